What follows belongs to an exercise in optimizing a design on an open flow for small area, a short achievable clock period and few clock cycles per item; a production flow would make more cautious choices.
At most, simulation tests tie the RTL to the original design; equivalence was not proved.
Order is by start time. A run may have started before the one above it ended, and the first run may already hold edits.
Some runs may be left out. An edit can pass the tests and still lose a function that they never use.
Only the layout flow was run in runs 3 to 7 and 10 to 22; the RTL was not checked for function there.
Power figures rest on the tool's default switching activity, not on a simulated workload.

<file path="design/flow/constraint.sdc">
create_clock -name core_clock -period 10.0 [get_ports {i_clk}]
set_input_delay 2.0000 -clock core_clock [delete_from_list [all_inputs] [get_ports {i_clk}]]
set_output_delay 2.0000 -clock core_clock [all_outputs]
set_load 0.01 [all_outputs]
</file>
<file path="design/flow/config.mk">
export PLATFORM = sky130hd
export DESIGN_NAME = image_rotate_scatter_address
export DESIGN_NICKNAME = image_rotate_scatter_address
export VERILOG_FILES = /design/flow/design.v
export SDC_FILE = /design/flow/constraint.sdc
export NUM_CORES = 4
export LEC_CHECK = 0
export CAP_MARGIN = 20
export CORE_MARGIN = 2
export CORE_UTILIZATION = 40
export SLEW_MARGIN = 20
</file>
<file path="design/flow/design.v">
package irsa_pkg;
    localparam int unsigned MAX_DIM = 4096;
    localparam int unsigned CFG_W   = 13;
    localparam int unsigned IDX_W   = 2;
    localparam int unsigned DIM_W   = 13;
    localparam int unsigned POS_W   = 12;
    localparam int unsigned ROT_W   = 2;
    localparam int unsigned BPP_W   = 5;
    localparam int unsigned PROD_W  = POS_W + DIM_W;
    localparam int unsigned ADDR_W  = 28;
    localparam logic [IDX_W-1:0] REG_SRC_WIDTH       = 2'd0;
    localparam logic [IDX_W-1:0] REG_SRC_HEIGHT      = 2'd1;
    localparam logic [IDX_W-1:0] REG_ROTATION        = 2'd2;
    localparam logic [IDX_W-1:0] REG_BYTES_PER_PIXEL = 2'd3;
    localparam logic [ROT_W-1:0] ROT_INVALID = 2'd0;
    localparam logic [ROT_W-1:0] ROT_90      = 2'd1;
    localparam logic [ROT_W-1:0] ROT_180     = 2'd2;
    localparam logic [ROT_W-1:0] ROT_270     = 2'd3;
    localparam logic [DIM_W-1:0] DIM_MAX = DIM_W'(MAX_DIM);
    localparam logic [DIM_W-1:0] DIM_RST = 13'd1;
    localparam logic [BPP_W-1:0] BPP_MAX = 5'd16;
    localparam logic [BPP_W-1:0] BPP_RST = 5'd4;
    typedef struct packed {
        logic accept;
        logic map_en;
        logic out_load;
    } t_dp_cmd;
endpackage
import irsa_pkg::*;
module irsa_ctrl
(
    input  logic    i_clk,
    input  logic    i_rst_n,
    input  logic    i_in_valid,
    output logic    o_in_stall,
    output logic    o_out_valid,
    input  logic    i_out_stall,
    output irsa_pkg::t_dp_cmd o_cmd
);
    localparam logic [1:0] S_IDLE  = 2'd0;
    localparam logic [1:0] S_MAP   = 2'd1;
    localparam logic [1:0] S_SCALE = 2'd2;
    logic [1:0] r_state;
    logic [1:0] n_state;
    logic       r_out_valid;
    logic       n_out_valid;
    irsa_pkg::t_dp_cmd    cmd;
    always_comb begin
        n_state      = r_state;
        cmd.accept   = 1'b0;
        cmd.map_en   = 1'b0;
        cmd.out_load = 1'b0;
        unique case (r_state)
            S_IDLE: begin
                if (i_in_valid) begin
                    cmd.accept = 1'b1;
                    n_state    = S_MAP;
                end
            end
            S_MAP: begin
                cmd.map_en = 1'b1;
                n_state    = S_SCALE;
            end
            S_SCALE: begin
                if (!r_out_valid || !i_out_stall) begin
                    cmd.out_load = 1'b1;
                    n_state      = S_IDLE;
                end
            end
            default: begin
                n_state = S_IDLE;
            end
        endcase
    end
    always_comb begin
        n_out_valid = r_out_valid;
        if (cmd.out_load) begin
            n_out_valid = 1'b1;
        end else if (!i_out_stall) begin
            n_out_valid = 1'b0;
        end
    end
    always_ff @(posedge i_clk) begin
        if (!i_rst_n) begin
            r_state     <= S_IDLE;
            r_out_valid <= 1'b0;
        end else begin
            r_state     <= n_state;
            r_out_valid <= n_out_valid;
        end
    end
    assign o_in_stall  = (r_state != S_IDLE);
    assign o_out_valid = r_out_valid;
    assign o_cmd       = cmd;
endmodule
import irsa_pkg::*;
module irsa_datapath
#(
    parameter int unsigned PIXEL_BITS = 32
) (
    input  logic                  i_clk,
    input  logic                  i_rst_n,
    input  logic                  i_cfg_wr_en,
    input  logic [IDX_W-1:0]      i_cfg_index,
    input  logic [CFG_W-1:0]      i_cfg_wdata,
    input  irsa_pkg::t_dp_cmd               i_cmd,
    input  logic [PIXEL_BITS-1:0] i_pixel_in,
    input  logic                  i_frame_start,
    output logic [PIXEL_BITS-1:0] o_pixel_out,
    output logic [POS_W-1:0]      o_dest_col,
    output logic [POS_W-1:0]      o_dest_row,
    output logic [ADDR_W-1:0]     o_byte_address,
    output logic                  o_frame_last,
    output logic                  o_bad_rotation
);
    logic [DIM_W-1:0] r_src_width;
    logic [DIM_W-1:0] r_src_height;
    logic [ROT_W-1:0] r_rotation;
    logic [BPP_W-1:0] r_bpp;
    logic [POS_W-1:0] r_col_count;
    logic [POS_W-1:0] r_row_count;
    logic [PIXEL_BITS-1:0] r_pix;
    logic [POS_W-1:0]      r_c;
    logic [POS_W-1:0]      r_r;
    logic                  r_last;
    logic                  r_bad;
    logic [PROD_W-1:0] r_prod;
    logic [POS_W-1:0]  r_dc;
    logic [POS_W-1:0]  r_dr;
    logic [PIXEL_BITS-1:0] r_pixel_out;
    logic [POS_W-1:0]      r_dest_col;
    logic [POS_W-1:0]      r_dest_row;
    logic [ADDR_W-1:0]     r_byte_address;
    logic                  r_frame_last;
    logic                  r_bad_rotation;
    logic [DIM_W-1:0] w;
    logic [DIM_W-1:0] h;
    logic [POS_W-1:0] w_m1;
    logic [POS_W-1:0] h_m1;
    logic [BPP_W-1:0] bpp;
    logic             restart;
    logic [POS_W-1:0] c;
    logic [POS_W-1:0] r;
    logic             col_end;
    logic             row_end;
    logic [POS_W-1:0] dc;
    logic [POS_W-1:0] dr;
    logic [DIM_W-1:0] dw;
    logic [PROD_W-1:0] sum;
    logic [PROD_W+BPP_W-1:0] scaled;
    always_comb begin
        w = r_src_width;
        if (r_src_width == '0) begin
            w = DIM_W'(1);
        end else if (r_src_width > DIM_MAX) begin
            w = DIM_MAX;
        end
        h = r_src_height;
        if (r_src_height == '0) begin
            h = DIM_W'(1);
        end else if (r_src_height > DIM_MAX) begin
            h = DIM_MAX;
        end
        bpp = r_bpp;
        if (r_bpp == '0) begin
            bpp = BPP_W'(1);
        end else if (r_bpp > BPP_MAX) begin
            bpp = BPP_MAX;
        end
    end
    assign w_m1 = POS_W'(w - DIM_W'(1));
    assign h_m1 = POS_W'(h - DIM_W'(1));
    assign restart = i_frame_start || ({1'b0, r_col_count} >= w)
                     || ({1'b0, r_row_count} >= h);
    assign c       = restart ? '0 : r_col_count;
    assign r       = restart ? '0 : r_row_count;
    assign col_end = (c == w_m1);
    assign row_end = (r == h_m1);
    always_ff @(posedge i_clk) begin
        if (!i_rst_n) begin
            r_src_width  <= DIM_RST;
            r_src_height <= DIM_RST;
            r_rotation   <= ROT_90;
            r_bpp        <= BPP_RST;
        end else if (i_cfg_wr_en) begin
            unique case (i_cfg_index)
                REG_SRC_WIDTH:       r_src_width  <= i_cfg_wdata;
                REG_SRC_HEIGHT:      r_src_height <= i_cfg_wdata;
                REG_ROTATION:        r_rotation   <= i_cfg_wdata[ROT_W-1:0];
                REG_BYTES_PER_PIXEL: r_bpp        <= i_cfg_wdata[BPP_W-1:0];
                default: begin
                end
            endcase
        end
    end
    always_ff @(posedge i_clk) begin
        if (!i_rst_n) begin
            r_col_count <= '0;
            r_row_count <= '0;
        end else if (i_cmd.accept) begin
            if (col_end) begin
                r_col_count <= '0;
                r_row_count <= row_end ? '0 : r + POS_W'(1);
            end else begin
                r_col_count <= c + POS_W'(1);
                r_row_count <= r;
            end
        end
    end
    always_ff @(posedge i_clk) begin
        if (i_cmd.accept) begin
            r_pix  <= i_pixel_in;
            r_c    <= c;
            r_r    <= r;
            r_last <= col_end && row_end;
            r_bad  <= (r_rotation == ROT_INVALID);
        end
    end
    always_comb begin
        dc = '0;
        dr = '0;
        dw = '0;
        unique case (r_rotation)
            ROT_90: begin
                dw = h;
                dr = r_c;
                dc = h_m1 - r_r;
            end
            ROT_180: begin
                dw = w;
                dr = h_m1 - r_r;
                dc = w_m1 - r_c;
            end
            ROT_270: begin
                dw = h;
                dr = w_m1 - r_c;
                dc = r_r;
            end
            default: begin
            end
        endcase
    end
    always_ff @(posedge i_clk) begin
        if (i_cmd.map_en) begin
            r_prod <= PROD_W'(dr) * PROD_W'(dw);
            r_dc   <= dc;
            r_dr   <= dr;
        end
    end
    assign sum    = r_prod + PROD_W'(r_dc);
    assign scaled = sum * bpp;
    always_ff @(posedge i_clk) begin
        if (i_cmd.out_load) begin
            r_pixel_out    <= r_pix;
            r_dest_col     <= r_dc;
            r_dest_row     <= r_dr;
            r_byte_address <= r_bad ? '0 : scaled[ADDR_W-1:0];
            r_frame_last   <= r_last;
            r_bad_rotation <= r_bad;
        end
    end
    assign o_pixel_out    = r_pixel_out;
    assign o_dest_col     = r_dest_col;
    assign o_dest_row     = r_dest_row;
    assign o_byte_address = r_byte_address;
    assign o_frame_last   = r_frame_last;
    assign o_bad_rotation = r_bad_rotation;
endmodule
import irsa_pkg::*;
module image_rotate_scatter_address
#(
    parameter int unsigned PIXEL_BITS = 32
) (
    input  logic                  i_clk,
    input  logic                  i_rst_n,
    input  logic                  i_cfg_wr_en,
    input  logic [IDX_W-1:0]      i_cfg_index,
    input  logic [CFG_W-1:0]      i_cfg_wdata,
    input  logic                  i_in_valid,
    output logic                  o_in_stall,
    input  logic [PIXEL_BITS-1:0] i_pixel_in,
    input  logic                  i_frame_start,
    output logic                  o_out_valid,
    input  logic                  i_out_stall,
    output logic [PIXEL_BITS-1:0] o_pixel_out,
    output logic [POS_W-1:0]      o_dest_col,
    output logic [POS_W-1:0]      o_dest_row,
    output logic [ADDR_W-1:0]     o_byte_address,
    output logic                  o_frame_last,
    output logic                  o_bad_rotation
);
    irsa_pkg::t_dp_cmd cmd;
    irsa_ctrl u_ctrl (
        .i_clk       (i_clk),
        .i_rst_n     (i_rst_n),
        .i_in_valid  (i_in_valid),
        .o_in_stall  (o_in_stall),
        .o_out_valid (o_out_valid),
        .i_out_stall (i_out_stall),
        .o_cmd       (cmd)
    );
    irsa_datapath #(
        .PIXEL_BITS (PIXEL_BITS)
    ) u_datapath (
        .i_clk          (i_clk),
        .i_rst_n        (i_rst_n),
        .i_cfg_wr_en    (i_cfg_wr_en),
        .i_cfg_index    (i_cfg_index),
        .i_cfg_wdata    (i_cfg_wdata),
        .i_cmd          (cmd),
        .i_pixel_in     (i_pixel_in),
        .i_frame_start  (i_frame_start),
        .o_pixel_out    (o_pixel_out),
        .o_dest_col     (o_dest_col),
        .o_dest_row     (o_dest_row),
        .o_byte_address (o_byte_address),
        .o_frame_last   (o_frame_last),
        .o_bad_rotation (o_bad_rotation)
    );
endmodule
</file>
<file path="design/flow/run.sh">
#!/bin/bash
# synth_recipe.tcl (not shown) runs the flow's synth.tcl, then flattens the netlist and writes it again
# the make line also repeats each setting of config.mk as NAME=value (left out here)
make -C /OpenROAD-flow-scripts/flow DESIGN_CONFIG=/design/flow/config.mk WORK_HOME=/design/flow/orfs CLKGATE_MAP_FILE= SYNTH_SCRIPT=/design/flow/synth_recipe.tcl finish
</file>
==> results of run 1 <==
[layout make-up]
cell class                 count  share of cell area [%]
timing repair buffer         202                    7.27
inverter                     301                    4.40
tap                          704                    3.43
clock buffer                  39                    3.51
clock inverter                23                   0.945
multi-input combinational   1701                    53.2
sequential                   253                    27.3
[repair_timing]
| item | in CTS | in global routing |
|---|---|---|
| hold buffers | 0 | 0 |
| endpoints found under the setup margin | 1 | 3 |
| resized for setup | 2 | 23 |
| pin swaps | 0 | 2 |
| setup buffers | 0 | 2 |
[report_power, final]
| group | internal (mW) | switching [mW] | leakage [nW] |
|---|---|---|---|
| clock network | 0.734 | 0.499 | 0.543 |
| registers | 1.21 | 0.0328 | 2.30 |
| logic | 0.420 | 0.625 | 8.50 |
| total | 2.36 | 1.16 | 11.3 |
[worst register-to-register path, delay by kind of cell, from the launching register on]
kind / cells / cell delay [ps]
adder cells (fa/ha/maj): 8 / 3600
AO/OA/AOI/OAI: 12 / 2900
AND/OR/NAND/NOR: 7 / 1620
flip-flops: 1 / 460
buffers and inverters: 5 / 420
XOR/XNOR: 1 / 270
multiplexers: 1 / 130
[metal layers]
metal  part of all wire [%]  GRT usage [%]  vias to the layer above
met5                      0              0                        -
met4                    2.9           6.91                        0
met3                    4.4           2.66                       95
met2                     48           35.8                      404
met1                     45           27.7                     8326
li1                       -              -                     8243
[registers in the layout, indices dropped and copies added, names as in the netlist, 13 cells and up]
signal,cells
u_datapath.r_pixel_out,32
u_datapath.r_src_width,13
u_datapath.r_prod,25
u_datapath.r_pix,32
u_datapath.r_byte_address,28
u_datapath.r_src_height,13
[cells by family (layout without fill, tap and decap cells)]
| kind of cell | count (synthesis) | in the layout | synth area share, % |
|---|---|---|---|
| XOR/XNOR | 106 | 106 | 4.21 |
| flip-flops | 253 | 253 | 31.7 |
| adder cells (fa/ha/maj) | 339 | 339 | 25.4 |
| AO/OA/AOI/OAI | 355 | 355 | 11.2 |
| AND/OR/NAND/NOR | 865 | 865 | 18.9 |
| multiplexers | 36 | 36 | 1.68 |
| buffers and inverters | 394 | 565 | 6.83 |
[cell usage after synthesis, types with 5 or more instances]
cell / n / area (µm²)
nand3b_1: 7 / 52.6
nor3_1: 53 / 265
o21ai_0: 53 / 265
o22ai_1: 8 / 50.1
a211oi_1: 8 / 60.1
xnor2_1: 67 / 587
edfxtp_1: 193 / 5800
mux2_2: 8 / 90.1
clkbuf_1: 79 / 297
nor3b_1: 8 / 60.1
a22o_1: 10 / 87.6
dfxtp_1: 60 / 1200
buf_1: 7 / 26.3
o211ai_1: 7 / 52.6
a21boi_0: 40 / 300
mux2i_1: 28 / 280
a22oi_1: 10 / 75.1
xor2_1: 39 / 342
or4_1: 11 / 82.6
nor2_1: 183 / 687
a31oi_1: 7 / 43.8
o21bai_1: 8 / 60.1
nor4_1: 12 / 75.1
or3_1: 9 / 56.3
or2_2: 5 / 31.3
inv_1: 300 / 1130
a21o_1: 30 / 225
nand2_1: 320 / 1200
nand4_1: 16 / 100
nand2b_1: 30 / 188
ha_1: 158 / 1980
a31o_2: 9 / 78.8
nand4b_1: 7 / 61.3
and2_1: 61 / 382
nand3_1: 56 / 280
nor2b_1: 40 / 250
and3_1: 24 / 150
nor4b_1: 5 / 43.8
a21oi_1: 68 / 340
o21a_1: 24 / 180
fa_1: 181 / 3620
o31ai_1: 10 / 75.1
[placed cells by master, fill, tap and decap left out, types with 16 or more instances in the layout]
cell / n
nand2_1: 320
xnor2_1: 66
a21oi_1: 66
nor3_1: 52
edfxtp_1: 193
fa_1: 181
nand2b_1: 30
clkdlybuf4s50_1: 140
and2_1: 61
buf_4: 62
nor2b_1: 39
clkbuf_16: 35
ha_1: 157
o21a_1: 24
o21ai_0: 49
nand3_1: 56
dfxtp_1: 50
a21boi_0: 39
nor2_1: 182
inv_1: 299
and3_1: 23
mux2i_1: 28
xor2_1: 38
a21o_1: 30
nand4_1: 16
[through the flow]
step,cells,hold WS (ps),area (µm²)
after floorplan,2348,400,22100
after global placement,3159,401,24400
after detailed placement,3159,405,24400
after CTS,3221,395,25600
after global routing,3223,410,25700
final,3223,408,25700
[how the worst max path moves through the flow]
stage | from | end | slack (ps) | cells after the start
2_1_floorplan | u_datapath.r_src_height[5]$_SDFFE_PN0P_ | u_datapath.r_prod[24]$_DFFE_PN_ | 110 | 39
3_3_place_gp | u_datapath.r_src_height[2]$_SDFFE_PN0P_ | u_datapath.r_prod[24]$_DFFE_PN_ | -50 | 36
3_5_place_dp | u_datapath.r_src_height[2]$_SDFFE_PN0P_ | u_datapath.r_prod[24]$_DFFE_PN_ | -130 | 34
4_1_cts | u_datapath.r_src_width[3]$_SDFFE_PN0P_ | u_datapath.r_prod[24]$_DFFE_PN_ | 140 | 33
5_1_grt | u_datapath.r_src_width[7]$_SDFFE_PN0P_ | u_datapath.r_prod[24]$_DFFE_PN_ | -20 | 34
6_report | u_datapath.r_src_width[3]$_SDFFE_PN0P_ | u_datapath.r_prod[24]$_DFFE_PN_ | 350 | 34
==> flow_metrics.tcl, run 1 <==
set metrics [dict create \
    clkTransAtPathRegs_ps 50 \
    cp_common_cell "fa_1" \
    setup_viol 0 \
    synth_cell_type_count 83 \
    grt_pass1_vias 16900 \
    slew_viol_final 0 \
    fillCellCount 5161 \
    antennaDiodeCount 0 \
    drive_gt1_share_pct 6.95 \
    critPathArrivalTime_ps 9960 \
    std_cell_rows 86 \
    ff2ff_setup_slack_ps 350 \
    path_max_fanout 10 \
    min_to "u_datapath.r_dest_row[2]$_DFFE_PP_" \
    critPathLaunchType "flip-flop" \
    worst_slack_ps 349 \
    cts_max_level 2 \
    ant_nets 0 \
    grt_pass1_wl_um 93700 \
    period_minus_slack_ps 9650 \
    firstDrtPassIters 6 \
    core_mm2 0.0548 \
    syn-cell-area_mm2 0.0220 \
    clock_latency_ps 570 \
    ir_drop_mv 0.112 \
    yosysWarnings 2 \
    required_ps 10310 \
    gr-total-overflow 0 \
    vias_per_cell 5.30 \
    wire_per_inst_um 18.4 \
    r2r-end "u_datapath.r_prod[24]$_DFFE_PN_" \
    cts_tree "built" \
    grt_max_degree 72 \
    leakage_nw 11.3 \
    die-area_mm2 0.0570 \
    io_pins 141 \
    multi_input_area_mm2 0.0137 \
    final.setup.tns_ps 0 \
    synthesis.nets 2740 \
    clock_path_buffers 3 \
    min_path_cells 0 \
    syn_to_final_growth_pct 16.5 \
    synth-seq-area-share_pct 31.7 \
    p_per_area_mw_per_mm2 137 \
    synth_edf_count 193 \
    grt.total_usage_pct 21.0 \
    critPathSlowestCell "or4b_2" \
    p_total_mw 3.52 \
    drc 0 \
    ff_latch_area_mm2 0.00701 \
    r2r-start "u_datapath.r_src_width[3]$_SDFFE_PN0P_" \
    gp_congestion 0.891 \
    clock_sinks 253 \
    numCtsBuffers 35 \
    hold_class "reg -> reg" \
    drtIter0Drc 1215 \
    crit_family "adder cells" \
    vias 17100 \
    start_util_pct 40.3 \
    slew_headroom_pct 24.9 \
    avgSynthCellArea_um2 9.39 \
    ys_ff_latch 253 \
    path_buf_inv 5 \
    worstHoldStart "u_datapath.r_dr[2]$_DFFE_PN_" \
    cpPeakStageDelay_ps 600 \
    worst-slew-pin-transition_ps 1120 \
    endpoint_kind "flip-flop" \
    timing_worst_setup_path_type "reg -> reg" \
    ys_async_sr_fraction_pct 0 \
    wirelength_um 59400 \
    port_buffers 140 \
    max_freq_mhz 104 \
    place_ws_ps -128 \
    ys.flop_type "edfxtp_1" \
    die_y_um 239 \
    min_period_over_period_pct 96.5 \
    clock-root-buffer "clkbuf_16" \
    syn_inst 2348 \
    nNetsFinal 2886 \
    die_w_um 239 \
    ff2ff_path_depth 34 \
    fin_skew_ps 28.9 \
    dp_hpwl_um 47100 \
    hold_viol 0 \
    cap_violations 0 \
    antenna_found_initial 0 \
    fin_util_pct 46.9 \
    status "timing/DRC/antenna clean" \
]
Testbench counts, summed over its fixed seeds: cycles 107,214, items 35,658.
==> run 2, diff against run 1 <==
==> design/flow/design.v (replaced) <==
package irsa_pkg;
    localparam int unsigned MAX_DIM = 4096;
    localparam int unsigned CFG_W   = 13;
    localparam int unsigned IDX_W   = 2;
    localparam int unsigned DIM_W   = 13;
    localparam int unsigned POS_W   = 12;
    localparam int unsigned ROT_W   = 2;
    localparam int unsigned BPP_W   = 5;
    localparam int unsigned PROD_W  = POS_W + DIM_W;
    localparam int unsigned ADDR_W  = 28;
    localparam logic [IDX_W-1:0] REG_SRC_WIDTH       = 2'd0;
    localparam logic [IDX_W-1:0] REG_SRC_HEIGHT      = 2'd1;
    localparam logic [IDX_W-1:0] REG_ROTATION        = 2'd2;
    localparam logic [IDX_W-1:0] REG_BYTES_PER_PIXEL = 2'd3;
    localparam logic [ROT_W-1:0] ROT_INVALID = 2'd0;
    localparam logic [ROT_W-1:0] ROT_90      = 2'd1;
    localparam logic [ROT_W-1:0] ROT_180     = 2'd2;
    localparam logic [ROT_W-1:0] ROT_270     = 2'd3;
    localparam logic [DIM_W-1:0] DIM_MAX = DIM_W'(MAX_DIM);
    localparam logic [DIM_W-1:0] DIM_RST = 13'd1;
    localparam logic [BPP_W-1:0] BPP_MAX = 5'd16;
    localparam logic [BPP_W-1:0] BPP_RST = 5'd4;
    typedef struct packed {
        logic accept;
        logic map_en;
        logic out_load;
    } t_dp_cmd;
endpackage
import irsa_pkg::*;
module image_rotate_scatter_address
#(
    parameter int unsigned PIXEL_BITS = 32
) (
    input  logic                  i_clk,
    input  logic                  i_rst_n,
    input  logic                  i_cfg_wr_en,
    input  logic [IDX_W-1:0]      i_cfg_index,
    input  logic [CFG_W-1:0]      i_cfg_wdata,
    input  logic                  i_in_valid,
    output logic                  o_in_stall,
    input  logic [PIXEL_BITS-1:0] i_pixel_in,
    input  logic                  i_frame_start,
    output logic                  o_out_valid,
    input  logic                  i_out_stall,
    output logic [PIXEL_BITS-1:0] o_pixel_out,
    output logic [POS_W-1:0]      o_dest_col,
    output logic [POS_W-1:0]      o_dest_row,
    output logic [ADDR_W-1:0]     o_byte_address,
    output logic                  o_frame_last,
    output logic                  o_bad_rotation
);
    logic [POS_W-1:0] r_wm1;      
    logic [POS_W-1:0] r_hm1;      
    logic [ROT_W-1:0] r_rot;
    logic [BPP_W-1:0] r_bpp;      
    logic [POS_W-1:0] cfg_dm1;
    logic [BPP_W-1:0] cfg_bpp;
    always_comb begin
        if (i_cfg_wdata == '0) begin
            cfg_dm1 = '0;
        end else if (i_cfg_wdata > CFG_W'(MAX_DIM)) begin
            cfg_dm1 = POS_W'(MAX_DIM - 1);
        end else begin
            cfg_dm1 = POS_W'(i_cfg_wdata - CFG_W'(1));
        end
        if (i_cfg_wdata[BPP_W-1:0] == '0) begin
            cfg_bpp = BPP_W'(1);
        end else if (i_cfg_wdata[BPP_W-1:0] > BPP_MAX) begin
            cfg_bpp = BPP_MAX;
        end else begin
            cfg_bpp = i_cfg_wdata[BPP_W-1:0];
        end
    end
    always_ff @(posedge i_clk) begin
        if (!i_rst_n) begin
            r_wm1 <= '0;
            r_hm1 <= '0;
            r_rot <= ROT_90;
            r_bpp <= BPP_RST;
        end else if (i_cfg_wr_en) begin
            unique case (i_cfg_index)
                REG_SRC_WIDTH:       r_wm1 <= cfg_dm1;
                REG_SRC_HEIGHT:      r_hm1 <= cfg_dm1;
                REG_ROTATION:        r_rot <= i_cfg_wdata[ROT_W-1:0];
                REG_BYTES_PER_PIXEL: r_bpp <= cfg_bpp;
                default: begin
                end
            endcase
        end
    end
    wire rot90  = (r_rot == ROT_90);
    wire rot180 = (r_rot == ROT_180);
    wire rot270 = (r_rot == ROT_270);
    wire bad    = (r_rot == ROT_INVALID);
    localparam int unsigned DB_W = 17;
    localparam int unsigned RB_W = 16;
    logic [POS_W-1:0]      r_pc, r_pr;         
    logic [DB_W-1:0]       r_db;               
    logic [ADDR_W-1:0]     r_s;                
    logic [RB_W-1:0]       r_rb;               
    logic                  r_direct;           
    logic                  r_ov;
    logic                  r_stall;
    logic                  r_sv;
    logic [PIXEL_BITS-1:0] r_spix;
    logic                  r_sfs;
    logic [PIXEL_BITS-1:0] r_pix;
    logic [POS_W-1:0]      r_dr, r_dc;
    logic [ADDR_W-1:0]     r_addr;
    logic                  r_last;
    logic                  r_bad;
    localparam logic [2:0] E_INIT = 3'd0;
    localparam logic [2:0] E_Y    = 3'd1;
    localparam logic [2:0] E_DB   = 3'd2;
    localparam logic [2:0] E_S    = 3'd3;
    localparam logic [2:0] E_SF   = 3'd4;
    localparam logic [2:0] E_P    = 3'd5;
    localparam logic [2:0] E_PF   = 3'd6;
    localparam logic [2:0] E_R    = 3'd7;
    logic       r_busy;
    logic [2:0] r_est;
    logic [3:0] r_idx;
    wire accept   = i_in_valid && !r_stall;
    wire can_load = !r_ov || !i_out_stall;
    wire have     = r_sv || accept;
    wire load     = can_load && have;
    wire skid_ld  = accept && !can_load;
    wire                  fs  = r_sv ? r_sfs  : i_frame_start;
    wire [PIXEL_BITS-1:0] pix = r_sv ? r_spix : i_pixel_in;
    logic [POS_W:0] wd_x, hd_x;
    assign wd_x = {1'b0, r_wm1} - {1'b0, r_pc};
    assign hd_x = {1'b0, r_hm1} - {1'b0, r_pr};
    wire [POS_W-1:0] wd = wd_x[POS_W-1:0];
    wire [POS_W-1:0] hd = hd_x[POS_W-1:0];
    wire oor      = wd_x[POS_W] || hd_x[POS_W];
    wire colend_s = (wd == '0);
    wire rowend_s = (hd == '0);
    wire pc_zero  = (r_pc == '0);
    wire org_s    = pc_zero && (r_pr == '0);
    wire [POS_W-1:0] pc1 = r_pc + POS_W'(1);
    wire [POS_W-1:0] pr1 = r_pr + POS_W'(1);
    wire colend_o = (r_wm1 == '0);
    wire rowend_o = (r_hm1 == '0);
    logic [POS_W-1:0] dr_s, dc_s, dr_o, dc_o;
    always_comb begin
        dr_s = '0; dc_s = '0; dr_o = '0; dc_o = '0;
        unique case (r_rot)
            ROT_90:  begin dr_s = r_pc; dc_s = hd;   dr_o = '0;    dc_o = r_hm1; end
            ROT_180: begin dr_s = hd;   dc_s = wd;   dr_o = r_hm1; dc_o = r_wm1; end
            ROT_270: begin dr_s = wd;   dc_s = r_pr; dr_o = r_wm1; dc_o = '0;    end
            default: begin end
        endcase
    end
    wire restart = fs || oor;
    wire at_org  = restart || org_s;
    wire [POS_W-1:0] npc_s = colend_s ? '0 : pc1;
    wire [POS_W-1:0] npr_s = colend_s ? (rowend_s ? '0 : pr1) : r_pr;
    wire [POS_W-1:0] npc_o = colend_o ? '0 : POS_W'(1);
    wire [POS_W-1:0] npr_o = (colend_o && !rowend_o) ? POS_W'(1) : '0;
    logic [ADDR_W-1:0] add_a, add_b;
    logic              add_sub;
    wire               mbit;
    wire [ADDR_W-1:0]  add_sum = add_a + (add_sub ? ~add_b : add_b) + ADDR_W'(add_sub);
    always_comb begin
        add_a   = r_addr;
        add_b   = '0;
        add_sub = 1'b0;
        if (r_busy) begin
            unique case (r_est)
                E_S, E_P: begin
                    add_a = {r_addr[ADDR_W-2:0], 1'b0};
                    add_b = mbit ? ADDR_W'(r_db) : '0;
                end
                default: begin   
                    add_a = r_addr;
                    add_b = (r_est == E_SF && rot270) ? '0 : ADDR_W'(r_rb);
                end
            endcase
        end else if (pc_zero && !rot180) begin
            add_a   = r_s;
            add_b   = ADDR_W'(r_rb);
            add_sub = rot90;
        end else begin
            add_a   = r_addr;
            add_b   = rot180 ? ADDR_W'(r_bpp) : ADDR_W'(r_db);
            add_sub = !rot90;
        end
    end
    wire             rbit;
    wire             rb_dbl = r_busy && (r_est == E_Y || r_est == E_P || r_est == E_R);
    wire [RB_W:0]    rb_sum = {1'b0, (rb_dbl ? {r_rb[RB_W-2:0], 1'b0} : r_rb)}
                              + ((rb_dbl && !rbit) ? '0 : (RB_W+1)'(r_bpp));
    wire [POS_W-1:0] ymul = rot180 ? r_wm1 : r_hm1;
    wire [POS_W-1:0] rr   = pc_zero ? r_pr : pr1;
    wire [POS_W-1:0] mmul = (r_est == E_P) ? dr_s : dr_o;
    logic [POS_W-1:0] rmul;
    always_comb begin
        unique case (r_est)
            E_P:     rmul = dc_s;
            E_R:     rmul = rr;
            default: rmul = ymul;
        endcase
    end
    assign mbit = mmul[r_idx];
    assign rbit = rmul[r_idx];
    wire [POS_W-1:0] lz_in = (r_est == E_INIT) ? ymul : dr_o;
    logic [3:0] lz_top;
    always_comb begin
        lz_top = '0;
        for (int i = 0; i < POS_W; i++) begin
            if (lz_in[i]) lz_top = 4'(i);
        end
    end
    wire idx_last = (r_idx == '0);
    wire mid      = !oor && !org_s;
    always_ff @(posedge i_clk) begin
        if (!i_rst_n) begin
            r_pc     <= '0;
            r_pr     <= '0;
            r_ov     <= 1'b0;
            r_sv     <= 1'b0;
            r_busy   <= 1'b1;
            r_stall  <= 1'b1;
            r_est    <= E_INIT;
            r_direct <= 1'b0;
        end else begin
            r_ov <= load || (r_ov && i_out_stall);
            if (skid_ld) begin
                r_sv <= 1'b1;
            end else if (load) begin
                r_sv <= 1'b0;
            end
            if (load) begin
                r_direct <= 1'b0;
                if (restart) begin
                    r_pc <= npc_o;
                    r_pr <= npr_o;
                end else begin
                    r_pc <= npc_s;
                    r_pr <= npr_s;
                end
            end
            if (i_cfg_wr_en) begin
                r_busy <= 1'b1;
                r_est  <= E_INIT;
            end else if (r_busy) begin
                unique case (r_est)
                    E_INIT: begin
                        r_est <= E_Y;
                    end
                    E_Y: begin
                        if (idx_last) r_est <= E_DB;
                    end
                    E_DB: begin
                        r_est <= (dr_o == '0) ? E_SF : E_S;
                    end
                    E_S: begin
                        if (idx_last) r_est <= E_SF;
                    end
                    E_SF: begin
                        if (mid) begin
                            r_est <= E_P;
                        end else begin
                            r_busy <= 1'b0;
                        end
                    end
                    E_P: begin
                        if (idx_last) r_est <= E_PF;
                    end
                    E_PF: begin
                        r_est <= E_R;
                    end
                    default: begin   
                        if (idx_last) begin
                            r_busy   <= 1'b0;
                            r_direct <= 1'b1;
                        end
                    end
                endcase
            end
            r_stall <= (i_cfg_wr_en || (r_busy && !(
                           (r_est == E_SF && !mid) || (r_est == E_R && idx_last))))
                       || skid_ld || (r_sv && !load);
        end
    end
    always_ff @(posedge i_clk) begin
        if (r_busy) begin
            unique case (r_est)
                E_INIT: begin
                    r_idx <= lz_top;
                    r_rb  <= '0;
                end
                E_Y: begin
                    r_idx <= r_idx - 4'd1;
                    r_rb  <= rb_sum[RB_W-1:0];
                end
                E_DB: begin
                    r_db   <= rb_sum[DB_W-1:0];
                    r_idx  <= lz_top;
                    r_addr <= '0;
                end
                E_S: begin
                    r_idx  <= r_idx - 4'd1;
                    r_addr <= add_sum;
                end
                E_SF: begin
                    r_s    <= add_sum;
                    r_addr <= '0;
                    r_rb   <= '0;
                    r_idx  <= 4'(POS_W - 1);
                end
                E_P: begin
                    r_idx  <= r_idx - 4'd1;
                    r_addr <= add_sum;
                    r_rb   <= rb_sum[RB_W-1:0];
                end
                E_PF: begin
                    r_addr <= add_sum;
                    r_rb   <= '0;
                    r_idx  <= 4'(POS_W - 1);
                end
                default: begin   
                    r_idx <= r_idx - 4'd1;
                    r_rb  <= rb_sum[RB_W-1:0];
                end
            endcase
        end else if (load) begin
            if (at_org) begin
                r_rb <= r_bpp;
            end else if (pc_zero) begin
                r_rb <= rb_sum[RB_W-1:0];
            end
            if (bad) begin
                r_addr <= '0;
            end else if (at_org) begin
                r_addr <= r_s;
            end else if (!r_direct) begin
                r_addr <= add_sum;
            end
        end
    end
    always_ff @(posedge i_clk) begin
        if (skid_ld) begin
            r_spix <= i_pixel_in;
            r_sfs  <= i_frame_start;
        end
        if (load) begin
            r_pix  <= pix;
            r_bad  <= bad;
            if (restart) begin
                r_dr   <= dr_o;
                r_dc   <= dc_o;
                r_last <= colend_o && rowend_o;
            end else begin
                r_dr   <= dr_s;
                r_dc   <= dc_s;
                r_last <= colend_s && rowend_s;
            end
        end
    end
    assign o_in_stall     = r_stall;
    assign o_out_valid    = r_ov;
    assign o_pixel_out    = r_pix;
    assign o_dest_col     = r_dc;
    assign o_dest_row     = r_dr;
    assign o_byte_address = r_addr;
    assign o_frame_last   = r_last;
    assign o_bad_rotation = r_bad;
endmodule
==> run 2 against run 1 <==
Compared with the run above: die area shrank 23%; critical path depth decreased by 8; power decreased by 20%; highest routed layer unchanged; clock power down 15%; sequential cell count is 6 lower.
==> flow_metrics.tcl, run 2 <==
set metrics [dict create \
    critPathLaunchType "flip-flop" \
    synth-seq-area-share_pct 40.3 \
    synth_cell_type_count 87 \
    grt_pass1_vias 14200 \
    leakage_nw 7.34 \
    die_w_um 209 \
    clock_latency_ps 570 \
    r2r-start "r_wm1[0]$_SDFFE_PN0P_" \
    port_buffers 140 \
    grt_max_degree 57 \
    hold_class "reg -> reg" \
    endpoint_kind "flip-flop" \
    status "timing/DRC/antenna clean" \
    ff_latch_area_mm2 0.00679 \
    syn-cell-area_mm2 0.0168 \
    avgSynthCellArea_um2 9.01 \
    seqPwrFrac_pct 42.6 \
    ys.flop_type "edfxtp_1" \
    gp_congestion 0.996 \
    clkTransAtPathRegs_ps 70 \
    synth_edf_count 184 \
    synthesis.nets 1988 \
    yosysWarnings 1 \
    fin_cells 2516 \
    vias 15100 \
    die_y_um 209 \
    max_freq_mhz 134 \
    wirelength_um 54500 \
    nNetsFinal 2076 \
    drc 0 \
    slew_viol_final 0 \
    ant_nets 0 \
    ys_ff_latch 247 \
    slew_headroom_pct 33.4 \
    switching_power_mw 0.858 \
    cts-resized-gates 0 \
    ir_drop_mv 0.115 \
    cts_setup_buffers 0 \
    drtIter0Drc 1476 \
    grt_setup_unrepaired "false" \
    setup_viol 0 \
    clock-root-buffer "clkbuf_16" \
    crit_path_start "r_wm1[0]$_SDFFE_PN0P_" \
    period_minus_slack_ps 7470 \
    cts_hold_buf 0 \
    ff2ff_setup_slack_ps 2530 \
    antenna_found_initial 1 \
    final.setup.tns_ps 0 \
    worstHoldStart "r_direct$_SDFF_PN0_" \
    p_per_area_mw_per_mm2 144 \
    critPathArrivalTime_ps 7900 \
    clock_sinks 247 \
    largestRegisters "r_pix (32), r_spix (32)" \
    switching_share_pct 30.3 \
    std_cell_rows 75 \
    multi_input_area_mm2 0.00931 \
    ys_top_cells_by_count "nand2_1, edfxtp_1, nor2_1" \
    fin_skew_ps 23.0 \
    firstDrtPassIters 7 \
    fillCellCount 3973 \
    die-area_mm2 0.0437 \
    ys_async_sr_fraction_pct 0 \
    grt.total_usage_pct 24.3 \
    clock_path_buffers 3 \
    dp_cells 2463 \
    cap_violations 0 \
    grt_pass1_wl_um 83900 \
    path_max_fanout 16 \
    worst-slew-pin-transition_ps 987 \
    start_util_pct 40.3 \
    wire_per_inst_um 21.7 \
    drive_gt1_share_pct 7.59 \
    io_pins 141 \
    min_period_over_period_pct 74.7 \
    syn_to_final_growth_pct 16.8 \
    core_mm2 0.0418 \
    final_common_cell "nand2_1" \
    yosysMostFrequentCell "nand2_1" \
    final_cell_mix "nand2_1, edfxtp_1, clkdlybuf4s50_1" \
    synth_top_area_share_pct 32.8 \
    dp_hpwl_um 39100 \
    syn_inst 1866 \
    required_ps 10430 \
    hold_viol 0 \
    p_int_mw 1.97 \
    synth.area.top_cells "edfxtp_1, dfxtp_1, nand2_1" \
    cts_tree "built" \
    synth_top_area_cell "edfxtp_1" \
    vias_per_cell 6.01 \
    numCtsBuffers 28 \
    timing_worst_setup_path_type "reg -> reg" \
    gr-total-overflow 0 \
    clockPowerShare_pct 36.7 \
    cts_max_level 1 \
    combPwrFrac_pct 20.8 \
]
-- run 2: cell types whose count changed after synthesis, moves of 41 or more --
cell	before	now
fa_1	181	4
and2_1	61	20
inv_1	300	79
nor2_1	183	119
ha_1	158	65
-- run 2: logic make-up after synthesis --
logic type      after synthesis  synth area share (%)
compound gates              512                  20.9
xor+xnor                    107                  5.57
fa+ha+maj                    70                  5.37
buf+inv                     197                  4.55
flops                       247                  40.3
mux                          76                  4.78
simple gates                657                  18.5
-- run 2: final timing paths --
path,to,cells after the start
worst min register to register,r_direct$_SDFF_PN0_,2
worst max register to register,r_addr[26]$_DFFE_PP_,26
worst max-delay path,r_addr[26]$_DFFE_PP_,26
worst min-delay path,r_direct$_SDFF_PN0_,2
-- run 2: stage by stage --
step / total power [mW] / setup WS, ps / util (%) / cell area (µm²) / hold slack (ps)
floorplan: 1.60 / 3800 / - / 16800 / 457
global placement: 1.79 / 2870 / 44.8 / 18700 / 473
detailed placement: 1.79 / 2610 / 44.8 / 18700 / 502
CTS: 2.83 / 2590 / 47.0 / 19600 / 515
global route: 2.95 / 1950 / 47.0 / 19600 / 544
finish: 2.83 / 2530 / 47.1 / 19600 / 514
-- run 2: metal layers --
metal | GRT usage (%) | routed length [µm] | up-vias | share of wire (%)
li1 | - | - | 7117 | -
met1 | 36.4 | 25300 | 7210 | 46
met2 | 35.3 | 22400 | 702 | 41
met3 | 4.18 | 5100 | 103 | 9.4
met4 | 7.76 | 1660 | 0 | 3.0
met5 | 0 | 0 | - | 0
-- run 2: critical path, cell delays in order, from the launching register on --
cell	delay [ps]
dfxtp_1	410
inv_1	120
ha_1	240
fa_1	420
nor2b_1	240
o2111ai_1	160
nand2_1	100
xor2_1	540
a221o_1	280
o311ai_0	190
a311o_1	430
a21oi_2	610
a221oi_1	200
a21oi_1	270
xnor2_1	130
fa_1	450
nor2b_1	120
o21ai_0	90
a21boi_0	260
o21ai_0	150
a21o_1	210
nand3_1	100
or3b_2	500
a31oi_1	270
a211oi_1	230
or4_1	510
nand4_1	90
-- run 2: cell type report --
cell class                 instances  share of cell area (%)
multi-input combinational       1422                    47.4
sequential                       247                    34.5
timing repair buffer             172                    8.36
clock buffer                      37                    4.11
tap                              539                    3.43
inverter                          83                    1.59
clock inverter                    15                   0.586
antenna                            1                  0.0127
-- run 2: power by group through the flow --
stage / logic (mW) / clock network (mW) / registers, mW
floorplan: 0.417 / 0 / 1.19
global placement: 0.569 / 0 / 1.22
detailed placement: 0.570 / 0 / 1.22
CTS: 0.574 / 1.06 / 1.20
global route: 0.640 / 1.10 / 1.21
finish: 0.587 / 1.04 / 1.20
Testbench counts for the RTL of run 2, summed over its fixed seeds: cycles 36,404, items 35,658.
==> run 3, diff against run 2 <==
==> design/flow/design.v (replaced) <==
package irsa_pkg;
    localparam int unsigned MAX_DIM = 4096;
    localparam int unsigned CFG_W   = 13;
    localparam int unsigned IDX_W   = 2;
    localparam int unsigned DIM_W   = 13;
    localparam int unsigned POS_W   = 12;
    localparam int unsigned ROT_W   = 2;
    localparam int unsigned BPP_W   = 5;
    localparam int unsigned PROD_W  = POS_W + DIM_W;
    localparam int unsigned ADDR_W  = 28;
    localparam logic [IDX_W-1:0] REG_SRC_WIDTH       = 2'd0;
    localparam logic [IDX_W-1:0] REG_SRC_HEIGHT      = 2'd1;
    localparam logic [IDX_W-1:0] REG_ROTATION        = 2'd2;
    localparam logic [IDX_W-1:0] REG_BYTES_PER_PIXEL = 2'd3;
    localparam logic [ROT_W-1:0] ROT_INVALID = 2'd0;
    localparam logic [ROT_W-1:0] ROT_90      = 2'd1;
    localparam logic [ROT_W-1:0] ROT_180     = 2'd2;
    localparam logic [ROT_W-1:0] ROT_270     = 2'd3;
    localparam logic [DIM_W-1:0] DIM_MAX = DIM_W'(MAX_DIM);
    localparam logic [DIM_W-1:0] DIM_RST = 13'd1;
    localparam logic [BPP_W-1:0] BPP_MAX = 5'd16;
    localparam logic [BPP_W-1:0] BPP_RST = 5'd4;
    typedef struct packed {
        logic accept;
        logic map_en;
        logic out_load;
    } t_dp_cmd;
endpackage
import irsa_pkg::*;
module image_rotate_scatter_address
#(
    parameter int unsigned PIXEL_BITS = 32
) (
    input  logic                  i_clk,
    input  logic                  i_rst_n,
    input  logic                  i_cfg_wr_en,
    input  logic [IDX_W-1:0]      i_cfg_index,
    input  logic [CFG_W-1:0]      i_cfg_wdata,
    input  logic                  i_in_valid,
    output logic                  o_in_stall,
    input  logic [PIXEL_BITS-1:0] i_pixel_in,
    input  logic                  i_frame_start,
    output logic                  o_out_valid,
    input  logic                  i_out_stall,
    output logic [PIXEL_BITS-1:0] o_pixel_out,
    output logic [POS_W-1:0]      o_dest_col,
    output logic [POS_W-1:0]      o_dest_row,
    output logic [ADDR_W-1:0]     o_byte_address,
    output logic                  o_frame_last,
    output logic                  o_bad_rotation
);
    logic [POS_W-1:0] r_wm1;      
    logic [POS_W-1:0] r_hm1;      
    logic [ROT_W-1:0] r_rot;
    logic [BPP_W-1:0] r_bpp;      
    logic [POS_W-1:0] cfg_dm1;
    logic [BPP_W-1:0] cfg_bpp;
    always_comb begin
        if (i_cfg_wdata == '0) begin
            cfg_dm1 = '0;
        end else if (i_cfg_wdata > CFG_W'(MAX_DIM)) begin
            cfg_dm1 = POS_W'(MAX_DIM - 1);
        end else begin
            cfg_dm1 = POS_W'(i_cfg_wdata - CFG_W'(1));
        end
        if (i_cfg_wdata[BPP_W-1:0] == '0) begin
            cfg_bpp = BPP_W'(1);
        end else if (i_cfg_wdata[BPP_W-1:0] > BPP_MAX) begin
            cfg_bpp = BPP_MAX;
        end else begin
            cfg_bpp = i_cfg_wdata[BPP_W-1:0];
        end
    end
    always_ff @(posedge i_clk) begin
        if (!i_rst_n) begin
            r_wm1 <= '0;
            r_hm1 <= '0;
            r_rot <= ROT_90;
            r_bpp <= BPP_RST;
        end else if (i_cfg_wr_en) begin
            unique case (i_cfg_index)
                REG_SRC_WIDTH:       r_wm1 <= cfg_dm1;
                REG_SRC_HEIGHT:      r_hm1 <= cfg_dm1;
                REG_ROTATION:        r_rot <= i_cfg_wdata[ROT_W-1:0];
                REG_BYTES_PER_PIXEL: r_bpp <= cfg_bpp;
                default: begin
                end
            endcase
        end
    end
    wire rot90  = (r_rot == ROT_90);
    wire rot180 = (r_rot == ROT_180);
    wire rot270 = (r_rot == ROT_270);
    wire bad    = (r_rot == ROT_INVALID);
    localparam int unsigned DB_W = 17;
    logic [POS_W-1:0]      r_pc, r_pr;         
    logic                  r_pcz;              
    logic                  r_org;              
    logic [DB_W-1:0]       r_db;               
    logic [ADDR_W-1:0]     r_k;                
    logic                  r_direct;           
    logic                  r_ov;
    logic                  r_stall;
    logic                  r_sv;
    logic [PIXEL_BITS-1:0] r_spix;
    logic                  r_sfs;
    logic [PIXEL_BITS-1:0] r_pix;
    logic [POS_W-1:0]      r_dr, r_dc;
    logic [ADDR_W-1:0]     r_addr;
    logic                  r_last;
    localparam logic [2:0] E_INIT = 3'd0;    
    localparam logic [2:0] E_Y    = 3'd1;    
    localparam logic [2:0] E_DB   = 3'd2;    
    localparam logic [2:0] E_T    = 3'd3;    
    localparam logic [2:0] E_FIN  = 3'd4;    
    localparam logic [2:0] E_P    = 3'd5;    
    localparam logic [2:0] E_Q    = 3'd6;    
    logic       r_busy;
    logic [2:0] r_est;
    logic [3:0] r_idx;
    logic       r_bit;
    wire                  fs  = r_sv ? r_sfs  : i_frame_start;
    wire [PIXEL_BITS-1:0] pix = r_sv ? r_spix : i_pixel_in;
    wire accept   = i_in_valid && !r_stall;
    wire fs_wait  = fs && !r_org;
    wire can_load = (!r_ov || !i_out_stall) && !fs_wait;
    wire have     = r_sv || accept;
    wire load     = can_load && have;
    wire skid_ld  = accept && !can_load;
    logic [POS_W:0] wd_x, hd_x;
    assign wd_x = {1'b0, r_wm1} - {1'b0, r_pc};
    assign hd_x = {1'b0, r_hm1} - {1'b0, r_pr};
    wire [POS_W-1:0] wd = wd_x[POS_W-1:0];
    wire [POS_W-1:0] hd = hd_x[POS_W-1:0];
    wire oor      = wd_x[POS_W] || hd_x[POS_W];
    wire colend_s = (r_pc == r_wm1);
    wire rowend_s = (r_pr == r_hm1);
    wire [POS_W-1:0] pc1 = r_pc + POS_W'(1);
    wire [POS_W-1:0] pr1 = r_pr + POS_W'(1);
    wire colend_o = (r_wm1 == '0);
    wire rowend_o = (r_hm1 == '0);
    logic [POS_W-1:0] dr_s, dc_s, dr_o, dc_o;
    always_comb begin
        dr_s = '0; dc_s = '0; dr_o = '0; dc_o = '0;
        unique case (r_rot)
            ROT_90:  begin dr_s = r_pc; dc_s = hd;   dr_o = '0;    dc_o = r_hm1; end
            ROT_180: begin dr_s = hd;   dc_s = wd;   dr_o = r_hm1; dc_o = r_wm1; end
            ROT_270: begin dr_s = wd;   dc_s = r_pr; dr_o = r_wm1; dc_o = '0;    end
            default: begin end
        endcase
    end
    wire [POS_W-1:0] npc_s = colend_s ? '0 : pc1;
    wire [POS_W-1:0] npr_s = colend_s ? (rowend_s ? '0 : pr1) : r_pr;
    wire [POS_W-1:0] npc_o = colend_o ? '0 : POS_W'(1);
    wire [POS_W-1:0] npr_o = (colend_o && !rowend_o) ? POS_W'(1) : '0;
    wire             colend = r_org ? colend_o : colend_s;
    wire             rowend = r_org ? rowend_o : rowend_s;
    logic [ADDR_W-1:0] add_a, add_b;
    logic              add_sub;
    wire [ADDR_W-1:0]  add_sum = add_a + (add_sub ? ~add_b : add_b) + ADDR_W'(add_sub);
    wire               rowstart = r_pcz && r_rot[0];    
    always_comb begin
        add_a   = r_addr;
        add_b   = '0;
        add_sub = 1'b0;
        if (r_busy) begin
            unique case (r_est)
                E_Y: begin
                    add_a = {r_addr[ADDR_W-2:0], 1'b0};
                    add_b = r_bit ? ADDR_W'(r_bpp) : '0;
                end
                E_T, E_P: begin
                    add_a = {r_addr[ADDR_W-2:0], 1'b0};
                    add_b = r_bit ? ADDR_W'(r_db) : '0;
                end
                E_Q: begin
                    add_b = ADDR_W'(r_dc);
                end
                E_FIN: begin
                    add_b = rot180 ? ADDR_W'(r_db) : ADDR_W'(r_bpp);
                end
                default: begin   
                    add_b = ADDR_W'(r_bpp);
                end
            endcase
        end else if (r_org) begin
            add_a   = rot90 ? ADDR_W'(r_db) : r_k;
            add_b   = ADDR_W'(r_bpp);
            add_sub = 1'b1;
        end else if (rowstart) begin
            add_b   = r_k;
            add_sub = rot90;
        end else begin
            add_b   = rot180 ? ADDR_W'(r_bpp) : ADDR_W'(r_db);
            add_sub = !rot90;
        end
    end
    wire [POS_W-1:0] ymul = rot180 ? r_wm1 : r_hm1;
    wire [POS_W-1:0] xmul = rot180 ? r_hm1 : r_wm1;
    logic [POS_W-1:0] bmul;
    always_comb begin
        unique case (r_est)
            E_INIT, E_Y: bmul = ymul;
            E_P:         bmul = r_dr;
            default:     bmul = xmul;
        endcase
    end
    wire [3:0] idx_m1 = r_idx - 4'd1;
    logic [3:0] idx_top;
    always_comb begin
        if (bmul[11:9] != '0)     idx_top = 4'd11;
        else if (bmul[8:6] != '0) idx_top = 4'd8;
        else if (bmul[5:3] != '0) idx_top = 4'd5;
        else                      idx_top = 4'd2;
    end
    wire idx_last = (r_idx == '0);
    wire mid      = !oor && !r_org;    
    wire eng_done = (r_est == E_FIN && !mid) || (r_est == E_Q && idx_last);
    always_ff @(posedge i_clk) begin
        if (!i_rst_n) begin
            r_pc     <= '0;
            r_pr     <= '0;
            r_pcz    <= 1'b1;
            r_org    <= 1'b1;
            r_ov     <= 1'b0;
            r_sv     <= 1'b0;
            r_busy   <= 1'b1;
            r_stall  <= 1'b1;
            r_est    <= E_INIT;
            r_direct <= 1'b0;
        end else begin
            r_ov <= load || (r_ov && i_out_stall);
            if (skid_ld) begin
                r_sv <= 1'b1;
            end else if (load) begin
                r_sv <= 1'b0;
            end
            if (load) begin
                r_direct <= 1'b0;
                r_pcz    <= colend;
                r_org    <= colend && rowend;
                if (r_org) begin
                    r_pc <= npc_o;
                    r_pr <= npr_o;
                end else begin
                    r_pc <= npc_s;
                    r_pr <= npr_s;
                end
            end else if (have && fs_wait) begin
                r_org    <= 1'b1;
            end
            if (i_cfg_wr_en) begin
                r_busy <= 1'b1;
                r_est  <= E_INIT;
            end else if (r_busy) begin
                unique case (r_est)
                    E_INIT: r_est <= E_Y;
                    E_Y:    if (idx_last) r_est <= E_DB;
                    E_DB:   r_est <= E_T;
                    E_T:    if (idx_last) r_est <= E_FIN;
                    E_FIN: begin
                        if (oor) r_org <= 1'b1;
                        r_est <= E_P;
                    end
                    E_P:    if (idx_last) r_est <= E_Q;
                    default: begin end
                endcase
                if (eng_done) begin
                    r_busy   <= 1'b0;
                    r_direct <= (r_est == E_Q);
                end
            end
            r_stall <= (i_cfg_wr_en || (r_busy && !eng_done)) || skid_ld || (r_sv && !load);
        end
    end
    always_ff @(posedge i_clk) begin
        if (r_busy) begin
            r_idx <= idx_m1;
            r_bit <= bmul[idx_m1];
            unique case (r_est)
                E_INIT: begin
                    r_idx  <= idx_top;
                    r_bit  <= bmul[idx_top];
                    r_addr <= '0;
                end
                E_Y: begin
                    r_addr <= add_sum;
                end
                E_DB: begin
                    r_db   <= bad ? '0 : add_sum[DB_W-1:0];
                    r_idx  <= idx_top;
                    r_bit  <= bmul[idx_top];
                    r_addr <= '0;
                end
                E_T: begin
                    r_addr <= add_sum;
                end
                E_FIN: begin
                    r_k    <= add_sum;
                    r_dr   <= dr_s;
                    r_dc   <= dc_s;
                    r_idx  <= 4'(POS_W - 1);
                    r_bit  <= dr_s[POS_W-1];
                    r_addr <= '0;
                end
                E_P: begin
                    r_addr <= add_sum;
                    if (idx_last) r_idx <= 4'(r_bpp - BPP_W'(1));
                end
                default: begin   
                    r_addr <= add_sum;
                end
            endcase
        end else if (load) begin
            if (r_org || !r_direct) begin
                r_addr <= add_sum;
            end
            if (r_org) begin
                r_dr   <= dr_o;
                r_dc   <= dc_o;
            end else begin
                r_dr   <= dr_s;
                r_dc   <= dc_s;
            end
        end
    end
    always_ff @(posedge i_clk) begin
        if (skid_ld) begin
            r_spix <= i_pixel_in;
            r_sfs  <= i_frame_start;
        end
        if (load) begin
            r_pix  <= pix;
            r_last <= colend && rowend;
        end
    end
    assign o_in_stall     = r_stall;
    assign o_out_valid    = r_ov;
    assign o_pixel_out    = r_pix;
    assign o_dest_col     = r_dc;
    assign o_dest_row     = r_dr;
    assign o_byte_address = r_addr;
    assign o_frame_last   = r_last;
    assign o_bad_rotation = bad;
endmodule
==> run 3 against run 2 <==
Compared with the run above: still clean on timing, DRC and antenna; sequential power decreased by 7%; cell count is 18% lower; clock skew increased by 1.4 ps; clock-buffer cell count decreased by 4; utilization rose by 1.1 points; power down 11%; die area decreased by 14%; via count fell by 21%; critical path depth fell by 10; sequential share of layout area grew 2.6 points; critical endpoint unchanged.
==> flow_metrics.tcl, run 3 <==
set metrics [dict create \
    die_y_um 194 \
    dp_hpwl_um 30400 \
    antennaDiodeCount 0 \
    clkTransAtPathRegs_ps 60 \
    final_cell_mix "edfxtp_1, nand2_1, nor2_1" \
    std_cell_rows 69 \
    slew_viol_final 0 \
    syn_inst 1471 \
    wire_per_inst_um 20.7 \
    ys_async_sr_fraction_pct 0 \
    drive_gt1_share_pct 8.36 \
    core_mm2 0.0355 \
    path_max_fanout 18 \
    nNetsFinal 1700 \
    numCtsBuffers 27 \
    syn-cell-area_mm2 0.0144 \
    cts-resized-gates 0 \
    grt_pass1_wl_um 66600 \
    timing_worst_setup_path_type "reg -> reg" \
    clock_latency_ps 580 \
    wirelength_um 42700 \
    synth_edf_count 168 \
    min_period_over_period_pct 55.3 \
    final_common_cell "edfxtp_1" \
    largestRegisters "r_pix (32), r_spix (32)" \
    required_ps 10300 \
    grt.total_usage_pct 22.3 \
    worst-slew-pin-transition_ps 1160 \
    synth_cell_type_count 78 \
    clock-root-buffer "clkbuf_16" \
    met1Wirelength_um 19100 \
    hold_viol 0 \
    gr-total-overflow 0 \
    synth_top_area_share_pct 35.1 \
    avgSynthCellArea_um2 9.78 \
    final.setup.tns_ps 0 \
    ys_top_cells_by_count "edfxtp_1, nand2_1, nor2_1" \
    max_freq_mhz 181 \
    start_util_pct 40.5 \
    vias_per_cell 5.81 \
    synth_top_area_cell "edfxtp_1" \
    status "timing/DRC/antenna clean" \
    cap_violations 0 \
    synthesis.nets 1589 \
    p_per_area_mw_per_mm2 148 \
    fillCellCount 3326 \
    vias 12000 \
    hold_class "reg -> reg" \
    grt_setup_unrepaired "false" \
    cts_setup_buffers 0 \
    die_w_um 194 \
    ys.flop_type "edfxtp_1" \
    syn_to_final_growth_pct 18.8 \
    cts_tree "built" \
    synth.area.top_cells "edfxtp_1, dfxtp_1, ha_1" \
    clock_path_buffers 3 \
    gp_congestion 0.979 \
    grt_pass1_vias 11600 \
    port_buffers 140 \
    endpoint_kind "flip-flop" \
    slew_headroom_pct 22.0 \
    firstDrtPassIters 10 \
    period_minus_slack_ps 5530 \
    cts_max_level 1 \
    fin_skew_ps 24.4 \
    setup_viol 0 \
    synth-seq-area-share_pct 44.1 \
    route.met2.wl_um 19100 \
    die-area_mm2 0.0375 \
    critPathLaunchType "flip-flop" \
    fin_util_pct 48.2 \
    cts_hold_buf 0 \
    antenna_found_initial 0 \
    drtIter0Drc 1313 \
    top_layer "met4" \
    leakage_nw 6.66 \
    yosysWarnings 1 \
    ir_drop_mv 0.114 \
    ys_ff_latch 233 \
    met3_length_um 3290 \
    yosysMostFrequentCell "edfxtp_1" \
    clock_sinks 233 \
    ant_nets 0 \
    drc 0 \
    io_pins 141 \
    critPathArrivalTime_ps 5830 \
    grt_max_degree 58 \
]
-- run 3: cell types whose count changed after synthesis, sizes merged, moves of 16 or more --
| cell | before | now |
|---|---|---|
| a211oi | 34 | 8 |
| nor2 | 119 | 143 |
| o21ai | 94 | 42 |
| and3 | 45 | 9 |
| a31oi | 34 | 16 |
| a21oi | 106 | 87 |
| nand2 | 290 | 146 |
| o211a | 2 | 21 |
| a22o | 40 | 0 |
| edfxtp | 184 | 168 |
| clkbuf | 93 | 61 |
| a222oi | 16 | 38 |
-- run 3: where the power goes --
group	internal, mW	leakage, nW	switching (mW)	total, mW
sequential	1.08	2.16	0.0412	1.12
clock	0.560	0.427	0.416	0.976
combinational	0.185	4.07	0.248	0.434
total	1.82	6.66	0.705	2.53
-- run 3: path summary, 6_finish.rpt --
| path | cells past startpoint | end | from | slack [ps] |
|---|---|---|---|---|
| setup / recovery | 16 | r_addr[26]$_DFFE_PP_ | r_est[2]$_SDFFE_PP0P_ | 4470 |
| hold / removal | 2 | r_direct$_SDFF_PN0_ | r_direct$_SDFF_PN0_ | 480 |
| setup reg to reg | 16 | r_addr[26]$_DFFE_PP_ | r_est[2]$_SDFFE_PP0P_ | 4470 |
| hold reg to reg | 2 | r_direct$_SDFF_PN0_ | r_direct$_SDFF_PN0_ | 480 |
-- run 3: final cells by class --
cell class	count	area (µm²)	area share, %
multi-input combinational	1079	7440	43.6
sequential	233	6350	37.1
timing repair buffer	159	1540	9.03
clock buffer	33	708	4.14
tap	461	577	3.37
inverter	82	308	1.80
clock inverter	17	164	0.959
-- run 3: critical path, stage by stage (launching register included) --
cell       delay (ps)
dfxtp_1           670
or3b_2            570
o21ai_0           480
nor2b_1           740
a222oi_1          280
xnor2_1           210
ha_1              350
a21oi_1           210
o21bai_1           80
o2bb2ai_1         140
o22a_1            250
a211o_1           350
o2bb2ai_1         180
nor4_1            290
o31ai_1           160
xnor2_1           150
nor2b_1           130
-- run 3: per-stage QoR --
stage               hold slack, ps  worst slack [ps]  std cells  area [µm²]  power [mW]
CTS                            484              4540       2064       17100        2.55
detailed placement             475              4580       2014       16200        1.56
global placement               468              4670       2014       16200        1.56
floorplan                      447              4810       1471       14400        1.42
global route                   509              4110       2064       17100        2.64
finish                         481              4470       2064       17100        2.53
-- run 3: logic make-up after synthesis --
group | Yosys count | synth area share (%)
DFF | 233 | 44.1
and+or+nand+nor | 465 | 15.2
buffers and inverters | 159 | 4.26
adders and majority gates | 68 | 6.02
xor gates and xnor gates | 98 | 5.97
AOI/OAI and AO/OA | 380 | 19.2
muxes | 68 | 5.19
-- run 3: per-layer routing --
layer / vias to the layer above / track usage [%]
li1: 5699 / -
met1: 5751 / 31.7
met3: 74 / 3.24
met4: 0 / 6.76
met5: - / 0
met2: 458 / 35.1
==> run 4, diff against run 3 <==
--- a/design/flow/config.mk
+++ b/design/flow/config.mk
@@ -8,4 +8,6 @@
 export CAP_MARGIN = 20
 export CORE_MARGIN = 2
-export CORE_UTILIZATION = 40
+export CORE_UTILIZATION = 60
+export SETUP_SLACK_MARGIN = 5
 export SLEW_MARGIN = 20
+export TNS_END_PERCENT = 100
==> run 4 against run 3 <==
Compared with the run above: still clean; worst hold slack worse by 4.2 ps; clock-buffer cell count increased by 3; non-clock buffer count is 1 higher; synthesized area did not move; sequential cell count stayed put; fmax grew 18%; sequential share of layout area is 0.23 points higher; via count rose by 2.9%; clock power is 2.5% lower; largest cell class unchanged; largest power group unchanged.
==> flow_metrics.tcl, run 4 <==
set metrics [dict create \
    status "timing/DRC/antenna clean" \
    core_mm2 0.0235 \
    die-area_mm2 0.0252 \
    required_ps 10280 \
    fin_skew_ps 10.4 \
    yosysWarnings 1 \
    combPwrFrac_pct 17.4 \
    critPathLaunchType "flip-flop" \
    clockPowerShare_pct 38.0 \
    synth_top_area_share_pct 35.1 \
    synth-seq-area-share_pct 44.1 \
    min_period_over_period_pct 46.9 \
    ir_drop_mv 0.144 \
    clock-root-buffer "clkbuf_16" \
    setup_viol 0 \
    clock_path_buffers 3 \
    final.setup.tns_ps 0 \
    crit_chain "inv_1, ha_2, clkbuf_8, xnor2_1, nor2_1, nor2_4, buf_4, xnor2_1, ha_1, a21o_1, a21o_1, a21o_1, a21oi_1, nand2b_1, a31oi_1, a21bo_2, a41o_1, xor2_1, nor2b_1" \
    ys_async_sr_fraction_pct 0 \
    drive_gt1_share_pct 9.43 \
    drtIter0Drc 1523 \
    switching_power_mw 0.682 \
    vias_per_cell 6.42 \
    firstDrtPassIters 8 \
    grt_pass1_vias 11700 \
    cts_tree "built" \
    leakage_nw 6.68 \
    synthesis.nets 1589 \
    worst-slew-pin-transition_ps 1040 \
    synth.area.top_cells "edfxtp_1, dfxtp_1, ha_1" \
    synth_cell_type_count 78 \
    numCtsBuffers 26 \
    p_int_mw 1.82 \
    wirelength_um 40300 \
    vias 12300 \
    antenna_found_initial 0 \
    fillCellCount 1779 \
    syn_to_final_growth_pct 18.2 \
    cts_hold_buf 0 \
    cts_setup_buffers 0 \
    critPathArrivalTime_ps 4970 \
    synth_top_area_cell "edfxtp_1" \
    seqPwrFrac_pct 44.6 \
    die_y_um 159 \
    final_cell_mix "edfxtp_1, nand2_1, clkdlybuf4s50_1" \
    switching_share_pct 27.3 \
    io_pins 141 \
    die_w_um 159 \
    port_buffers 140 \
    cpPeakStageDelay_ps 410 \
    ys.flop_type "edfxtp_1" \
    cts-resized-gates 6 \
    nNetsFinal 1700 \
    syn-cell-area_mm2 0.0144 \
    grt.total_usage_pct 31.6 \
    grt_max_degree 58 \
    ant_nets 0 \
    cp_common_cell "a21o_1" \
    grt_pass1_wl_um 64300 \
    ys_top_cells_by_count "edfxtp_1, nand2_1, nor2_1" \
    clock_sinks 233 \
    gr-total-overflow 0 \
    final_common_cell "edfxtp_1" \
    cap_violations 0 \
    syn_inst 1471 \
    p_per_area_mw_per_mm2 147 \
    largestRegisters "r_pix (32), r_spix (32)" \
    ys_ff_latch 233 \
    avgSynthCellArea_um2 9.78 \
    clock_latency_ps 540 \
    dp_hpwl_um 28000 \
    cts_max_level 1 \
    wire_per_inst_um 21.0 \
    path_max_fanout 57 \
    std_cell_rows 56 \
    endpoint_kind "flip-flop" \
    yosysMostFrequentCell "edfxtp_1" \
    timing_worst_setup_path_type "reg -> reg" \
    antennaDiodeCount 0 \
    clkTransAtPathRegs_ps 60 \
    multi_input_area_mm2 0.00751 \
    ff_latch_area_mm2 0.00635 \
    fin_util_pct 72.4 \
    synth_edf_count 168 \
    grt_setup_unrepaired "false" \
    drc 0 \
    hold_class "reg -> reg" \
    gp_congestion 0.953 \
    slew_headroom_pct 30.8 \
    max_freq_mhz 213 \
    period_minus_slack_ps 4690 \
    start_util_pct 61.3 \
    critPathSlowestCell "dfxtp_1" \
    slew_viol_final 0 \
    hold_viol 0 \
]
run 4: cell counts after synthesis:
No cell type changed its count.
run 4: path summary, 6_finish.rpt:
kind / to / depth (start not counted) / from / slack, ps
setup / recovery: r_addr[25]$_DFFE_PP_ / 19 / r_rot[1]$_SDFFE_PN0P_ / 5310
hold / removal: r_direct$_SDFF_PN0_ / 2 / r_direct$_SDFF_PN0_ / 480
setup reg to reg: r_addr[25]$_DFFE_PP_ / 19 / r_rot[1]$_SDFFE_PN0P_ / 5310
hold reg to reg: r_direct$_SDFF_PN0_ / 2 / r_direct$_SDFF_PN0_ / 480
run 4: power groups by stage:
stage                     clock, mW  sequential [mW]  combinational (mW)
after CTS                     0.960             1.11               0.427
after global placement            0             1.13               0.416
final                         0.952             1.12               0.435
after global routing          0.996             1.12               0.478
after detailed placement          0             1.13               0.423
after floorplan                   0             1.12               0.297
run 4: cell families (layout without fill, tap and decap cells):
group,Yosys count,after routing,share of synthesized area (%)
flops,233,233,44.1
xor+xnor,98,98,5.97
fa+ha+maj,68,68,6.02
mux,68,68,5.19
compound gates,380,380,19.2
buf+inv,159,290,4.26
simple gates,465,465,15.2
run 4: area by class of cell:
type / instances / area share [%]
clock inverters: 12 / 0.589
well taps: 319 / 2.35
flip-flops and latches: 233 / 37.4
multi-input cells: 1079 / 44.2
inverters: 82 / 1.85
clock buffers: 36 / 4.47
repair buffers: 160 / 9.19
run 4: worst max-delay path: cells and delay by family, from the launching register on:
kind | cells | cell delay, ps
AO/OA/AOI/OAI | 7 | 1510
buffers and inverters | 3 | 640
AND/OR/NAND/NOR | 4 | 620
adder cells (fa/ha/maj) | 2 | 590
XOR/XNOR | 3 | 580
flip-flops | 1 | 410
run 4: through the flow:
stage          std cells  power, mW  hold slack (ps)  setup slack, ps  cell area, µm²
2_1_floorplan       1471       1.42              447             5100           14400
3_3_place_gp        1873       1.55              464             4790           16100
3_5_place_dp        1873       1.56              471             4690           16100
4_1_cts             1921       2.50              479             5010           16900
5_1_grt             1921       2.59              504             4980           17000
6_report            1921       2.50              477             5310           17000
run 4: layer usage:
metal	track usage, %	wire, µm
met5	0	0
met3	6.27	4190
met4	9.51	1050
met1	45.3	17300
met2	48.5	17700
==> run 5, diff against run 4 <==
--- a/design/flow/design.v
+++ b/design/flow/design.v
@@ -54,4 +54,5 @@
     logic [ROT_W-1:0] r_rot;
     logic [BPP_W-1:0] r_bpp;      
+    logic             r_bad;      
     logic [POS_W-1:0] cfg_dm1;
     logic [BPP_W-1:0] cfg_bpp;
@@ -78,9 +79,13 @@
             r_rot <= ROT_90;
             r_bpp <= BPP_RST;
+            r_bad <= 1'b0;
         end else if (i_cfg_wr_en) begin
             unique case (i_cfg_index)
                 REG_SRC_WIDTH:       r_wm1 <= cfg_dm1;
                 REG_SRC_HEIGHT:      r_hm1 <= cfg_dm1;
-                REG_ROTATION:        r_rot <= i_cfg_wdata[ROT_W-1:0];
+                REG_ROTATION: begin
+                    r_rot <= i_cfg_wdata[ROT_W-1:0];
+                    r_bad <= (i_cfg_wdata[ROT_W-1:0] == ROT_INVALID);
+                end
                 REG_BYTES_PER_PIXEL: r_bpp <= cfg_bpp;
                 default: begin
@@ -120,4 +125,5 @@
     logic [3:0] r_idx;
     logic       r_bit;
+    logic       r_a_dbl, r_a_c, r_b_b, r_b_db, r_b_k, r_b_dc, r_sub;
     wire                  fs  = r_sv ? r_sfs  : i_frame_start;
     wire [PIXEL_BITS-1:0] pix = r_sv ? r_spix : i_pixel_in;
@@ -156,44 +162,4 @@
     wire             colend = r_org ? colend_o : colend_s;
     wire             rowend = r_org ? rowend_o : rowend_s;
-    logic [ADDR_W-1:0] add_a, add_b;
-    logic              add_sub;
-    wire [ADDR_W-1:0]  add_sum = add_a + (add_sub ? ~add_b : add_b) + ADDR_W'(add_sub);
-    wire               rowstart = r_pcz && r_rot[0];    
-    always_comb begin
-        add_a   = r_addr;
-        add_b   = '0;
-        add_sub = 1'b0;
-        if (r_busy) begin
-            unique case (r_est)
-                E_Y: begin
-                    add_a = {r_addr[ADDR_W-2:0], 1'b0};
-                    add_b = r_bit ? ADDR_W'(r_bpp) : '0;
-                end
-                E_T, E_P: begin
-                    add_a = {r_addr[ADDR_W-2:0], 1'b0};
-                    add_b = r_bit ? ADDR_W'(r_db) : '0;
-                end
-                E_Q: begin
-                    add_b = ADDR_W'(r_dc);
-                end
-                E_FIN: begin
-                    add_b = rot180 ? ADDR_W'(r_db) : ADDR_W'(r_bpp);
-                end
-                default: begin   
-                    add_b = ADDR_W'(r_bpp);
-                end
-            endcase
-        end else if (r_org) begin
-            add_a   = rot90 ? ADDR_W'(r_db) : r_k;
-            add_b   = ADDR_W'(r_bpp);
-            add_sub = 1'b1;
-        end else if (rowstart) begin
-            add_b   = r_k;
-            add_sub = rot90;
-        end else begin
-            add_b   = rot180 ? ADDR_W'(r_bpp) : ADDR_W'(r_db);
-            add_sub = !rot90;
-        end
-    end
     wire [POS_W-1:0] ymul = rot180 ? r_wm1 : r_hm1;
     wire [POS_W-1:0] xmul = rot180 ? r_hm1 : r_wm1;
@@ -216,5 +182,119 @@
     wire idx_last = (r_idx == '0);
     wire mid      = !oor && !r_org;    
-    wire eng_done = (r_est == E_FIN && !mid) || (r_est == E_Q && idx_last);
+    logic       n_busy, n_org, n_pcz, n_direct, n_bit;
+    logic [2:0] n_est;
+    logic [3:0] n_idx;
+    always_comb begin
+        n_busy   = r_busy;
+        n_est    = r_est;
+        n_idx    = idx_m1;
+        n_bit    = bmul[idx_m1];
+        n_org    = r_org;
+        n_pcz    = r_pcz;
+        n_direct = r_direct;
+        if (load) begin
+            n_direct = 1'b0;
+            n_pcz    = colend;
+            n_org    = colend && rowend;
+        end else if (have && fs_wait) begin
+            n_org    = 1'b1;
+        end
+        if (i_cfg_wr_en) begin
+            n_busy = 1'b1;
+            n_est  = E_INIT;
+        end else if (r_busy) begin
+            unique case (r_est)
+                E_INIT: begin
+                    n_est = E_Y;
+                    n_idx = idx_top;
+                    n_bit = bmul[idx_top];
+                end
+                E_Y: begin
+                    if (idx_last) n_est = E_DB;
+                end
+                E_DB: begin
+                    n_est = E_T;
+                    n_idx = idx_top;
+                    n_bit = bmul[idx_top];
+                end
+                E_T: begin
+                    if (idx_last) n_est = E_FIN;
+                end
+                E_FIN: begin
+                    if (oor) n_org = 1'b1;
+                    n_idx = 4'(POS_W - 1);
+                    n_bit = dr_s[POS_W-1];
+                    if (mid) begin
+                        n_est = E_P;
+                    end else begin
+                        n_busy = 1'b0;
+                    end
+                end
+                E_P: begin
+                    if (idx_last) begin
+                        n_est = E_Q;
+                        n_idx = 4'(r_bpp - BPP_W'(1));
+                    end
+                end
+                default: begin   
+                    if (idx_last) begin
+                        n_busy   = 1'b0;
+                        n_direct = 1'b1;
+                    end
+                end
+            endcase
+        end
+    end
+    logic n_a_dbl, n_a_c, n_b_b, n_b_db, n_b_k, n_b_dc, n_sub;
+    always_comb begin
+        n_a_dbl = 1'b0;
+        n_a_c   = 1'b0;
+        n_b_b   = 1'b0;
+        n_b_db  = 1'b0;
+        n_b_k   = 1'b0;
+        n_b_dc  = 1'b0;
+        n_sub   = 1'b0;
+        if (n_busy) begin
+            unique case (n_est)
+                E_Y: begin
+                    n_a_dbl = 1'b1;
+                    n_b_b   = n_bit;
+                end
+                E_T, E_P: begin
+                    n_a_dbl = 1'b1;
+                    n_b_db  = n_bit;
+                end
+                E_DB: begin
+                    n_b_b   = 1'b1;
+                end
+                E_FIN: begin
+                    n_b_db  = rot180;
+                    n_b_b   = !rot180;
+                end
+                E_Q: begin
+                    n_b_dc  = 1'b1;
+                end
+                default: begin end
+            endcase
+        end else if (n_org) begin
+            n_a_c   = 1'b1;
+            n_b_b   = 1'b1;
+            n_sub   = 1'b1;
+        end else if (n_pcz && r_rot[0]) begin
+            n_b_k   = 1'b1;
+            n_sub   = rot90;
+        end else begin
+            n_b_b   = rot180;
+            n_b_db  = !rot180;
+            n_sub   = !rot90;
+        end
+    end
+    wire [ADDR_W-1:0] c_val   = rot90 ? ADDR_W'(r_db) : r_k;
+    wire [ADDR_W-1:0] add_a   = r_a_dbl ? {r_addr[ADDR_W-2:0], 1'b0} : (r_a_c ? c_val : r_addr);
+    wire [ADDR_W-1:0] add_b   = ({ADDR_W{r_b_b}}  & ADDR_W'(r_bpp))
+                              | ({ADDR_W{r_b_db}} & ADDR_W'(r_db))
+                              | ({ADDR_W{r_b_k}}  & r_k)
+                              | ({ADDR_W{r_b_dc}} & ADDR_W'(r_dc));
+    wire [ADDR_W-1:0] add_sum = add_a + (r_sub ? ~add_b : add_b) + ADDR_W'(r_sub);
     always_ff @(posedge i_clk) begin
         if (!i_rst_n) begin
@@ -230,14 +310,13 @@
             r_direct <= 1'b0;
         end else begin
-            r_ov <= load || (r_ov && i_out_stall);
-            if (skid_ld) begin
-                r_sv <= 1'b1;
-            end else if (load) begin
-                r_sv <= 1'b0;
-            end
+            r_ov     <= load || (r_ov && i_out_stall);
+            r_sv     <= skid_ld || (r_sv && !load);
+            r_stall  <= n_busy || skid_ld || (r_sv && !load);
+            r_busy   <= n_busy;
+            r_est    <= n_est;
+            r_org    <= n_org;
+            r_pcz    <= n_pcz;
+            r_direct <= n_direct;
             if (load) begin
-                r_direct <= 1'b0;
-                r_pcz    <= colend;
-                r_org    <= colend && rowend;
                 if (r_org) begin
                     r_pc <= npc_o;
@@ -247,65 +326,32 @@
                     r_pr <= npr_s;
                 end
-            end else if (have && fs_wait) begin
-                r_org    <= 1'b1;
             end
-            if (i_cfg_wr_en) begin
-                r_busy <= 1'b1;
-                r_est  <= E_INIT;
-            end else if (r_busy) begin
-                unique case (r_est)
-                    E_INIT: r_est <= E_Y;
-                    E_Y:    if (idx_last) r_est <= E_DB;
-                    E_DB:   r_est <= E_T;
-                    E_T:    if (idx_last) r_est <= E_FIN;
-                    E_FIN: begin
-                        if (oor) r_org <= 1'b1;
-                        r_est <= E_P;
-                    end
-                    E_P:    if (idx_last) r_est <= E_Q;
-                    default: begin end
-                endcase
-                if (eng_done) begin
-                    r_busy   <= 1'b0;
-                    r_direct <= (r_est == E_Q);
-                end
-            end
-            r_stall <= (i_cfg_wr_en || (r_busy && !eng_done)) || skid_ld || (r_sv && !load);
         end
     end
     always_ff @(posedge i_clk) begin
+        r_idx   <= n_idx;
+        r_bit   <= n_bit;
+        r_a_dbl <= n_a_dbl;
+        r_a_c   <= n_a_c;
+        r_b_b   <= n_b_b;
+        r_b_db  <= n_b_db;
+        r_b_k   <= n_b_k;
+        r_b_dc  <= n_b_dc;
+        r_sub   <= n_sub;
         if (r_busy) begin
-            r_idx <= idx_m1;
-            r_bit <= bmul[idx_m1];
             unique case (r_est)
                 E_INIT: begin
-                    r_idx  <= idx_top;
-                    r_bit  <= bmul[idx_top];
                     r_addr <= '0;
                 end
-                E_Y: begin
-                    r_addr <= add_sum;
-                end
                 E_DB: begin
                     r_db   <= bad ? '0 : add_sum[DB_W-1:0];
-                    r_idx  <= idx_top;
-                    r_bit  <= bmul[idx_top];
                     r_addr <= '0;
                 end
-                E_T: begin
-                    r_addr <= add_sum;
-                end
                 E_FIN: begin
                     r_k    <= add_sum;
                     r_dr   <= dr_s;
                     r_dc   <= dc_s;
-                    r_idx  <= 4'(POS_W - 1);
-                    r_bit  <= dr_s[POS_W-1];
                     r_addr <= '0;
                 end
-                E_P: begin
-                    r_addr <= add_sum;
-                    if (idx_last) r_idx <= 4'(r_bpp - BPP_W'(1));
-                end
                 default: begin   
                     r_addr <= add_sum;
@@ -342,4 +388,4 @@
     assign o_byte_address = r_addr;
     assign o_frame_last   = r_last;
-    assign o_bad_rotation = bad;
+    assign o_bad_rotation = r_bad;
 endmodule
==> run 5 against run 4 <==
Compared with the run above: still clean; sequential share of layout area rose by 0.60 points; fmax rose by 1.3%; synthesized area rose by 0.37%; via count fell by 2.3%; critical path depth fell by 9; sequential cell count rose by 7; cell count fell by 1.2%; critical endpoint is now r_b_db$_DFF_P_; largest power group unchanged.
==> flow_metrics.tcl, run 5 <==
set metrics [dict create \
    status "timing/DRC/antenna clean" \
    ir_drop_mv 0.141 \
    avgSynthCellArea_um2 9.96 \
    fin_util_pct 72.0 \
    setup_viol 0 \
    synth_top_area_cell "edfxtp_1" \
    syn_inst 1450 \
    grt.total_usage_pct 30.6 \
    fin_skew_ps 10.4 \
    leakage_nw 6.51 \
    die_w_um 159 \
    vias_per_cell 6.35 \
    grt_pass1_wl_um 62500 \
    clock_sinks 240 \
    antenna_found_initial 0 \
    cts_max_level 1 \
    gr-total-overflow 0 \
    wire_per_inst_um 21.1 \
    cap_violations 0 \
    crit_chain "clkdlybuf4s50_1, nor2b_1, nor2_1, or2_2, clkinv_1, buf_4, a21oi_1, a211oi_1, o2111ai_1, o211ai_1" \
    clock-root-buffer "clkbuf_16" \
    drive_gt1_share_pct 8.11 \
    io_pins 141 \
    ys_top_cells_by_count "edfxtp_1, nand2_1, nor2_1, o21ai_0, xnor2_1" \
    drc 0 \
    endpoint_kind "flip-flop" \
    slew_viol_final 0 \
    ys_async_sr_fraction_pct 0 \
    clock_latency_ps 540 \
    final_common_cell "edfxtp_1" \
    grt_max_degree 72 \
    die_y_um 159 \
    final_cell_mix "edfxtp_1, clkdlybuf4s50_1, nand2_1" \
    grt_setup_unrepaired "false" \
    cts_tree "built" \
    max_freq_mhz 216 \
    die-area_mm2 0.0253 \
    slew_headroom_pct 33.8 \
    grt_pass1_vias 11200 \
    period_minus_slack_ps 4630 \
    ff2ff_path_depth 16 \
    std_cell_rows 56 \
    synth.area.top_cells "edfxtp_1, dfxtp_1, ha_1" \
    synth_edf_count 163 \
    cpPeakStageDelay_ps 820 \
    worst-slew-pin-transition_ps 992 \
    yosysMostFrequentCell "edfxtp_1" \
    syn-cell-area_mm2 0.0144 \
    start_util_pct 61.3 \
    ys.flop_type "edfxtp_1" \
    r2r-start "r_rot[0]$_SDFFE_PN1P_" \
    port_buffers 140 \
    wirelength_um 40100 \
    largestRegisters "r_pix (32), r_spix (32)" \
    clock_path_buffers 3 \
    gp_congestion 0.932 \
    synth-seq-area-share_pct 44.6 \
    path_max_fanout 41 \
    numCtsBuffers 26 \
    min_to "r_direct$_SDFF_PN0_" \
    syn_to_final_growth_pct 17.4 \
    ys_ff_latch 240 \
    hold_viol 0 \
    critPathLaunchType "input pin" \
    critPathSlowestCell "a211oi_1" \
    drtIter0Drc 1521 \
    p_per_area_mw_per_mm2 143 \
    core_mm2 0.0235 \
    ff2ff_setup_slack_ps 5460 \
    nNetsFinal 1675 \
    min_period_over_period_pct 46.3 \
    ant_nets 0 \
    dp_hpwl_um 27500 \
    antennaDiodeCount 0 \
    hold_class "reg -> reg" \
    firstDrtPassIters 11 \
    clkTransAtPathRegs_ps 60 \
    r2r-end "r_addr[27]$_DFFE_PP_" \
    yosysWarnings 1 \
    vias 12000 \
    synth_top_area_share_pct 33.9 \
    worstHoldStart "r_direct$_SDFF_PN0_" \
    critPathArrivalTime_ps 5090 \
    synthesis.nets 1566 \
    min_path_cells 2 \
    synth_cell_type_count 92 \
    required_ps 10460 \
    final.setup.tns_ps 0 \
    timing_worst_setup_path_type "in -> reg" \
    cts_hold_buf 0 \
]
## run 5: repair_timing
action	in CTS	in global routing
gates resized for setup	0	2
setup buffers	0	1
setup endpoints to repair	0	27
## run 5: metal layers
| layer | wire (µm) | vias up | global-route usage, % |
|---|---|---|---|
| li1 | - | 5632 | - |
| met1 | 17900 | 5699 | 45.9 |
| met2 | 17100 | 630 | 46.5 |
| met3 | 4100 | 83 | 4.87 |
| met4 | 1030 | 0 | 7.77 |
| met5 | 0 | - | 0 |
## run 5: final cells by class
| class | count | area [µm²] |
|---|---|---|
| timing repair buffer | 158 | 1540 |
| multi-input combinational | 1060 | 7390 |
| fill | 1755 | 6590 |
| clock buffer | 31 | 753 |
| clock inverter | 17 | 151 |
| inverter | 73 | 274 |
| sequential | 240 | 6440 |
| tap | 319 | 399 |
## run 5: how the worst max path moves through the flow
stage | start | to | slack, ps
6_report | i_in_valid | r_b_db$_DFF_P_ | 5370
5_1_grt | r_rot[1]$_SDFFE_PN0P_ | r_db[12]$_SDFFCE_PN0P_ | 5130
4_1_cts | r_rot[0]$_SDFFE_PN1P_ | r_addr[26]$_DFFE_PP_ | 5080
3_5_place_dp | i_in_valid | r_b_db$_DFF_P_ | 4910
3_3_place_gp | i_in_valid | r_b_db$_DFF_P_ | 4880
2_1_floorplan | i_frame_start | r_dc[0]$_DFFE_PP_ | 5720
## run 5: where the power goes
group / leakage, nW / switching, mW / total (mW) / internal (mW)
logic: 3.86 / 0.179 / 0.308 / 0.130
registers: 2.20 / 0.0355 / 1.11 / 1.07
clock network: 0.444 / 0.410 / 1.00 / 0.591
## run 5: metrics by stage
| step | area, µm² | hold slack (ps) | instances | power, mW | setup WS [ps] |
|---|---|---|---|---|---|
| finish | 17000 | 488 | 1898 | 2.42 | 5370 |
| global route | 17000 | 510 | 1898 | 2.49 | 5130 |
| CTS | 16900 | 487 | 1897 | 2.42 | 5080 |
| detailed placement | 16000 | 478 | 1849 | 1.42 | 4910 |
| global placement | 16000 | 454 | 1849 | 1.42 | 4880 |
| floorplan | 14400 | 444 | 1450 | 1.32 | 5720 |
## run 5: critical path: cells and delay by family
| family | cells | cell delay, ps |
|---|---|---|
| simple gates | 3 | 720 |
| buf+inv | 3 | 1000 |
| compound gates | 4 | 1360 |
## run 5: cell families after synthesis
logic type	Yosys count	synth area share [%]
compound gates	405	19.6
mux	65	5.01
buf+inv	150	4.45
xor+xnor	102	6.19
flops	240	44.6
simple gates	423	14.4
fa+ha+maj	65	5.75
==> run 6, diff against run 5 <==
==> design/flow/flow/run.sh (new file) <==
#!/bin/bash
set -euo pipefail
bash standard.sh SETUP_SLACK_MARGIN=7 finish > flow_make.log 2>&1
==> design/flow/standard.sh (new file) <==
#!/bin/bash
# synth_recipe.tcl (not shown) runs the flow's synth.tcl, then flattens the netlist and writes it again
# the make line also repeats each setting of config.mk as NAME=value (left out here)
make -C /OpenROAD-flow-scripts/flow DESIGN_CONFIG=/design/flow/config.mk WORK_HOME=/design/flow/orfs CLKGATE_MAP_FILE= SYNTH_SCRIPT=/design/flow/synth_recipe.tcl "${@:-finish}"
removed: design/flow/run.sh
==> run 6 against run 5 <==
Compared with the run above: global-route usage rose by 4.7 points; largest cell class unchanged; register-to-register slack improved by 900 ps; still clean; via count rose by 14%; sequential power barely moved; non-clock buffer count rose by 173; cell count rose by 9.3%; critical endpoint is now r_addr[26]$_DFFE_PP_.
==> flow_metrics.tcl, run 6 <==
set metrics [dict create \
    critPathArrivalTime_ps 3900 \
    vias_per_cell 6.60 \
    ys_top_cells_by_count "edfxtp_1, nand2_1, nor2_1, o21ai_0, xnor2_1" \
    antennaDiodeCount 0 \
    die-area_mm2 0.0253 \
    timing_worst_setup_path_type "reg -> reg" \
    worst_slack_ps 6360 \
    wire_per_inst_um 24.0 \
    clock-root-buffer "clkbuf_16" \
    yosysWarnings 1 \
    dp_hpwl_um 27900 \
    firstDrtPassIters 9 \
    p_total_mw 2.44 \
    synth_edf_count 163 \
    grt_pass1_vias 12900 \
    slew_viol_final 0 \
    ff2ff_setup_slack_ps 6360 \
    ir_drop_mv 0.128 \
    status "timing/DRC/antenna clean" \
    final.setup.tns_ps 0 \
    crit_path_start "r_rot[1]$_SDFFE_PN0P_" \
    r2r-start "r_rot[1]$_SDFFE_PN0P_" \
    cts_max_level 1 \
    drtIter0Drc 2069 \
    synth_top_area_cell "edfxtp_1" \
    p_per_area_mw_per_mm2 126 \
    setup_viol 0 \
    gp_congestion 0.954 \
    clock_latency_ps 530 \
    ys_async_sr_fraction_pct 0 \
    vias 13700 \
    path_max_fanout 5 \
    std_cell_rows 56 \
    ys_ff_latch 240 \
    grt_pass1_wl_um 71700 \
    holdWs_ps 477 \
    place_ws_ps 5510 \
    grt.total_usage_pct 35.3 \
    gr-total-overflow 0 \
    cap_violations 0 \
    clkTransAtPathRegs_ps 60 \
    clock_path_buffers 3 \
    drive_gt1_share_pct 32.6 \
    core_mm2 0.0235 \
    ant_nets 0 \
    io_pins 141 \
    synthesis.nets 1566 \
    clock_sinks 240 \
    avgSynthCellArea_um2 9.96 \
    grt_setup_unrepaired "true" \
    die_y_um 159 \
    grt_max_degree 56 \
    slew_headroom_pct 23.2 \
    ys.flop_type "edfxtp_1" \
    endpoint_kind "flip-flop" \
    hold_viol 0 \
    min_period_over_period_pct 36.4 \
    synth_top_area_share_pct 33.9 \
    final_cell_mix "edfxtp_1, buf_4, nand2_1" \
    synth-seq-area-share_pct 44.6 \
    numCtsBuffers 25 \
    start_util_pct 61.3 \
    ff2ff_path_depth 17 \
    antenna_found_initial 0 \
    nNetsFinal 1853 \
    syn_inst 1450 \
    leakage_nw 8.04 \
    worst-slew-pin-transition_ps 1150 \
    port_buffers 140 \
    fin_skew_ps 19.2 \
    period_minus_slack_ps 3640 \
    yosysMostFrequentCell "edfxtp_1" \
    largestRegisters "r_pix (32), r_spix (32)" \
    drc 0 \
    synth.area.top_cells "edfxtp_1, dfxtp_1, ha_1" \
    min_path_cells 2 \
    syn_to_final_growth_pct 34.4 \
    worstHoldStart "r_direct$_SDFF_PN0_" \
    required_ps 10260 \
    wirelength_um 49800 \
    synth_cell_type_count 92 \
    max_freq_mhz 275 \
    hold_class "reg -> reg" \
    critPathLaunchType "flip-flop" \
    die_w_um 159 \
    final_common_cell "edfxtp_1" \
    syn-cell-area_mm2 0.0144 \
    cts_tree "built" \
]
-- run 6: cell counts after synthesis --
No cell type changed its count.
-- run 6: kinds of logic after synthesis --
logic type	synth area share, %
and+or+nand+nor	14.4
AOI/OAI and AO/OA	19.6
DFF	44.6
buffers and inverters	4.45
xor gates and xnor gates	6.19
muxes	5.01
adders and majority gates	5.75
-- run 6: worst max-delay path: stages, from the launching register on --
cell	delay, ps
dfxtp_4	350
inv_4	70
ha_4	190
buf_6	140
buf_16	120
mux2i_1	230
nand2_1	100
o21ai_1	90
o21ai_1	140
ha_4	370
o21a_1	130
o21ai_1	170
o31ai_4	350
nand2b_1	150
a31o_4	270
o21ai_4	130
mux2i_1	250
a31oi_1	110
-- run 6: final timing paths --
kind                                        endpoint
worst max register to register  r_addr[26]$_DFFE_PP_
worst min-delay path             r_direct$_SDFF_PN0_
worst min register to register   r_direct$_SDFF_PN0_
worst max-delay path            r_addr[26]$_DFFE_PP_
-- run 6: metrics by stage --
stage	std cells	utilization, %	instance area (µm²)
5_1_grt	2075	82.4	19400
2_1_floorplan	1450	-	14700
4_1_cts	2029	78.1	18400
3_3_place_gp	1845	68.8	16200
3_5_place_dp	1845	68.8	16200
6_report	2075	82.4	19400
-- run 6: final cells by class --
cell class	instances	area (µm²)
Clock buffer	33	696
Tap cell	319	399
Clock inverter	13	150
Timing Repair inverter	2	32.5
Multi-Input combinational cell	1064	8560
Inverter	73	325
Sequential cell	240	6470
Timing Repair Buffer	331	2780
Fill cell	1346	4140
-- run 6: timing repair --
item	in CTS	in global routing
gates resized for setup	547	155
hold buffers	0	0
pin swaps	70	72
cloned	8	3
setup endpoints to repair	342	270
setup buffers	130	43
endpoints found under the hold margin	0	0
-- run 6: report_power, final --
group	internal [mW]	switching [mW]
Combinational	0.157	0.203
Sequential	1.07	0.0430
Clock	0.568	0.399
Total	1.80	0.645
-- run 6: metal layers --
layer	vias to the layer above	global-route usage (%)	share of wire, %
li1	5999	-	-
met1	6511	48.3	38
met2	959	56.3	46
met3	227	7.03	12
met4	0	12.7	4.7
met5	-	0	0
==> run 7, diff against run 6 <==
--- a/design/flow/design.v
+++ b/design/flow/design.v
@@ -125,5 +125,5 @@
     logic [3:0] r_idx;
     logic       r_bit;
-    logic       r_a_dbl, r_a_c, r_b_b, r_b_db, r_b_k, r_b_dc, r_sub;
+    logic       r_a_dbl, r_a_addr, r_a_db, r_a_k, r_b_b, r_b_db, r_b_k, r_b_dc, r_sub;
     wire                  fs  = r_sv ? r_sfs  : i_frame_start;
     wire [PIXEL_BITS-1:0] pix = r_sv ? r_spix : i_pixel_in;
@@ -246,8 +246,10 @@
         end
     end
-    logic n_a_dbl, n_a_c, n_b_b, n_b_db, n_b_k, n_b_dc, n_sub;
+    logic n_a_dbl, n_a_addr, n_a_db, n_a_k, n_b_b, n_b_db, n_b_k, n_b_dc, n_sub;
     always_comb begin
-        n_a_dbl = 1'b0;
-        n_a_c   = 1'b0;
+        n_a_dbl  = 1'b0;
+        n_a_addr = 1'b1;
+        n_a_db   = 1'b0;
+        n_a_k    = 1'b0;
         n_b_b   = 1'b0;
         n_b_db  = 1'b0;
@@ -258,10 +260,12 @@
             unique case (n_est)
                 E_Y: begin
-                    n_a_dbl = 1'b1;
-                    n_b_b   = n_bit;
+                    n_a_dbl  = 1'b1;
+                    n_a_addr = 1'b0;
+                    n_b_b    = n_bit;
                 end
                 E_T, E_P: begin
-                    n_a_dbl = 1'b1;
-                    n_b_db  = n_bit;
+                    n_a_dbl  = 1'b1;
+                    n_a_addr = 1'b0;
+                    n_b_db   = n_bit;
                 end
                 E_DB: begin
@@ -278,5 +282,7 @@
             endcase
         end else if (n_org) begin
-            n_a_c   = 1'b1;
+            n_a_addr = 1'b0;
+            n_a_db   = rot90;
+            n_a_k    = !rot90;
             n_b_b   = 1'b1;
             n_sub   = 1'b1;
@@ -290,6 +296,8 @@
         end
     end
-    wire [ADDR_W-1:0] c_val   = rot90 ? ADDR_W'(r_db) : r_k;
-    wire [ADDR_W-1:0] add_a   = r_a_dbl ? {r_addr[ADDR_W-2:0], 1'b0} : (r_a_c ? c_val : r_addr);
+    wire [ADDR_W-1:0] add_a   = ({ADDR_W{r_a_dbl}}  & {r_addr[ADDR_W-2:0], 1'b0})
+                              | ({ADDR_W{r_a_addr}} & r_addr)
+                              | ({ADDR_W{r_a_db}}   & ADDR_W'(r_db))
+                              | ({ADDR_W{r_a_k}}    & r_k);
     wire [ADDR_W-1:0] add_b   = ({ADDR_W{r_b_b}}  & ADDR_W'(r_bpp))
                               | ({ADDR_W{r_b_db}} & ADDR_W'(r_db))
@@ -332,6 +340,8 @@
         r_idx   <= n_idx;
         r_bit   <= n_bit;
-        r_a_dbl <= n_a_dbl;
-        r_a_c   <= n_a_c;
+        r_a_dbl  <= n_a_dbl;
+        r_a_addr <= n_a_addr;
+        r_a_db   <= n_a_db;
+        r_a_k    <= n_a_k;
         r_b_b   <= n_b_b;
         r_b_db  <= n_b_db;
==> design/flow/flow/run.sh (replaced) <==
#!/bin/bash
set -euo pipefail
bash standard.sh SETUP_SLACK_MARGIN=7 'BUFFER_PORTS_ARGS=-buffer_cell sky130_fd_sc_hd__buf_2' finish > flow_make.log 2>&1
==> run 7 against run 6 <==
Compared with the run above: clock power is 7% higher; largest power group unchanged; sequential power hardly changed; fmax is 2.0% lower; global-route usage is 0.84 points lower.
==> flow_metrics.tcl, run 7 <==
set metrics [dict create \
    status "timing/DRC/antenna clean" \
    max_freq_mhz 269 \
    synth_top_area_cell "edfxtp_1" \
    slew_headroom_pct 34.8 \
    use_met3_pct 6.18 \
    critPathSlowestCell "fa_2" \
    wirelength_um 45500 \
    antenna_found_initial 0 \
    synth_cell_type_count 87 \
    grt_setup_unrepaired "true" \
    port_buffers 140 \
    holdWs_ps 467 \
    timing_worst_setup_path_type "reg -> reg" \
    place_ws_ps 5830 \
    slew_viol_final 0 \
    clock_path_buffers 3 \
    ys_top_cells_by_count "edfxtp_1, nor2_1, inv_1" \
    seqPwrFrac_pct 44.9 \
    syn_inst 1441 \
    core_mm2 0.0234 \
    ys_ff_latch 242 \
    antennaDiodeCount 0 \
    hold_viol 0 \
    drc 0 \
    gp_congestion 0.970 \
    cpPeakStageDelay_ps 390 \
    drive_gt1_share_pct 32.8 \
    firstDrtPassIters 11 \
    io_pins 141 \
    ys_async_sr_fraction_pct 0 \
    leakage_nw 7.34 \
    cts_tree "built" \
    synth_top_area_share_pct 34.2 \
    combPwrFrac_pct 13.7 \
    final.setup.tns_ps 0 \
    grt_pass1_vias 11900 \
    critPathArrivalTime_ps 3960 \
    grt.total_usage_pct 34.5 \
    hold_class "reg -> reg" \
    cap_violations 0 \
    grt_use_met2_pct 54.3 \
    required_ps 10250 \
    final_cell_mix "edfxtp_1, nor2_1, buf_2" \
    clkTransAtPathRegs_ps 60 \
    clock_latency_ps 540 \
    r2r-start "r_b_k$_SDFF_PP0_" \
    syn_to_final_growth_pct 29.0 \
    synth.area.top_cells "edfxtp_1, dfxtp_1, ha_1" \
    die_w_um 158 \
    final_common_cell "edfxtp_1" \
    path_max_fanout 6 \
    avgSynthCellArea_um2 9.92 \
    path_buf_inv 3 \
    drtIter0Drc 1568 \
    grt_use_met1_pct 48.3 \
    clock_sinks 242 \
    yosysWarnings 1 \
    fin_skew_ps 7.37 \
    yosysMostFrequentCell "edfxtp_1" \
    clockPowerShare_pct 41.4 \
    p_per_area_mw_per_mm2 135 \
    crit_path_start "r_b_k$_SDFF_PP0_" \
    ff_latch_area_mm2 0.00652 \
    min_period_over_period_pct 37.1 \
    gr-total-overflow 0 \
    die-area_mm2 0.0251 \
    worstHoldStart "r_direct$_SDFF_PN0_" \
    wire_per_inst_um 22.7 \
    crit_chain "buf_12, a22o_1, a221oi_2, xnor2_2, fa_2, a211o_1, a2111oi_4, o32a_4, buf_6, buf_6, o21ba_4, o21bai_1, a21oi_1, xor2_1, nor2_1" \
    die_y_um 158 \
    fin_util_pct 78.8 \
    cts_hold_buf 0 \
    switching_share_pct 26.2 \
    endpoint_kind "flip-flop" \
    crit_family "compound AO/OA/AOI/OAI gates" \
    dp_hpwl_um 28300 \
    cts_max_level 1 \
    grt_pass1_wl_um 66500 \
    switching_power_mw 0.649 \
    clock-root-buffer "clkbuf_16" \
    syn-cell-area_mm2 0.0143 \
    numCtsBuffers 26 \
    largestRegisters "r_pix (32), r_spix (32)" \
    setup_viol 0 \
    vias 13000 \
    nNetsFinal 1782 \
    grt_max_degree 65 \
    p_int_mw 1.83 \
    synthesis.nets 1558 \
    ir_drop_mv 0.138 \
    fillCellCount 1594 \
    critPathLaunchType "flip-flop" \
    ant_nets 0 \
    multi_input_area_mm2 0.00828 \
    synth_edf_count 163 \
    ys.flop_type "edfxtp_1" \
    grt_busiest_layer "met2" \
    worst-slew-pin-transition_ps 978 \
    period_minus_slack_ps 3710 \
    synth-seq-area-share_pct 45.3 \
    placed_cell_area_mm2 0.0155 \
    std_cell_rows 56 \
    vias_per_cell 6.50 \
    worst_slack_ps 6290 \
    finalInstanceArea_mm2 0.0184 \
    start_util_pct 61.1 \
    cp_common_cell "buf_6" \
]
-- run 7: cell types whose count changed after synthesis, moves of 12 or more --
cell | before | now
nor2b_1 | 49 | 22
o21ai_0 | 96 | 45
nand2_1 | 137 | 86
inv_1 | 71 | 90
a22oi_1 | 35 | 64
nor2_1 | 96 | 158
a211oi_1 | 8 | 28
mux2i_1 | 28 | 11
o211a_1 | 19 | 1
a222oi_1 | 29 | 43
clkbuf_1 | 49 | 61
-- run 7: power groups by stage --
stage / clock [mW] / sequential [mW] / combinational [mW]
floorplan: 0 / 1.12 / 0.216
global placement: 0 / 1.13 / 0.287
detailed placement: 0 / 1.13 / 0.292
CTS: 1.03 / 1.11 / 0.312
global route: 1.08 / 1.11 / 0.365
finish: 1.03 / 1.11 / 0.339
-- run 7: metal layers --
layer  wire length (µm)  vias up
li1                   -     5898
met1              18300     6218
met2              20300      757
met3               5040      148
met4               1870        0
met5                  0        -
-- run 7: timing repair --
action,CTS,global route
cloned,11,2
resized for setup,132,94
pin swaps,65,45
setup buffers,72,34
setup endpoints to repair,328,315
-- run 7: cell type report --
cell class,instances,area share [%]
clock buffer,30,3.86
clock inverter,18,1.13
inverter,92,2.05
multi-input combinational,1036,44.9
sequential,242,35.3
tap,319,2.16
timing repair buffer,264,10.4
timing repair inverter,3,0.183
-- run 7: tightest hold or removal path: stages, from the launching register on --
cell and delay (ps):
dfxtp_1 310, nand2_1 60, a21oi_1 50
-- run 7: worst paths after layout --
path                           to  slack, ps  depth (start not counted)
max reg2reg  r_addr[16]$_DFFE_PP_       6290                         15
min           r_direct$_SDFF_PN0_        470                          2
max          r_addr[16]$_DFFE_PP_       6290                         15
min reg2reg   r_direct$_SDFF_PN0_        470                          2
-- run 7: cell families (layout without fill, tap and decap cells) --
family                   Yosys count  count (layout)  synth area share, %
multiplexers                      47              47                 3.69
buffers and inverters            171             407                 4.66
AO/OA/AOI/OAI                    405             411                 20.8
adder cells (fa/ha/maj)           66              66                 5.90
AND/OR/NAND/NOR                  412             414                 13.6
flip-flops                       242             242                 45.3
XOR/XNOR                          98              98                 6.01
-- run 7: per-stage QoR --
step                cells  total power, mW
floorplan            1441             1.33
global placement     1837             1.42
detailed placement   1837             1.43
CTS                  1968             2.46
global route         2004             2.56
finish               2004             2.48
==> run 8, diff against run 7 <==
--- a/design/flow/design.v
+++ b/design/flow/design.v
@@ -182,118 +182,133 @@
     wire idx_last = (r_idx == '0);
     wire mid      = !oor && !r_org;    
-    logic       n_busy, n_org, n_pcz, n_direct, n_bit;
-    logic [2:0] n_est;
-    logic [3:0] n_idx;
+    localparam int unsigned CTL_W = 9;
+    function automatic logic [CTL_W-1:0] ctl_run(input logic org, input logic pcz,
+                                                 input logic [ROT_W-1:0] rot);
+        logic r90, r180;
+        r90  = (rot == ROT_90);
+        r180 = (rot == ROT_180);
+        if (org) begin
+            ctl_run = {1'b0, 1'b0, r90, !r90, 1'b1, 1'b0, 1'b0, 1'b0, 1'b1};
+        end else if (pcz && rot[0]) begin
+            ctl_run = {1'b0, 1'b1, 1'b0, 1'b0, 1'b0, 1'b0, 1'b1, 1'b0, r90};
+        end else begin
+            ctl_run = {1'b0, 1'b1, 1'b0, 1'b0, r180, !r180, 1'b0, 1'b0, !r90};
+        end
+    endfunction
+    function automatic logic [CTL_W-1:0] ctl_eng(input logic [2:0] est, input logic bit_,
+                                                 input logic r180);
+        unique case (est)
+            E_Y:      ctl_eng = {1'b1, 1'b0, 1'b0, 1'b0, bit_, 1'b0, 1'b0, 1'b0, 1'b0};
+            E_T, E_P: ctl_eng = {1'b1, 1'b0, 1'b0, 1'b0, 1'b0, bit_, 1'b0, 1'b0, 1'b0};
+            E_DB:     ctl_eng = {1'b0, 1'b1, 1'b0, 1'b0, 1'b1, 1'b0, 1'b0, 1'b0, 1'b0};
+            E_FIN:    ctl_eng = {1'b0, 1'b1, 1'b0, 1'b0, !r180, r180, 1'b0, 1'b0, 1'b0};
+            E_Q:      ctl_eng = {1'b0, 1'b1, 1'b0, 1'b0, 1'b0, 1'b0, 1'b0, 1'b1, 1'b0};
+            default:  ctl_eng = {1'b0, 1'b1, 1'b0, 1'b0, 1'b0, 1'b0, 1'b0, 1'b0, 1'b0};
+        endcase
+    endfunction
+    logic       e_busy, e_org, e_direct, e_bit;
+    logic [2:0] e_est;
+    logic [3:0] e_idx;
+    always_comb begin
+        e_busy   = r_busy;
+        e_est    = r_est;
+        e_idx    = idx_m1;
+        e_bit    = bmul[idx_m1];
+        e_org    = r_org;
+        e_direct = r_direct;
+        unique case (r_est)
+            E_INIT: begin
+                e_est = E_Y;
+                e_idx = idx_top;
+                e_bit = bmul[idx_top];
+            end
+            E_Y: begin
+                if (idx_last) e_est = E_DB;
+            end
+            E_DB: begin
+                e_est = E_T;
+                e_idx = idx_top;
+                e_bit = bmul[idx_top];
+            end
+            E_T: begin
+                if (idx_last) e_est = E_FIN;
+            end
+            E_FIN: begin
+                if (oor) e_org = 1'b1;
+                e_idx = 4'(POS_W - 1);
+                e_bit = dr_s[POS_W-1];
+                if (mid) begin
+                    e_est = E_P;
+                end else begin
+                    e_busy = 1'b0;
+                    e_est  = E_INIT;
+                end
+            end
+            E_P: begin
+                if (idx_last) begin
+                    e_est = E_Q;
+                    e_idx = 4'(r_bpp - BPP_W'(1));
+                end
+            end
+            default: begin   
+                if (idx_last) begin
+                    e_busy   = 1'b0;
+                    e_direct = 1'b1;
+                    e_est    = E_INIT;
+                end
+            end
+        endcase
+    end
+    wire       w_quick = (i_cfg_index == REG_BYTES_PER_PIXEL) && (r_est == E_INIT || r_est == E_Y);
+    wire [3:0] w_idx   = idx_top;
+    wire       w_bit   = bmul[idx_top];
+    wire [CTL_W-1:0] ctl_busy  = e_busy ? ctl_eng(e_est, e_bit, rot180) : ctl_run(e_org, r_pcz, r_rot);
+    wire [CTL_W-1:0] ctl_load  = ctl_run(colend && rowend, colend, r_rot);
+    wire [CTL_W-1:0] ctl_hold  = ctl_run(r_org, r_pcz, r_rot);
+    wire [CTL_W-1:0] ctl_wait  = ctl_run(1'b1, r_pcz, r_rot);
+    wire [CTL_W-1:0] ctl_quick = ctl_eng(E_Y, w_bit, rot180);
+    wire fs_block = have && fs_wait;
+    logic [CTL_W-1:0] n_ctl;
+    logic             n_busy, n_org, n_pcz, n_direct, n_bit;
+    logic [2:0]       n_est;
+    logic [3:0]       n_idx;
     always_comb begin
         n_busy   = r_busy;
         n_est    = r_est;
         n_idx    = idx_m1;
-        n_bit    = bmul[idx_m1];
+        n_bit    = e_bit;
         n_org    = r_org;
         n_pcz    = r_pcz;
         n_direct = r_direct;
-        if (load) begin
+        n_ctl    = ctl_hold;
+        if (i_cfg_wr_en) begin
+            n_busy = 1'b1;
+            if (w_quick) begin
+                n_est = E_Y;
+                n_idx = w_idx;
+                n_bit = w_bit;
+                n_ctl = ctl_quick;
+            end else begin
+                n_est = E_INIT;
+            end
+        end else if (r_busy) begin
+            n_busy   = e_busy;
+            n_est    = e_est;
+            n_idx    = e_idx;
+            n_org    = e_org;
+            n_direct = e_direct;
+            n_ctl    = ctl_busy;
+        end else if (load) begin
             n_direct = 1'b0;
             n_pcz    = colend;
             n_org    = colend && rowend;
-        end else if (have && fs_wait) begin
+            n_ctl    = ctl_load;
+        end else if (fs_block) begin
             n_org    = 1'b1;
-        end
-        if (i_cfg_wr_en) begin
-            n_busy = 1'b1;
-            n_est  = E_INIT;
-        end else if (r_busy) begin
-            unique case (r_est)
-                E_INIT: begin
-                    n_est = E_Y;
-                    n_idx = idx_top;
-                    n_bit = bmul[idx_top];
-                end
-                E_Y: begin
-                    if (idx_last) n_est = E_DB;
-                end
-                E_DB: begin
-                    n_est = E_T;
-                    n_idx = idx_top;
-                    n_bit = bmul[idx_top];
-                end
-                E_T: begin
-                    if (idx_last) n_est = E_FIN;
-                end
-                E_FIN: begin
-                    if (oor) n_org = 1'b1;
-                    n_idx = 4'(POS_W - 1);
-                    n_bit = dr_s[POS_W-1];
-                    if (mid) begin
-                        n_est = E_P;
-                    end else begin
-                        n_busy = 1'b0;
-                    end
-                end
-                E_P: begin
-                    if (idx_last) begin
-                        n_est = E_Q;
-                        n_idx = 4'(r_bpp - BPP_W'(1));
-                    end
-                end
-                default: begin   
-                    if (idx_last) begin
-                        n_busy   = 1'b0;
-                        n_direct = 1'b1;
-                    end
-                end
-            endcase
-        end
-    end
-    logic n_a_dbl, n_a_addr, n_a_db, n_a_k, n_b_b, n_b_db, n_b_k, n_b_dc, n_sub;
-    always_comb begin
-        n_a_dbl  = 1'b0;
-        n_a_addr = 1'b1;
-        n_a_db   = 1'b0;
-        n_a_k    = 1'b0;
-        n_b_b   = 1'b0;
-        n_b_db  = 1'b0;
-        n_b_k   = 1'b0;
-        n_b_dc  = 1'b0;
-        n_sub   = 1'b0;
-        if (n_busy) begin
-            unique case (n_est)
-                E_Y: begin
-                    n_a_dbl  = 1'b1;
-                    n_a_addr = 1'b0;
-                    n_b_b    = n_bit;
-                end
-                E_T, E_P: begin
-                    n_a_dbl  = 1'b1;
-                    n_a_addr = 1'b0;
-                    n_b_db   = n_bit;
-                end
-                E_DB: begin
-                    n_b_b   = 1'b1;
-                end
-                E_FIN: begin
-                    n_b_db  = rot180;
-                    n_b_b   = !rot180;
-                end
-                E_Q: begin
-                    n_b_dc  = 1'b1;
-                end
-                default: begin end
-            endcase
-        end else if (n_org) begin
-            n_a_addr = 1'b0;
-            n_a_db   = rot90;
-            n_a_k    = !rot90;
-            n_b_b   = 1'b1;
-            n_sub   = 1'b1;
-        end else if (n_pcz && r_rot[0]) begin
-            n_b_k   = 1'b1;
-            n_sub   = rot90;
-        end else begin
-            n_b_b   = rot180;
-            n_b_db  = !rot180;
-            n_sub   = !rot90;
+            n_ctl    = ctl_wait;
         end
     end
+    wire n_a_dbl, n_a_addr, n_a_db, n_a_k, n_b_b, n_b_db, n_b_k, n_b_dc, n_sub;
+    assign {n_a_dbl, n_a_addr, n_a_db, n_a_k, n_b_b, n_b_db, n_b_k, n_b_dc, n_sub} = n_ctl;
     wire [ADDR_W-1:0] add_a   = ({ADDR_W{r_a_dbl}}  & {r_addr[ADDR_W-2:0], 1'b0})
                               | ({ADDR_W{r_a_addr}} & r_addr)
@@ -349,5 +364,7 @@
         r_b_dc  <= n_b_dc;
         r_sub   <= n_sub;
-        if (r_busy) begin
+        if (i_cfg_wr_en) begin
+            r_addr <= '0;
+        end else if (r_busy) begin
             unique case (r_est)
                 E_INIT: begin
--- a/design/flow/config.mk
+++ b/design/flow/config.mk
@@ -8,5 +8,5 @@
 export CAP_MARGIN = 20
 export CORE_MARGIN = 2
-export CORE_UTILIZATION = 60
+export CORE_UTILIZATION = 50
 export SETUP_SLACK_MARGIN = 5
 export SLEW_MARGIN = 20
==> run 8 against run 7 <==
Compared with the run above: sequential share of layout area is 3.5 points lower; critical path type unchanged; cell area increased by 8.0%; die area is 20% higher; fmax rose by 6.4%; critical endpoint is now r_addr[22]$_SDFFE_PP0P_; clock power is essentially flat; still clean on timing, DRC and antenna.
==> flow_metrics.tcl, run 8 <==
set metrics [dict create \
    clock-root-buffer "clkbuf_16" \
    cp.depth 13 \
    max_freq_mhz 286 \
    dp_hpwl_um 30900 \
    synth_top_area_share_pct 28.3 \
    switching_share_pct 30.0 \
    worst_slack_ps 6510 \
    critPathArrivalTime_ps 3940 \
    period_minus_slack_ps 3490 \
    die-area_mm2 0.0300 \
    grt.total_usage_pct 31.4 \
    placed_cell_area_mm2 0.0158 \
    path_buf_inv 1 \
    finalInstanceArea_mm2 0.0199 \
    cpPeakStageDelay_ps 400 \
    ys_top_cells_by_count "edfxtp_1, nor2_1, nand2_1" \
    ir_drop_mv 0.146 \
    slew_headroom_pct 32.3 \
    drive_gt1_share_pct 39.6 \
    leakage_nw 7.58 \
    synthesis.nets 1599 \
    status "timing/DRC/antenna clean" \
    ff2ff_path_depth 13 \
    worst-slew-pin-transition_ps 1010 \
    largestRegisters "r_pix (32), r_spix (32)" \
    switching_power_mw 0.891 \
    hold_class "reg -> reg" \
    p_total_mw 2.97 \
    timing_worst_setup_path_type "reg -> reg" \
    die_y_um 173 \
    ys_ff_latch 242 \
    clkTransAtPathRegs_ps 60 \
    final_common_cell "buf_4" \
    syn-cell-area_mm2 0.0143 \
    slew_viol_final 0 \
    wirelength_um 50400 \
    hold_viol 0 \
    antennaDiodeCount 0 \
    gp_congestion 0.934 \
    vias_per_cell 6.36 \
    syn_to_final_growth_pct 38.8 \
    crit_family "compound AO/OA/AOI/OAI gates" \
    ant_nets 0 \
    antenna_found_initial 0 \
    p_int_mw 2.08 \
    clock_latency_ps 560 \
    clock_sinks 242 \
    wire_per_inst_um 23.3 \
    synth-seq-area-share_pct 43.2 \
    synth.area.top_cells "edfxtp_1, dfxtp_1, ha_1" \
    nNetsFinal 1882 \
    cts_tree "built" \
    cap_violations 0 \
    min_period_over_period_pct 34.9 \
    grt_pass1_wl_um 74400 \
    place_ws_ps 5310 \
    final.setup.tns_ps 0 \
    synth_edf_count 135 \
    firstDrtPassIters 9 \
    seqPwrFrac_pct 38.5 \
    combPwrFrac_pct 25.6 \
    path_max_fanout 7 \
    avgSynthCellArea_um2 9.66 \
    synth_top_area_cell "edfxtp_1" \
    ys_async_sr_fraction_pct 0 \
    numCtsBuffers 28 \
    ff2ff_setup_slack_ps 6510 \
    grt_setup_unrepaired "true" \
    endpoint_kind "flip-flop" \
    core_mm2 0.0280 \
    crit_path_start "r_b_k$_DFF_P_" \
    die_w_um 173 \
    port_buffers 140 \
    fillCellCount 2098 \
    fin_skew_ps 9.83 \
    drc 0 \
    synth_cell_type_count 85 \
    worstSetupEndpoint "r_addr[22]$_SDFFE_PP0P_" \
    critPathSlowestCell "a311o_2" \
    setup_viol 0 \
    required_ps 10450 \
    grt_max_degree 37 \
    critPathLaunchType "flip-flop" \
    p_per_area_mw_per_mm2 149 \
    clock_path_buffers 3 \
    std_cell_rows 61 \
    multi_input_area_mm2 0.00904 \
    final_cell_mix "buf_4, edfxtp_1, nor2_1" \
    r2r-end "r_addr[22]$_SDFFE_PP0P_" \
    gr-total-overflow 0 \
    drtIter0Drc 1884 \
    syn_inst 1484 \
    yosysMostFrequentCell "edfxtp_1" \
    r2r-start "r_b_k$_DFF_P_" \
    clockPowerShare_pct 35.9 \
    crit_chain "buf_12, a222oi_1, xnor2_1, ha_1, a21o_1, a31o_1, a221oi_2, o31ai_2, a311o_2, a31o_4, a31oi_4, xnor2_2, a22o_1" \
    grt_pass1_vias 12800 \
    ys.flop_type "edfxtp_1" \
    vias 13800 \
    cts_max_level 1 \
    ff_latch_area_mm2 0.00634 \
    yosysWarnings 1 \
    start_util_pct 51.2 \
    io_pins 141 \
]
run 8: changes by cell type after synthesis, sizes merged, moves of 7 or more:
| cell | change |
|---|---|
| a21oi | +13 |
| a22o | +13 |
| a22oi | +18 |
| and2 | +7 |
| dfxtp | +28 |
| edfxtp | -28 |
| inv | -29 |
| nand2 | +30 |
| nand3 | +8 |
| nor2 | -27 |
| nor2b | +7 |
| xor2 | -7 |
run 8: metrics by stage:
stage               utilization, %  hold WS [ps]  instances
floorplan                        -           463       1484
CTS                           67.9           504       2121
global route                  71.1           533       2167
global placement              56.5           496       1939
detailed placement            56.5           496       1939
finish                        71.1           505       2167
run 8: cells by family (layout without fill, tap and decap cells):
kind of cell | after synthesis | after routing | share of synthesized area, %
compound gates | 463 | 466 | 23.5
fa+ha+maj | 64 | 64 | 5.71
mux | 47 | 47 | 3.74
buf+inv | 147 | 447 | 3.94
xor+xnor | 95 | 95 | 5.80
simple gates | 426 | 428 | 14.1
flops | 242 | 242 | 43.2
run 8: final cells by class:
class / count / area share [%]
Tap cell: 378 / 2.38
Clock buffer: 32 / 3.75
Timing Repair inverter: 2 / 0.0880
Inverter: 65 / 1.48
Sequential cell: 242 / 31.9
Timing Repair Buffer: 328 / 14.0
Clock inverter: 20 / 1.02
Multi-Input combinational cell: 1100 / 45.4
run 8: worst reg2reg max path, delay by kind of cell (launching register included):
family                   cells  cell delay [ps]
adder cells (fa/ha/maj)      1              340
buffers and inverters        1              140
XOR/XNOR                     2              230
AO/OA/AOI/OAI                9             2310
flip-flops                   1              360
run 8: worst min-delay path by stage:
stage | end | cells after the start | startpoint | slack (ps)
floorplan | r_bpp[4]$_SDFFE_PN0P_ | 2 | r_bpp[4]$_SDFFE_PN0P_ | 460
global placement | r_direct$_SDFFE_PN0P_ | 2 | r_direct$_SDFFE_PN0P_ | 500
detailed placement | r_direct$_SDFFE_PN0P_ | 2 | r_direct$_SDFFE_PN0P_ | 500
CTS | r_direct$_SDFFE_PN0P_ | 2 | r_direct$_SDFFE_PN0P_ | 500
global route | r_pr[1]$_SDFFE_PN0P_ | 2 | r_pr[1]$_SDFFE_PN0P_ | 530
finish | r_direct$_SDFFE_PN0P_ | 2 | r_direct$_SDFFE_PN0P_ | 510
run 8: power groups by stage:
stage | clock, mW | combinational (mW) | sequential (mW)
floorplan | 0 | 0.422 | 1.14
global placement | 0 | 0.544 | 1.16
detailed placement | 0 | 0.547 | 1.16
CTS | 1.07 | 0.680 | 1.14
global route | 1.11 | 0.812 | 1.14
finish | 1.06 | 0.761 | 1.14
run 8: repair_timing:
item / CTS / global route
endpoints found under the setup margin: 267 / 236
resized for setup: 274 / 121
cloned: 12 / 2
setup buffers: 118 / 44
pin swaps: 107 / 96
hold buffers: 0 / 0
run 8: layer usage:
layer	wire length [µm]	vias up	share of wire, %	global-route usage [%]
li1	-	6253	-	-
met1	21400	6629	42	46.1
met2	22200	779	44	48.0
met3	5190	119	10	5.04
met4	1570	0	3.1	8.62
met5	0	-	0	0
Testbench counts for the RTL of run 8, summed over its fixed seeds: cycles 36,510, items 35,658.
==> run 9, diff against run 8 <==
--- a/design/flow/config.mk
+++ b/design/flow/config.mk
@@ -8,5 +8,5 @@
 export CAP_MARGIN = 20
 export CORE_MARGIN = 2
-export CORE_UTILIZATION = 50
+export CORE_UTILIZATION = 55
 export SETUP_SLACK_MARGIN = 5
 export SLEW_MARGIN = 20
==> run 9 against run 8 <==
Compared with the run above: still clean on timing, DRC and antenna; non-clock buffer count decreased by 10; via count rose by 1.5%; clock-buffer cell count is the same; utilization is 5.7 points higher; fmax decreased by 1.6%; critical path type unchanged; critical endpoint is now r_db[14]$_SDFFCE_PN0P_; highest routed layer is now met5.
==> flow_metrics.tcl, run 9 <==
set metrics [dict create \
    status "timing/DRC/antenna clean" \
    port_buffers 140 \
    synth_top_area_share_pct 28.3 \
    largestRegisters "r_pix (32), r_spix (32)" \
    die_w_um 165 \
    critPathLaunchType "flip-flop" \
    final.setup.tns_ps 0 \
    io_pins 141 \
    grt_setup_unrepaired "true" \
    cts_tree "built" \
    avgSynthCellArea_um2 9.66 \
    ys_ff_latch 242 \
    grt_pass1_wl_um 72200 \
    holdWs_ps 498 \
    ir_drop_mv 0.145 \
    required_ps 10280 \
    clock_path_buffers 3 \
    ys_async_sr_fraction_pct 0 \
    placed_cell_area_mm2 0.0158 \
    gp_congestion 0.916 \
    syn_to_final_growth_pct 38.4 \
    cap_violations 0 \
    wire_per_inst_um 23.8 \
    drive_gt1_share_pct 39.6 \
    finalInstanceArea_mm2 0.0198 \
    synth_edf_count 135 \
    yosysMostFrequentCell "edfxtp_1" \
    clock_sinks 242 \
    synth_top_area_cell "edfxtp_1" \
    final_cell_mix "edfxtp_1, buf_4, nor2_1" \
    ys_top_cells_by_count "edfxtp_1, nor2_1, nand2_1" \
    grt.total_usage_pct 34.1 \
    critPathSlowestCell "fa_2" \
    path_max_fanout 3 \
    synth-seq-area-share_pct 43.2 \
    p_per_area_mw_per_mm2 149 \
    vias 14000 \
    final_common_cell "edfxtp_1" \
    yosysWarnings 1 \
    drtIter0Drc 2196 \
    ys.flop_type "edfxtp_1" \
    clock_latency_ps 540 \
    drc 0 \
    crit_chain "buf_12, a222oi_1, a21bo_2, and2_4, fa_2, a21oi_4, o2111ai_4, buf_6, a41o_1, a211oi_2, nor2_1, o21a_1, nor2_2, xnor2_2, nor2b_1" \
    slew_viol_final 0 \
    antennaDiodeCount 0 \
    min_period_over_period_pct 35.5 \
    grt_pass1_vias 12600 \
    synth_cell_type_count 85 \
    die_y_um 165 \
    path_buf_inv 2 \
    grt_max_degree 37 \
    hold_class "reg -> reg" \
    core_mm2 0.0258 \
    cts_max_level 1 \
    slew_headroom_pct 38.6 \
    nNetsFinal 1870 \
    dp_hpwl_um 30000 \
    numCtsBuffers 27 \
    synthesis.nets 1599 \
    period_minus_slack_ps 3550 \
    std_cell_rows 59 \
    clock-root-buffer "clkbuf_16" \
    critPathArrivalTime_ps 3820 \
    syn_inst 1484 \
    p_total_mw 2.96 \
    clkTransAtPathRegs_ps 70 \
    firstDrtPassIters 8 \
    wirelength_um 50100 \
    cpPeakStageDelay_ps 390 \
    worst-slew-pin-transition_ps 921 \
    vias_per_cell 6.63 \
    leakage_nw 7.55 \
    synth.area.top_cells "edfxtp_1, dfxtp_1, ha_1" \
    setup_viol 0 \
    syn-cell-area_mm2 0.0143 \
    fin_skew_ps 14.4 \
    endpoint_kind "flip-flop" \
    timing_worst_setup_path_type "reg -> reg" \
    start_util_pct 55.5 \
    gr-total-overflow 0 \
    ant_nets 0 \
    antenna_found_initial 0 \
    fin_util_pct 76.8 \
    crit_family "compound AO/OA/AOI/OAI gates" \
    hold_viol 0 \
    max_freq_mhz 282 \
    die-area_mm2 0.0274 \
]
## run 9: changes by cell type in the layout (fill, tap and decap cells not counted), sizes merged
cell      previous run  this run
clkinv              16        10
inv                 63        65
clkinvlp             3         4
o21ai               57        56
buf                325       314
clkbuf              32        33
## run 9: power breakdown
group | total (mW) | switching, mW | leakage, nW | internal [mW]
sequential | 1.14 | 0.0486 | 2.12 | 1.09
clock | 1.05 | 0.422 | 0.451 | 0.624
combinational | 0.773 | 0.424 | 4.98 | 0.349
total | 2.96 | 0.894 | 7.55 | 2.06
## run 9: layout make-up
cell class / count / area [µm²]
clock buffer: 32 / 726
clock inverter: 17 / 203
fill: 1712 / 5990
inverter: 65 / 294
multi-input combinational: 1099 / 9130
sequential: 242 / 6330
tap: 335 / 419
timing repair buffer: 318 / 2730
timing repair inverter: 2 / 17.5
## run 9: worst min-delay path: stages, from the launching register on
cell and delay (ps):
dfxtp_4 350, nand2_1 60, a21oi_1 50
## run 9: kinds of logic (layout without fill, tap and decap cells)
family          count (synthesis)  after routing  synth area share [%]
flops                         242            242                  43.2
compound gates                463            465                  23.5
fa+ha+maj                      64             64                  5.71
buf+inv                       147            434                  3.94
xor+xnor                       95             95                  5.80
mux                            47             47                  3.74
simple gates                  426            428                  14.1
## run 9: what timing repair did
item / in CTS / in global routing
endpoints found under the setup margin: 268 / 236
cloned: 12 / 2
hold endpoints to repair: 0 / 0
hold buffers: 0 / 0
resized for setup: 297 / 110
setup buffers: 116 / 35
pin swaps: 117 / 79
## run 9: final timing paths
| kind | startpoint | to | slack, ps | depth (start not counted) |
|---|---|---|---|---|
| min reg2reg | r_pr[1]$_SDFFE_PN0P_ | r_pr[1]$_SDFFE_PN0P_ | 500 | 2 |
| max reg2reg | r_a_addr$_DFF_P_ | r_db[14]$_SDFFCE_PN0P_ | 6450 | 15 |
| min | r_pr[1]$_SDFFE_PN0P_ | r_pr[1]$_SDFFE_PN0P_ | 500 | 2 |
| max | r_a_addr$_DFF_P_ | r_db[14]$_SDFFCE_PN0P_ | 6450 | 15 |
## run 9: layer usage
| metal | vias up | GRT usage (%) | share of wire, % |
|---|---|---|---|
| li1 | 6227 | - | - |
| met1 | 6705 | 49.9 | 41 |
| met2 | 888 | 50.8 | 44 |
| met3 | 164 | 5.82 | 10 |
| met4 | 2 | 12.3 | 3.8 |
| met5 | - | 0 | 0.11 |
## run 9: stage by stage
step,worst slack (ps),std cells
after global placement,5400,1896
final,6450,2110
after floorplan,6480,1484
after CTS,6470,2073
after detailed placement,5270,1896
after global routing,6350,2110
==> run 10, diff against run 9 <==
--- a/design/flow/design.v
+++ b/design/flow/design.v
@@ -50,18 +50,18 @@
     output logic                  o_bad_rotation
 );
-    logic [POS_W-1:0] r_wm1;      
-    logic [POS_W-1:0] r_hm1;      
+    logic [DIM_W-1:0] r_w;        
+    logic [DIM_W-1:0] r_h;        
     logic [ROT_W-1:0] r_rot;
     logic [BPP_W-1:0] r_bpp;      
     logic             r_bad;      
-    logic [POS_W-1:0] cfg_dm1;
+    logic [DIM_W-1:0] cfg_dim;
     logic [BPP_W-1:0] cfg_bpp;
     always_comb begin
         if (i_cfg_wdata == '0) begin
-            cfg_dm1 = '0;
+            cfg_dim = DIM_W'(1);
         end else if (i_cfg_wdata > CFG_W'(MAX_DIM)) begin
-            cfg_dm1 = POS_W'(MAX_DIM - 1);
+            cfg_dim = DIM_MAX;
         end else begin
-            cfg_dm1 = POS_W'(i_cfg_wdata - CFG_W'(1));
+            cfg_dim = DIM_W'(i_cfg_wdata);
         end
         if (i_cfg_wdata[BPP_W-1:0] == '0) begin
@@ -75,6 +75,6 @@
     always_ff @(posedge i_clk) begin
         if (!i_rst_n) begin
-            r_wm1 <= '0;
-            r_hm1 <= '0;
+            r_w   <= DIM_RST;
+            r_h   <= DIM_RST;
             r_rot <= ROT_90;
             r_bpp <= BPP_RST;
@@ -82,6 +82,6 @@
         end else if (i_cfg_wr_en) begin
             unique case (i_cfg_index)
-                REG_SRC_WIDTH:       r_wm1 <= cfg_dm1;
-                REG_SRC_HEIGHT:      r_hm1 <= cfg_dm1;
+                REG_SRC_WIDTH:       r_w <= cfg_dim;
+                REG_SRC_HEIGHT:      r_h <= cfg_dim;
                 REG_ROTATION: begin
                     r_rot <= i_cfg_wdata[ROT_W-1:0];
@@ -102,4 +102,5 @@
     logic                  r_pcz;              
     logic                  r_org;              
+    logic                  r_zp;               
     logic [DB_W-1:0]       r_db;               
     logic [ADDR_W-1:0]     r_k;                
@@ -134,34 +135,29 @@
     wire load     = can_load && have;
     wire skid_ld  = accept && !can_load;
-    logic [POS_W:0] wd_x, hd_x;
-    assign wd_x = {1'b0, r_wm1} - {1'b0, r_pc};
-    assign hd_x = {1'b0, r_hm1} - {1'b0, r_pr};
-    wire [POS_W-1:0] wd = wd_x[POS_W-1:0];
-    wire [POS_W-1:0] hd = hd_x[POS_W-1:0];
-    wire oor      = wd_x[POS_W] || hd_x[POS_W];
-    wire colend_s = (r_pc == r_wm1);
-    wire rowend_s = (r_pr == r_hm1);
-    wire [POS_W-1:0] pc1 = r_pc + POS_W'(1);
-    wire [POS_W-1:0] pr1 = r_pr + POS_W'(1);
-    wire colend_o = (r_wm1 == '0);
-    wire rowend_o = (r_hm1 == '0);
-    logic [POS_W-1:0] dr_s, dc_s, dr_o, dc_o;
+    wire [POS_W-1:0] pe_c = r_zp ? '0 : r_pc;
+    wire [POS_W-1:0] pe_r = r_zp ? '0 : r_pr;
+    wire [DIM_W-1:0] wd_x = r_w + {1'b0, ~pe_c};
+    wire [DIM_W-1:0] hd_x = r_h + {1'b0, ~pe_r};
+    wire [POS_W-1:0] wd   = wd_x[POS_W-1:0];
+    wire [POS_W-1:0] hd   = hd_x[POS_W-1:0];
+    wire oor    = !wd_x[POS_W] || !hd_x[POS_W];
+    wire colend = (wd == '0);
+    wire rowend = (hd == '0);
+    wire [POS_W-1:0] pc1 = r_zp ? POS_W'(1) : r_pc + POS_W'(1);
+    wire [POS_W-1:0] pr1 = r_zp ? POS_W'(1) : r_pr + POS_W'(1);
+    logic [POS_W-1:0] dr_s, dc_s;
     always_comb begin
-        dr_s = '0; dc_s = '0; dr_o = '0; dc_o = '0;
+        dr_s = '0; dc_s = '0;
         unique case (r_rot)
-            ROT_90:  begin dr_s = r_pc; dc_s = hd;   dr_o = '0;    dc_o = r_hm1; end
-            ROT_180: begin dr_s = hd;   dc_s = wd;   dr_o = r_hm1; dc_o = r_wm1; end
-            ROT_270: begin dr_s = wd;   dc_s = r_pr; dr_o = r_wm1; dc_o = '0;    end
+            ROT_90:  begin dr_s = pe_c; dc_s = hd;   end
+            ROT_180: begin dr_s = hd;   dc_s = wd;   end
+            ROT_270: begin dr_s = wd;   dc_s = pe_r; end
             default: begin end
         endcase
     end
-    wire [POS_W-1:0] npc_s = colend_s ? '0 : pc1;
-    wire [POS_W-1:0] npr_s = colend_s ? (rowend_s ? '0 : pr1) : r_pr;
-    wire [POS_W-1:0] npc_o = colend_o ? '0 : POS_W'(1);
-    wire [POS_W-1:0] npr_o = (colend_o && !rowend_o) ? POS_W'(1) : '0;
-    wire             colend = r_org ? colend_o : colend_s;
-    wire             rowend = r_org ? rowend_o : rowend_s;
-    wire [POS_W-1:0] ymul = rot180 ? r_wm1 : r_hm1;
-    wire [POS_W-1:0] xmul = rot180 ? r_hm1 : r_wm1;
+    wire [POS_W-1:0] npc = colend ? '0 : pc1;
+    wire [POS_W-1:0] npr = colend ? (rowend ? '0 : pr1) : pe_r;
+    wire [POS_W-1:0] ymul = rot180 ? wd : hd;
+    wire [POS_W-1:0] xmul = rot180 ? hd : wd;
     logic [POS_W-1:0] bmul;
     always_comb begin
@@ -260,5 +256,5 @@
         endcase
     end
-    wire       w_quick = (i_cfg_index == REG_BYTES_PER_PIXEL) && (r_est == E_INIT || r_est == E_Y);
+    wire       w_quick = (i_cfg_index == REG_BYTES_PER_PIXEL) && r_zp && (r_est == E_INIT || r_est == E_Y);
     wire [3:0] w_idx   = idx_top;
     wire       w_bit   = bmul[idx_top];
@@ -319,11 +315,29 @@
                               | ({ADDR_W{r_b_k}}  & r_k)
                               | ({ADDR_W{r_b_dc}} & ADDR_W'(r_dc));
-    wire [ADDR_W-1:0] add_sum = add_a + (r_sub ? ~add_b : add_b) + ADDR_W'(r_sub);
+    wire [ADDR_W-1:0] add_b2  = r_sub ? ~add_b : add_b;
+    localparam int unsigned NPOS = ADDR_W + 1;
+    localparam int unsigned NLEV = $clog2(NPOS);
+    logic [NPOS-1:0] pg_g [0:NLEV];
+    logic [NPOS-1:0] pg_p [0:NLEV];
+    assign pg_g[0] = {add_a & add_b2, r_sub};
+    assign pg_p[0] = {add_a ^ add_b2, 1'b0};
+    for (genvar l = 0; l < NLEV; l++) begin : g_lev
+        for (genvar j = 0; j < NPOS; j++) begin : g_pos
+            if (((j >> l) & 1) == 1) begin : g_comb
+                localparam int unsigned K = ((j >> l) << l) - 1;
+                assign pg_g[l+1][j] = pg_g[l][j] | (pg_p[l][j] & pg_g[l][K]);
+                assign pg_p[l+1][j] = pg_p[l][j] & pg_p[l][K];
+            end else begin : g_pass
+                assign pg_g[l+1][j] = pg_g[l][j];
+                assign pg_p[l+1][j] = pg_p[l][j];
+            end
+        end
+    end
+    wire [ADDR_W-1:0] add_sum = pg_p[0][ADDR_W:1] ^ pg_g[NLEV][ADDR_W-1:0];
     always_ff @(posedge i_clk) begin
         if (!i_rst_n) begin
-            r_pc     <= '0;
-            r_pr     <= '0;
             r_pcz    <= 1'b1;
             r_org    <= 1'b1;
+            r_zp     <= 1'b1;
             r_ov     <= 1'b0;
             r_sv     <= 1'b0;
@@ -341,13 +355,11 @@
             r_pcz    <= n_pcz;
             r_direct <= n_direct;
-            if (load) begin
-                if (r_org) begin
-                    r_pc <= npc_o;
-                    r_pr <= npr_o;
-                end else begin
-                    r_pc <= npc_s;
-                    r_pr <= npr_s;
-                end
-            end
+            r_zp     <= n_org || (n_busy && n_est != E_FIN && n_est != E_P && n_est != E_Q);
+        end
+    end
+    always_ff @(posedge i_clk) begin
+        if (load) begin
+            r_pc <= npc;
+            r_pr <= npr;
         end
     end
@@ -389,11 +401,6 @@
                 r_addr <= add_sum;
             end
-            if (r_org) begin
-                r_dr   <= dr_o;
-                r_dc   <= dc_o;
-            end else begin
-                r_dr   <= dr_s;
-                r_dc   <= dc_s;
-            end
+            r_dr   <= dr_s;
+            r_dc   <= dc_s;
         end
     end
--- a/design/flow/config.mk
+++ b/design/flow/config.mk
@@ -8,6 +8,6 @@
 export CAP_MARGIN = 20
 export CORE_MARGIN = 2
-export CORE_UTILIZATION = 55
+export CORE_UTILIZATION = 45
 export SETUP_SLACK_MARGIN = 5
 export SLEW_MARGIN = 20
-export TNS_END_PERCENT = 100
+export TNS_END_PERCENT = 0
==> run 10 against run 9 <==
Compared with the run above: cell count is 1.7% lower; sequential cell count is 3 higher; synthesized area is 1.3% higher; critical path type unchanged.
==> flow_metrics.tcl, run 10 <==
set metrics [dict create \
    gr-total-overflow 0 \
    final_common_cell "nand2_1" \
    fin_skew_ps 21.6 \
    timing_worst_setup_path_type "reg -> reg" \
    die-area_mm2 0.0337 \
    critPathLaunchType "flip-flop" \
    clock_path_buffers 3 \
    grt_pass1_wl_um 70600 \
    crit_family "simple AND/OR/NAND/NOR gates" \
    wire_per_inst_um 21.9 \
    die_w_um 184 \
    p_per_area_mw_per_mm2 158 \
    vias 12600 \
    grt_max_degree 61 \
    period_minus_slack_ps 3720 \
    ir_drop_mv 0.118 \
    critPathSlowestCell "or4_4" \
    cpPeakStageDelay_ps 540 \
    synth_edf_count 159 \
    die_y_um 184 \
    hold_class "reg -> reg" \
    ys_async_sr_fraction_pct 0 \
    synth-seq-area-share_pct 44.7 \
    drtIter0Drc 1260 \
    nNetsFinal 1765 \
    syn_to_final_growth_pct 21.6 \
    ys_ff_latch 245 \
    synth_top_area_cell "edfxtp_1" \
    antenna_found_initial 0 \
    yosysMostFrequentCell "nand2_1" \
    required_ps 10400 \
    ant_nets 0 \
    grt.total_usage_pct 26.8 \
    synth.area.top_cells "edfxtp_1, dfxtp_1, ha_1" \
    dp_hpwl_um 31500 \
    ys_top_cells_by_count "nand2_1, edfxtp_1, nor2_1" \
    synthesis.nets 1625 \
    clkTransAtPathRegs_ps 60 \
    clock_sinks 245 \
    gp_congestion 0.968 \
    slew_viol_final 0 \
    max_freq_mhz 269 \
    synth_top_area_share_pct 32.9 \
    core_mm2 0.0316 \
    path_max_fanout 8 \
    p_total_mw 2.80 \
    syn-cell-area_mm2 0.0145 \
    wirelength_um 45400 \
    clock_latency_ps 570 \
    yosysWarnings 3 \
    min_period_over_period_pct 37.2 \
    antennaDiodeCount 0 \
    clock-root-buffer "clkbuf_16" \
    cts_tree "built" \
    avgSynthCellArea_um2 9.62 \
    endpoint_kind "flip-flop" \
    leakage_nw 6.81 \
    largestRegisters "r_pix (32), r_spix (32)" \
    crit_chain "bufbuf_16, nand2b_4, ha_4, a211oi_4, o21ai_2, a2111o_1, and3_4, or4_4, nor4b_4, buf_4, a21oi_2, or2_4, a31oi_4, o41ai_4" \
    start_util_pct 45.9 \
    drc 0 \
    cts_max_level 1 \
    io_pins 141 \
    synth_cell_type_count 87 \
    worst-slew-pin-transition_ps 1010 \
    status "timing/DRC/antenna clean" \
    setup_viol 0 \
    critPathArrivalTime_ps 4120 \
    drive_gt1_share_pct 24.6 \
    slew_headroom_pct 32.4 \
    firstDrtPassIters 5 \
    cap_violations 0 \
    final_cell_mix "nand2_1, edfxtp_1, buf_2" \
    syn_inst 1510 \
    cts_hold_buf 0 \
    vias_per_cell 6.07 \
    final.setup.tns_ps 0 \
    grt_pass1_vias 12200 \
    numCtsBuffers 28 \
    std_cell_rows 65 \
    ys.flop_type "edfxtp_1" \
    port_buffers 140 \
    path_buf_inv 2 \
    grt_setup_unrepaired "true" \
    hold_viol 0 \
]
run 10: cell count changes after synthesis, sizes merged, moves of 21 or more:
cell / before / now
a222oi: 39 / 18
a22oi: 82 / 57
dfxtp: 107 / 86
edfxtp: 135 / 159
nand2: 117 / 166
nand2b: 11 / 34
o21ai: 54 / 93
o22ai: 32 / 9
xnor2: 77 / 51
run 10: what timing repair did:
| item | in CTS | in global routing |
|---|---|---|
| setup buffers | 27 | 8 |
| setup endpoints to repair | 379 | 380 |
| gates cloned | 3 | 0 |
| resized for setup | 139 | 15 |
| pin swaps | 36 | 11 |
run 10: worst paths after layout:
check,from,end,slack [ps],cells past startpoint
max,r_zp$_SDFF_PN1_,r_b_db$_DFF_P_,6280,14
min,r_h[5]$_SDFFE_PN0P_,r_h[5]$_SDFFE_PN0P_,470,2
max reg2reg,r_zp$_SDFF_PN1_,r_b_db$_DFF_P_,6280,14
min reg2reg,r_h[5]$_SDFFE_PN0P_,r_h[5]$_SDFFE_PN0P_,470,2
run 10: worst register-to-register path, stage by stage (launching register included):
cell,delay [ps]
dfxtp_4,370
bufbuf_16,280
nand2b_4,170
ha_4,200
a211oi_4,320
o21ai_2,130
a2111o_1,370
and3_4,160
or4_4,540
nor4b_4,210
buf_4,180
a21oi_2,70
or2_4,280
a31oi_4,170
o41ai_4,120
run 10: cells by family after synthesis:
family	count (synthesis)	share of synthesized area, %
buf+inv	136	3.61
compound gates	426	20.2
simple gates	514	17.4
xor+xnor	80	4.82
mux	47	3.54
fa+ha+maj	62	5.65
flops	245	44.7
run 10: final cells by class:
class | instances | area, µm²
clock buffers | 32 | 736
clock inverters | 20 | 226
fillers | 2840 | 14000
inverters | 51 | 195
multi-input cells | 1130 | 8260
flip-flops and latches | 245 | 6510
well taps | 402 | 503
repair buffers | 194 | 1230
run 10: power by group:
group / internal (mW) / switching (mW) / leakage (nW)
logic: 0.239 / 0.345 / 4.22
clock network: 0.634 / 0.438 / 0.470
registers: 1.11 / 0.0298 / 2.12
run 10: per-stage QoR:
step                      std cells  util (%)  setup slack (ps)  cell area (µm²)  hold slack [ps]
after floorplan                1510         -              5620            14600              441
after global placement         1984      49.3              5380            15600              457
after detailed placement       1984      49.3              5360            15600              459
after CTS                      2066      55.3              6370            17500              468
after global routing           2074      55.8              6140            17700              484
final                          2074      55.8              6280            17700              466
run 10: per-layer routing:
layer  GRT usage [%]  vias up  routed length (µm)
li1                -     5916                   -
met1            37.2     6075               19800
met2            42.3      508               20600
met3            4.89       88                3470
met4            9.15        0                1540
met5               0        -                   0
==> run 11, diff against run 10 <==
--- a/design/flow/design.v
+++ b/design/flow/design.v
@@ -126,5 +126,5 @@
     logic [3:0] r_idx;
     logic       r_bit;
-    logic       r_a_dbl, r_a_addr, r_a_db, r_a_k, r_b_b, r_b_db, r_b_k, r_b_dc, r_sub;
+    logic       r_a_dbl, r_a_addr, r_a_negb, r_b_b, r_b_db, r_b_k, r_b_dc, r_sub;
     wire                  fs  = r_sv ? r_sfs  : i_frame_start;
     wire [PIXEL_BITS-1:0] pix = r_sv ? r_spix : i_pixel_in;
@@ -178,5 +178,5 @@
     wire idx_last = (r_idx == '0);
     wire mid      = !oor && !r_org;    
-    localparam int unsigned CTL_W = 9;
+    localparam int unsigned CTL_W = 8;
     function automatic logic [CTL_W-1:0] ctl_run(input logic org, input logic pcz,
                                                  input logic [ROT_W-1:0] rot);
@@ -185,9 +185,9 @@
         r180 = (rot == ROT_180);
         if (org) begin
-            ctl_run = {1'b0, 1'b0, r90, !r90, 1'b1, 1'b0, 1'b0, 1'b0, 1'b1};
+            ctl_run = {1'b0, 1'b0, 1'b1, 1'b0, r90, !r90, 1'b0, 1'b0};
         end else if (pcz && rot[0]) begin
-            ctl_run = {1'b0, 1'b1, 1'b0, 1'b0, 1'b0, 1'b0, 1'b1, 1'b0, r90};
+            ctl_run = {1'b0, 1'b1, 1'b0, 1'b0, 1'b0, 1'b1, 1'b0, r90};
         end else begin
-            ctl_run = {1'b0, 1'b1, 1'b0, 1'b0, r180, !r180, 1'b0, 1'b0, !r90};
+            ctl_run = {1'b0, 1'b1, 1'b0, r180, !r180, 1'b0, 1'b0, !r90};
         end
     endfunction
@@ -195,10 +195,10 @@
                                                  input logic r180);
         unique case (est)
-            E_Y:      ctl_eng = {1'b1, 1'b0, 1'b0, 1'b0, bit_, 1'b0, 1'b0, 1'b0, 1'b0};
-            E_T, E_P: ctl_eng = {1'b1, 1'b0, 1'b0, 1'b0, 1'b0, bit_, 1'b0, 1'b0, 1'b0};
-            E_DB:     ctl_eng = {1'b0, 1'b1, 1'b0, 1'b0, 1'b1, 1'b0, 1'b0, 1'b0, 1'b0};
-            E_FIN:    ctl_eng = {1'b0, 1'b1, 1'b0, 1'b0, !r180, r180, 1'b0, 1'b0, 1'b0};
-            E_Q:      ctl_eng = {1'b0, 1'b1, 1'b0, 1'b0, 1'b0, 1'b0, 1'b0, 1'b1, 1'b0};
-            default:  ctl_eng = {1'b0, 1'b1, 1'b0, 1'b0, 1'b0, 1'b0, 1'b0, 1'b0, 1'b0};
+            E_Y:      ctl_eng = {1'b1, 1'b0, 1'b0, bit_, 1'b0, 1'b0, 1'b0, 1'b0};
+            E_T, E_P: ctl_eng = {1'b1, 1'b0, 1'b0, 1'b0, bit_, 1'b0, 1'b0, 1'b0};
+            E_DB:     ctl_eng = {1'b0, 1'b1, 1'b0, 1'b1, 1'b0, 1'b0, 1'b0, 1'b0};
+            E_FIN:    ctl_eng = {1'b0, 1'b1, 1'b0, !r180, r180, 1'b0, 1'b0, 1'b0};
+            E_Q:      ctl_eng = {1'b0, 1'b1, 1'b0, 1'b0, 1'b0, 1'b0, 1'b1, 1'b0};
+            default:  ctl_eng = {1'b0, 1'b1, 1'b0, 1'b0, 1'b0, 1'b0, 1'b0, 1'b0};
         endcase
     endfunction
@@ -305,10 +305,10 @@
         end
     end
-    wire n_a_dbl, n_a_addr, n_a_db, n_a_k, n_b_b, n_b_db, n_b_k, n_b_dc, n_sub;
-    assign {n_a_dbl, n_a_addr, n_a_db, n_a_k, n_b_b, n_b_db, n_b_k, n_b_dc, n_sub} = n_ctl;
+    wire n_a_dbl, n_a_addr, n_a_negb, n_b_b, n_b_db, n_b_k, n_b_dc, n_sub;
+    assign {n_a_dbl, n_a_addr, n_a_negb, n_b_b, n_b_db, n_b_k, n_b_dc, n_sub} = n_ctl;
+    wire [BPP_W-1:0]  negb5   = BPP_W'(~r_bpp + BPP_W'(1));
     wire [ADDR_W-1:0] add_a   = ({ADDR_W{r_a_dbl}}  & {r_addr[ADDR_W-2:0], 1'b0})
                               | ({ADDR_W{r_a_addr}} & r_addr)
-                              | ({ADDR_W{r_a_db}}   & ADDR_W'(r_db))
-                              | ({ADDR_W{r_a_k}}    & r_k);
+                              | ({ADDR_W{r_a_negb}} & {{(ADDR_W-BPP_W){1'b1}}, negb5});
     wire [ADDR_W-1:0] add_b   = ({ADDR_W{r_b_b}}  & ADDR_W'(r_bpp))
                               | ({ADDR_W{r_b_db}} & ADDR_W'(r_db))
@@ -369,6 +369,5 @@
         r_a_dbl  <= n_a_dbl;
         r_a_addr <= n_a_addr;
-        r_a_db   <= n_a_db;
-        r_a_k    <= n_a_k;
+        r_a_negb <= n_a_negb;
         r_b_b   <= n_b_b;
         r_b_db  <= n_b_db;
==> design/flow/flow/run.sh (replaced) <==
#!/bin/bash
set -euo pipefail
CTS='-sink_clustering_enable -repair_clock_nets -dont_use_dummy_load -sink_clustering_size 25 -sink_clustering_max_diameter 60 -buf_list {sky130_fd_sc_hd__clkbuf_8 sky130_fd_sc_hd__clkbuf_16}'
bash standard.sh SETUP_SLACK_MARGIN=7 'BUFFER_PORTS_ARGS=-buffer_cell sky130_fd_sc_hd__buf_2' "CTS_ARGS=$CTS" finish > flow_make.log 2>&1
==> run 11 against run 10 <==
Compared with the run above: synthesized area down 2.1%; combinational power fell by 3%; critical path depth grew 3; clock skew rose by 12 ps; global-route usage decreased by 0.48 points; synthesized cell count shrank 3.6%; still clean; via count is 1.6% lower.
==> flow_metrics.tcl, run 11 <==
set metrics [dict create \
    synthSimpleGateAreaFrac_pct 16.7 \
    synthAdderAreaFrac_pct 5.86 \
    drtIter0Drc 1081 \
    drive_gt1_share_pct 26.2 \
    clkTransAtPathRegs_ps 60 \
    clock_latency_ps 540 \
    antenna_found_initial 2 \
    max_freq_mhz 279 \
    p_per_area_mw_per_mm2 146 \
    ys_ff_latch 244 \
    crit_chain "inv_4, buf_12, nand2_8, ha_4, inv_1, fa_2, nor2b_4, o2111ai_4, a21o_1, a211o_1, a31oi_4, o311ai_4, buf_4, o31a_1, o22ai_2, a221oi_2, o21ai_1" \
    syn_to_final_growth_pct 22.2 \
    io_pins 141 \
    vias_per_cell 6.11 \
    synth_top_area_share_pct 33.6 \
    synth.mux.area_fraction_pct 3.55 \
    die_w_um 182 \
    required_ps 10440 \
    final_cell_mix "nand2_1, edfxtp_1, buf_2" \
    synthesis.nets 1571 \
    worstSetupEndpoint "r_b_b$_DFF_P_" \
    std_cell_rows 65 \
    hold_class "reg -> reg" \
    synth_top_area_cell "edfxtp_1" \
    timing_worst_setup_path_type "reg -> reg" \
    ys_top_cells_by_count "nand2_1, edfxtp_1, nor2_1" \
    critPathArrivalTime_ps 4030 \
    ff2ff_setup_slack_ps 6420 \
    ant_nets 0 \
    cap_violations 0 \
    critPathLaunchType "flip-flop" \
    clock_path_buffers 3 \
    syn_inst 1455 \
    ff2ff_path_depth 17 \
    use_met3_pct 3.33 \
    fin_skew_ps 33.2 \
    slew_headroom_pct 34.9 \
    yosysWarnings 3 \
    wirelength_um 44800 \
    grt_pass1_wl_um 68400 \
    nNetsFinal 1744 \
    r2r-start "r_zp$_SDFF_PN1_" \
    min_period_over_period_pct 35.8 \
    synth.area.top_cells "edfxtp_1, dfxtp_1, nand2_1" \
    crit_path_start "r_zp$_SDFF_PN1_" \
    wire_per_inst_um 22.1 \
    gr-total-overflow 0 \
    drc 0 \
    ir_drop_mv 0.137 \
    hold_viol 0 \
    grt_busiest_layer "met2" \
    r2r-end "r_b_b$_DFF_P_" \
    clock_sinks 244 \
    firstDrtPassIters 5 \
    yosysMostFrequentCell "nand2_1" \
    period_minus_slack_ps 3580 \
    setup_viol 0 \
    synth_comb_area_leader "compound AO/OA/AOI/OAI gates" \
    cts_tree "built" \
    dp_cells 1932 \
    die-area_mm2 0.0330 \
    fin_cells 2029 \
    numCtsBuffers 27 \
    final.setup.tns_ps 0 \
    critPathSlowestCell "dfxtp_4" \
    synth-seq-area-share_pct 45.6 \
    gp_congestion 0.918 \
    grt_use_met1_pct 34.7 \
    status "timing/DRC/antenna clean" \
    vias 12400 \
    synthXorXnorAreaFrac_pct 5.31 \
    synth_edf_count 159 \
    grt.total_usage_pct 26.3 \
    clock-root-buffer "clkbuf_16" \
    ys.flop_type "edfxtp_1" \
    largestRegisters "r_pix (32), r_spix (32)" \
    synth-compound-area-share_pct 19.7 \
    grt_pass1_vias 11900 \
    port_buffers 140 \
    syn-cell-area_mm2 0.0142 \
    leakage_nw 6.59 \
    slew_viol_final 0 \
    core_mm2 0.0313 \
    path_max_fanout 18 \
    dp_hpwl_um 30700 \
    grt_setup_unrepaired "true" \
    synth_cell_type_count 90 \
    cts_max_level 1 \
    ys_async_sr_fraction_pct 0 \
    worst-slew-pin-transition_ps 975 \
    die_y_um 182 \
    final_common_cell "nand2_1" \
    start_util_pct 45.4 \
    grt_use_met2_pct 43.7 \
    grt_max_degree 38 \
    avgSynthCellArea_um2 9.77 \
    cpPeakStageDelay_ps 410 \
    endpoint_kind "flip-flop" \
]
==> run 11: routing by layer <==
metal  routed length [µm]  up-vias
li1                     -     5768
met1                18500     6000
met2                21200      508
met3                 2920      112
met4                 2180        2
met5                   13        -
==> run 11: through the flow <==
step	hold WS [ps]	total power [mW]	instance area, µm²	utilization [%]	setup slack (ps)
after global placement	459	1.62	15300	48.9	5410
after global routing	486	2.64	17400	55.5	6330
final	464	2.53	17400	55.5	6420
after CTS	462	2.52	16900	54.1	6500
after detailed placement	455	1.62	15300	48.9	5290
after floorplan	437	1.48	14300	-	5450
==> run 11: critical path: cells and delay by family (launching register included) <==
family | cells | cell delay (ps)
simple gates | 2 | 240
flops | 1 | 410
buf+inv | 4 | 470
compound gates | 9 | 1800
fa+ha+maj | 2 | 540
==> run 11: cell families after synthesis <==
group / after synthesis
flip-flops: 244
AND/OR/NAND/NOR: 494
XOR/XNOR: 84
adder cells (fa/ha/maj): 63
buffers and inverters: 126
multiplexers: 46
AO/OA/AOI/OAI: 398
==> run 11: timing repair <==
item / 4_1_cts / 5_1_grt
endpoints found under the setup margin: 361 / 371
cloned: 4 / 0
resized for setup: 102 / 55
hold buffers: 0 / 0
pin swaps: 36 / 28
setup buffers: 42 / 23
==> run 11: layout make-up <==
class	instances	area, µm²
Timing Repair Buffer	224	1490
Multi-Input combinational cell	1086	8030
Tap cell	402	503
Sequential cell	244	6490
Clock buffer	27	676
Fill cell	2781	13900
Antenna cell	1	2.50
Inverter	45	179
==> run 11: worst min path at each step <==
stage	endpoint	slack (ps)	cells past startpoint	from
after detailed placement	r_w[9]$_SDFFE_PN0P_	450	2	r_w[9]$_SDFFE_PN0P_
after floorplan	r_direct$_SDFFE_PN0P_	440	2	r_direct$_SDFFE_PN0P_
after global routing	r_w[9]$_SDFFE_PN0P_	490	2	r_w[9]$_SDFFE_PN0P_
final	r_w[9]$_SDFFE_PN0P_	460	2	r_w[9]$_SDFFE_PN0P_
after CTS	r_w[9]$_SDFFE_PN0P_	460	2	r_w[9]$_SDFFE_PN0P_
after global placement	r_w[9]$_SDFFE_PN0P_	460	2	r_w[9]$_SDFFE_PN0P_
==> run 11: where the power goes <==
| group | switching (mW) | total, mW | internal [mW] |
|---|---|---|---|
| Clock | 0.365 | 0.834 | 0.469 |
| Combinational | 0.328 | 0.566 | 0.238 |
| Sequential | 0.0287 | 1.13 | 1.10 |
==> run 12, diff against run 11 <==
==> design/flow/flow/run.sh (replaced) <==
#!/bin/bash
set -euo pipefail
CTS='-sink_clustering_enable -repair_clock_nets -dont_use_dummy_load'
bash standard.sh SETUP_SLACK_MARGIN=7 'BUFFER_PORTS_ARGS=-buffer_cell sky130_fd_sc_hd__buf_2' "CTS_ARGS=$CTS" finish > flow_make.log 2>&1
==> run 12 against run 11 <==
Compared with the run above: worst hold slack better by 1.2 ps; critical path type unchanged; combinational power up 1%; largest power group unchanged; still clean on timing, DRC and antenna; global-route usage up 0.21 points.
==> flow_metrics.tcl, run 12 <==
set metrics [dict create \
    status "timing/DRC/antenna clean" \
    synth.area.top_cells "edfxtp_1, dfxtp_1, nand2_1" \
    io_pins 141 \
    cap_violations 0 \
    drc 0 \
    dp_hpwl_um 30700 \
    cts_tree "built" \
    grt_pass1_wl_um 68800 \
    nNetsFinal 1743 \
    ff2ff_setup_slack_ps 6440 \
    synth-compound-area-share_pct 19.7 \
    leakage_nw 6.61 \
    syn-cell-area_mm2 0.0142 \
    clock-root-buffer "clkbuf_16" \
    ys_top_cells_by_count "nand2_1, edfxtp_1, nor2_1" \
    crit_path_start "r_zp$_SDFF_PN1_" \
    clock_latency_ps 560 \
    grt_setup_unrepaired "true" \
    worstSetupEndpoint "r_b_db$_DFF_P_" \
    port_buffers 140 \
    synth.mux.area_fraction_pct 3.55 \
    final.setup.tns_ps 0 \
    synthesis.nets 1571 \
    fin_cells 2028 \
    drtIter0Drc 1276 \
    synth_comb_area_leader "compound AO/OA/AOI/OAI gates" \
    slew_headroom_pct 37.0 \
    std_cell_rows 65 \
    period_minus_slack_ps 3560 \
    synthSimpleGateAreaFrac_pct 16.7 \
    cts_hold_buf 0 \
    endpoint_kind "flip-flop" \
    dp_cells 1932 \
    avgSynthCellArea_um2 9.77 \
    syn_to_final_growth_pct 22.4 \
    hold_class "reg -> reg" \
    synth_top_area_cell "edfxtp_1" \
    ff_latch_area_mm2 0.00649 \
    synthXorXnorAreaFrac_pct 5.31 \
    hold_viol 0 \
    worst-slew-pin-transition_ps 945 \
    syn_inst 1455 \
    ant_nets 0 \
    grt_pass1_vias 11900 \
    final_common_cell "nand2_1" \
    timing_worst_setup_path_type "reg -> reg" \
    core_mm2 0.0313 \
    vias 12500 \
    ir_drop_mv 0.116 \
    drive_gt1_share_pct 26.3 \
    gp_congestion 0.918 \
    yosysWarnings 3 \
    vias_per_cell 6.15 \
    grt_max_degree 38 \
    die_w_um 182 \
    wirelength_um 45000 \
    die-area_mm2 0.0330 \
    gr-total-overflow 0 \
    yosysMostFrequentCell "nand2_1" \
    clkTransAtPathRegs_ps 60 \
    p_per_area_mw_per_mm2 148 \
    cts_max_level 1 \
    wire_per_inst_um 22.2 \
    start_util_pct 45.4 \
    critPathArrivalTime_ps 3950 \
    max_freq_mhz 281 \
    min_period_over_period_pct 35.6 \
    fin_skew_ps 37.6 \
    required_ps 10400 \
    antenna_found_initial 1 \
    critPathLaunchType "flip-flop" \
    die_y_um 182 \
    place_ws_ps 5290 \
    ys_async_sr_fraction_pct 0 \
    path_max_fanout 18 \
    slew_viol_final 0 \
    synth_edf_count 159 \
    clock_sinks 244 \
    largestRegisters "r_pix (32), r_spix (32)" \
    p_total_mw 2.57 \
    r2r-end "r_b_db$_DFF_P_" \
    firstDrtPassIters 6 \
    numCtsBuffers 28 \
    ff2ff_path_depth 17 \
    setup_viol 0 \
    synth-seq-area-share_pct 45.6 \
    final_cell_mix "nand2_1, edfxtp_1, buf_2" \
    clock_path_buffers 3 \
    multi_input_area_mm2 0.00804 \
    synth_cell_type_count 90 \
    worst_slack_ps 6440 \
    synthAdderAreaFrac_pct 5.86 \
    ys.flop_type "edfxtp_1" \
    fillCellCount 2766 \
    ys_ff_latch 244 \
    synth_top_area_share_pct 33.6 \
    grt.total_usage_pct 26.6 \
    r2r-start "r_zp$_SDFF_PN1_" \
]
-- run 12: worst min-delay path by stage --
stage | startpoint | to | slack [ps] | depth (start not counted)
after global placement | r_w[9]$_SDFFE_PN0P_ | r_w[9]$_SDFFE_PN0P_ | 460 | 2
after detailed placement | r_w[9]$_SDFFE_PN0P_ | r_w[9]$_SDFFE_PN0P_ | 450 | 2
final | r_w[9]$_SDFFE_PN0P_ | r_w[9]$_SDFFE_PN0P_ | 460 | 2
after global routing | r_w[9]$_SDFFE_PN0P_ | r_w[9]$_SDFFE_PN0P_ | 490 | 2
after floorplan | r_direct$_SDFFE_PN0P_ | r_direct$_SDFFE_PN0P_ | 440 | 2
after CTS | r_w[9]$_SDFFE_PN0P_ | r_w[9]$_SDFFE_PN0P_ | 460 | 2
-- run 12: repair_timing --
action / 4_1_cts / 5_1_grt
pin swaps: 39 / 31
setup buffers: 49 / 14
setup endpoints to repair: 362 / 377
resized for setup: 112 / 46
cloned: 4 / 0
-- run 12: metrics by stage --
step	area (µm²)	hold slack (ps)	utilization, %
6_report	17400	465	55.6
2_1_floorplan	14300	437	-
3_5_place_dp	15300	455	48.9
5_1_grt	17400	486	55.6
3_3_place_gp	15300	459	48.9
4_1_cts	17100	463	54.5
-- run 12: kinds of logic (layout without fill, tap and decap cells) --
family / Yosys count / count (layout)
AO/OA/AOI/OAI: 398 / 398
XOR/XNOR: 84 / 84
adder cells (fa/ha/maj): 63 / 63
buffers and inverters: 126 / 295
flip-flops: 244 / 244
multiplexers: 46 / 46
other: 0 / 1
AND/OR/NAND/NOR: 494 / 495
-- run 12: metal layers --
metal	global-route usage [%]	part of all wire (%)	wire length, µm
met4	12.2	5.2	2360
met5	0	0	0
met3	3.01	6.3	2830
met2	43.9	47	21200
met1	35.1	41	18700
-- run 12: area by class of cell --
type / count / area share (%)
inverter: 45 / 1.06
sequential: 244 / 37.3
antenna: 1 / 0.0144
multi-input combinational: 1086 / 46.2
timing repair buffer: 222 / 8.46
clock buffer: 28 / 4.03
tap: 402 / 2.89
-- run 12: report_power, final --
group          leakage [nW]  switching, mW  internal, mW
registers              2.15         0.0291          1.10
clock network         0.345          0.377         0.486
logic                  4.12          0.332         0.242
total                  6.61          0.738          1.83
-- run 12: worst max-delay path, stage by stage, from the launching register on --
cell,delay (ps)
dfxtp_4,410
clkinv_4,80
buf_12,150
nand2_2,110
ha_4,160
inv_1,50
fa_2,370
nor2b_4,170
o31ai_1,90
xor2_1,200
buf_4,190
o22ai_1,190
a22oi_1,170
a31o_1,290
a31oi_4,210
o221ai_2,150
a21oi_2,240
o221ai_1,150
==> run 13, diff against run 12 <==
--- a/design/flow/design.v
+++ b/design/flow/design.v
@@ -103,4 +103,5 @@
     logic                  r_org;              
     logic                  r_zp;               
+    logic                  r_ce, r_re;         
     logic [DB_W-1:0]       r_db;               
     logic [ADDR_W-1:0]     r_k;                
@@ -131,8 +132,9 @@
     wire accept   = i_in_valid && !r_stall;
     wire fs_wait  = fs && !r_org;
-    wire can_load = (!r_ov || !i_out_stall) && !fs_wait;
+    wire can_go   = !r_ov || !i_out_stall;
     wire have     = r_sv || accept;
-    wire load     = can_load && have;
-    wire skid_ld  = accept && !can_load;
+    wire ld_out   = can_go && have;
+    wire load     = ld_out && !fs_wait;
+    wire skid_ld  = accept && !(can_go && !fs_wait);
     wire [POS_W-1:0] pe_c = r_zp ? '0 : r_pc;
     wire [POS_W-1:0] pe_r = r_zp ? '0 : r_pr;
@@ -142,6 +144,12 @@
     wire [POS_W-1:0] hd   = hd_x[POS_W-1:0];
     wire oor    = !wd_x[POS_W] || !hd_x[POS_W];
-    wire colend = (wd == '0);
-    wire rowend = (hd == '0);
+    wire w_is1  = (r_w == DIM_W'(1));
+    wire h_is1  = (r_h == DIM_W'(1));
+    wire colend = r_org ? w_is1 : r_ce;
+    wire rowend = r_org ? h_is1 : r_re;
+    wire wd_is0 = (wd == '0);
+    wire hd_is0 = (hd == '0);
+    wire wd_is1 = (wd == POS_W'(1));
+    wire hd_is1 = (hd == POS_W'(1));
     wire [POS_W-1:0] pc1 = r_zp ? POS_W'(1) : r_pc + POS_W'(1);
     wire [POS_W-1:0] pr1 = r_zp ? POS_W'(1) : r_pr + POS_W'(1);
@@ -362,4 +370,9 @@
             r_pc <= npc;
             r_pr <= npr;
+            r_ce <= colend ? w_is1 : wd_is1;
+            r_re <= colend ? (rowend ? h_is1 : hd_is1) : rowend;
+        end else if (r_busy && r_est == E_FIN) begin
+            r_ce <= wd_is0;
+            r_re <= hd_is0;
         end
     end
@@ -396,5 +409,5 @@
                 end
             endcase
-        end else if (load) begin
+        end else if (ld_out) begin
             if (r_org || !r_direct) begin
                 r_addr <= add_sum;
@@ -409,5 +422,5 @@
             r_sfs  <= i_frame_start;
         end
-        if (load) begin
+        if (ld_out) begin
             r_pix  <= pix;
             r_last <= colend && rowend;
==> run 13 against run 12 <==
Compared with the run above: still clean on timing, DRC and antenna; setup slack got worse by 88 ps; power increased by 6.9%; clock skew decreased by 22 ps; synthesized cell count increased by 2.0%; synthesized area increased by 1.7%; cell count increased by 0.39%; routed wire length decreased by 2.1%; combinational power increased by 22%; global-route usage decreased by 1.0 points; clock power increased by 2%; fmax decreased by 2.4%; non-clock buffer count decreased by 17; critical path type unchanged.
==> flow_metrics.tcl, run 13 <==
set metrics [dict create \
    cap_violations 0 \
    ys_ff_latch 246 \
    cts_max_level 1 \
    die-area_mm2 0.0336 \
    ant_nets 0 \
    die_w_um 183 \
    wire_per_inst_um 21.7 \
    antennaDiodeCount 0 \
    dp_hpwl_um 30400 \
    min_path_cells 2 \
    die_y_um 183 \
    syn_to_final_growth_pct 19.9 \
    synth_top_area_cell "edfxtp_1" \
    timing_worst_setup_path_type "reg -> reg" \
    combPwrFrac_pct 25.5 \
    avgSynthCellArea_um2 9.74 \
    synth_top_area_share_pct 33.4 \
    syn_inst 1484 \
    seqPwrFrac_pct 42.5 \
    min_period_over_period_pct 36.4 \
    final.setup.tns_ps 0 \
    synth_cell_type_count 82 \
    final_cell_mix "nand2_1, edfxtp_1, buf_2" \
    status "timing/DRC/antenna clean" \
    slew_viol_final 0 \
    r2r-start "r_pc[0]$_SDFFCE_PP0P_" \
    clock_sinks 246 \
    clkTransAtPathRegs_ps 60 \
    worstHoldStart "r_bad$_SDFFE_PN0P_" \
    cts_tree "built" \
    grt_setup_unrepaired "true" \
    clock_path_buffers 3 \
    core_mm2 0.0316 \
    grt_pass1_vias 11700 \
    setup_viol 0 \
    yosysMostFrequentCell "nand2_1" \
    fin_skew_ps 15.8 \
    nNetsFinal 1752 \
    vias 12500 \
    firstDrtPassIters 6 \
    critPathLaunchType "flip-flop" \
    synth-seq-area-share_pct 45.2 \
    max_freq_mhz 275 \
    finalInstanceArea_mm2 0.0173 \
    drc 0 \
    final_common_cell "nand2_1" \
    p_per_area_mw_per_mm2 159 \
    syn-cell-area_mm2 0.0145 \
    endpoint_kind "flip-flop" \
    min_to "r_bad$_SDFFE_PN0P_" \
    ys.flop_type "edfxtp_1" \
    ff2ff_path_depth 16 \
    drive_gt1_share_pct 23.9 \
    clock_latency_ps 540 \
    fillCellCount 2824 \
    p_int_mw 1.93 \
    antenna_found_initial 0 \
    ff2ff_setup_slack_ps 6360 \
    numCtsBuffers 29 \
    switching_share_pct 29.8 \
    yosysWarnings 3 \
    wirelength_um 44100 \
    leakage_nw 6.68 \
    ys_async_sr_fraction_pct 0 \
    std_cell_rows 65 \
    ys_top_cells_by_count "nand2_1, edfxtp_1, nor2_1" \
    ir_drop_mv 0.145 \
    port_buffers 140 \
    slew_headroom_pct 32.7 \
    clock-root-buffer "clkbuf_16" \
    placed_cell_area_mm2 0.0156 \
    r2r-end "r_b_b$_DFF_P_" \
    vias_per_cell 6.12 \
    worst-slew-pin-transition_ps 1010 \
    largestRegisters "r_pix (32), r_spix (32)" \
    io_pins 141 \
    period_minus_slack_ps 3640 \
    grt.total_usage_pct 25.6 \
    grt_pass1_wl_um 67300 \
    critPathArrivalTime_ps 4080 \
    synth_edf_count 161 \
    synthesis.nets 1600 \
    drtIter0Drc 1068 \
    gp_congestion 0.981 \
    gr-total-overflow 0 \
    path_max_fanout 3 \
    switching_power_mw 0.820 \
    required_ps 10430 \
    grt_max_degree 44 \
    start_util_pct 45.8 \
    hold_class "reg -> reg" \
    synth.area.top_cells "edfxtp_1, dfxtp_1, ha_1" \
    hold_viol 0 \
    clockPowerShare_pct 32.0 \
]
-- run 13: per-layer routing --
metal	vias to the layer above	wire, µm	track usage (%)
met3	117	3070	3.22
met1	6012	18500	34.0
li1	5788	-	-
met5	-	0	0
met2	544	20300	42.2
met4	0	2200	10.8
-- run 13: cell families (layout without fill, tap and decap cells) --
kind of cell               after synthesis  after routing  synth area share [%]
xor gates and xnor gates                86             86                  5.26
and+or+nand+nor                        501            502                  16.5
buffers and inverters                  123            272                  3.23
AOI/OAI and AO/OA                      416            416                  20.3
adders and majority gates               63             63                  5.76
DFF                                    246            246                  45.2
muxes                                   49             49                  3.69
-- run 13: what timing repair did --
item                                    CTS  global route
resized for setup                        86            46
setup buffers                            38            10
hold buffers                              0             0
gates cloned                              1             0
endpoints found under the setup margin  296           317
pin swaps                                36            23
-- run 13: per-stage QoR --
step | hold slack, ps | worst slack (ps) | utilization (%) | power, mW | cells
3_5_place_dp | 487 | 5430 | 49.3 | 1.79 | 1958
4_1_cts | 495 | 6480 | 53.9 | 2.72 | 2026
3_3_place_gp | 481 | 5510 | 49.3 | 1.79 | 1958
6_report | 489 | 6360 | 54.9 | 2.75 | 2036
2_1_floorplan | 461 | 6210 | - | 1.62 | 1484
5_1_grt | 509 | 6260 | 54.9 | 2.87 | 2036
-- run 13: critical path: stages (launching register included) --
cell and delay (ps):
edfxtp_1 480, nand2b_4 130, ha_4 140, inv_2 40, fa_2 350, or2b_1 250, a21oi_2 160, buf_4 130
o21ai_2 40, a31oi_1 130, o31a_1 280, buf_4 160, a221oi_2 50, or4_1 420, a41o_1 260, a211o_1 300
a31o_1 210
-- run 13: cell type report --
type	count	area, µm²	area share, %
Multi-Input combinational cell	1116	8160	47.1
Timing Repair Buffer	205	1220	7.06
Sequential cell	246	6560	37.8
Inverter	38	155	0.895
Tap cell	402	503	2.90
Clock buffer	29	726	4.19
-- run 13: power groups by stage --
stage               sequential, mW  combinational [mW]  clock (mW)
global placement              1.19               0.597           0
global route                  1.17               0.756       0.940
finish                        1.17               0.700       0.880
CTS                           1.17               0.657       0.902
floorplan                     1.17               0.449           0
detailed placement            1.19               0.600           0
-- run 13: worst max path at each step --
stage | startpoint | to | slack (ps)
floorplan | i_frame_start | r_sfs$_DFFE_PP_ | 6210
global placement | r_zp$_SDFF_PN1_ | r_b_b$_DFF_P_ | 5510
detailed placement | r_zp$_SDFF_PN1_ | r_b_b$_DFF_P_ | 5430
CTS | r_pc[0]$_SDFFCE_PP0P_ | r_b_b$_DFF_P_ | 6480
global route | r_pc[0]$_SDFFCE_PP0P_ | r_b_b$_DFF_P_ | 6260
finish | r_pc[0]$_SDFFCE_PP0P_ | r_b_b$_DFF_P_ | 6360
==> run 14, diff against run 13 <==
==> design/flow/flow/run.sh (replaced) <==
#!/bin/bash
set -euo pipefail
CTS='-sink_clustering_enable -repair_clock_nets -dont_use_dummy_load'
bash standard.sh SETUP_SLACK_MARGIN=7.5 'BUFFER_PORTS_ARGS=-buffer_cell sky130_fd_sc_hd__buf_2' "CTS_ARGS=$CTS" finish > flow_make.log 2>&1
==> run 14 against run 13 <==
Compared with the run above: via count stayed put; setup slack did not move; synthesized area stayed put; clock skew unchanged; synthesized cell count is the same; global-route usage unchanged; utilization did not move; critical path depth unchanged; critical endpoint unchanged.
==> flow_metrics.tcl, run 14 <==
set metrics [dict create \
    drc 0 \
    synth_cell_type_count 82 \
    endpoint_kind "flip-flop" \
    period_minus_slack_ps 3640 \
    grt_pass1_wl_um 67300 \
    dp_cells 1958 \
    synth_comb_area_leader "compound AO/OA/AOI/OAI gates" \
    required_ps 10430 \
    min_to "r_bad$_SDFFE_PN0P_" \
    antennaDiodeCount 0 \
    wire_per_inst_um 21.7 \
    fin_skew_ps 15.8 \
    syn_inst 1484 \
    synth_edf_count 161 \
    ff2ff_path_depth 16 \
    std_cell_rows 65 \
    fin_cells 2036 \
    dp_hpwl_um 30400 \
    placed_cell_area_mm2 0.0156 \
    nNetsFinal 1752 \
    timing_worst_setup_path_type "reg -> reg" \
    min_period_over_period_pct 36.4 \
    min_path_cells 2 \
    max_freq_mhz 275 \
    core_mm2 0.0316 \
    hold_class "reg -> reg" \
    start_util_pct 45.8 \
    crit_chain "nand2b_4, ha_4, inv_2, fa_2, or2b_1, a21oi_2, buf_4, o21ai_2, a31oi_1, o31a_1, buf_4, a221oi_2, or4_1, a41o_1, a211o_1, a31o_1" \
    syn-cell-area_mm2 0.0145 \
    die-area_mm2 0.0336 \
    clock-root-buffer "clkbuf_16" \
    combPwrFrac_pct 25.5 \
    vias 12500 \
    gr-total-overflow 0 \
    worst-slew-pin-transition_ps 1010 \
    hold_viol 0 \
    syn_to_final_growth_pct 19.9 \
    leakage_nw 6.68 \
    final.setup.tns_ps 0 \
    drive_gt1_share_pct 23.9 \
    die_w_um 183 \
    critPathSlowestCell "edfxtp_1" \
    numCtsBuffers 29 \
    final_common_cell "nand2_1" \
    switching_share_pct 29.8 \
    ff2ff_setup_slack_ps 6360 \
    clock_latency_ps 540 \
    crit_family "compound AO/OA/AOI/OAI gates" \
    final_cell_mix "nand2_1, edfxtp_1, buf_2" \
    finalInstanceArea_mm2 0.0173 \
    largestRegisters "r_pix (32), r_spix (32)" \
    worstHoldStart "r_bad$_SDFFE_PN0P_" \
    drtIter0Drc 1068 \
    critPathArrivalTime_ps 4080 \
    critPathLaunchType "flip-flop" \
    cap_violations 0 \
    synthAdderAreaFrac_pct 5.76 \
    grt.total_usage_pct 25.6 \
    status "timing/DRC/antenna clean" \
    p_int_mw 1.93 \
    clockPowerShare_pct 32.0 \
    clkTransAtPathRegs_ps 60 \
    ir_drop_mv 0.145 \
    synth-compound-area-share_pct 20.3 \
    synthSimpleGateAreaFrac_pct 16.5 \
    ys_top_cells_by_count "nand2_1, edfxtp_1, nor2_1" \
    grt_setup_unrepaired "true" \
    grt_pass1_vias 11700 \
    yosysWarnings 3 \
    synth.mux.area_fraction_pct 3.69 \
    path_buf_inv 3 \
    cpPeakStageDelay_ps 480 \
    io_pins 141 \
    firstDrtPassIters 6 \
    ys.flop_type "edfxtp_1" \
    r2r-start "r_pc[0]$_SDFFCE_PP0P_" \
    p_per_area_mw_per_mm2 159 \
    synth-seq-area-share_pct 45.2 \
    synth.area.top_cells "edfxtp_1, dfxtp_1, ha_1" \
    vias_per_cell 6.12 \
    setup_viol 0 \
    yosysMostFrequentCell "nand2_1" \
    synth_top_area_cell "edfxtp_1" \
    clock_path_buffers 3 \
    cts_tree "built" \
    slew_headroom_pct 32.7 \
    die_y_um 183 \
    ys_ff_latch 246 \
    gp_congestion 0.981 \
    synthXorXnorAreaFrac_pct 5.26 \
    cp_common_cell "buf_4" \
    antenna_found_initial 0 \
    clock_sinks 246 \
    wirelength_um 44100 \
    switching_power_mw 0.820 \
    r2r-end "r_b_b$_DFF_P_" \
    grt_max_degree 44 \
    cts_max_level 1 \
    ys_async_sr_fraction_pct 0 \
    slew_viol_final 0 \
    seqPwrFrac_pct 42.5 \
    cts_hold_buf 0 \
    avgSynthCellArea_um2 9.74 \
    synthesis.nets 1600 \
    synth_top_area_share_pct 33.4 \
    port_buffers 140 \
    path_max_fanout 3 \
    ant_nets 0 \
]
==> run 14: cell counts after synthesis <==
Identical to the previous run, type by type.
==> run 14: logic make-up (layout without fill, tap and decap cells) <==
logic type	Yosys count	count (layout)
compound gates	416	416
xor+xnor	86	86
fa+ha+maj	63	63
buf+inv	123	272
flops	246	246
mux	49	49
simple gates	501	502
==> run 14: metal layers <==
layer	up-vias	track usage [%]	wire length, µm
met2	544	42.2	20300
met4	0	10.8	2200
li1	5788	-	-
met1	6012	34.0	18500
met5	-	0	0
met3	117	3.22	3070
==> run 14: layout make-up <==
| type | instances | area, µm² |
|---|---|---|
| timing repair buffer | 205 | 1220 |
| inverter | 38 | 155 |
| multi-input combinational | 1116 | 8160 |
| tap | 402 | 503 |
| fill | 2824 | 14200 |
| clock buffer | 29 | 726 |
| sequential | 246 | 6560 |
==> run 14: timing repair <==
item | 4_1_cts | 5_1_grt
endpoints found under the setup margin | 402 | 400
resized for setup | 86 | 46
setup buffers | 38 | 10
pin swaps | 36 | 23
gates cloned | 1 | 0
==> run 14: worst max path at each step <==
stage | depth (start not counted) | start | slack, ps | end
6_report | 16 | r_pc[0]$_SDFFCE_PP0P_ | 6360 | r_b_b$_DFF_P_
5_1_grt | 16 | r_pc[0]$_SDFFCE_PP0P_ | 6260 | r_b_b$_DFF_P_
4_1_cts | 15 | r_pc[0]$_SDFFCE_PP0P_ | 6480 | r_b_b$_DFF_P_
3_5_place_dp | 14 | r_zp$_SDFF_PN1_ | 5430 | r_b_b$_DFF_P_
3_3_place_gp | 14 | r_zp$_SDFF_PN1_ | 5510 | r_b_b$_DFF_P_
2_1_floorplan | 4 | i_frame_start | 6210 | r_sfs$_DFFE_PP_
==> run 14: through the flow <==
step	utilization [%]	total power [mW]	setup WS [ps]	hold slack [ps]
after floorplan	-	1.62	6210	461
after global placement	49.3	1.79	5510	481
after detailed placement	49.3	1.79	5430	487
after CTS	53.9	2.72	6480	495
after global routing	54.9	2.87	6260	509
final	54.9	2.75	6360	489
==> run 14: power groups by stage <==
| stage | logic, mW | clock network (mW) | registers, mW |
|---|---|---|---|
| finish | 0.700 | 0.880 | 1.17 |
| global route | 0.756 | 0.940 | 1.17 |
| global placement | 0.597 | 0 | 1.19 |
| floorplan | 0.449 | 0 | 1.17 |
| CTS | 0.657 | 0.902 | 1.17 |
| detailed placement | 0.600 | 0 | 1.19 |
==> run 14: worst register-to-register path: cells and delay by family (launching register included) <==
| kind | cells | cell delay [ps] |
|---|---|---|
| compound gates | 8 | 1430 |
| fa+ha+maj | 2 | 490 |
| buf+inv | 3 | 340 |
| flops | 1 | 480 |
| simple gates | 3 | 800 |
==> run 15, diff against run 14 <==
--- a/design/flow/design.v
+++ b/design/flow/design.v
@@ -96,5 +96,4 @@
     wire rot90  = (r_rot == ROT_90);
     wire rot180 = (r_rot == ROT_180);
-    wire rot270 = (r_rot == ROT_270);
     wire bad    = (r_rot == ROT_INVALID);
     localparam int unsigned DB_W = 17;
@@ -102,6 +101,6 @@
     logic                  r_pcz;              
     logic                  r_org;              
-    logic                  r_zp;               
     logic                  r_ce, r_re;         
+    logic                  r_mid;              
     logic [DB_W-1:0]       r_db;               
     logic [ADDR_W-1:0]     r_k;                
@@ -118,7 +117,7 @@
     localparam logic [2:0] E_INIT = 3'd0;    
     localparam logic [2:0] E_Y    = 3'd1;    
-    localparam logic [2:0] E_DB   = 3'd2;    
-    localparam logic [2:0] E_T    = 3'd3;    
-    localparam logic [2:0] E_FIN  = 3'd4;    
+    localparam logic [2:0] E_T    = 3'd2;    
+    localparam logic [2:0] E_FIN  = 3'd3;    
+    localparam logic [2:0] E_FIN2 = 3'd4;    
     localparam logic [2:0] E_P    = 3'd5;    
     localparam logic [2:0] E_Q    = 3'd6;    
@@ -137,6 +136,6 @@
     wire load     = ld_out && !fs_wait;
     wire skid_ld  = accept && !(can_go && !fs_wait);
-    wire [POS_W-1:0] pe_c = r_zp ? '0 : r_pc;
-    wire [POS_W-1:0] pe_r = r_zp ? '0 : r_pr;
+    wire [POS_W-1:0] pe_c = r_org ? '0 : r_pc;
+    wire [POS_W-1:0] pe_r = r_org ? '0 : r_pr;
     wire [DIM_W-1:0] wd_x = r_w + {1'b0, ~pe_c};
     wire [DIM_W-1:0] hd_x = r_h + {1'b0, ~pe_r};
@@ -144,4 +143,6 @@
     wire [POS_W-1:0] hd   = hd_x[POS_W-1:0];
     wire oor    = !wd_x[POS_W] || !hd_x[POS_W];
+    wire [POS_W-1:0] pc1 = r_org ? POS_W'(1) : r_pc + POS_W'(1);
+    wire [POS_W-1:0] pr1 = r_org ? POS_W'(1) : r_pr + POS_W'(1);
     wire w_is1  = (r_w == DIM_W'(1));
     wire h_is1  = (r_h == DIM_W'(1));
@@ -152,6 +153,4 @@
     wire wd_is1 = (wd == POS_W'(1));
     wire hd_is1 = (hd == POS_W'(1));
-    wire [POS_W-1:0] pc1 = r_zp ? POS_W'(1) : r_pc + POS_W'(1);
-    wire [POS_W-1:0] pr1 = r_zp ? POS_W'(1) : r_pr + POS_W'(1);
     logic [POS_W-1:0] dr_s, dc_s;
     always_comb begin
@@ -166,24 +165,24 @@
     wire [POS_W-1:0] npc = colend ? '0 : pc1;
     wire [POS_W-1:0] npr = colend ? (rowend ? '0 : pr1) : pe_r;
-    wire [POS_W-1:0] ymul = rot180 ? wd : hd;
-    wire [POS_W-1:0] xmul = rot180 ? hd : wd;
-    logic [POS_W-1:0] bmul;
+    wire [DIM_W-1:0] dmul = rot180 ? r_w : r_h;
+    wire [DIM_W-1:0] xmul = rot180 ? r_h : r_w;
+    logic [DIM_W-1:0] bmul;
     always_comb begin
         unique case (r_est)
-            E_INIT, E_Y: bmul = ymul;
-            E_P:         bmul = r_dr;
-            default:     bmul = xmul;
+            E_Y:     bmul = dmul;
+            E_T:     bmul = xmul;
+            default: bmul = {1'b0, r_dr};
         endcase
     end
     wire [3:0] idx_m1 = r_idx - 4'd1;
-    logic [3:0] idx_top;
-    always_comb begin
-        if (bmul[11:9] != '0)     idx_top = 4'd11;
-        else if (bmul[8:6] != '0) idx_top = 4'd8;
-        else if (bmul[5:3] != '0) idx_top = 4'd5;
-        else                      idx_top = 4'd2;
-    end
-    wire idx_last = (r_idx == '0);
-    wire mid      = !oor && !r_org;    
+    wire       idx_last = (r_idx == '0);
+    wire [DIM_W-1:0] lz_in = (r_busy && r_est == E_Y) ? xmul : dmul;
+    wire       lz_a   = |lz_in[11:8];
+    wire       lz_b   = |lz_in[7:4];
+    wire [3:0] lz_nib = lz_a ? lz_in[11:8] : (lz_b ? lz_in[7:4] : lz_in[3:0]);
+    wire [1:0] lz_lo  = lz_nib[3] ? 2'd3 : (lz_nib[2] ? 2'd2 : (lz_nib[1] ? 2'd1 : 2'd0));
+    wire [3:0] lz_top = lz_in[12] ? 4'd12 : {lz_a ? 2'd2 : (lz_b ? 2'd1 : 2'd0), lz_lo};
+    wire [3:0] top_d  = lz_top;
+    wire [3:0] top_x  = lz_top;
     localparam int unsigned CTL_W = 8;
     function automatic logic [CTL_W-1:0] ctl_run(input logic org, input logic pcz,
@@ -205,6 +204,6 @@
             E_Y:      ctl_eng = {1'b1, 1'b0, 1'b0, bit_, 1'b0, 1'b0, 1'b0, 1'b0};
             E_T, E_P: ctl_eng = {1'b1, 1'b0, 1'b0, 1'b0, bit_, 1'b0, 1'b0, 1'b0};
-            E_DB:     ctl_eng = {1'b0, 1'b1, 1'b0, 1'b1, 1'b0, 1'b0, 1'b0, 1'b0};
-            E_FIN:    ctl_eng = {1'b0, 1'b1, 1'b0, !r180, r180, 1'b0, 1'b0, 1'b0};
+            E_FIN:    ctl_eng = {1'b0, 1'b1, 1'b0, 1'b0, !r180, 1'b0, 1'b0, !r180};
+            E_FIN2:   ctl_eng = {1'b0, 1'b1, 1'b0, 1'b1, 1'b0, 1'b0, 1'b0, 1'b0};
             E_Q:      ctl_eng = {1'b0, 1'b1, 1'b0, 1'b0, 1'b0, 1'b0, 1'b1, 1'b0};
             default:  ctl_eng = {1'b0, 1'b1, 1'b0, 1'b0, 1'b0, 1'b0, 1'b0, 1'b0};
@@ -214,4 +213,5 @@
     logic [2:0] e_est;
     logic [3:0] e_idx;
+    wire        k_done = (r_est == E_FIN && rot180) || r_est == E_FIN2;
     always_comb begin
         e_busy   = r_busy;
@@ -224,25 +224,26 @@
             E_INIT: begin
                 e_est = E_Y;
-                e_idx = idx_top;
-                e_bit = bmul[idx_top];
+                e_idx = top_d;
+                e_bit = 1'b1;
             end
             E_Y: begin
-                if (idx_last) e_est = E_DB;
-            end
-            E_DB: begin
-                e_est = E_T;
-                e_idx = idx_top;
-                e_bit = bmul[idx_top];
+                if (idx_last) begin
+                    e_est = E_T;
+                    e_idx = top_x;
+                    e_bit = 1'b1;
+                end
             end
             E_T: begin
                 if (idx_last) e_est = E_FIN;
             end
-            E_FIN: begin
-                if (oor) e_org = 1'b1;
-                e_idx = 4'(POS_W - 1);
-                e_bit = dr_s[POS_W-1];
-                if (mid) begin
+            E_FIN, E_FIN2: begin
+                if (!k_done) begin
+                    e_est = E_FIN2;
+                end else if (r_mid) begin
                     e_est = E_P;
+                    e_idx = 4'(POS_W);
+                    e_bit = 1'b0;
                 end else begin
+                    e_org  = 1'b1;       
                     e_busy = 1'b0;
                     e_est  = E_INIT;
@@ -264,12 +265,10 @@
         endcase
     end
-    wire       w_quick = (i_cfg_index == REG_BYTES_PER_PIXEL) && r_zp && (r_est == E_INIT || r_est == E_Y);
-    wire [3:0] w_idx   = idx_top;
-    wire       w_bit   = bmul[idx_top];
+    wire w_quick = (i_cfg_index == REG_BYTES_PER_PIXEL);
     wire [CTL_W-1:0] ctl_busy  = e_busy ? ctl_eng(e_est, e_bit, rot180) : ctl_run(e_org, r_pcz, r_rot);
     wire [CTL_W-1:0] ctl_load  = ctl_run(colend && rowend, colend, r_rot);
     wire [CTL_W-1:0] ctl_hold  = ctl_run(r_org, r_pcz, r_rot);
     wire [CTL_W-1:0] ctl_wait  = ctl_run(1'b1, r_pcz, r_rot);
-    wire [CTL_W-1:0] ctl_quick = ctl_eng(E_Y, w_bit, rot180);
+    wire [CTL_W-1:0] ctl_quick = ctl_eng(E_Y, 1'b1, rot180);
     wire fs_block = have && fs_wait;
     logic [CTL_W-1:0] n_ctl;
@@ -290,6 +289,6 @@
             if (w_quick) begin
                 n_est = E_Y;
-                n_idx = w_idx;
-                n_bit = w_bit;
+                n_idx = top_d;
+                n_bit = 1'b1;
                 n_ctl = ctl_quick;
             end else begin
@@ -347,5 +346,4 @@
             r_pcz    <= 1'b1;
             r_org    <= 1'b1;
-            r_zp     <= 1'b1;
             r_ov     <= 1'b0;
             r_sv     <= 1'b0;
@@ -363,8 +361,8 @@
             r_pcz    <= n_pcz;
             r_direct <= n_direct;
-            r_zp     <= n_org || (n_busy && n_est != E_FIN && n_est != E_P && n_est != E_Q);
         end
     end
     always_ff @(posedge i_clk) begin
+        r_mid <= !oor && !r_org;
         if (load) begin
             r_pc <= npc;
@@ -372,5 +370,5 @@
             r_ce <= colend ? w_is1 : wd_is1;
             r_re <= colend ? (rowend ? h_is1 : hd_is1) : rowend;
-        end else if (r_busy && r_est == E_FIN) begin
+        end else if (r_busy && r_est == E_T) begin
             r_ce <= wd_is0;
             r_re <= hd_is0;
@@ -378,14 +376,14 @@
     end
     always_ff @(posedge i_clk) begin
-        r_idx   <= n_idx;
-        r_bit   <= n_bit;
+        r_idx    <= n_idx;
+        r_bit    <= n_bit;
         r_a_dbl  <= n_a_dbl;
         r_a_addr <= n_a_addr;
         r_a_negb <= n_a_negb;
-        r_b_b   <= n_b_b;
-        r_b_db  <= n_b_db;
-        r_b_k   <= n_b_k;
-        r_b_dc  <= n_b_dc;
-        r_sub   <= n_sub;
+        r_b_b    <= n_b_b;
+        r_b_db   <= n_b_db;
+        r_b_k    <= n_b_k;
+        r_b_dc   <= n_b_dc;
+        r_sub    <= n_sub;
         if (i_cfg_wr_en) begin
             r_addr <= '0;
@@ -395,13 +393,21 @@
                     r_addr <= '0;
                 end
-                E_DB: begin
-                    r_db   <= bad ? '0 : add_sum[DB_W-1:0];
-                    r_addr <= '0;
+                E_Y: begin
+                    if (idx_last) begin
+                        r_db   <= bad ? '0 : add_sum[DB_W-1:0];
+                        r_addr <= '0;
+                    end else begin
+                        r_addr <= add_sum;
+                    end
                 end
-                E_FIN: begin
-                    r_k    <= add_sum;
-                    r_dr   <= dr_s;
-                    r_dc   <= dc_s;
-                    r_addr <= '0;
+                E_FIN, E_FIN2: begin
+                    if (k_done) begin
+                        r_k    <= add_sum;
+                        r_dr   <= dr_s;
+                        r_dc   <= dc_s;
+                        r_addr <= '0;
+                    end else begin
+                        r_addr <= add_sum;
+                    end
                 end
                 default: begin   
==> design/flow/flow/run.sh (replaced) <==
#!/bin/bash
set -euo pipefail
CTS='-sink_clustering_enable -repair_clock_nets -dont_use_dummy_load'
bash standard.sh SETUP_SLACK_MARGIN=6.5 'BUFFER_PORTS_ARGS=-buffer_cell sky130_fd_sc_hd__buf_2' "CTS_ARGS=$CTS" finish > flow_make.log 2>&1
==> run 15 against run 14 <==
Compared with the run above: sequential share of layout area increased by 1.4 points; synthesized area decreased by 0.32%; fmax increased by 5.0%; critical endpoint is now r_db[16]$_SDFFCE_PN0P_; largest power group unchanged.
==> flow_metrics.tcl, run 15 <==
set metrics [dict create \
    status "timing/DRC/antenna clean" \
    max_freq_mhz 288 \
    hold_viol 0 \
    start_util_pct 45.7 \
    leakage_nw 6.29 \
    vias_per_cell 6.07 \
    ys_top_cells_by_count "nand2_1, edfxtp_1, nor2_1" \
    core_mm2 0.0316 \
    endpoint_kind "flip-flop" \
    gp_congestion 0.949 \
    wire_per_inst_um 20.9 \
    min_to "r_addr[0]$_SDFFE_PP0P_" \
    placed_cell_area_mm2 0.0155 \
    dp_cells 1949 \
    grt_pass1_vias 11400 \
    synth_top_area_share_pct 33.6 \
    fin_util_pct 52.9 \
    cts_hold_buf 0 \
    cts_max_level 1 \
    min_path_cells 2 \
    setup_viol 0 \
    timing_worst_setup_path_type "reg -> reg" \
    syn_to_final_growth_pct 15.9 \
    clock_path_buffers 3 \
    fin_cells 2005 \
    ant_nets 0 \
    drc 0 \
    nNetsFinal 1718 \
    finalInstanceArea_mm2 0.0167 \
    required_ps 10310 \
    yosysWarnings 3 \
    synth.area.top_cells "edfxtp_1, dfxtp_1, ha_1" \
    drive_gt1_share_pct 20.6 \
    firstDrtPassIters 6 \
    r2r-start "r_bpp[0]$_SDFFE_PN0P_" \
    std_cell_rows 65 \
    clockPowerShare_pct 31.1 \
    critPathLaunchType "flip-flop" \
    grt_max_degree 47 \
    final_common_cell "nand2_1" \
    period_minus_slack_ps 3470 \
    cts_tree "built" \
    antenna_found_initial 0 \
    worst-slew-pin-transition_ps 922 \
    die_y_um 183 \
    grt.total_usage_pct 24.2 \
    grt_pass1_wl_um 64600 \
    critPathArrivalTime_ps 3780 \
    dp_hpwl_um 29100 \
    slew_headroom_pct 38.5 \
    numCtsBuffers 28 \
    holdWs_ps 495 \
    gr-total-overflow 0 \
    syn_inst 1471 \
    min_period_over_period_pct 34.7 \
    clkTransAtPathRegs_ps 60 \
    final.setup.tns_ps 0 \
    slew_viol_final 0 \
    fin_skew_ps 28.4 \
    seqPwrFrac_pct 42.3 \
    synth_edf_count 161 \
    switching_share_pct 31.1 \
    syn-cell-area_mm2 0.0144 \
    synth_top_area_cell "edfxtp_1" \
    largestRegisters "r_pix (32), r_spix (32)" \
    port_buffers 140 \
    io_pins 141 \
    yosysMostFrequentCell "nand2_1" \
    cap_violations 0 \
    die_w_um 183 \
    path_max_fanout 4 \
    wirelength_um 41900 \
    r2r-end "r_db[16]$_SDFFCE_PN0P_" \
    hold_class "reg -> reg" \
    synth_cell_type_count 84 \
    ir_drop_mv 0.116 \
    avgSynthCellArea_um2 9.80 \
    worstHoldStart "r_addr[0]$_SDFFE_PP0P_" \
    p_per_area_mw_per_mm2 167 \
    ys_ff_latch 246 \
    clock-root-buffer "clkbuf_16" \
    clock_sinks 246 \
    synth-seq-area-share_pct 45.4 \
    die-area_mm2 0.0335 \
    vias 12200 \
    switching_power_mw 0.867 \
    ff2ff_setup_slack_ps 6530 \
    clock_latency_ps 550 \
    ys_async_sr_fraction_pct 0 \
    grt_setup_unrepaired "true" \
    ys.flop_type "edfxtp_1" \
    ff2ff_path_depth 15 \
    p_int_mw 1.92 \
    combPwrFrac_pct 26.6 \
    final_cell_mix "nand2_1, edfxtp_1, buf_2" \
    synthesis.nets 1585 \
    drtIter0Drc 1197 \
]
## run 15: worst max-delay path, stage by stage (launching register included)
cell and delay (ps):
dfxtp_4 400, inv_4 60, ha_4 170, xnor2_1 120, a222oi_1 270, inv_1 130, ha_4 280, a21oi_4 160
o21a_1 160, o2bb2ai_2 80, or4_4 570, nand2_4 100, inv_2 60, fa_2 390, xor2_2 170, o21a_1 120
## run 15: area by class of cell
cell class	count	area [µm²]
Antenna cell	1	2.50
Timing Repair Buffer	186	1120
Fill cell	2910	14900
Timing Repair inverter	1	7.51
Clock buffer	28	701
Tap cell	402	503
Multi-Input combinational cell	1085	7590
Inverter	56	223
Sequential cell	246	6560
## run 15: stage by stage
step	power, mW	setup WS (ps)
after CTS	2.74	6310
after detailed placement	1.87	5560
after global placement	1.86	5660
final	2.79	6530
after floorplan	1.68	6120
after global routing	2.91	6310
## run 15: worst max path at each step
stage | end | from | cells past startpoint
6_report | r_db[16]$_SDFFCE_PN0P_ | r_bpp[0]$_SDFFE_PN0P_ | 15
5_1_grt | r_db[8]$_SDFFCE_PN0P_ | r_bpp[0]$_SDFFE_PN0P_ | 15
4_1_cts | r_db[16]$_SDFFCE_PN0P_ | r_b_k$_DFF_P_ | 14
3_5_place_dp | r_re$_DFFE_PP_ | i_frame_start | 11
3_3_place_gp | r_re$_DFFE_PP_ | i_frame_start | 11
2_1_floorplan | r_dc[0]$_DFFE_PP_ | i_cfg_wr_en | 5
## run 15: cells by family after synthesis
| logic type | Yosys count | synth area share [%] |
|---|---|---|
| AND/OR/NAND/NOR | 471 | 15.4 |
| AO/OA/AOI/OAI | 412 | 20.4 |
| flip-flops | 246 | 45.4 |
| buffers and inverters | 140 | 3.84 |
| XOR/XNOR | 90 | 5.52 |
| adder cells (fa/ha/maj) | 61 | 5.61 |
| multiplexers | 51 | 3.88 |
## run 15: power by group through the flow
stage / logic (mW) / clock network [mW] / registers (mW)
finish: 0.741 / 0.866 / 1.18
global route: 0.811 / 0.920 / 1.18
CTS: 0.681 / 0.885 / 1.18
detailed placement: 0.670 / 0 / 1.20
global placement: 0.663 / 0 / 1.20
floorplan: 0.496 / 0 / 1.18
## run 15: per-layer routing
layer | track usage (%) | vias to the layer above | wire [µm]
li1 | - | 5738 | -
met1 | 32.4 | 5902 | 18500
met2 | 39.2 | 448 | 19400
met3 | 3.47 | 84 | 2440
met4 | 10.5 | 0 | 1650
met5 | 0 | - | 0
## run 15: repair_timing
| item | 4_1_cts | 5_1_grt |
|---|---|---|
| endpoints found under the setup margin | 59 | 98 |
| gates cloned | 1 | 1 |
| setup buffers | 4 | 21 |
| pin swaps | 2 | 25 |
| resized for setup | 15 | 50 |
==> run 16, diff against run 15 <==
==> design/flow/flow/run.sh (replaced) <==
#!/bin/bash
set -euo pipefail
CTS='-sink_clustering_enable -repair_clock_nets -dont_use_dummy_load'
bash standard.sh SETUP_SLACK_MARGIN=7 'BUFFER_PORTS_ARGS=-buffer_cell sky130_fd_sc_hd__buf_2' "CTS_ARGS=$CTS" finish > flow_make.log 2>&1
==> run 16 against run 15 <==
Compared with the run above: still clean on timing, DRC and antenna; sequential cell count unchanged; sequential power about the same; synthesized cell count unchanged; cell count is 0.15% higher; utilization grew 0.53 points; worst hold slack gained 4.6 ps; routed wire length up 0.75%; critical endpoint is now r_db[8]$_SDFFCE_PN0P_.
==> flow_metrics.tcl, run 16 <==
set metrics [dict create \
    status "timing/DRC/antenna clean" \
    syn-cell-area_mm2 0.0144 \
    avgSynthCellArea_um2 9.80 \
    worst-slew-pin-transition_ps 923 \
    gp_congestion 0.949 \
    grt_setup_unrepaired "true" \
    endpoint_kind "flip-flop" \
    clkTransAtPathRegs_ps 60 \
    antennaDiodeCount 0 \
    ys_top_cells_by_count "nand2_1, edfxtp_1, nor2_1" \
    grt_use_met2_pct 40.4 \
    r2r-start "r_bpp[1]$_SDFFE_PN0P_" \
    ff2ff_path_depth 15 \
    synth.area.top_cells "edfxtp_1, dfxtp_1, ha_1" \
    yosysWarnings 3 \
    p_per_area_mw_per_mm2 167 \
    dp_hpwl_um 29100 \
    syn_to_final_growth_pct 17.1 \
    wirelength_um 42200 \
    p_total_mw 2.82 \
    cts_tree "built" \
    synth_edf_count 161 \
    synthXorXnorAreaFrac_pct 5.52 \
    hold_viol 0 \
    setup_viol 0 \
    required_ps 10250 \
    syn_inst 1471 \
    ant_nets 0 \
    hold_class "reg -> reg" \
    drive_gt1_share_pct 22.1 \
    ys.flop_type "edfxtp_1" \
    vias 12200 \
    io_pins 141 \
    use_met3_pct 3.36 \
    clock_path_buffers 3 \
    drtIter0Drc 1126 \
    ys_ff_latch 246 \
    r2r-end "r_db[8]$_SDFFCE_PN0P_" \
    critPathArrivalTime_ps 3650 \
    slew_viol_final 0 \
    synthAdderAreaFrac_pct 5.61 \
    firstDrtPassIters 5 \
    nNetsFinal 1722 \
    synth_top_area_share_pct 33.6 \
    yosysMostFrequentCell "nand2_1" \
    synth-compound-area-share_pct 20.4 \
    period_minus_slack_ps 3400 \
    port_buffers 140 \
    synth.mux.area_fraction_pct 3.88 \
    combPwrFrac_pct 27.4 \
    synth_cell_type_count 84 \
    timing_worst_setup_path_type "reg -> reg" \
    final_cell_mix "nand2_1, edfxtp_1, buf_2" \
    die-area_mm2 0.0335 \
    clock_sinks 246 \
    synth_comb_area_leader "compound AO/OA/AOI/OAI gates" \
    ys_async_sr_fraction_pct 0 \
    min_period_over_period_pct 34.0 \
    grt_max_degree 47 \
    cap_violations 0 \
    drc 0 \
    worstSetupEndpoint "r_db[8]$_SDFFCE_PN0P_" \
    switching_share_pct 31.3 \
    die_w_um 183 \
    largestRegisters "r_pix (32), r_spix (32)" \
    dp_cells 1949 \
    slew_headroom_pct 38.4 \
    seqPwrFrac_pct 41.9 \
    std_cell_rows 65 \
    clockPowerShare_pct 30.7 \
    die_y_um 183 \
    antenna_found_initial 0 \
    worst_slack_ps 6600 \
    place_ws_ps 5560 \
    synthesis.nets 1585 \
    synth-seq-area-share_pct 45.4 \
    ff2ff_setup_slack_ps 6600 \
    cts_max_level 1 \
    grt_busiest_layer "met2" \
    numCtsBuffers 28 \
    grt_use_met1_pct 32.8 \
    final_common_cell "nand2_1" \
    fin_cells 2008 \
    wire_per_inst_um 21.0 \
    crit_path_start "r_bpp[1]$_SDFFE_PN0P_" \
    finalInstanceArea_mm2 0.0169 \
    start_util_pct 45.7 \
    fin_skew_ps 26.9 \
    grt.total_usage_pct 24.5 \
    holdWs_ps 499 \
    synthSimpleGateAreaFrac_pct 15.4 \
    clock-root-buffer "clkbuf_16" \
    critPathLaunchType "flip-flop" \
    max_freq_mhz 295 \
    placed_cell_area_mm2 0.0155 \
    grt_pass1_wl_um 65500 \
    switching_power_mw 0.882 \
    cts_hold_buf 0 \
    vias_per_cell 6.09 \
    clock_latency_ps 550 \
    synth_top_area_cell "edfxtp_1" \
    leakage_nw 6.34 \
    final.setup.tns_ps 0 \
    gr-total-overflow 0 \
    grt_pass1_vias 11600 \
    ir_drop_mv 0.116 \
    fin_util_pct 53.5 \
    path_max_fanout 4 \
    core_mm2 0.0316 \
    p_int_mw 1.94 \
]
## run 16: worst min path at each step
stage                                 from                      to  slack, ps  depth (start not counted)
floorplan            r_direct$_SDFFE_PN0P_   r_direct$_SDFFE_PN0P_        470                          2
global placement        r_bad$_SDFFE_PN0P_      r_bad$_SDFFE_PN0P_        490                          2
detailed placement  r_addr[0]$_SDFFE_PP0P_  r_addr[0]$_SDFFE_PP0P_        480                          2
CTS                 r_addr[0]$_SDFFE_PP0P_  r_addr[0]$_SDFFE_PP0P_        490                          2
global route        r_addr[0]$_SDFFE_PP0P_  r_addr[0]$_SDFFE_PP0P_        510                          2
finish              r_addr[0]$_SDFFE_PP0P_  r_addr[0]$_SDFFE_PP0P_        500                          2
## run 16: cell families (layout without fill, tap and decap cells)
group | Yosys count | in the layout
AND/OR/NAND/NOR | 471 | 471
AO/OA/AOI/OAI | 412 | 412
flip-flops | 246 | 246
buffers and inverters | 140 | 275
XOR/XNOR | 90 | 90
adder cells (fa/ha/maj) | 61 | 61
multiplexers | 51 | 51
## run 16: critical path, stage by stage, from the launching register on
cell,delay [ps]
dfxtp_4,410
inv_4,60
ha_4,170
xnor2_1,130
a222oi_1,300
inv_1,120
ha_4,300
buf_4,130
nand3_2,110
o31ai_4,330
a21oi_2,120
nor2b_1,130
nor2_1,70
fa_2,400
xnor2_2,180
nor2b_1,140
## run 16: routing by layer
layer	up-vias	wire, µm
met3	102	2450
met4	0	1800
met1	5903	18400
met2	475	19600
met5	-	0
li1	5748	-
## run 16: what timing repair did
item | in CTS | in global routing
resized for setup | 58 | 39
setup buffers | 23 | 6
setup endpoints to repair | 257 | 263
pin swaps | 19 | 23
gates cloned | 2 | 0
## run 16: power by group through the flow
stage / clock network, mW / logic [mW] / registers [mW]
floorplan: 0 / 0.496 / 1.18
global placement: 0 / 0.663 / 1.20
detailed placement: 0 / 0.670 / 1.20
CTS: 0.885 / 0.717 / 1.18
global route: 0.920 / 0.844 / 1.18
finish: 0.867 / 0.772 / 1.18
## run 16: cell type report
| type | instances | area, µm² |
|---|---|---|
| Fill cell | 2872 | 14700 |
| Multi-Input combinational cell | 1085 | 7720 |
| Sequential cell | 246 | 6560 |
| Timing Repair Buffer | 190 | 1160 |
| Clock buffer | 28 | 701 |
| Tap cell | 402 | 503 |
| Inverter | 56 | 219 |
| Timing Repair inverter | 1 | 7.51 |
==> run 17, diff against run 16 <==
--- a/design/flow/design.v
+++ b/design/flow/design.v
@@ -200,8 +200,8 @@
     endfunction
     function automatic logic [CTL_W-1:0] ctl_eng(input logic [2:0] est, input logic bit_,
-                                                 input logic r180);
+                                                 input logic r180, input logic first);
         unique case (est)
-            E_Y:      ctl_eng = {1'b1, 1'b0, 1'b0, bit_, 1'b0, 1'b0, 1'b0, 1'b0};
-            E_T, E_P: ctl_eng = {1'b1, 1'b0, 1'b0, 1'b0, bit_, 1'b0, 1'b0, 1'b0};
+            E_Y:      ctl_eng = {!first, 1'b0, 1'b0, bit_, 1'b0, 1'b0, 1'b0, 1'b0};
+            E_T, E_P: ctl_eng = {!first, 1'b0, 1'b0, 1'b0, bit_, 1'b0, 1'b0, 1'b0};
             E_FIN:    ctl_eng = {1'b0, 1'b1, 1'b0, 1'b0, !r180, 1'b0, 1'b0, !r180};
             E_FIN2:   ctl_eng = {1'b0, 1'b1, 1'b0, 1'b1, 1'b0, 1'b0, 1'b0, 1'b0};
@@ -210,5 +210,5 @@
         endcase
     endfunction
-    logic       e_busy, e_org, e_direct, e_bit;
+    logic       e_busy, e_org, e_direct, e_bit, e_first;
     logic [2:0] e_est;
     logic [3:0] e_idx;
@@ -221,15 +221,18 @@
         e_org    = r_org;
         e_direct = r_direct;
+        e_first  = 1'b0;
         unique case (r_est)
             E_INIT: begin
-                e_est = E_Y;
-                e_idx = top_d;
-                e_bit = 1'b1;
+                e_est   = E_Y;
+                e_idx   = top_d;
+                e_bit   = 1'b1;
+                e_first = 1'b1;
             end
             E_Y: begin
                 if (idx_last) begin
-                    e_est = E_T;
-                    e_idx = top_x;
-                    e_bit = 1'b1;
+                    e_est   = E_T;
+                    e_idx   = top_x;
+                    e_bit   = 1'b1;
+                    e_first = 1'b1;
                 end
             end
@@ -241,7 +244,8 @@
                     e_est = E_FIN2;
                 end else if (r_mid) begin
-                    e_est = E_P;
-                    e_idx = 4'(POS_W);
-                    e_bit = 1'b0;
+                    e_est   = E_P;
+                    e_idx   = 4'(POS_W);
+                    e_bit   = 1'b0;
+                    e_first = 1'b1;
                 end else begin
                     e_org  = 1'b1;       
@@ -266,9 +270,9 @@
     end
     wire w_quick = (i_cfg_index == REG_BYTES_PER_PIXEL);
-    wire [CTL_W-1:0] ctl_busy  = e_busy ? ctl_eng(e_est, e_bit, rot180) : ctl_run(e_org, r_pcz, r_rot);
+    wire [CTL_W-1:0] ctl_busy  = e_busy ? ctl_eng(e_est, e_bit, rot180, e_first) : ctl_run(e_org, r_pcz, r_rot);
     wire [CTL_W-1:0] ctl_load  = ctl_run(colend && rowend, colend, r_rot);
     wire [CTL_W-1:0] ctl_hold  = ctl_run(r_org, r_pcz, r_rot);
     wire [CTL_W-1:0] ctl_wait  = ctl_run(1'b1, r_pcz, r_rot);
-    wire [CTL_W-1:0] ctl_quick = ctl_eng(E_Y, 1'b1, rot180);
+    wire [CTL_W-1:0] ctl_quick = ctl_eng(E_Y, 1'b1, rot180, 1'b1);
     wire fs_block = have && fs_wait;
     logic [CTL_W-1:0] n_ctl;
@@ -386,33 +390,14 @@
         r_b_dc   <= n_b_dc;
         r_sub    <= n_sub;
-        if (i_cfg_wr_en) begin
-            r_addr <= '0;
-        end else if (r_busy) begin
-            unique case (r_est)
-                E_INIT: begin
-                    r_addr <= '0;
-                end
-                E_Y: begin
-                    if (idx_last) begin
-                        r_db   <= bad ? '0 : add_sum[DB_W-1:0];
-                        r_addr <= '0;
-                    end else begin
-                        r_addr <= add_sum;
-                    end
-                end
-                E_FIN, E_FIN2: begin
-                    if (k_done) begin
-                        r_k    <= add_sum;
-                        r_dr   <= dr_s;
-                        r_dc   <= dc_s;
-                        r_addr <= '0;
-                    end else begin
-                        r_addr <= add_sum;
-                    end
-                end
-                default: begin   
-                    r_addr <= add_sum;
-                end
-            endcase
+        if (r_busy) begin
+            r_addr <= add_sum;
+            if (r_est == E_Y && idx_last) begin
+                r_db <= bad ? '0 : add_sum[DB_W-1:0];
+            end
+            if (k_done) begin
+                r_k  <= add_sum;
+                r_dr <= dr_s;
+                r_dc <= dc_s;
+            end
         end else if (ld_out) begin
             if (r_org || !r_direct) begin
==> run 17 against run 16 <==
Compared with the run above: sequential share of layout area rose by 1.1 points; cell area rose by 1.4%; critical path depth fell by 13; critical path type is now reg -> out; routed wire length rose by 0.71%; still clean; highest routed layer unchanged; power rose by 8.4%.
==> flow_metrics.tcl, run 17 <==
set metrics [dict create \
    critPathArrivalTime_ps 1210 \
    drtIter0Drc 1020 \
    final_cell_mix "edfxtp_1, nand2_1, buf_2" \
    clock_latency_ps 540 \
    ys_top_cells_by_count "edfxtp_1, nand2_1, nor2_1" \
    nNetsFinal 1695 \
    ant_nets 0 \
    slew_headroom_pct 34.3 \
    synth_edf_count 189 \
    crit_chain "buf_4, buf_2" \
    start_util_pct 46.0 \
    path_max_fanout 2 \
    std_cell_rows 65 \
    drc 0 \
    final.setup.tns_ps 0 \
    fin_skew_ps 22.3 \
    synth-seq-area-share_pct 46.8 \
    critPathLaunchType "flip-flop" \
    ys_async_sr_fraction_pct 0 \
    ys_ff_latch 246 \
    numCtsBuffers 29 \
    leakage_nw 6.51 \
    final_common_cell "edfxtp_1" \
    grt_pass1_wl_um 65800 \
    p_per_area_mw_per_mm2 179 \
    r2r-start "r_org$_SDFFE_PN1P_" \
    clock_path_buffers 3 \
    gp_congestion 0.913 \
    wire_per_inst_um 21.5 \
    dp_hpwl_um 29400 \
    endpoint_kind "output pin" \
    cts_max_level 1 \
    grt_setup_unrepaired "true" \
    ys.flop_type "edfxtp_1" \
    critPathSlowestCell "edfxtp_1" \
    cts_hold_buf 0 \
    synthesis.nets 1530 \
    vias 12100 \
    synth.area.top_cells "edfxtp_1, dfxtp_1, ha_1" \
    syn_inst 1416 \
    avgSynthCellArea_um2 10.3 \
    period_minus_slack_ps 3210 \
    slew_viol_final 0 \
    grt_max_degree 43 \
    vias_per_cell 6.09 \
    ir_drop_mv 0.140 \
    worstHoldStart "r_bad$_SDFFE_PN0P_" \
    die-area_mm2 0.0338 \
    drive_gt1_share_pct 22.5 \
    timing_worst_setup_path_type "reg -> out" \
    status "timing/DRC/antenna clean" \
    crit_path_start "r_dc[11]$_DFFE_PP_" \
    setup_viol 0 \
    finalInstanceArea_mm2 0.0171 \
    die_w_um 184 \
    largestRegisters "r_pix (32), r_spix (32)" \
    die_y_um 184 \
    antennaDiodeCount 0 \
    synth_top_area_cell "edfxtp_1" \
    worst-slew-pin-transition_ps 982 \
    syn-cell-area_mm2 0.0146 \
    fin_cells 1981 \
    firstDrtPassIters 7 \
    wirelength_um 42500 \
    cpPeakStageDelay_ps 400 \
    dp_cells 1906 \
    min_period_over_period_pct 32.1 \
    yosysMostFrequentCell "edfxtp_1" \
    synth_cell_type_count 88 \
    cap_violations 0 \
    gr-total-overflow 0 \
    hold_class "reg -> reg" \
    clock_sinks 246 \
    clkTransAtPathRegs_ps 50 \
    grt.total_usage_pct 24.9 \
    antenna_found_initial 0 \
    fin_util_pct 53.9 \
    hold_viol 0 \
    port_buffers 140 \
    required_ps 8000 \
    yosysWarnings 3 \
    io_pins 141 \
    grt_pass1_vias 11500 \
    cts_tree "built" \
    syn_to_final_growth_pct 17.4 \
    placed_cell_area_mm2 0.0157 \
    max_freq_mhz 311 \
    synth_top_area_share_pct 38.9 \
    core_mm2 0.0317 \
    clock-root-buffer "clkbuf_16" \
]
run 17: cell count changes after synthesis, sizes merged, moves of 7 or more:
cell,delta
nor4,-10
and3,+11
a22o,-18
a21oi,-15
edfxtp,+28
nor2,-20
dfxtp,-28
nor3,-7
nand2,-19
o31ai,-11
and2,+12
run 17: final timing paths:
| path | cells past startpoint | end | slack, ps |
|---|---|---|---|
| setup / recovery | 2 | o_dest_col[11] | 6790 |
| hold reg to reg | 2 | r_bad$_SDFFE_PN0P_ | 530 |
| setup reg to reg | 12 | r_ce$_DFFE_PP_ | 6810 |
| hold / removal | 2 | r_bad$_SDFFE_PN0P_ | 530 |
run 17: power by group:
| group | switching [mW] | internal, mW |
|---|---|---|
| clock | 0.382 | 0.504 |
| combinational | 0.491 | 0.378 |
| sequential | 0.0759 | 1.23 |
| total | 0.949 | 2.11 |
run 17: through the flow:
stage / hold slack, ps / power [mW] / setup slack [ps]
floorplan: 467 / 1.85 / 6300
global placement: 492 / 2.08 / 5830
detailed placement: 513 / 2.10 / 5750
CTS: 521 / 3.04 / 6820
global route: 556 / 3.21 / 6690
finish: 530 / 3.06 / 6790
run 17: critical path: cells and delay by family, from the launching register on:
family,cells,cell delay (ps)
flops,1,400
buf+inv,2,280
run 17: cell families (layout without fill, tap and decap cells):
group / count (synthesis) / after routing / synth area share [%]
adder cells (fa/ha/maj): 61 / 61 / 5.55
multiplexers: 56 / 56 / 4.21
buffers and inverters: 127 / 290 / 3.48
XOR/XNOR: 87 / 87 / 5.36
flip-flops: 246 / 246 / 46.8
AO/OA/AOI/OAI: 401 / 401 / 20.0
AND/OR/NAND/NOR: 438 / 438 / 14.6
run 17: area by class of cell:
type                       instances  area (µm²)
sequential                       246        6830
clock buffer                      29         726
multi-input combinational       1043        7530
timing repair buffer             209        1320
fill                            2880       14600
inverter                          52         199
tap                              402         503
run 17: what timing repair did:
action	CTS	global route
setup buffers	34	10
pin swaps	19	18
cloned	2	0
setup endpoints to repair	224	222
gates resized for setup	44	23
run 17: routing by layer:
| metal | GRT usage [%] | share of wire [%] | wire, µm |
|---|---|---|---|
| met3 | 2.95 | 6.1 | 2600 |
| met1 | 33.3 | 43 | 18100 |
| met5 | 0 | 0 | 0 |
| met2 | 41.9 | 48 | 20500 |
| met4 | 8.16 | 3.2 | 1350 |
==> run 18, diff against run 17 <==
--- a/design/flow/design.v
+++ b/design/flow/design.v
@@ -53,8 +53,8 @@
     logic [DIM_W-1:0] r_h;        
     logic [ROT_W-1:0] r_rot;
-    logic [BPP_W-1:0] r_bpp;      
+    logic [BPP_W-2:0] r_bm1;      
     logic             r_bad;      
     logic [DIM_W-1:0] cfg_dim;
-    logic [BPP_W-1:0] cfg_bpp;
+    logic [BPP_W-2:0] cfg_bm1;
     always_comb begin
         if (i_cfg_wdata == '0) begin
@@ -66,9 +66,9 @@
         end
         if (i_cfg_wdata[BPP_W-1:0] == '0) begin
-            cfg_bpp = BPP_W'(1);
+            cfg_bm1 = '0;
         end else if (i_cfg_wdata[BPP_W-1:0] > BPP_MAX) begin
-            cfg_bpp = BPP_MAX;
+            cfg_bm1 = (BPP_W-1)'(BPP_MAX - BPP_W'(1));
         end else begin
-            cfg_bpp = i_cfg_wdata[BPP_W-1:0];
+            cfg_bm1 = (BPP_W-1)'(i_cfg_wdata[BPP_W-1:0] - BPP_W'(1));
         end
     end
@@ -78,5 +78,5 @@
             r_h   <= DIM_RST;
             r_rot <= ROT_90;
-            r_bpp <= BPP_RST;
+            r_bm1 <= (BPP_W-1)'(BPP_RST - BPP_W'(1));
             r_bad <= 1'b0;
         end else if (i_cfg_wr_en) begin
@@ -88,5 +88,5 @@
                     r_bad <= (i_cfg_wdata[ROT_W-1:0] == ROT_INVALID);
                 end
-                REG_BYTES_PER_PIXEL: r_bpp <= cfg_bpp;
+                REG_BYTES_PER_PIXEL: r_bm1 <= cfg_bm1;
                 default: begin
                 end
@@ -126,5 +126,5 @@
     logic [3:0] r_idx;
     logic       r_bit;
-    logic       r_a_dbl, r_a_addr, r_a_negb, r_b_b, r_b_db, r_b_k, r_b_dc, r_sub;
+    logic       r_a_dbl, r_a_addr, r_a_negb, r_b_b, r_b_db, r_b_k, r_b_dc, r_sub, r_cin;
     wire                  fs  = r_sv ? r_sfs  : i_frame_start;
     wire [PIXEL_BITS-1:0] pix = r_sv ? r_spix : i_pixel_in;
@@ -257,5 +257,5 @@
                 if (idx_last) begin
                     e_est = E_Q;
-                    e_idx = 4'(r_bpp - BPP_W'(1));
+                    e_idx = 4'(r_bm1);
                 end
             end
@@ -318,9 +318,9 @@
     wire n_a_dbl, n_a_addr, n_a_negb, n_b_b, n_b_db, n_b_k, n_b_dc, n_sub;
     assign {n_a_dbl, n_a_addr, n_a_negb, n_b_b, n_b_db, n_b_k, n_b_dc, n_sub} = n_ctl;
-    wire [BPP_W-1:0]  negb5   = BPP_W'(~r_bpp + BPP_W'(1));
+    wire n_cin = n_sub ^ n_b_b;
     wire [ADDR_W-1:0] add_a   = ({ADDR_W{r_a_dbl}}  & {r_addr[ADDR_W-2:0], 1'b0})
                               | ({ADDR_W{r_a_addr}} & r_addr)
-                              | ({ADDR_W{r_a_negb}} & {{(ADDR_W-BPP_W){1'b1}}, negb5});
-    wire [ADDR_W-1:0] add_b   = ({ADDR_W{r_b_b}}  & ADDR_W'(r_bpp))
+                              | ({ADDR_W{r_a_negb}} & ~(ADDR_W'(r_bm1)));    
+    wire [ADDR_W-1:0] add_b   = ({ADDR_W{r_b_b}}  & ADDR_W'(r_bm1))
                               | ({ADDR_W{r_b_db}} & ADDR_W'(r_db))
                               | ({ADDR_W{r_b_k}}  & r_k)
@@ -328,8 +328,8 @@
     wire [ADDR_W-1:0] add_b2  = r_sub ? ~add_b : add_b;
     localparam int unsigned NPOS = ADDR_W + 1;
-    localparam int unsigned NLEV = $clog2(NPOS);
+    localparam int unsigned NLEV = 5;                
     logic [NPOS-1:0] pg_g [0:NLEV];
     logic [NPOS-1:0] pg_p [0:NLEV];
-    assign pg_g[0] = {add_a & add_b2, r_sub};
+    assign pg_g[0] = {add_a & add_b2, r_cin};
     assign pg_p[0] = {add_a ^ add_b2, 1'b0};
     for (genvar l = 0; l < NLEV; l++) begin : g_lev
@@ -390,4 +390,5 @@
         r_b_dc   <= n_b_dc;
         r_sub    <= n_sub;
+        r_cin    <= n_cin;
         if (r_busy) begin
             r_addr <= add_sum;
==> run 18 against run 17 <==
Compared with the run above: sequential share of layout area is 1.7 points higher; cell area fell by 4.1%; critical path type is now in -> reg; setup slack worse by 220 ps; synthesized cell count shrank 4.0%; synthesized area is 3.1% lower; routed wire length is 6.7% lower.
==> flow_metrics.tcl, run 18 <==
set metrics [dict create \
    synthXorXnorAreaFrac_pct 5.75 \
    hold_viol 0 \
    synth_top_area_share_pct 40.2 \
    min_period_over_period_pct 34.3 \
    clock-root-buffer "clkbuf_16" \
    grt_use_met1_pct 31.8 \
    final.setup.tns_ps 0 \
    grt_use_met2_pct 39.3 \
    core_mm2 0.0307 \
    cap_violations 0 \
    multi_input_area_mm2 0.00705 \
    io_pins 141 \
    finalInstanceArea_mm2 0.0164 \
    drtIter0Drc 1061 \
    clock_sinks 246 \
    final_common_cell "edfxtp_1" \
    nNetsFinal 1614 \
    grt_busiest_layer "met2" \
    grt.total_usage_pct 23.5 \
    synthesis.nets 1473 \
    worstHoldStart "r_bad$_SDFFE_PN0P_" \
    required_ps 10340 \
    period_minus_slack_ps 3430 \
    critPathArrivalTime_ps 3770 \
    numCtsBuffers 28 \
    ys_async_sr_fraction_pct 0 \
    fillCellCount 2769 \
    wire_per_inst_um 21.0 \
    endpoint_kind "flip-flop" \
    gp_congestion 0.917 \
    wirelength_um 39700 \
    path_max_fanout 4 \
    critPathLaunchType "input pin" \
    synth.mux.area_fraction_pct 4.24 \
    port_buffers 140 \
    antenna_found_initial 0 \
    ant_nets 0 \
    max_freq_mhz 292 \
    ys_top_cells_by_count "edfxtp_1, nand2_1, a21oi_1" \
    synth_comb_area_leader "compound AO/OA/AOI/OAI gates" \
    syn-cell-area_mm2 0.0141 \
    grt_setup_unrepaired "true" \
    grt_pass1_vias 10900 \
    ff_latch_area_mm2 0.00684 \
    final_cell_mix "edfxtp_1, buf_2, nand2_1" \
    timing_worst_setup_path_type "in -> reg" \
    cts_hold_buf 0 \
    dp_hpwl_um 27600 \
    ys.flop_type "edfxtp_1" \
    crit_path_start "i_frame_start" \
    fin_skew_ps 16.5 \
    die_w_um 181 \
    clkTransAtPathRegs_ps 60 \
    worst_slack_ps 6570 \
    vias_per_cell 5.95 \
    synth_top_area_cell "edfxtp_1" \
    yosysMostFrequentCell "edfxtp_1" \
    gr-total-overflow 0 \
    status "timing/DRC/antenna clean" \
    std_cell_rows 64 \
    avgSynthCellArea_um2 10.4 \
    yosysWarnings 3 \
    syn_to_final_growth_pct 16.2 \
    antennaDiodeCount 0 \
    synth-seq-area-share_pct 48.3 \
    grt_pass1_wl_um 61600 \
    use_met3_pct 3.63 \
    cts_max_level 1 \
    vias 11300 \
    placed_cell_area_mm2 0.0152 \
    firstDrtPassIters 7 \
    place_ws_ps 5790 \
    grt_max_degree 45 \
    synthAdderAreaFrac_pct 5.85 \
    ir_drop_mv 0.112 \
    setup_viol 0 \
    synth_cell_type_count 77 \
    hold_class "reg -> reg" \
    synthSimpleGateAreaFrac_pct 14.4 \
    drc 0 \
    die-area_mm2 0.0328 \
    start_util_pct 45.9 \
    drive_gt1_share_pct 21.0 \
    ys_ff_latch 246 \
    fin_cells 1894 \
    largestRegisters "r_pix (32), r_spix (32)" \
    slew_viol_final 0 \
    slew_headroom_pct 35.0 \
    leakage_nw 6.19 \
    synth.area.top_cells "edfxtp_1, dfxtp_1, ha_1" \
    synth-compound-area-share_pct 18.2 \
    cts_tree "built" \
    dp_cells 1837 \
    worst-slew-pin-transition_ps 974 \
    p_per_area_mw_per_mm2 165 \
    synth_edf_count 189 \
    syn_inst 1359 \
    die_y_um 181 \
    clock_latency_ps 520 \
    r2r-start "r_org$_SDFFE_PN1P_" \
    clock_path_buffers 3 \
]
-- run 18: timing repair --
| action | in CTS | in global routing |
|---|---|---|
| setup buffers | 16 | 8 |
| hold endpoints to repair | 0 | 0 |
| endpoints found under the setup margin | 235 | 238 |
| pin swaps | 10 | 14 |
| gates cloned | 3 | 1 |
| gates resized for setup | 36 | 23 |
-- run 18: worst max-delay path, cell delays in order --
cell and delay [ps]:
buf_2 120, mux2i_4 160, o21ai_2 90, nand2b_4 200
clkinv_8 70, nand3_1 60, o21ai_1 80, nand4_1 80
or3_1 310, or4_4 420, o31ai_2 180
-- run 18: final timing paths --
| path | to | slack, ps | depth (start not counted) |
|---|---|---|---|
| setup / recovery | r_ce$_DFFE_PP_ | 6570 | 11 |
| hold / removal | r_bad$_SDFFE_PN0P_ | 490 | 2 |
| setup reg to reg | r_re$_DFFE_PP_ | 6620 | 15 |
| hold reg to reg | r_bad$_SDFFE_PN0P_ | 490 | 2 |
-- run 18: report_power, final --
| group | leakage, nW | internal [mW] | switching, mW |
|---|---|---|---|
| clock | 0.345 | 0.486 | 0.358 |
| combinational | 3.59 | 0.251 | 0.358 |
| sequential | 2.25 | 1.19 | 0.0638 |
| total | 6.19 | 1.93 | 0.779 |
-- run 18: layout make-up --
| cell class | instances | area share, % |
|---|---|---|
| well taps | 396 | 3.02 |
| inverters | 45 | 1.13 |
| repair inverters | 1 | 0.0534 |
| multi-input cells | 994 | 43.0 |
| repair buffers | 184 | 6.89 |
| flip-flops and latches | 246 | 41.7 |
| clock buffers | 28 | 4.27 |
-- run 18: kinds of logic (layout without fill, tap and decap cells) --
group,after synthesis,after routing
multiplexers,55,55
XOR/XNOR,91,91
adder cells (fa/ha/maj),62,62
AND/OR/NAND/NOR,412,412
flip-flops,246,246
AO/OA/AOI/OAI,374,374
buffers and inverters,119,258
-- run 18: per-stage QoR --
| stage | util [%] | hold WS, ps | total power [mW] |
|---|---|---|---|
| 6_report | 53.4 | 492 | 2.71 |
| 5_1_grt | 53.4 | 543 | 2.84 |
| 4_1_cts | 52.8 | 498 | 2.72 |
| 3_5_place_dp | 49.4 | 483 | 1.85 |
| 3_3_place_gp | 49.4 | 481 | 1.84 |
| 2_1_floorplan | - | 459 | 1.66 |
-- run 18: layer usage --
metal	part of all wire, %	wire [µm]
met3	6.8	2700
met4	2.6	1020
met2	47	18600
met1	44	17400
met5	0	0
==> run 19, diff against run 18 <==
--- a/design/flow/design.v
+++ b/design/flow/design.v
@@ -58,11 +58,7 @@
     logic [BPP_W-2:0] cfg_bm1;
     always_comb begin
-        if (i_cfg_wdata == '0) begin
-            cfg_dim = DIM_W'(1);
-        end else if (i_cfg_wdata > CFG_W'(MAX_DIM)) begin
-            cfg_dim = DIM_MAX;
-        end else begin
-            cfg_dim = DIM_W'(i_cfg_wdata);
-        end
+        cfg_dim = {i_cfg_wdata[CFG_W-1],
+                   i_cfg_wdata[CFG_W-2:1] & {(CFG_W-2){!i_cfg_wdata[CFG_W-1]}},
+                   (i_cfg_wdata[0] && !i_cfg_wdata[CFG_W-1]) || (i_cfg_wdata == '0)};
         if (i_cfg_wdata[BPP_W-1:0] == '0) begin
             cfg_bm1 = '0;
@@ -115,13 +111,21 @@
     logic [ADDR_W-1:0]     r_addr;
     logic                  r_last;
-    localparam logic [2:0] E_INIT = 3'd0;    
-    localparam logic [2:0] E_Y    = 3'd1;    
-    localparam logic [2:0] E_T    = 3'd2;    
-    localparam logic [2:0] E_FIN  = 3'd3;    
-    localparam logic [2:0] E_FIN2 = 3'd4;    
-    localparam logic [2:0] E_P    = 3'd5;    
-    localparam logic [2:0] E_Q    = 3'd6;    
+    localparam int unsigned S_INIT = 0;      
+    localparam int unsigned S_Y    = 1;      
+    localparam int unsigned S_T    = 2;      
+    localparam int unsigned S_FIN  = 3;      
+    localparam int unsigned S_FIN2 = 4;      
+    localparam int unsigned S_P    = 5;      
+    localparam int unsigned S_Q    = 6;      
+    localparam int unsigned NST    = 7;
+    localparam logic [NST-1:0] E_INIT = NST'(1) << S_INIT;
+    localparam logic [NST-1:0] E_Y    = NST'(1) << S_Y;
+    localparam logic [NST-1:0] E_T    = NST'(1) << S_T;
+    localparam logic [NST-1:0] E_FIN  = NST'(1) << S_FIN;
+    localparam logic [NST-1:0] E_FIN2 = NST'(1) << S_FIN2;
+    localparam logic [NST-1:0] E_P    = NST'(1) << S_P;
+    localparam logic [NST-1:0] E_Q    = NST'(1) << S_Q;
     logic       r_busy;
-    logic [2:0] r_est;
+    logic [NST-1:0] r_est;
     logic [3:0] r_idx;
     logic       r_bit;
@@ -169,13 +173,15 @@
     logic [DIM_W-1:0] bmul;
     always_comb begin
-        unique case (r_est)
-            E_Y:     bmul = dmul;
-            E_T:     bmul = xmul;
-            default: bmul = {1'b0, r_dr};
-        endcase
+        if (r_est[S_Y]) begin
+            bmul = dmul;
+        end else if (r_est[S_T]) begin
+            bmul = xmul;
+        end else begin
+            bmul = {1'b0, r_dr};
+        end
     end
     wire [3:0] idx_m1 = r_idx - 4'd1;
     wire       idx_last = (r_idx == '0);
-    wire [DIM_W-1:0] lz_in = (r_busy && r_est == E_Y) ? xmul : dmul;
+    wire [DIM_W-1:0] lz_in = (r_busy && r_est[S_Y]) ? xmul : dmul;
     wire       lz_a   = |lz_in[11:8];
     wire       lz_b   = |lz_in[7:4];
@@ -199,19 +205,18 @@
         end
     endfunction
-    function automatic logic [CTL_W-1:0] ctl_eng(input logic [2:0] est, input logic bit_,
-                                                 input logic r180, input logic first);
-        unique case (est)
-            E_Y:      ctl_eng = {!first, 1'b0, 1'b0, bit_, 1'b0, 1'b0, 1'b0, 1'b0};
-            E_T, E_P: ctl_eng = {!first, 1'b0, 1'b0, 1'b0, bit_, 1'b0, 1'b0, 1'b0};
-            E_FIN:    ctl_eng = {1'b0, 1'b1, 1'b0, 1'b0, !r180, 1'b0, 1'b0, !r180};
-            E_FIN2:   ctl_eng = {1'b0, 1'b1, 1'b0, 1'b1, 1'b0, 1'b0, 1'b0, 1'b0};
-            E_Q:      ctl_eng = {1'b0, 1'b1, 1'b0, 1'b0, 1'b0, 1'b0, 1'b1, 1'b0};
-            default:  ctl_eng = {1'b0, 1'b1, 1'b0, 1'b0, 1'b0, 1'b0, 1'b0, 1'b0};
-        endcase
+    function automatic logic [CTL_W-1:0] ctl_eng(input logic [NST-1:0] est, input logic bit_,
+                                                 input logic r180, input logic first,
+                                                 input logic bad_);
+        logic hor;
+        hor     = est[S_Y] || est[S_T] || est[S_P];
+        ctl_eng = {hor && !first, !hor, 1'b0,
+                   (est[S_Y] && bit_ && !bad_) || est[S_FIN2],    
+                   ((est[S_T] || est[S_P]) && bit_) || (est[S_FIN] && !r180),
+                   1'b0, est[S_Q], est[S_FIN] && !r180};
     endfunction
     logic       e_busy, e_org, e_direct, e_bit, e_first;
-    logic [2:0] e_est;
+    logic [NST-1:0] e_est;
     logic [3:0] e_idx;
-    wire        k_done = (r_est == E_FIN && rot180) || r_est == E_FIN2;
+    wire        k_done = (r_est[S_FIN] && rot180) || r_est[S_FIN2];
     always_comb begin
         e_busy   = r_busy;
@@ -222,61 +227,53 @@
         e_direct = r_direct;
         e_first  = 1'b0;
-        unique case (r_est)
-            E_INIT: begin
-                e_est   = E_Y;
-                e_idx   = top_d;
-                e_bit   = 1'b1;
+        if (r_est[S_INIT]) begin
+            e_est   = E_Y;
+            e_idx   = top_d;
+            e_bit   = 1'b1;
+            e_first = 1'b1;
+        end
+        if (r_est[S_Y] && idx_last) begin
+            e_est   = E_T;
+            e_idx   = top_x;
+            e_bit   = 1'b1;
+            e_first = 1'b1;
+        end
+        if (r_est[S_T] && idx_last) begin
+            e_est   = E_FIN;
+        end
+        if (r_est[S_FIN] || r_est[S_FIN2]) begin
+            if (!k_done) begin
+                e_est = E_FIN2;
+            end else if (r_mid) begin
+                e_est   = E_P;
+                e_idx   = 4'(POS_W);
+                e_bit   = 1'b0;
                 e_first = 1'b1;
+            end else begin
+                e_org  = 1'b1;       
+                e_busy = 1'b0;
+                e_est  = E_INIT;
             end
-            E_Y: begin
-                if (idx_last) begin
-                    e_est   = E_T;
-                    e_idx   = top_x;
-                    e_bit   = 1'b1;
-                    e_first = 1'b1;
-                end
-            end
-            E_T: begin
-                if (idx_last) e_est = E_FIN;
-            end
-            E_FIN, E_FIN2: begin
-                if (!k_done) begin
-                    e_est = E_FIN2;
-                end else if (r_mid) begin
-                    e_est   = E_P;
-                    e_idx   = 4'(POS_W);
-                    e_bit   = 1'b0;
-                    e_first = 1'b1;
-                end else begin
-                    e_org  = 1'b1;       
-                    e_busy = 1'b0;
-                    e_est  = E_INIT;
-                end
-            end
-            E_P: begin
-                if (idx_last) begin
-                    e_est = E_Q;
-                    e_idx = 4'(r_bm1);
-                end
-            end
-            default: begin   
-                if (idx_last) begin
-                    e_busy   = 1'b0;
-                    e_direct = 1'b1;
-                    e_est    = E_INIT;
-                end
-            end
-        endcase
+        end
+        if (r_est[S_P] && idx_last) begin
+            e_est = E_Q;
+            e_idx = 4'(r_bm1);
+        end
+        if (r_est[S_Q] && idx_last) begin
+            e_busy   = 1'b0;
+            e_direct = 1'b1;
+            e_est    = E_INIT;
+        end
     end
     wire w_quick = (i_cfg_index == REG_BYTES_PER_PIXEL);
-    wire [CTL_W-1:0] ctl_busy  = e_busy ? ctl_eng(e_est, e_bit, rot180, e_first) : ctl_run(e_org, r_pcz, r_rot);
+    wire [CTL_W-1:0] ctl_busy  = e_busy ? ctl_eng(e_est, e_bit, rot180, e_first, bad) : ctl_run(e_org, r_pcz, r_rot);
     wire [CTL_W-1:0] ctl_load  = ctl_run(colend && rowend, colend, r_rot);
     wire [CTL_W-1:0] ctl_hold  = ctl_run(r_org, r_pcz, r_rot);
     wire [CTL_W-1:0] ctl_wait  = ctl_run(1'b1, r_pcz, r_rot);
-    wire [CTL_W-1:0] ctl_quick = ctl_eng(E_Y, 1'b1, rot180, 1'b1);
-    wire fs_block = have && fs_wait;
+    wire [CTL_W-1:0] ctl_quick = ctl_eng(E_Y, 1'b1, rot180, 1'b1, bad);
+    wire fs_block = r_sv ? (r_sfs && !r_org) : (i_in_valid && !r_stall && i_frame_start && !r_org);
     logic [CTL_W-1:0] n_ctl;
     logic             n_busy, n_org, n_pcz, n_direct, n_bit;
-    logic [2:0]       n_est;
+    logic [NST-1:0]   n_est;
     logic [3:0]       n_idx;
     always_comb begin
@@ -306,12 +303,12 @@
             n_direct = e_direct;
             n_ctl    = ctl_busy;
-        end else if (load) begin
+        end else if (fs_block) begin
+            n_org    = 1'b1;
+            n_ctl    = ctl_wait;
+        end else if (ld_out) begin
             n_direct = 1'b0;
             n_pcz    = colend;
             n_org    = colend && rowend;
             n_ctl    = ctl_load;
-        end else if (fs_block) begin
-            n_org    = 1'b1;
-            n_ctl    = ctl_wait;
         end
     end
@@ -372,9 +369,11 @@
             r_pc <= npc;
             r_pr <= npr;
-            r_ce <= colend ? w_is1 : wd_is1;
-            r_re <= colend ? (rowend ? h_is1 : hd_is1) : rowend;
-        end else if (r_busy && r_est == E_T) begin
+        end
+        if (r_busy) begin
             r_ce <= wd_is0;
             r_re <= hd_is0;
+        end else if (load) begin
+            r_ce <= colend ? w_is1 : wd_is1;
+            r_re <= colend ? (rowend ? h_is1 : hd_is1) : rowend;
         end
     end
@@ -393,6 +392,6 @@
         if (r_busy) begin
             r_addr <= add_sum;
-            if (r_est == E_Y && idx_last) begin
-                r_db <= bad ? '0 : add_sum[DB_W-1:0];
+            if (r_est[S_Y] && idx_last) begin
+                r_db <= add_sum[DB_W-1:0];
             end
             if (k_done) begin
==> design/flow/flow/run.sh (replaced) <==
#!/bin/bash
set -euo pipefail
CTS='-sink_clustering_enable -repair_clock_nets -dont_use_dummy_load -sink_clustering_size 25 -sink_clustering_max_diameter 100 -buf_list {sky130_fd_sc_hd__clkbuf_16}'
bash standard.sh SETUP_SLACK_MARGIN=7 'BUFFER_PORTS_ARGS=-buffer_cell sky130_fd_sc_hd__buf_2' "CTS_ARGS=$CTS" finish > flow_make.log 2>&1
--- a/design/flow/config.mk
+++ b/design/flow/config.mk
@@ -8,5 +8,5 @@
 export CAP_MARGIN = 20
 export CORE_MARGIN = 2
-export CORE_UTILIZATION = 45
+export CORE_UTILIZATION = 55
 export SETUP_SLACK_MARGIN = 5
 export SLEW_MARGIN = 20
==> run 19 against run 18 <==
Compared with the run above: still clean; clock power decreased by 32%; critical path depth rose by 3; combinational power is 13% higher; clock skew increased by 8.0 ps; utilization increased by 9.5 points; worst hold slack improved by 0.51 ps; sequential cell count up 4; setup slack gained 8.6 ps; synthesized area about the same; clock-buffer cell count decreased by 14; cell area is 3.5% lower; critical path type is now reg -> reg.
==> flow_metrics.tcl, run 19 <==
set metrics [dict create \
    wirelength_um 38900 \
    clock_path_buffers 3 \
    clock-root-buffer "clkbuf_16" \
    std_cell_rows 58 \
    setup_viol 0 \
    grt.total_usage_pct 28.7 \
    path_max_fanout 9 \
    grt_pass1_vias 10600 \
    clkTransAtPathRegs_ps 100 \
    slew_viol_final 0 \
    gr-total-overflow 0 \
    ys_ff_latch 250 \
    min_period_over_period_pct 34.2 \
    wire_per_inst_um 21.7 \
    period_minus_slack_ps 3420 \
    drc 0 \
    die_y_um 164 \
    crit_family "compound AO/OA/AOI/OAI gates" \
    die-area_mm2 0.0270 \
    antennaDiodeCount 0 \
    grt_setup_unrepaired "true" \
    worst-slew-pin-transition_ps 853 \
    critPathLaunchType "flip-flop" \
    dp_hpwl_um 27400 \
    grt_pass1_wl_um 60100 \
    syn-cell-area_mm2 0.0141 \
    required_ps 10230 \
    ff2ff_setup_slack_ps 6580 \
    ys_top_cells_by_count "edfxtp_1, nand2_1, a21oi_1" \
    cp_common_cell "a21o_1" \
    largestRegisters "r_pix (32), r_spix (32)" \
    synth-seq-area-share_pct 48.9 \
    synth_edf_count 189 \
    ff2ff_path_depth 14 \
    synth_top_area_share_pct 40.2 \
    firstDrtPassIters 5 \
    switching_share_pct 30.7 \
    ys.flop_type "edfxtp_1" \
    syn_to_final_growth_pct 12.2 \
    clockPowerShare_pct 22.2 \
    cts_max_level 1 \
    ys_async_sr_fraction_pct 0 \
    slew_headroom_pct 43.0 \
    worstHoldStart "r_bad$_SDFFE_PN0P_" \
    r2r-start "r_b_k$_DFF_P_" \
    synth.area.top_cells "edfxtp_1, dfxtp_1, ha_1" \
    final.setup.tns_ps 0 \
    crit_chain "buf_12, a22o_1, a221oi_2, xor2_1, fa_2, nor2b_1, o31a_1, o22a_1, and2_4, a221o_1, a21o_1, a21o_1, a21oi_2, xnor2_2" \
    grt_max_degree 39 \
    ir_drop_mv 0.126 \
    path_buf_inv 1 \
    cts_tree "built" \
    critPathArrivalTime_ps 3650 \
    drtIter0Drc 1268 \
    die_w_um 164 \
    io_pins 141 \
    port_buffers 140 \
    clock_sinks 250 \
    syn_inst 1343 \
    switching_power_mw 0.791 \
    r2r-end "r_k[14]$_DFFE_PP_" \
    endpoint_kind "flip-flop" \
    clock_latency_ps 490 \
    yosysWarnings 3 \
    fin_skew_ps 24.4 \
    combPwrFrac_pct 26.6 \
    max_freq_mhz 292 \
    final_common_cell "edfxtp_1" \
    hold_class "reg -> reg" \
    nNetsFinal 1576 \
    p_per_area_mw_per_mm2 163 \
    gp_congestion 0.971 \
    critPathSlowestCell "a221o_1" \
    avgSynthCellArea_um2 10.5 \
    seqPwrFrac_pct 51.1 \
    cpPeakStageDelay_ps 390 \
    min_to "r_bad$_SDFFE_PN0P_" \
    hold_viol 0 \
    synth_top_area_cell "edfxtp_1" \
    p_total_mw 2.58 \
    cap_violations 0 \
    timing_worst_setup_path_type "reg -> reg" \
    ant_nets 0 \
    p_int_mw 1.79 \
    final_cell_mix "edfxtp_1, buf_2, nand2_1" \
    core_mm2 0.0252 \
    antenna_found_initial 0 \
    drive_gt1_share_pct 19.7 \
    start_util_pct 56.0 \
    min_path_cells 2 \
    vias 11200 \
    synth_cell_type_count 75 \
    cts_hold_buf 0 \
    status "timing/DRC/antenna clean" \
    vias_per_cell 6.24 \
    yosysMostFrequentCell "edfxtp_1" \
    synthesis.nets 1457 \
    numCtsBuffers 14 \
    leakage_nw 6.06 \
]
[run 19: changes by cell type in the layout (fill, tap and decap cells not counted), moves of 10 or more]
cell       previous run  this run
o21ai_1               6        23
clkbuf_16            29        14
mux4_2                0        14
o21ai_0              66        52
a22oi_1              10        23
nor2b_1              33        20
nand2_1             123       135
nor3b_1              14         4
[run 19: cell families after synthesis]
logic type | Yosys count | share of synthesized area, %
adders and majority gates | 62 | 5.85
muxes | 74 | 6.90
buffers and inverters | 116 | 3.19
xor gates and xnor gates | 78 | 4.84
AOI/OAI and AO/OA | 355 | 16.7
and+or+nand+nor | 408 | 13.7
DFF | 250 | 48.9
[run 19: repair_timing]
action,in CTS,in global routing
cloned,1,0
setup buffers,10,6
pin swaps,12,14
gates resized for setup,21,11
endpoints found under the setup margin,255,241
[run 19: cell type report]
cell class / instances / area [µm²]
flip-flops and latches: 250 / 6910
well taps: 330 / 413
fillers: 2058 / 9340
repair buffers: 175 / 1030
clock buffers: 14 / 350
multi-input cells: 977 / 6950
inverters: 44 / 180
[run 19: per-stage QoR]
step	cell area [µm²]	std cells	setup slack [ps]	hold WS, ps	utilization [%]
CTS	15700	1783	6550	499	62.4
global placement	15200	1758	6130	477	60.3
finish	15800	1790	6580	493	62.9
detailed placement	15200	1758	6010	486	60.3
floorplan	14200	1343	6470	459	-
global route	15800	1790	6450	528	62.9
[run 19: how the worst max path moves through the flow]
stage | slack [ps] | end | from | cells past startpoint
after floorplan | 6470 | r_cin$_DFF_P_ | i_in_valid | 9
after global placement | 6130 | r_addr[26]$_DFFE_PP_ | r_b_db$_DFF_P_ | 12
after detailed placement | 6010 | r_addr[26]$_DFFE_PP_ | r_b_db$_DFF_P_ | 12
after CTS | 6550 | r_k[14]$_DFFE_PP_ | r_b_k$_DFF_P_ | 14
after global routing | 6450 | r_k[26]$_DFFE_PP_ | r_b_k$_DFF_P_ | 13
final | 6580 | r_k[14]$_DFFE_PP_ | r_b_k$_DFF_P_ | 14
[run 19: power by group through the flow]
stage / logic (mW) / registers (mW) / clock network [mW]
finish: 0.687 / 1.32 / 0.573
global route: 0.757 / 1.33 / 0.615
CTS: 0.666 / 1.32 / 0.587
detailed placement: 0.641 / 1.34 / 0
global placement: 0.632 / 1.34 / 0
floorplan: 0.431 / 1.34 / 0
[run 19: routing by layer]
metal,GRT usage [%],up-vias,share of wire (%)
li1,-,5263,-
met1,39.5,5393,43
met2,47.5,456,47
met3,3.26,65,6.9
met4,9.53,0,3.2
met5,0,-,0
[run 19: worst min-delay path: stages, from the launching register on]
cell and delay, ps:
dfxtp_1 330, mux2i_1 70, nor2_1 70
==> run 20, diff against run 19 <==
==> design/flow/flow/run.sh (replaced) <==
#!/bin/bash
set -euo pipefail
CTS='-sink_clustering_enable -repair_clock_nets -dont_use_dummy_load -sink_clustering_size 30 -sink_clustering_max_diameter 120 -buf_list {sky130_fd_sc_hd__clkbuf_16}'
bash standard.sh SETUP_SLACK_MARGIN=7 'BUFFER_PORTS_ARGS=-buffer_cell sky130_fd_sc_hd__buf_2' "CTS_ARGS=$CTS" finish > flow_make.log 2>&1
==> run 20 against run 19 <==
Compared with the run above: cell count down 0.11%; clock skew increased by 26 ps; sequential share of layout area up 0.18 points; first-iteration DRC count is 2.4% lower; utilization decreased by 0.25 points; non-clock buffer count unchanged; sequential power about the same; critical path depth did not move; via count down 0.42%; sequential cell count stayed put; critical endpoint unchanged; largest cell class unchanged; highest routed layer unchanged.
==> flow_metrics.tcl, run 20 <==
set metrics [dict create \
    status "timing/DRC/antenna clean" \
    multi_input_area_mm2 0.00694 \
    clock_sinks 250 \
    syn_inst 1343 \
    final.setup.tns_ps 0 \
    yosysWarnings 3 \
    syn-cell-area_mm2 0.0141 \
    cts_tree "built" \
    antennaDiodeCount 0 \
    wirelength_um 38900 \
    largestRegisters "r_pix (32), r_spix (32)" \
    critPathSlowestCell "dfxtp_4" \
    ys.flop_type "edfxtp_1" \
    cp_common_cell "a21o_1" \
    slew_viol_final 0 \
    holdWs_ps 502 \
    grt_max_degree 39 \
    use_met3_pct 3.13 \
    grt_use_met1_pct 39.9 \
    drc 0 \
    dp_cells 1758 \
    max_freq_mhz 291 \
    grt_setup_unrepaired "true" \
    wire_per_inst_um 21.8 \
    synth_top_area_cell "edfxtp_1" \
    core_mm2 0.0252 \
    ys_top_cells_by_count "edfxtp_1, nand2_1, a21oi_1" \
    final_cell_mix "edfxtp_1, buf_2, nand2_1" \
    die_y_um 164 \
    slew_headroom_pct 42.1 \
    std_cell_rows 58 \
    ys_async_sr_fraction_pct 0 \
    syn_to_final_growth_pct 11.8 \
    synth_top_area_share_pct 40.2 \
    synth-seq-area-share_pct 48.9 \
    path_max_fanout 9 \
    finalInstanceArea_mm2 0.0158 \
    dp_hpwl_um 27400 \
    period_minus_slack_ps 3430 \
    cap_violations 0 \
    worst-slew-pin-transition_ps 867 \
    synthesis.nets 1457 \
    drtIter0Drc 1238 \
    critPathArrivalTime_ps 3690 \
    worst_slack_ps 6570 \
    ys_ff_latch 250 \
    ff2ff_setup_slack_ps 6570 \
    synth.area.top_cells "edfxtp_1, dfxtp_1, ha_1" \
    hold_viol 0 \
    ir_drop_mv 0.112 \
    grt_use_met2_pct 47.4 \
    vias 11100 \
    antenna_found_initial 0 \
    critPathLaunchType "flip-flop" \
    yosysMostFrequentCell "edfxtp_1" \
    ff_latch_area_mm2 0.00691 \
    die-area_mm2 0.0270 \
    io_pins 141 \
    placed_cell_area_mm2 0.0152 \
    crit_chain "buf_12, a22o_1, a221oi_2, xor2_1, fa_2, nor2b_1, o31a_1, o22a_1, and2_4, a221o_1, a21o_1, a21o_1, a21oi_2, xnor2_2" \
    synth_cell_type_count 75 \
    ff2ff_path_depth 14 \
    clkTransAtPathRegs_ps 120 \
    port_buffers 140 \
    min_path_cells 2 \
    die_w_um 164 \
    fillCellCount 2085 \
    setup_viol 0 \
    timing_worst_setup_path_type "reg -> reg" \
    grt_busiest_layer "met2" \
    leakage_nw 6.02 \
    nNetsFinal 1574 \
    min_period_over_period_pct 34.3 \
    gr-total-overflow 0 \
    clock_latency_ps 500 \
    place_ws_ps 6010 \
    ant_nets 0 \
    clock-root-buffer "clkbuf_16" \
    p_per_area_mw_per_mm2 161 \
    required_ps 10250 \
    gp_congestion 0.971 \
    endpoint_kind "flip-flop" \
    numCtsBuffers 12 \
    grt.total_usage_pct 28.8 \
    start_util_pct 56.0 \
    firstDrtPassIters 5 \
    fin_cells 1788 \
    grt_pass1_wl_um 60300 \
    clock_path_buffers 3 \
    drive_gt1_share_pct 19.5 \
    final_common_cell "edfxtp_1" \
    cpPeakStageDelay_ps 370 \
    grt_pass1_vias 10700 \
    vias_per_cell 6.22 \
    avgSynthCellArea_um2 10.5 \
    hold_class "reg -> reg" \
    cts_max_level 1 \
    fin_skew_ps 49.9 \
    synth_edf_count 189 \
]
==> run 20: cell counts after synthesis <==
No cell type changed its count.
==> run 20: what timing repair did <==
item	in CTS	in global routing
endpoints found under the setup margin	240	242
hold buffers	0	0
gates cloned	1	0
gates resized for setup	21	9
setup buffers	11	5
pin swaps	12	10
==> run 20: final timing paths <==
path                                          from                 end
worst max-delay path                 r_b_k$_DFF_P_   r_k[14]$_DFFE_PP_
worst max register to register       r_b_k$_DFF_P_   r_k[14]$_DFFE_PP_
worst min-delay path            r_bad$_SDFFE_PN0P_  r_bad$_SDFFE_PN0P_
worst min register to register  r_bad$_SDFFE_PN0P_  r_bad$_SDFFE_PN0P_
==> run 20: worst max-delay path: cells and delay by family, from the launching register on <==
kind	cells	cell delay (ps)
compound gates	8	1880
xor+xnor	2	340
fa+ha+maj	1	250
buf+inv	1	130
flops	1	370
simple gates	2	220
==> run 20: kinds of logic after synthesis <==
kind of cell / after synthesis / synth area share (%)
AOI/OAI and AO/OA: 355 / 16.7
xor gates and xnor gates: 78 / 4.84
adders and majority gates: 62 / 5.85
buffers and inverters: 116 / 3.19
DFF: 250 / 48.9
muxes: 74 / 6.90
and+or+nand+nor: 408 / 13.7
==> run 20: area by class of cell <==
class,instances,share of cell area [%]
timing repair buffer,175,6.50
sequential,250,43.8
tap,330,2.62
inverter,44,1.14
clock buffer,12,1.90
multi-input combinational,977,44.0
==> run 20: routing by layer <==
| metal | wire, µm | vias up | share of wire [%] |
|---|---|---|---|
| li1 | - | 5251 | - |
| met4 | 1370 | 0 | 3.5 |
| met3 | 2300 | 80 | 5.9 |
| met5 | 0 | - | 0 |
| met2 | 18200 | 420 | 47 |
| met1 | 17000 | 5379 | 44 |
==> run 20: report_power, final <==
group | switching (mW) | internal [mW] | leakage, nW
Sequential | 0.0776 | 1.24 | 2.27
Clock | 0.315 | 0.218 | 0.148
Combinational | 0.393 | 0.290 | 3.61
==> run 20: metrics by stage <==
step                power, mW  utilization [%]
floorplan                1.77                -
global placement         1.97             60.3
detailed placement       1.98             60.3
CTS                      2.53             62.2
global route             2.65             62.6
finish                   2.54             62.6
==> run 21, diff against run 20 <==
==> design/flow/flow/run.sh (replaced) <==
#!/bin/bash
set -euo pipefail
CTS='-sink_clustering_enable -repair_clock_nets -dont_use_dummy_load -sink_clustering_size 25 -sink_clustering_max_diameter 100 -buf_list {sky130_fd_sc_hd__clkbuf_16}'
bash standard.sh SETUP_SLACK_MARGIN=8 'BUFFER_PORTS_ARGS=-buffer_cell sky130_fd_sc_hd__buf_2' "CTS_ARGS=$CTS" finish > flow_make.log 2>&1
==> run 21 against run 20 <==
Compared with the run above: clock skew decreased by 26 ps; die area unchanged; sequential power about the same; clock power increased by 7.5%; register-to-register slack about the same; first-iteration DRC count increased by 2.4%; power increased by 1.7%; setup slack improved by 13 ps; sequential share of layout area decreased by 0.18 points; cell area increased by 0.40%; highest routed layer unchanged; largest power group unchanged; via count increased by 0.42%.
==> flow_metrics.tcl, run 21 <==
set metrics [dict create \
    worstHoldStart "r_bad$_SDFFE_PN0P_" \
    synthSimpleGateAreaFrac_pct 13.7 \
    clockPowerShare_pct 22.2 \
    holdWs_ps 493 \
    synth_top_area_cell "edfxtp_1" \
    ant_nets 0 \
    r2r-start "r_b_k$_DFF_P_" \
    p_int_mw 1.79 \
    hold_class "reg -> reg" \
    yosysWarnings 3 \
    period_minus_slack_ps 3420 \
    clock_latency_ps 490 \
    cp_common_cell "a21o_1" \
    critPathArrivalTime_ps 3650 \
    seqPwrFrac_pct 51.1 \
    switching_power_mw 0.791 \
    numCtsBuffers 14 \
    synthesis.nets 1457 \
    critPathLaunchType "flip-flop" \
    met3_length_um 2680 \
    cap_violations 0 \
    top_layer "met4" \
    antenna_found_initial 0 \
    drtIter0Drc 1268 \
    syn_inst 1343 \
    critPathSlowestCell "a221o_1" \
    gr-total-overflow 0 \
    endpoint_kind "flip-flop" \
    vias_per_cell 6.24 \
    clkTransAtPathRegs_ps 100 \
    die_w_um 164 \
    ys.flop_type "edfxtp_1" \
    ys_ff_latch 250 \
    slew_viol_final 0 \
    grt.total_usage_pct 28.7 \
    route.met2.wl_um 18300 \
    synth_edf_count 189 \
    setup_viol 0 \
    synth_comb_area_leader "compound AO/OA/AOI/OAI gates" \
    synth-compound-area-share_pct 16.7 \
    cts_hold_buf 0 \
    io_pins 141 \
    placed_cell_area_mm2 0.0152 \
    crit_chain "buf_12, a22o_1, a221oi_2, xor2_1, fa_2, nor2b_1, o31a_1, o22a_1, and2_4, a221o_1, a21o_1, a21o_1, a21oi_2, xnor2_2" \
    nNetsFinal 1576 \
    cts_tree "built" \
    largestRegisters "r_pix (32), r_spix (32)" \
    clock-root-buffer "clkbuf_16" \
    ys_top_cells_by_count "edfxtp_1, nand2_1, a21oi_1" \
    max_freq_mhz 292 \
    leakage_nw 6.06 \
    synth.area.top_cells "edfxtp_1, dfxtp_1, ha_1" \
    gp_congestion 0.971 \
    synth.mux.area_fraction_pct 6.90 \
    syn_to_final_growth_pct 12.2 \
    switching_share_pct 30.7 \
    required_ps 10230 \
    grt_pass1_vias 10600 \
    synthAdderAreaFrac_pct 5.85 \
    hold_viol 0 \
    dp_hpwl_um 27400 \
    synth-seq-area-share_pct 48.9 \
    dp_cells 1758 \
    finalInstanceArea_mm2 0.0158 \
    grt_max_degree 39 \
    cpPeakStageDelay_ps 390 \
    cts_max_level 1 \
    worst-slew-pin-transition_ps 853 \
    core_mm2 0.0252 \
    drive_gt1_share_pct 19.7 \
    synthXorXnorAreaFrac_pct 4.84 \
    avgSynthCellArea_um2 10.5 \
    synth_cell_type_count 75 \
    grt_setup_unrepaired "true" \
    ys_async_sr_fraction_pct 0 \
    fin_cells 1790 \
    firstDrtPassIters 5 \
    std_cell_rows 58 \
    clock_path_buffers 3 \
    final_common_cell "edfxtp_1" \
    syn-cell-area_mm2 0.0141 \
    drc 0 \
    final_cell_mix "edfxtp_1, buf_2, nand2_1" \
    combPwrFrac_pct 26.6 \
    port_buffers 140 \
    ff2ff_setup_slack_ps 6580 \
    synth_top_area_share_pct 40.2 \
    grt_pass1_wl_um 60100 \
    ir_drop_mv 0.126 \
    p_per_area_mw_per_mm2 163 \
    crit_path_start "r_b_k$_DFF_P_" \
    met1Wirelength_um 16700 \
    fin_skew_ps 24.4 \
    antennaDiodeCount 0 \
    vias 11200 \
    final.setup.tns_ps 0 \
    clock_sinks 250 \
    die_y_um 164 \
    start_util_pct 56.0 \
    timing_worst_setup_path_type "reg -> reg" \
    wirelength_um 38900 \
    min_period_over_period_pct 34.2 \
    wire_per_inst_um 21.7 \
    p_total_mw 2.58 \
    path_max_fanout 9 \
    slew_headroom_pct 43.0 \
    yosysMostFrequentCell "edfxtp_1" \
    die-area_mm2 0.0270 \
    status "timing/DRC/antenna clean" \
]
run 21: cell counts after synthesis:
Identical to the previous run, type by type.
run 21: per-stage QoR:
step	utilization, %	setup slack, ps
finish	62.9	6580
floorplan	-	6470
CTS	62.4	6550
detailed placement	60.3	6010
global route	62.9	6450
global placement	60.3	6130
run 21: metal layers:
layer,global-route usage (%),vias to the layer above
met5,0,-
met4,9.53,0
met3,3.26,65
met2,47.5,456
met1,39.5,5393
li1,-,5263
run 21: final cells by class:
cell class	instances	area, µm²
Inverter	44	180
Clock buffer	14	350
Fill cell	2058	9340
Timing Repair Buffer	175	1030
Tap cell	330	413
Sequential cell	250	6910
Multi-Input combinational cell	977	6950
run 21: cell families (layout without fill, tap and decap cells):
group / after synthesis / count (layout)
compound gates: 355 / 355
xor+xnor: 78 / 78
fa+ha+maj: 62 / 62
buf+inv: 116 / 233
flops: 250 / 250
mux: 74 / 74
simple gates: 408 / 408
run 21: worst paths after layout:
path,to,cells after the start
setup / recovery,r_k[14]$_DFFE_PP_,14
hold / removal,r_bad$_SDFFE_PN0P_,2
setup reg to reg,r_k[14]$_DFFE_PP_,14
hold reg to reg,r_bad$_SDFFE_PN0P_,2
run 21: worst max-delay path, delay by kind of cell, from the launching register on:
kind / cells / cell delay (ps)
simple gates: 2 / 210
xor+xnor: 2 / 330
fa+ha+maj: 1 / 250
buf+inv: 1 / 130
compound gates: 8 / 1880
flops: 1 / 370
run 21: repair_timing:
item                       CTS  global route
pin swaps                   12            14
resized for setup           21            11
setup buffers               10             6
setup endpoints to repair  473           474
cloned                       1             0
run 21: power groups by stage:
stage          Clock, mW  Sequential [mW]  Combinational, mW
2_1_floorplan          0             1.34              0.431
3_3_place_gp           0             1.34              0.632
3_5_place_dp           0             1.34              0.641
4_1_cts            0.587             1.32              0.666
5_1_grt            0.615             1.33              0.757
6_report           0.573             1.32              0.687
==> run 22, diff against run 21 <==
==> design/flow/flow/run.sh (replaced) <==
#!/bin/bash
set -euo pipefail
CTS='-sink_clustering_enable -repair_clock_nets -dont_use_dummy_load -sink_clustering_size 25 -sink_clustering_max_diameter 100 -buf_list {sky130_fd_sc_hd__clkbuf_16}'
bash standard.sh SETUP_SLACK_MARGIN=7 'BUFFER_PORTS_ARGS=-buffer_cell sky130_fd_sc_hd__buf_2' "CTS_ARGS=$CTS" finish > flow_make.log 2>&1
--- a/design/flow/config.mk
+++ b/design/flow/config.mk
@@ -11,3 +11,3 @@
 export SETUP_SLACK_MARGIN = 5
 export SLEW_MARGIN = 20
-export TNS_END_PERCENT = 0
+export TNS_END_PERCENT = 10
==> run 22 against run 21 <==
Compared with the run above: still clean on timing, DRC and antenna; sequential cell count unchanged; worst hold slack about the same; synthesized area unchanged; critical path type unchanged; highest routed layer unchanged.
==> flow_metrics.tcl, run 22 <==
set metrics [dict create \
    syn_to_final_growth_pct 15.4 \
    clock_path_buffers 3 \
    leakage_nw 6.27 \
    clock-root-buffer "clkbuf_16" \
    grt.total_usage_pct 29.4 \
    start_util_pct 56.0 \
    seqPwrFrac_pct 50.1 \
    slew_viol_final 0 \
    ys.flop_type "edfxtp_1" \
    grt_setup_unrepaired "true" \
    ir_drop_mv 0.129 \
    holdWs_ps 492 \
    std_cell_rows 58 \
    clock_latency_ps 500 \
    final_cell_mix "edfxtp_1, buf_2, nand2_1" \
    required_ps 10230 \
    synth_cell_type_count 75 \
    clkTransAtPathRegs_ps 100 \
    drive_gt1_share_pct 23.5 \
    die_y_um 164 \
    synth-seq-area-share_pct 48.9 \
    numCtsBuffers 14 \
    p_total_mw 2.64 \
    avgSynthCellArea_um2 10.5 \
    wirelength_um 39800 \
    synth_edf_count 189 \
    clock_sinks 250 \
    yosysMostFrequentCell "edfxtp_1" \
    vias 11400 \
    hold_class "reg -> reg" \
    die-area_mm2 0.0270 \
    drc 0 \
    io_pins 141 \
    max_freq_mhz 292 \
    synth_top_area_share_pct 40.2 \
    cts_tree "built" \
    setup_viol 0 \
    firstDrtPassIters 5 \
    cts_max_level 1 \
    grt_pass1_wl_um 61600 \
    combPwrFrac_pct 28.1 \
    switching_power_mw 0.815 \
    status "timing/DRC/antenna clean" \
    ant_nets 0 \
    syn-cell-area_mm2 0.0141 \
    cap_violations 0 \
    gr-total-overflow 0 \
    antenna_found_initial 0 \
    slew_headroom_pct 42.5 \
    endpoint_kind "flip-flop" \
    largestRegisters "r_pix (32), r_spix (32)" \
    core_mm2 0.0252 \
    path_max_fanout 6 \
    clockPowerShare_pct 21.8 \
    fin_skew_ps 28.1 \
    yosysWarnings 3 \
    synth.area.top_cells "edfxtp_1, dfxtp_1, ha_1" \
    grt_max_degree 35 \
    period_minus_slack_ps 3420 \
    gp_congestion 0.971 \
    synth_top_area_cell "edfxtp_1" \
    antennaDiodeCount 0 \
    synthesis.nets 1457 \
    ys_async_sr_fraction_pct 0 \
    timing_worst_setup_path_type "reg -> reg" \
    p_per_area_mw_per_mm2 162 \
    port_buffers 140 \
    worst-slew-pin-transition_ps 861 \
    ys_top_cells_by_count "edfxtp_1, nand2_1, a21oi_1" \
    fillCellCount 2016 \
    switching_share_pct 30.9 \
    vias_per_cell 6.24 \
    die_w_um 164 \
    dp_hpwl_um 27400 \
    min_period_over_period_pct 34.2 \
    critPathArrivalTime_ps 3650 \
    final.setup.tns_ps 0 \
    nNetsFinal 1610 \
    p_int_mw 1.82 \
    syn_inst 1343 \
    wire_per_inst_um 21.8 \
    final_common_cell "edfxtp_1" \
    cts_hold_buf 0 \
    hold_viol 0 \
    drtIter0Drc 1205 \
    ys_ff_latch 250 \
    grt_pass1_vias 10900 \
    critPathLaunchType "flip-flop" \
]
## run 22: cell types whose count changed in the layout (fill, tap and decap cells not counted), sizes merged
cell,previous run,this run
clkbuf,15,14
buf,173,206
bufinv,0,1
clkinvlp,0,1
## run 22: final timing paths
| kind | start | to | slack, ps | cells after the start |
|---|---|---|---|---|
| max | r_b_k$_DFF_P_ | r_k[14]$_DFFE_PP_ | 6580 | 14 |
| min | r_bad$_SDFFE_PN0P_ | r_bad$_SDFFE_PN0P_ | 490 | 2 |
| min reg2reg | r_bad$_SDFFE_PN0P_ | r_bad$_SDFFE_PN0P_ | 490 | 2 |
| max reg2reg | r_b_k$_DFF_P_ | r_k[14]$_DFFE_PP_ | 6580 | 14 |
## run 22: power by group through the flow
stage | combinational, mW | sequential (mW) | clock [mW]
after detailed placement | 0.641 | 1.34 | 0
after floorplan | 0.431 | 1.34 | 0
after global routing | 0.812 | 1.33 | 0.615
final | 0.741 | 1.32 | 0.575
after CTS | 0.714 | 1.32 | 0.587
after global placement | 0.632 | 1.34 | 0
## run 22: repair_timing
| item | in CTS | in global routing |
|---|---|---|
| gates resized for setup | 61 | 12 |
| setup buffers | 44 | 4 |
| setup endpoints to repair | 255 | 235 |
| pin swaps | 45 | 14 |
| cloned | 3 | 0 |
## run 22: through the flow
step	cell area, µm²	utilization, %	setup slack, ps	instances
after floorplan	14200	-	6470	1343
after detailed placement	15200	60.3	6010	1758
final	16300	64.7	6580	1824
after global routing	16300	64.7	6440	1824
after CTS	16200	64.2	6590	1819
after global placement	15200	60.3	6130	1758
## run 22: critical path: stages, from the launching register on
cell and delay (ps):
dfxtp_4 370, buf_12 130, a22o_1 230, a221oi_2 190, xor2_1 230, fa_2 260
nor2b_2 50, o31a_1 270, o22a_1 240, and2_4 140, a221o_1 370, a21o_1 210
a21o_1 200, a21oi_2 180, xnor2_2 90
## run 22: area by class of cell
cell class / instances / area (µm²) / area share [%]
Timing Repair inverter: 2 / 17.5 / 0.108
Clock buffer: 14 / 350 / 2.15
Multi-Input combinational cell: 977 / 7080 / 43.5
Tap cell: 330 / 413 / 2.53
Inverter: 44 / 208 / 1.27
Sequential cell: 250 / 6920 / 42.5
Timing Repair Buffer: 207 / 1300 / 7.98
## run 22: routing by layer
metal	GRT usage, %	vias up	wire (µm)
li1	-	5332	-
met1	40.1	5491	17000
met2	49.1	477	18800
met3	3.16	80	2630
met4	10.2	0	1390
met5	0	-	0
## run 22: cell families after synthesis
logic type | count (synthesis) | synth area share, %
AO/OA/AOI/OAI | 355 | 16.7
XOR/XNOR | 78 | 4.84
adder cells (fa/ha/maj) | 62 | 5.85
buffers and inverters | 116 | 3.19
flip-flops | 250 | 48.9
multiplexers | 74 | 6.90
AND/OR/NAND/NOR | 408 | 13.7

afterwards: timing with drivers on the ports:
The results above use ideal ports. As a check the final layouts listed here were re-extracted and re-timed, cells and wires unchanged. Step 1 sets driving cells, clkbuf_16 on the clock port and buf_2 on the other inputs (assumed; they add their load-dependent delay and slew). Step 2 also shifts input and output timing later by t, the mid clock arrival at the registers, as if the neighbouring blocks saw the same clock. Slacks: ideal / step 1 / step 2; pairs: ideal / step 1.
run | t (ns) | setup WS [ns] | worst setup path after step 2
run 1 | 0.611 | 0.349 / 0.349 / 0.349 | register to register
run 2 | 0.608 | 2.531 / 2.531 / 2.531 | register to register
run 3 | 0.617 | 4.466 / 4.466 / 4.466 | register to register
run 4 | 0.587 | 5.307 / 5.307 / 4.963 | input to register
run 5 | 0.581 | 5.370 / 5.382 / 4.802 | input to register
run 6 | 0.571 | 6.362 / 6.362 / 6.270 | input to register
run 7 | 0.583 | 6.288 / 6.288 / 6.024 | input to register
run 8 | 0.605 | 6.510 / 6.510 / 6.209 | input to register
run 9 | 0.585 | 6.453 / 6.453 / 6.172 | input to register
run 10 | 0.607 | 6.278 / 6.278 / 5.788 | input to register
run 11 | 0.574 | 6.417 / 6.417 / 5.924 | input to register
run 12 | 0.591 | 6.445 / 6.445 / 5.929 | input to register
run 13 | 0.584 | 6.357 / 6.357 / 5.957 | input to register
run 14 | 0.584 | 6.357 / 6.357 / 5.957 | input to register
run 15 | 0.585 | 6.532 / 6.532 / 6.019 | input to register
run 16 | 0.583 | 6.604 / 6.604 / 6.041 | input to register
run 17 | 0.577 | 6.789 / 6.740 / 6.247 | input to register
run 18 | 0.568 | 6.571 / 6.573 / 6.005 | input to register
run 19 | 0.532 | 6.580 / 6.580 / 6.085 | input to register
run 20 | 0.524 | 6.567 / 6.567 / 6.106 | input to register
run 21 | 0.532 | 6.580 / 6.580 / 6.085 | input to register
run 22 | 0.535 | 6.580 / 6.580 / 6.254 | input to register
After both steps setup and hold are still met in every run listed. The setup slack of run 5, which loses most, moves by +0.012 ns with the drivers and by -0.568 ns with both steps.
